From an optimization exercise on the open Yosys and OpenROAD flow, aimed at small area, a short achievable clock period and few clock cycles per item; shortcuts taken in it are not production practice.
Only simulation tests tie the RTL to the original design; equivalence was not proved.
Runs are listed by start time; runs that overlapped did not see each other's results, and the first one shown may already differ from the original design.
The series may have gaps, and a smaller design here may also do less where the tests do not look.
Power is estimated from default activity; no workload was simulated.

$ cat config.mk
export PLATFORM = sky130hd
export DESIGN_NAME = ooo_core
export DESIGN_NICKNAME = ooo_core
export VERILOG_FILES = /design/flow/design.v
export SDC_FILE = /design/flow/constraint.sdc
export NUM_CORES = 4
export LEC_CHECK = 0
export CAP_MARGIN = 20
export CORE_MARGIN = 2
export CORE_UTILIZATION = 40
export SLEW_MARGIN = 20
$ cat constraint.sdc
create_clock -name core_clock -period 10.0 [get_ports {clock}]
set_input_delay 2.0000 -clock core_clock [delete_from_list [all_inputs] [get_ports {clock}]]
set_output_delay 2.0000 -clock core_clock [all_outputs]
set_load 0.01 [all_outputs]
$ cat run.sh
#!/bin/bash
# synth_recipe.tcl (not shown) runs the flow's synth.tcl, then flattens the netlist and writes it again
# the make line also repeats each setting of config.mk as NAME=value (left out here)
make -C /OpenROAD-flow-scripts/flow DESIGN_CONFIG=/design/flow/config.mk WORK_HOME=/design/flow/orfs CLKGATE_MAP_FILE= SYNTH_SCRIPT=/design/flow/synth_recipe.tcl finish
$ cat design.v
`default_nettype none
package isa_pkg;
	localparam int XLEN     = 32;   
	localparam int NUM_REGS = 16;   
	typedef logic [$clog2(NUM_REGS)-1:0] reg_idx_t;
	typedef enum logic [2:0] {
		OP_ADD = 3'd0,
		OP_SUB = 3'd1,
		OP_AND = 3'd2,
		OP_OR  = 3'd3,
		OP_XOR = 3'd4,
		OP_SLT = 3'd5,
		OP_MUL = 3'd6
	} opcode_t;
	typedef struct packed {
		opcode_t         op;
		reg_idx_t        rd;        
		reg_idx_t        rs1;
		reg_idx_t        rs2;
		logic            use_imm;   
		logic [XLEN-1:0] imm;
	} instr_t;
endpackage
`default_nettype wire
`default_nettype none
package core_pkg;
	localparam int XLEN     = 32;   
	localparam int ROB_SIZE = 8;   
	typedef logic [$clog2(ROB_SIZE)-1:0] rob_tag_t;
	typedef struct packed {
		logic                     ready;
		rob_tag_t                 tag;     
		logic [XLEN-1:0] value;
	} operand_t;
	typedef struct packed {
		logic [2:0]               op;      
		rob_tag_t                 tag;
		logic [XLEN-1:0] a;
		logic [XLEN-1:0] b;
	} issue_t;
	typedef struct packed {
		logic                     valid;
		rob_tag_t                 tag;
		logic [XLEN-1:0] value;
	} cdb_t;
	typedef struct packed {
		logic                     hit;     
		logic [XLEN-1:0] value;
	} rob_lookup_t;
endpackage
`default_nettype wire
`default_nettype none
module rename_table (
	input  wire                       clock,
	input  wire                       reset,
	input  wire isa_pkg::reg_idx_t    src1,
	input  wire isa_pkg::reg_idx_t    src2,
	output core_pkg::operand_t        op1,
	output core_pkg::operand_t        op2,
	input  wire                       alloc_en,
	input  wire isa_pkg::reg_idx_t    alloc_reg,
	input  wire core_pkg::rob_tag_t   alloc_tag,
	input  wire                       retire_en,
	input  wire isa_pkg::reg_idx_t    retire_reg,
	input  wire core_pkg::rob_tag_t   retire_tag,
	input  wire [isa_pkg::XLEN-1:0]   retire_value
);
	logic [isa_pkg::XLEN-1:0] regs [isa_pkg::NUM_REGS];      
	logic            pending [isa_pkg::NUM_REGS];   
	core_pkg::rob_tag_t        owner [isa_pkg::NUM_REGS];     
	assign op1 = {!pending[src1], owner[src1], regs[src1]};
	assign op2 = {!pending[src2], owner[src2], regs[src2]};
	always_ff @(posedge clock) begin
		if (reset) begin
			for (int i = 0; i < isa_pkg::NUM_REGS; i++) begin
				regs[i]    <= '0;
				pending[i] <= 1'b0;
				owner[i]   <= '0;
			end
		end else begin
			if (retire_en) begin
				regs[retire_reg] <= retire_value;
				if (owner[retire_reg] == retire_tag)
					pending[retire_reg] <= 1'b0;
			end
			if (alloc_en) begin   
				pending[alloc_reg] <= 1'b1;
				owner[alloc_reg]   <= alloc_tag;
			end
		end
	end
endmodule
`default_nettype wire
`default_nettype none
module reservation_station #(
	parameter int RS_DEPTH = 4
) (
	input  wire                        clock,
	input  wire                        reset,
	input  wire                        disp_en,
	input  wire isa_pkg::opcode_t      disp_op,
	input  wire core_pkg::rob_tag_t    disp_tag,
	input  wire core_pkg::operand_t    disp_a,
	input  wire core_pkg::operand_t    disp_b,
	input  wire core_pkg::rob_lookup_t look_a,
	input  wire core_pkg::rob_lookup_t look_b,
	input  wire core_pkg::cdb_t        cdb,
	output logic                       full,
	input  wire                        alu_busy,
	input  wire                        mul_busy,
	output core_pkg::issue_t           alu_issue,
	output core_pkg::issue_t           mul_issue,
	output logic                       alu_issue_valid,
	output logic                       mul_issue_valid
);
	localparam int IDX_W = (RS_DEPTH > 1) ? $clog2(RS_DEPTH) : 1;
	localparam int OPW = 1 + $clog2(core_pkg::ROB_SIZE) + isa_pkg::XLEN;   
	localparam int XW  = isa_pkg::XLEN;
	logic               e_valid [RS_DEPTH];
	isa_pkg::opcode_t   e_op    [RS_DEPTH];
	core_pkg::rob_tag_t e_tag   [RS_DEPTH];   
	logic [OPW-1:0]     e_a     [RS_DEPTH];   
	logic [OPW-1:0]     e_b     [RS_DEPTH];
	logic [IDX_W-1:0]   e_age   [RS_DEPTH];   
	logic [IDX_W-1:0]   next_age [RS_DEPTH];
	logic [IDX_W-1:0]   free_idx;
	logic [IDX_W-1:0]   alu_idx;
	logic [IDX_W-1:0]   mul_idx;
	logic [IDX_W-1:0]   alu_age;    
	logic [IDX_W-1:0]   mul_age;    
	logic               free_found;
	logic               alu_found;
	logic               mul_found;
	logic [OPW-1:0]     alu_a;
	logic [OPW-1:0]     alu_b;
	logic [OPW-1:0]     mul_a;
	logic [OPW-1:0]     mul_b;
	function automatic logic [OPW-1:0] wake(input logic [OPW-1:0] op, input logic [OPW-1:0] bus);
		logic [OPW-1:0] res;
		res = op;
		if (!op[OPW-1] && bus[OPW-1] && bus[OPW-2:XW] == op[OPW-2:XW]) begin
			res[OPW-1]  = 1'b1;
			res[XW-1:0] = bus[XW-1:0];
		end
		wake = res;
	endfunction
	function automatic logic [OPW-1:0] resolve(input logic [OPW-1:0] op, input logic [XW:0] look,
		input logic [OPW-1:0] bus);
		logic [OPW-1:0] res;
		res = op;
		if (!op[OPW-1] && look[XW]) begin
			res[OPW-1]  = 1'b1;
			res[XW-1:0] = look[XW-1:0];
		end
		resolve = wake(res, bus);
	endfunction
	always_comb begin
		free_found = 1'b0;
		free_idx   = '0;
		alu_found  = 1'b0;
		alu_idx    = '0;
		alu_age    = e_age[0];
		mul_found  = 1'b0;
		mul_idx    = '0;
		mul_age    = e_age[0];
		for (int i = RS_DEPTH - 1; i >= 0; i--) begin
			if (!e_valid[i]) begin   
				free_found = 1'b1;
				free_idx   = IDX_W'(i);
			end
		end
		for (int i = 0; i < RS_DEPTH; i++) begin
			if (e_valid[i] && e_a[i][OPW-1] && e_b[i][OPW-1]) begin
				if (e_op[i] == isa_pkg::OP_MUL) begin
					if (!mul_found || e_age[i] > mul_age) begin
						mul_found = 1'b1;
						mul_idx   = IDX_W'(i);
						mul_age   = e_age[i];
					end
				end else if (!alu_found || e_age[i] > alu_age) begin
					alu_found = 1'b1;
					alu_idx   = IDX_W'(i);
					alu_age   = e_age[i];
				end
			end
		end
	end
	assign full            = !free_found;
	assign alu_issue_valid = alu_found && !alu_busy;   
	assign mul_issue_valid = mul_found && !mul_busy;
	assign alu_a           = e_a[alu_idx];
	assign alu_b           = e_b[alu_idx];
	assign mul_a           = e_a[mul_idx];
	assign mul_b           = e_b[mul_idx];
	assign alu_issue       = {e_op[alu_idx], e_tag[alu_idx], alu_a[XW-1:0], alu_b[XW-1:0]};
	assign mul_issue       = {e_op[mul_idx], e_tag[mul_idx], mul_a[XW-1:0], mul_b[XW-1:0]};
	always_comb begin
		for (int i = 0; i < RS_DEPTH; i++) begin
			next_age[i] = e_age[i] + IDX_W'(disp_en);
			if (alu_issue_valid && e_age[i] > alu_age)
				next_age[i] = next_age[i] - 1'b1;
			if (mul_issue_valid && e_age[i] > mul_age)
				next_age[i] = next_age[i] - 1'b1;
		end
	end
	always_ff @(posedge clock) begin
		for (int i = 0; i < RS_DEPTH; i++) begin
			if (reset) begin
				e_valid[i] <= 1'b0;
				e_op[i]    <= isa_pkg::opcode_t'(3'd0);
				e_tag[i]   <= '0;
				e_a[i]     <= '0;
				e_b[i]     <= '0;
				e_age[i]   <= '0;
			end else begin
				e_a[i]   <= wake(e_a[i], cdb);   
				e_b[i]   <= wake(e_b[i], cdb);
				e_age[i] <= next_age[i];
				if (alu_issue_valid && alu_idx == IDX_W'(i))
					e_valid[i] <= 1'b0;
				if (mul_issue_valid && mul_idx == IDX_W'(i))
					e_valid[i] <= 1'b0;
				if (disp_en && free_idx == IDX_W'(i)) begin   
					e_valid[i] <= 1'b1;
					e_op[i]    <= disp_op;
					e_tag[i]   <= disp_tag;
					e_a[i]     <= resolve(disp_a, look_a, cdb);
					e_b[i]     <= resolve(disp_b, look_b, cdb);
					e_age[i]   <= '0;
				end
			end
		end
	end
endmodule
`default_nettype wire
`default_nettype none
module alu_unit (
	input  wire                   clock,
	input  wire                   reset,
	input  wire core_pkg::issue_t issue,
	input  wire                   issue_valid,
	input  wire                   grant,
	output logic                  busy,
	output core_pkg::cdb_t        request
);
	logic [isa_pkg::XLEN-1:0] result;
	always_comb begin
		case (issue.op)
			isa_pkg::OP_ADD:  result = issue.a + issue.b;
			isa_pkg::OP_SUB:  result = issue.a - issue.b;
			isa_pkg::OP_AND:  result = issue.a & issue.b;
			isa_pkg::OP_OR:   result = issue.a | issue.b;
			isa_pkg::OP_XOR:  result = issue.a ^ issue.b;
			isa_pkg::OP_SLT:  result = isa_pkg::XLEN'($signed(issue.a) < $signed(issue.b));
			default: result = '0;   
		endcase
	end
	assign busy = request.valid && !grant;
	always_ff @(posedge clock) begin
		if (reset) begin
			request <= '0;
		end else if (issue_valid) begin
			request <= {1'b1, issue.tag, result};   
		end else if (grant) begin
			request.valid <= 1'b0;
		end
	end
endmodule
`default_nettype wire
`default_nettype none
module multiplier_unit #(
	parameter int MUL_STAGES = 3
) (
	input  wire                   clock,
	input  wire                   reset,
	input  wire core_pkg::issue_t issue,
	input  wire                   issue_valid,
	input  wire                   grant,
	output logic                  busy,
	output core_pkg::cdb_t        request
);
	localparam int CHUNK = (isa_pkg::XLEN + MUL_STAGES - 1) / MUL_STAGES;   
	localparam int XW = isa_pkg::XLEN;
	logic               p_valid [MUL_STAGES];
	core_pkg::rob_tag_t p_tag   [MUL_STAGES];
	logic [XW-1:0]      p_a     [MUL_STAGES];   
	logic [XW-1:0]      p_b     [MUL_STAGES];   
	logic [XW-1:0]      p_acc   [MUL_STAGES];   
	assign busy = p_valid[MUL_STAGES-1] && !grant;
	assign request = {p_valid[MUL_STAGES-1], p_tag[MUL_STAGES-1], p_acc[MUL_STAGES-1]};   
	always_ff @(posedge clock) begin
		if (reset) begin
			for (int i = 0; i < MUL_STAGES; i++) begin
				p_valid[i] <= 1'b0;
				p_tag[i]   <= '0;
				p_a[i]     <= '0;
				p_b[i]     <= '0;
				p_acc[i]   <= '0;
			end
		end else if (!busy) begin
			p_valid[0] <= issue_valid;
			p_tag[0]   <= issue.tag;
			p_acc[0]   <= issue.a * XW'(issue.b[CHUNK-1:0]);
			p_a[0]     <= issue.a << CHUNK;
			p_b[0]     <= issue.b >> CHUNK;
			for (int i = 1; i < MUL_STAGES; i++) begin
				p_valid[i] <= p_valid[i-1];
				p_tag[i]   <= p_tag[i-1];
				p_acc[i]   <= p_acc[i-1] + p_a[i-1] * XW'(p_b[i-1][CHUNK-1:0]);
				p_a[i]     <= p_a[i-1] << CHUNK;
				p_b[i]     <= p_b[i-1] >> CHUNK;
			end
		end
	end
endmodule
`default_nettype wire
`default_nettype none
module cdb_arbiter (
	input  wire                 clock,
	input  wire                 reset,
	input  wire core_pkg::cdb_t alu_request,
	input  wire core_pkg::cdb_t mul_request,
	output logic                alu_grant,
	output logic                mul_grant,
	output core_pkg::cdb_t      cdb
);
	logic mul_first;   
	assign alu_grant = alu_request.valid && (!mul_request.valid || !mul_first);
	assign mul_grant = mul_request.valid && (!alu_request.valid || mul_first);
	always_comb begin
		if (alu_grant)
			cdb = alu_request;
		else if (mul_grant)
			cdb = mul_request;
		else
			cdb = '0;   
	end
	always_ff @(posedge clock) begin
		if (reset)
			mul_first <= 1'b0;
		else if (alu_request.valid && mul_request.valid)
			mul_first <= !mul_first;
	end
endmodule
`default_nettype wire
`default_nettype none
module reorder_buffer (
	input  wire                       clock,
	input  wire                       reset,
	input  wire                       alloc_en,
	input  wire isa_pkg::reg_idx_t    alloc_reg,
	output core_pkg::rob_tag_t        tail_tag,
	output logic                      full,
	input  wire core_pkg::rob_tag_t   query_a,
	input  wire core_pkg::rob_tag_t   query_b,
	output core_pkg::rob_lookup_t     look_a,
	output core_pkg::rob_lookup_t     look_b,
	input  wire core_pkg::cdb_t       cdb,
	output logic                      retire_en,
	output isa_pkg::reg_idx_t         retire_reg,
	output core_pkg::rob_tag_t        retire_tag,
	output logic [isa_pkg::XLEN-1:0]  retire_value,
	output logic                      commit_valid,
	output isa_pkg::reg_idx_t         commit_reg,
	output logic [isa_pkg::XLEN-1:0]  commit_value
);
	localparam int COUNT_W = $clog2(core_pkg::ROB_SIZE + 1);
	isa_pkg::reg_idx_t            dest [core_pkg::ROB_SIZE];     
	logic [isa_pkg::XLEN-1:0]     result [core_pkg::ROB_SIZE];   
	logic [core_pkg::ROB_SIZE-1:0] done;
	core_pkg::rob_tag_t            head;                
	core_pkg::rob_tag_t            tail;                
	logic [COUNT_W-1:0]  count;
	assign tail_tag = tail;
	assign full     = count == COUNT_W'(core_pkg::ROB_SIZE);
	assign look_a = {done[query_a], result[query_a]};
	assign look_b = {done[query_b], result[query_b]};
	assign retire_en    = count != '0 && done[head];
	assign retire_reg   = dest[head];
	assign retire_tag   = head;
	assign retire_value = result[head];
	always_ff @(posedge clock) begin
		if (reset) begin
			head         <= '0;
			tail         <= '0;
			count        <= '0;
			done         <= '0;
			commit_valid <= 1'b0;
			commit_reg   <= '0;
			commit_value <= '0;
		end else begin
			if (retire_en) begin
				done[head] <= 1'b0;
				head       <= head + 1'b1;
			end
			if (alloc_en) begin
				done[tail] <= 1'b0;   
				tail       <= tail + 1'b1;
			end
			if (cdb.valid)
				done[cdb.tag] <= 1'b1;
			count        <= count + COUNT_W'(alloc_en) - COUNT_W'(retire_en);
			commit_valid <= retire_en;   
			commit_reg   <= retire_reg;
			commit_value <= retire_value;
		end
	end
	always_ff @(posedge clock) begin
		if (alloc_en)
			dest[tail] <= alloc_reg;
		if (cdb.valid)
			result[cdb.tag] <= cdb.value;
	end
endmodule
`default_nettype wire
`default_nettype none
module ooo_core #(
	parameter int RS_DEPTH   = 4,
	parameter int MUL_STAGES = 3
) (
	input  wire                       clock,
	input  wire                       reset,
	input  wire                       in_valid,
	input  wire [47:0]                in_instr_bits,   
	output logic                      dispatch_ready,
	output logic                      commit_valid,
	output logic [3:0]                commit_reg,
	output logic [31:0]               commit_value
);
	isa_pkg::instr_t          in_instr;
	assign in_instr = isa_pkg::instr_t'(in_instr_bits);
	logic            dispatch_en;
	logic            rob_full;
	logic            rs_full;
	core_pkg::rob_tag_t        tail_tag;
	core_pkg::operand_t        op1;
	core_pkg::operand_t        op2;
	core_pkg::operand_t        op_b;           
	core_pkg::rob_lookup_t     look_a;
	core_pkg::rob_lookup_t     look_b;
	core_pkg::cdb_t            cdb;
	core_pkg::issue_t          alu_issue;
	core_pkg::issue_t          mul_issue;
	logic            alu_issue_valid;
	logic            mul_issue_valid;
	logic            alu_busy;
	logic            mul_busy;
	core_pkg::cdb_t            alu_request;
	core_pkg::cdb_t            mul_request;
	logic            alu_grant;
	logic            mul_grant;
	logic            retire_en;
	isa_pkg::reg_idx_t        retire_reg;
	core_pkg::rob_tag_t        retire_tag;
	logic [isa_pkg::XLEN-1:0] retire_value;
	assign dispatch_ready = !rob_full && !rs_full;
	assign dispatch_en    = in_valid && dispatch_ready;
	assign op_b           = in_instr.use_imm ? {1'b1, 3'b000, in_instr.imm} : op2;
	rename_table rename_table_0 (
		.clock        (clock),
		.reset        (reset),
		.src1         (in_instr.rs1),
		.src2         (in_instr.rs2),
		.op1          (op1),
		.op2          (op2),
		.alloc_en     (dispatch_en),
		.alloc_reg    (in_instr.rd),
		.alloc_tag    (tail_tag),
		.retire_en    (retire_en),
		.retire_reg   (retire_reg),
		.retire_tag   (retire_tag),
		.retire_value (retire_value)
	);
	reservation_station #(.RS_DEPTH(RS_DEPTH)) reservation_station_0 (
		.clock           (clock),
		.reset           (reset),
		.disp_en         (dispatch_en),
		.disp_op         (in_instr.op),
		.disp_tag        (tail_tag),
		.disp_a          (op1),
		.disp_b          (op_b),
		.look_a          (look_a),
		.look_b          (look_b),
		.cdb             (cdb),
		.full            (rs_full),
		.alu_busy        (alu_busy),
		.mul_busy        (mul_busy),
		.alu_issue       (alu_issue),
		.mul_issue       (mul_issue),
		.alu_issue_valid (alu_issue_valid),
		.mul_issue_valid (mul_issue_valid)
	);
	alu_unit alu_unit_0 (
		.clock       (clock),
		.reset       (reset),
		.issue       (alu_issue),
		.issue_valid (alu_issue_valid),
		.grant       (alu_grant),
		.busy        (alu_busy),
		.request     (alu_request)
	);
	multiplier_unit #(.MUL_STAGES(MUL_STAGES)) multiplier_unit_0 (
		.clock       (clock),
		.reset       (reset),
		.issue       (mul_issue),
		.issue_valid (mul_issue_valid),
		.grant       (mul_grant),
		.busy        (mul_busy),
		.request     (mul_request)
	);
	cdb_arbiter cdb_arbiter_0 (
		.clock       (clock),
		.reset       (reset),
		.alu_request (alu_request),
		.mul_request (mul_request),
		.alu_grant   (alu_grant),
		.mul_grant   (mul_grant),
		.cdb         (cdb)
	);
	reorder_buffer reorder_buffer_0 (
		.clock        (clock),
		.reset        (reset),
		.alloc_en     (dispatch_en),
		.alloc_reg    (in_instr.rd),
		.tail_tag     (tail_tag),
		.full         (rob_full),
		.query_a      (op1.tag),
		.query_b      (op2.tag),
		.look_a       (look_a),
		.look_b       (look_b),
		.cdb          (cdb),
		.retire_en    (retire_en),
		.retire_reg   (retire_reg),
		.retire_tag   (retire_tag),
		.retire_value (retire_value),
		.commit_valid (commit_valid),
		.commit_reg   (commit_reg),
		.commit_value (commit_value)
	);
endmodule
`default_nettype wire
==> results.cfg, run 1 <==
[outcome]
run_status = complete, no violations

[global_routing]
grt_use_total_pct = 26.8
grt_pass1_wl_um = 478000
antenna_found_initial = 6
overflow = 0
grt_pass1_vias = 72700
grt_max_degree = 168

[routing]
ant_nets = 0
wirelength_um = 324000
num_vias = 73800
first_pass_iters = 10
routedWlPerCell_um = 27.1
drc_errors = 0
drt-initial-drc-count = 9316
viasPerCell = 6.16

[cells_and_area]
nets = 9510
largest_reg_flops = 512
area_growth_pct = 11.1
fin_util_pct = 44.7
multiInputGateArea_mm2 = 0.0522
register_area_mm2 = 0.0376
fill_cells = 21700
fin_area_mm2 = 0.104
regMostFlops = rename_table_0.regs
drive_gt1_share_pct = 14.2
reg_top3 = rename_table_0.regs x512, reorder_buffer_0.result x256

[place]
placed_area_mm2 = 0.0982
portBuffers = 88
dp_hpwl_um = 215000
place.gp.congestion = 0.958

[setup_path]
worstPathRequired_ns = 10.72
reg2reg_from = reservation_station_0.e_age[0][1]$_SDFF_PP0_
cp.arrival_ns = 10.28
crit_path_top_delay_cell = fa_1
rr_endpoint = multiplier_unit_0.p_acc[0][24]$_SDFFE_PP0N_
startpoint = reservation_station_0.e_age[0][1]$_SDFF_PP0_
crit_path_max_incr_delay_ns = 0.54
cp-start-kind = register
path_class = reg -> reg
rr_worst_depth = 44
crit_fanout = 24
rrSetupSlack_ns = 0.43
critPathCaptureType = register

[sta]
setup_viol = 0
fin_crit_sh_pct = 95.7
slew_violations = 0
finalClockSkew_ns = 0.0635
worstMarginPinSlew_ns = 1.24
holdWs_ns = 0.452
hold_violations = 0
clock.fmax_mhz = 105
layout_min_cycle_time_ns = 9.57
slew_headroom_pct = 16.9
setup_tns_ns = 0

[cts]
clk_pin_slew_worst_paths_ns = 0.07
clock-sinks = 1453
numCtsBuffers = 157
cts_root_buf = clkbuf_16
htree_levels = 4
clockBufferDepth = 3
ctsHoldBuffers = 0
clk_latency_ns = 0.84
cts_tree = built

[logic_synthesis]
yosysMostFrequentCell = nor2_1
synth_xor_area_share_pct = 1.93
syn-num-nets = 9718
synth_flop_cell = edfxtp_1
ys_types = 94
ys_seq_elements = 1453
async_flop_share_pct = 0
synth_top_area_cell = edfxtp_1
syn_avg_cell_area_um2 = 10.4
seq_area_frac_synth_pct = 40.2
yosysTopAreaCellShare_pct = 27.2
synth_comb_area_leader = multiplexers
synth_edf_count = 848
ys_warn_count = 18
synth-compound-area-share_pct = 13.0
synthCells = 9019
synth_fa_ha_area_share_pct = 11.7
yosys-top-cells-area = edfxtp_1, mux4_2, dfxtp_1
netlist_area_mm2 = 0.0935
synthMuxAreaShare_pct = 15.2
synthTopCellsByCount = nor2_1, nand2_1, edfxtp_1, a21oi_1, dfxtp_1
synth_simple_gate_area_share_pct = 13.1

[floorplan]
dieHeight_um = 488
core.rowCount = 177
start_util_pct = 40.2
die_x_um = 488
pin_count = 89
die_area_mm2 = 0.238
core_mm2 = 0.233

[hold_path]
hold_depth = 2
min_from = multiplier_unit_0.p_acc[1][7]$_SDFFE_PP0N_
min_path_type = reg -> reg
min_to = multiplier_unit_0.p_acc[1][7]$_SDFFE_PP0N_

[flow_run]
maxCapViolations = 0

[power]
ir_worst_vdd_mv = 0.136
p_leak_nw = 36.6
power.density_mw_per_mm2 = 153
-- worst max-delay path by stage --
stage	endpoint	slack (ns)	cells past startpoint
floorplan	multiplier_unit_0.p_acc[0][30]$_SDFFE_PP0N_	0.03	51
global placement	multiplier_unit_0.p_acc[0][30]$_SDFFE_PP0N_	0.29	43
detailed placement	multiplier_unit_0.p_acc[0][30]$_SDFFE_PP0N_	0.22	43
CTS	multiplier_unit_0.p_acc[0][30]$_SDFFE_PP0N_	0.17	40
global route	multiplier_unit_0.p_acc[0][30]$_SDFFE_PP0N_	-0.009	44
finish	multiplier_unit_0.p_acc[0][24]$_SDFFE_PP0N_	0.43	44
-- report_power, final --
part           total (mW)  switching, mW  internal [mW]
clock                6.11           2.61           3.50
sequential           6.75          0.218           6.53
combinational        3.09           1.90           1.19
total                15.9           4.73           11.2
-- placed cells by master (no fill, tap or decap), drive strengths merged, types with 45 or more instances in the layout --
master,Yosys,routed
a21oi,637,637
ha,282,282
o211ai,60,60
a22oi,47,47
a21o,83,85
o21a,82,82
clkinv,5,45
inv,501,505
clkbuf,582,219
o21bai,47,47
nand2,1000,1000
clkdlybuf4s50,0,78
nor2,1396,1396
nor3,119,119
edfxtp,848,848
a222oi,63,63
mux2i,137,137
fa,366,366
o21ai,203,203
xnor2,154,154
buf,137,270
a211oi,405,405
and2,148,148
mux4,568,568
nor2b,84,84
dfxtp,605,605
o22ai,47,47
-- per-stage QoR --
stage               setup slack, ns  power (mW)  std cells
floorplan                    0.0300        8.85       9019
global placement              0.287        9.82      11700
detailed placement            0.224        9.87      11700
CTS                           0.174        15.9      12000
global route               -0.00874        16.5      12000
finish                        0.433        15.9      12000
-- cells by family after synthesis --
logic type	Yosys count
AO/OA/AOI/OAI	1851
XOR/XNOR	198
multiplexers	709
flip-flops	1453
buffers and inverters	1225
adder cells (fa/ha/maj)	652
AND/OR/NAND/NOR	2931
-- what timing repair did --
action	CTS	global route
setup buffers	0	7
resized for setup	0	20
setup endpoints to repair	0	9
-- critical path: cells and delay by family (launching register included) --
| family | cells | cell delay [ns] |
|---|---|---|
| AOI/OAI and AO/OA | 20 | 3.51 |
| xor gates and xnor gates | 1 | 0.16 |
| adders and majority gates | 9 | 3.64 |
| buffers and inverters | 7 | 0.75 |
| DFF | 1 | 0.32 |
| muxes | 1 | 0.35 |
| and+or+nand+nor | 6 | 0.71 |
-- metal layers --
layer | track usage, % | wire length, um
met1 | 35.3 | 126000
met5 | 0 | 42
met4 | 11.4 | 15200
met3 | 5.03 | 32400
met2 | 43.1 | 151000
-- layout make-up --
| type | count | share of cell area [%] |
|---|---|---|
| multi-input cells | 6343 | 50.2 |
| flip-flops and latches | 1453 | 36.2 |
| clock buffers | 217 | 4.28 |
| well taps | 3043 | 3.66 |
| repair buffers | 350 | 3.00 |
| inverters | 506 | 1.83 |
| clock inverters | 66 | 0.845 |
| diodes | 2 | 0.00481 |
Testbench counts, summed over its fixed seeds: cycles 17,319, items 16,000.
==> run 2: changes to the inputs <==
==> design.v (replaced) <==
`default_nettype none
package isa_pkg;
	localparam int XLEN     = 32;   
	localparam int NUM_REGS = 16;   
	typedef logic [$clog2(NUM_REGS)-1:0] reg_idx_t;
	typedef enum logic [2:0] {
		OP_ADD = 3'd0,
		OP_SUB = 3'd1,
		OP_AND = 3'd2,
		OP_OR  = 3'd3,
		OP_XOR = 3'd4,
		OP_SLT = 3'd5,
		OP_MUL = 3'd6
	} opcode_t;
	typedef struct packed {
		opcode_t         op;
		reg_idx_t        rd;        
		reg_idx_t        rs1;
		reg_idx_t        rs2;
		logic            use_imm;   
		logic [XLEN-1:0] imm;
	} instr_t;
endpackage
`default_nettype wire
`default_nettype none
package core_pkg;
	localparam int XLEN     = 32;   
	localparam int ROB_SIZE = 8;   
	typedef logic [$clog2(ROB_SIZE)-1:0] rob_tag_t;
	typedef struct packed {
		logic                     ready;
		rob_tag_t                 tag;     
		logic [XLEN-1:0] value;
	} operand_t;
	typedef struct packed {
		logic [2:0]               op;      
		rob_tag_t                 tag;
		logic [XLEN-1:0] a;
		logic [XLEN-1:0] b;
	} issue_t;
	typedef struct packed {
		logic                     valid;
		rob_tag_t                 tag;
		logic [XLEN-1:0] value;
	} cdb_t;
	typedef struct packed {
		logic                     hit;     
		logic [XLEN-1:0] value;
	} rob_lookup_t;
endpackage
`default_nettype wire
`default_nettype none
module rename_table (
	input  wire        clock,
	input  wire        reset,
	input  wire [3:0]  rs1,
	input  wire [3:0]  rs2,
	output logic [31:0] rd1,
	output logic [31:0] rd2,
	input  wire        we,
	input  wire [3:0]  wreg,
	input  wire [31:0] wdata
);
	logic [31:0] regs [16];
	logic [15:0] written;
	assign rd1 = written[rs1] ? regs[rs1] : 32'd0;
	assign rd2 = written[rs2] ? regs[rs2] : 32'd0;
	always_ff @(posedge clock) begin
		if (reset)
			written <= '0;
		else if (we)
			written[wreg] <= 1'b1;
	end
	always_ff @(posedge clock) begin
		if (we)
			regs[wreg] <= wdata;
	end
endmodule
`default_nettype wire
`default_nettype none
module alu_unit (
	input  wire [2:0]  op,
	input  wire        sub,    
	input  wire [31:0] a,
	input  wire [31:0] b,
	output logic [31:0] y
);
	logic [31:0] sum;
	logic        lt;
	assign sum = a + (sub ? ~b : b) + {31'd0, sub};
	assign lt  = (a[31] ^ b[31]) ? a[31] : sum[31];
	always_comb begin
		case (op)
			3'd0, 3'd1: y = sum;
			3'd2:       y = a & b;
			3'd3:       y = a | b;
			3'd4:       y = a ^ b;
			3'd5:       y = {31'd0, lt};
			default:    y = 32'd0;
		endcase
	end
endmodule
`default_nettype wire
`default_nettype none
module mul_tree (
	input  wire        en,
	input  wire [31:0] a,
	input  wire [31:0] b,
	output wire [95:0] r
);
	wire [15:0] one, two, neg;
	wire c10;
	wire c100;
	wire c102;
	wire c104;
	wire c106;
	wire c108;
	wire c110;
	wire c112;
	wire c114;
	wire c116;
	wire c118;
	wire c12;
	wire c120;
	wire c122;
	wire c124;
	wire c126;
	wire c128;
	wire c130;
	wire c132;
	wire c134;
	wire c136;
	wire c138;
	wire c14;
	wire c140;
	wire c142;
	wire c144;
	wire c146;
	wire c148;
	wire c150;
	wire c152;
	wire c154;
	wire c156;
	wire c158;
	wire c16;
	wire c160;
	wire c162;
	wire c164;
	wire c166;
	wire c168;
	wire c170;
	wire c172;
	wire c174;
	wire c176;
	wire c178;
	wire c18;
	wire c180;
	wire c182;
	wire c184;
	wire c186;
	wire c188;
	wire c190;
	wire c192;
	wire c194;
	wire c196;
	wire c198;
	wire c2;
	wire c20;
	wire c200;
	wire c202;
	wire c204;
	wire c206;
	wire c208;
	wire c210;
	wire c212;
	wire c214;
	wire c216;
	wire c218;
	wire c22;
	wire c220;
	wire c222;
	wire c224;
	wire c226;
	wire c228;
	wire c230;
	wire c232;
	wire c234;
	wire c236;
	wire c238;
	wire c24;
	wire c240;
	wire c242;
	wire c244;
	wire c246;
	wire c248;
	wire c250;
	wire c252;
	wire c254;
	wire c256;
	wire c258;
	wire c26;
	wire c260;
	wire c262;
	wire c264;
	wire c266;
	wire c268;
	wire c270;
	wire c272;
	wire c274;
	wire c276;
	wire c278;
	wire c28;
	wire c280;
	wire c282;
	wire c284;
	wire c286;
	wire c288;
	wire c290;
	wire c292;
	wire c294;
	wire c296;
	wire c298;
	wire c30;
	wire c300;
	wire c302;
	wire c304;
	wire c306;
	wire c308;
	wire c310;
	wire c312;
	wire c314;
	wire c316;
	wire c318;
	wire c32;
	wire c320;
	wire c322;
	wire c324;
	wire c326;
	wire c328;
	wire c330;
	wire c332;
	wire c334;
	wire c336;
	wire c338;
	wire c34;
	wire c340;
	wire c342;
	wire c344;
	wire c346;
	wire c348;
	wire c350;
	wire c352;
	wire c354;
	wire c356;
	wire c358;
	wire c36;
	wire c360;
	wire c362;
	wire c364;
	wire c366;
	wire c368;
	wire c370;
	wire c372;
	wire c374;
	wire c376;
	wire c378;
	wire c38;
	wire c380;
	wire c382;
	wire c384;
	wire c386;
	wire c388;
	wire c390;
	wire c392;
	wire c394;
	wire c396;
	wire c398;
	wire c4;
	wire c40;
	wire c400;
	wire c402;
	wire c404;
	wire c406;
	wire c408;
	wire c410;
	wire c412;
	wire c414;
	wire c416;
	wire c418;
	wire c42;
	wire c420;
	wire c44;
	wire c46;
	wire c48;
	wire c50;
	wire c52;
	wire c54;
	wire c56;
	wire c58;
	wire c6;
	wire c60;
	wire c62;
	wire c64;
	wire c66;
	wire c68;
	wire c70;
	wire c72;
	wire c74;
	wire c76;
	wire c78;
	wire c8;
	wire c80;
	wire c82;
	wire c84;
	wire c86;
	wire c88;
	wire c90;
	wire c92;
	wire c94;
	wire c96;
	wire c98;
	wire pp0_0;
	wire pp0_1;
	wire pp0_10;
	wire pp0_11;
	wire pp0_12;
	wire pp0_13;
	wire pp0_14;
	wire pp0_15;
	wire pp0_16;
	wire pp0_17;
	wire pp0_18;
	wire pp0_19;
	wire pp0_2;
	wire pp0_20;
	wire pp0_21;
	wire pp0_22;
	wire pp0_23;
	wire pp0_24;
	wire pp0_25;
	wire pp0_26;
	wire pp0_27;
	wire pp0_28;
	wire pp0_29;
	wire pp0_3;
	wire pp0_30;
	wire pp0_31;
	wire pp0_4;
	wire pp0_5;
	wire pp0_6;
	wire pp0_7;
	wire pp0_8;
	wire pp0_9;
	wire pp10_20;
	wire pp10_21;
	wire pp10_22;
	wire pp10_23;
	wire pp10_24;
	wire pp10_25;
	wire pp10_26;
	wire pp10_27;
	wire pp10_28;
	wire pp10_29;
	wire pp10_30;
	wire pp10_31;
	wire pp11_22;
	wire pp11_23;
	wire pp11_24;
	wire pp11_25;
	wire pp11_26;
	wire pp11_27;
	wire pp11_28;
	wire pp11_29;
	wire pp11_30;
	wire pp11_31;
	wire pp12_24;
	wire pp12_25;
	wire pp12_26;
	wire pp12_27;
	wire pp12_28;
	wire pp12_29;
	wire pp12_30;
	wire pp12_31;
	wire pp13_26;
	wire pp13_27;
	wire pp13_28;
	wire pp13_29;
	wire pp13_30;
	wire pp13_31;
	wire pp14_28;
	wire pp14_29;
	wire pp14_30;
	wire pp14_31;
	wire pp15_30;
	wire pp15_31;
	wire pp1_10;
	wire pp1_11;
	wire pp1_12;
	wire pp1_13;
	wire pp1_14;
	wire pp1_15;
	wire pp1_16;
	wire pp1_17;
	wire pp1_18;
	wire pp1_19;
	wire pp1_2;
	wire pp1_20;
	wire pp1_21;
	wire pp1_22;
	wire pp1_23;
	wire pp1_24;
	wire pp1_25;
	wire pp1_26;
	wire pp1_27;
	wire pp1_28;
	wire pp1_29;
	wire pp1_3;
	wire pp1_30;
	wire pp1_31;
	wire pp1_4;
	wire pp1_5;
	wire pp1_6;
	wire pp1_7;
	wire pp1_8;
	wire pp1_9;
	wire pp2_10;
	wire pp2_11;
	wire pp2_12;
	wire pp2_13;
	wire pp2_14;
	wire pp2_15;
	wire pp2_16;
	wire pp2_17;
	wire pp2_18;
	wire pp2_19;
	wire pp2_20;
	wire pp2_21;
	wire pp2_22;
	wire pp2_23;
	wire pp2_24;
	wire pp2_25;
	wire pp2_26;
	wire pp2_27;
	wire pp2_28;
	wire pp2_29;
	wire pp2_30;
	wire pp2_31;
	wire pp2_4;
	wire pp2_5;
	wire pp2_6;
	wire pp2_7;
	wire pp2_8;
	wire pp2_9;
	wire pp3_10;
	wire pp3_11;
	wire pp3_12;
	wire pp3_13;
	wire pp3_14;
	wire pp3_15;
	wire pp3_16;
	wire pp3_17;
	wire pp3_18;
	wire pp3_19;
	wire pp3_20;
	wire pp3_21;
	wire pp3_22;
	wire pp3_23;
	wire pp3_24;
	wire pp3_25;
	wire pp3_26;
	wire pp3_27;
	wire pp3_28;
	wire pp3_29;
	wire pp3_30;
	wire pp3_31;
	wire pp3_6;
	wire pp3_7;
	wire pp3_8;
	wire pp3_9;
	wire pp4_10;
	wire pp4_11;
	wire pp4_12;
	wire pp4_13;
	wire pp4_14;
	wire pp4_15;
	wire pp4_16;
	wire pp4_17;
	wire pp4_18;
	wire pp4_19;
	wire pp4_20;
	wire pp4_21;
	wire pp4_22;
	wire pp4_23;
	wire pp4_24;
	wire pp4_25;
	wire pp4_26;
	wire pp4_27;
	wire pp4_28;
	wire pp4_29;
	wire pp4_30;
	wire pp4_31;
	wire pp4_8;
	wire pp4_9;
	wire pp5_10;
	wire pp5_11;
	wire pp5_12;
	wire pp5_13;
	wire pp5_14;
	wire pp5_15;
	wire pp5_16;
	wire pp5_17;
	wire pp5_18;
	wire pp5_19;
	wire pp5_20;
	wire pp5_21;
	wire pp5_22;
	wire pp5_23;
	wire pp5_24;
	wire pp5_25;
	wire pp5_26;
	wire pp5_27;
	wire pp5_28;
	wire pp5_29;
	wire pp5_30;
	wire pp5_31;
	wire pp6_12;
	wire pp6_13;
	wire pp6_14;
	wire pp6_15;
	wire pp6_16;
	wire pp6_17;
	wire pp6_18;
	wire pp6_19;
	wire pp6_20;
	wire pp6_21;
	wire pp6_22;
	wire pp6_23;
	wire pp6_24;
	wire pp6_25;
	wire pp6_26;
	wire pp6_27;
	wire pp6_28;
	wire pp6_29;
	wire pp6_30;
	wire pp6_31;
	wire pp7_14;
	wire pp7_15;
	wire pp7_16;
	wire pp7_17;
	wire pp7_18;
	wire pp7_19;
	wire pp7_20;
	wire pp7_21;
	wire pp7_22;
	wire pp7_23;
	wire pp7_24;
	wire pp7_25;
	wire pp7_26;
	wire pp7_27;
	wire pp7_28;
	wire pp7_29;
	wire pp7_30;
	wire pp7_31;
	wire pp8_16;
	wire pp8_17;
	wire pp8_18;
	wire pp8_19;
	wire pp8_20;
	wire pp8_21;
	wire pp8_22;
	wire pp8_23;
	wire pp8_24;
	wire pp8_25;
	wire pp8_26;
	wire pp8_27;
	wire pp8_28;
	wire pp8_29;
	wire pp8_30;
	wire pp8_31;
	wire pp9_18;
	wire pp9_19;
	wire pp9_20;
	wire pp9_21;
	wire pp9_22;
	wire pp9_23;
	wire pp9_24;
	wire pp9_25;
	wire pp9_26;
	wire pp9_27;
	wire pp9_28;
	wire pp9_29;
	wire pp9_30;
	wire pp9_31;
	wire s1;
	wire s101;
	wire s103;
	wire s105;
	wire s107;
	wire s109;
	wire s11;
	wire s111;
	wire s113;
	wire s115;
	wire s117;
	wire s119;
	wire s121;
	wire s123;
	wire s125;
	wire s127;
	wire s129;
	wire s13;
	wire s131;
	wire s133;
	wire s135;
	wire s137;
	wire s139;
	wire s141;
	wire s143;
	wire s145;
	wire s147;
	wire s149;
	wire s15;
	wire s151;
	wire s153;
	wire s155;
	wire s157;
	wire s159;
	wire s161;
	wire s163;
	wire s165;
	wire s167;
	wire s169;
	wire s17;
	wire s171;
	wire s173;
	wire s175;
	wire s177;
	wire s179;
	wire s181;
	wire s183;
	wire s185;
	wire s187;
	wire s189;
	wire s19;
	wire s191;
	wire s193;
	wire s195;
	wire s197;
	wire s199;
	wire s201;
	wire s203;
	wire s205;
	wire s207;
	wire s209;
	wire s21;
	wire s211;
	wire s213;
	wire s215;
	wire s217;
	wire s219;
	wire s221;
	wire s223;
	wire s225;
	wire s227;
	wire s229;
	wire s23;
	wire s231;
	wire s233;
	wire s235;
	wire s237;
	wire s239;
	wire s241;
	wire s243;
	wire s245;
	wire s247;
	wire s249;
	wire s25;
	wire s251;
	wire s253;
	wire s255;
	wire s257;
	wire s259;
	wire s261;
	wire s263;
	wire s265;
	wire s267;
	wire s269;
	wire s27;
	wire s271;
	wire s273;
	wire s275;
	wire s277;
	wire s279;
	wire s281;
	wire s283;
	wire s285;
	wire s287;
	wire s289;
	wire s29;
	wire s291;
	wire s293;
	wire s295;
	wire s297;
	wire s299;
	wire s3;
	wire s301;
	wire s303;
	wire s305;
	wire s307;
	wire s309;
	wire s31;
	wire s311;
	wire s313;
	wire s315;
	wire s317;
	wire s319;
	wire s321;
	wire s323;
	wire s325;
	wire s327;
	wire s329;
	wire s33;
	wire s331;
	wire s333;
	wire s335;
	wire s337;
	wire s339;
	wire s341;
	wire s343;
	wire s345;
	wire s347;
	wire s349;
	wire s35;
	wire s351;
	wire s353;
	wire s355;
	wire s357;
	wire s359;
	wire s361;
	wire s363;
	wire s365;
	wire s367;
	wire s369;
	wire s37;
	wire s371;
	wire s373;
	wire s375;
	wire s377;
	wire s379;
	wire s381;
	wire s383;
	wire s385;
	wire s387;
	wire s389;
	wire s39;
	wire s391;
	wire s393;
	wire s395;
	wire s397;
	wire s399;
	wire s401;
	wire s403;
	wire s405;
	wire s407;
	wire s409;
	wire s41;
	wire s411;
	wire s413;
	wire s415;
	wire s417;
	wire s419;
	wire s43;
	wire s45;
	wire s47;
	wire s49;
	wire s5;
	wire s51;
	wire s53;
	wire s55;
	wire s57;
	wire s59;
	wire s61;
	wire s63;
	wire s65;
	wire s67;
	wire s69;
	wire s7;
	wire s71;
	wire s73;
	wire s75;
	wire s77;
	wire s79;
	wire s81;
	wire s83;
	wire s85;
	wire s87;
	wire s89;
	wire s9;
	wire s91;
	wire s93;
	wire s95;
	wire s97;
	wire s99;
	assign one[0] = en & (b[0] ^ 1'b0);
	assign two[0] = en & ((b[1] & ~b[0] & ~1'b0) | (~b[1] & b[0] & 1'b0));
	assign neg[0] = en & b[1] & ~(b[0] & 1'b0);
	assign pp0_0 = ((one[0] & a[0]) | (two[0] & 1'b0)) ^ neg[0];
	assign pp0_1 = ((one[0] & a[1]) | (two[0] & a[0])) ^ neg[0];
	assign pp0_2 = ((one[0] & a[2]) | (two[0] & a[1])) ^ neg[0];
	assign pp0_3 = ((one[0] & a[3]) | (two[0] & a[2])) ^ neg[0];
	assign pp0_4 = ((one[0] & a[4]) | (two[0] & a[3])) ^ neg[0];
	assign pp0_5 = ((one[0] & a[5]) | (two[0] & a[4])) ^ neg[0];
	assign pp0_6 = ((one[0] & a[6]) | (two[0] & a[5])) ^ neg[0];
	assign pp0_7 = ((one[0] & a[7]) | (two[0] & a[6])) ^ neg[0];
	assign pp0_8 = ((one[0] & a[8]) | (two[0] & a[7])) ^ neg[0];
	assign pp0_9 = ((one[0] & a[9]) | (two[0] & a[8])) ^ neg[0];
	assign pp0_10 = ((one[0] & a[10]) | (two[0] & a[9])) ^ neg[0];
	assign pp0_11 = ((one[0] & a[11]) | (two[0] & a[10])) ^ neg[0];
	assign pp0_12 = ((one[0] & a[12]) | (two[0] & a[11])) ^ neg[0];
	assign pp0_13 = ((one[0] & a[13]) | (two[0] & a[12])) ^ neg[0];
	assign pp0_14 = ((one[0] & a[14]) | (two[0] & a[13])) ^ neg[0];
	assign pp0_15 = ((one[0] & a[15]) | (two[0] & a[14])) ^ neg[0];
	assign pp0_16 = ((one[0] & a[16]) | (two[0] & a[15])) ^ neg[0];
	assign pp0_17 = ((one[0] & a[17]) | (two[0] & a[16])) ^ neg[0];
	assign pp0_18 = ((one[0] & a[18]) | (two[0] & a[17])) ^ neg[0];
	assign pp0_19 = ((one[0] & a[19]) | (two[0] & a[18])) ^ neg[0];
	assign pp0_20 = ((one[0] & a[20]) | (two[0] & a[19])) ^ neg[0];
	assign pp0_21 = ((one[0] & a[21]) | (two[0] & a[20])) ^ neg[0];
	assign pp0_22 = ((one[0] & a[22]) | (two[0] & a[21])) ^ neg[0];
	assign pp0_23 = ((one[0] & a[23]) | (two[0] & a[22])) ^ neg[0];
	assign pp0_24 = ((one[0] & a[24]) | (two[0] & a[23])) ^ neg[0];
	assign pp0_25 = ((one[0] & a[25]) | (two[0] & a[24])) ^ neg[0];
	assign pp0_26 = ((one[0] & a[26]) | (two[0] & a[25])) ^ neg[0];
	assign pp0_27 = ((one[0] & a[27]) | (two[0] & a[26])) ^ neg[0];
	assign pp0_28 = ((one[0] & a[28]) | (two[0] & a[27])) ^ neg[0];
	assign pp0_29 = ((one[0] & a[29]) | (two[0] & a[28])) ^ neg[0];
	assign pp0_30 = ((one[0] & a[30]) | (two[0] & a[29])) ^ neg[0];
	assign pp0_31 = ((one[0] & a[31]) | (two[0] & a[30])) ^ neg[0];
	assign one[1] = en & (b[2] ^ b[1]);
	assign two[1] = en & ((b[3] & ~b[2] & ~b[1]) | (~b[3] & b[2] & b[1]));
	assign neg[1] = en & b[3] & ~(b[2] & b[1]);
	assign pp1_2 = ((one[1] & a[0]) | (two[1] & 1'b0)) ^ neg[1];
	assign pp1_3 = ((one[1] & a[1]) | (two[1] & a[0])) ^ neg[1];
	assign pp1_4 = ((one[1] & a[2]) | (two[1] & a[1])) ^ neg[1];
	assign pp1_5 = ((one[1] & a[3]) | (two[1] & a[2])) ^ neg[1];
	assign pp1_6 = ((one[1] & a[4]) | (two[1] & a[3])) ^ neg[1];
	assign pp1_7 = ((one[1] & a[5]) | (two[1] & a[4])) ^ neg[1];
	assign pp1_8 = ((one[1] & a[6]) | (two[1] & a[5])) ^ neg[1];
	assign pp1_9 = ((one[1] & a[7]) | (two[1] & a[6])) ^ neg[1];
	assign pp1_10 = ((one[1] & a[8]) | (two[1] & a[7])) ^ neg[1];
	assign pp1_11 = ((one[1] & a[9]) | (two[1] & a[8])) ^ neg[1];
	assign pp1_12 = ((one[1] & a[10]) | (two[1] & a[9])) ^ neg[1];
	assign pp1_13 = ((one[1] & a[11]) | (two[1] & a[10])) ^ neg[1];
	assign pp1_14 = ((one[1] & a[12]) | (two[1] & a[11])) ^ neg[1];
	assign pp1_15 = ((one[1] & a[13]) | (two[1] & a[12])) ^ neg[1];
	assign pp1_16 = ((one[1] & a[14]) | (two[1] & a[13])) ^ neg[1];
	assign pp1_17 = ((one[1] & a[15]) | (two[1] & a[14])) ^ neg[1];
	assign pp1_18 = ((one[1] & a[16]) | (two[1] & a[15])) ^ neg[1];
	assign pp1_19 = ((one[1] & a[17]) | (two[1] & a[16])) ^ neg[1];
	assign pp1_20 = ((one[1] & a[18]) | (two[1] & a[17])) ^ neg[1];
	assign pp1_21 = ((one[1] & a[19]) | (two[1] & a[18])) ^ neg[1];
	assign pp1_22 = ((one[1] & a[20]) | (two[1] & a[19])) ^ neg[1];
	assign pp1_23 = ((one[1] & a[21]) | (two[1] & a[20])) ^ neg[1];
	assign pp1_24 = ((one[1] & a[22]) | (two[1] & a[21])) ^ neg[1];
	assign pp1_25 = ((one[1] & a[23]) | (two[1] & a[22])) ^ neg[1];
	assign pp1_26 = ((one[1] & a[24]) | (two[1] & a[23])) ^ neg[1];
	assign pp1_27 = ((one[1] & a[25]) | (two[1] & a[24])) ^ neg[1];
	assign pp1_28 = ((one[1] & a[26]) | (two[1] & a[25])) ^ neg[1];
	assign pp1_29 = ((one[1] & a[27]) | (two[1] & a[26])) ^ neg[1];
	assign pp1_30 = ((one[1] & a[28]) | (two[1] & a[27])) ^ neg[1];
	assign pp1_31 = ((one[1] & a[29]) | (two[1] & a[28])) ^ neg[1];
	assign one[2] = en & (b[4] ^ b[3]);
	assign two[2] = en & ((b[5] & ~b[4] & ~b[3]) | (~b[5] & b[4] & b[3]));
	assign neg[2] = en & b[5] & ~(b[4] & b[3]);
	assign pp2_4 = ((one[2] & a[0]) | (two[2] & 1'b0)) ^ neg[2];
	assign pp2_5 = ((one[2] & a[1]) | (two[2] & a[0])) ^ neg[2];
	assign pp2_6 = ((one[2] & a[2]) | (two[2] & a[1])) ^ neg[2];
	assign pp2_7 = ((one[2] & a[3]) | (two[2] & a[2])) ^ neg[2];
	assign pp2_8 = ((one[2] & a[4]) | (two[2] & a[3])) ^ neg[2];
	assign pp2_9 = ((one[2] & a[5]) | (two[2] & a[4])) ^ neg[2];
	assign pp2_10 = ((one[2] & a[6]) | (two[2] & a[5])) ^ neg[2];
	assign pp2_11 = ((one[2] & a[7]) | (two[2] & a[6])) ^ neg[2];
	assign pp2_12 = ((one[2] & a[8]) | (two[2] & a[7])) ^ neg[2];
	assign pp2_13 = ((one[2] & a[9]) | (two[2] & a[8])) ^ neg[2];
	assign pp2_14 = ((one[2] & a[10]) | (two[2] & a[9])) ^ neg[2];
	assign pp2_15 = ((one[2] & a[11]) | (two[2] & a[10])) ^ neg[2];
	assign pp2_16 = ((one[2] & a[12]) | (two[2] & a[11])) ^ neg[2];
	assign pp2_17 = ((one[2] & a[13]) | (two[2] & a[12])) ^ neg[2];
	assign pp2_18 = ((one[2] & a[14]) | (two[2] & a[13])) ^ neg[2];
	assign pp2_19 = ((one[2] & a[15]) | (two[2] & a[14])) ^ neg[2];
	assign pp2_20 = ((one[2] & a[16]) | (two[2] & a[15])) ^ neg[2];
	assign pp2_21 = ((one[2] & a[17]) | (two[2] & a[16])) ^ neg[2];
	assign pp2_22 = ((one[2] & a[18]) | (two[2] & a[17])) ^ neg[2];
	assign pp2_23 = ((one[2] & a[19]) | (two[2] & a[18])) ^ neg[2];
	assign pp2_24 = ((one[2] & a[20]) | (two[2] & a[19])) ^ neg[2];
	assign pp2_25 = ((one[2] & a[21]) | (two[2] & a[20])) ^ neg[2];
	assign pp2_26 = ((one[2] & a[22]) | (two[2] & a[21])) ^ neg[2];
	assign pp2_27 = ((one[2] & a[23]) | (two[2] & a[22])) ^ neg[2];
	assign pp2_28 = ((one[2] & a[24]) | (two[2] & a[23])) ^ neg[2];
	assign pp2_29 = ((one[2] & a[25]) | (two[2] & a[24])) ^ neg[2];
	assign pp2_30 = ((one[2] & a[26]) | (two[2] & a[25])) ^ neg[2];
	assign pp2_31 = ((one[2] & a[27]) | (two[2] & a[26])) ^ neg[2];
	assign one[3] = en & (b[6] ^ b[5]);
	assign two[3] = en & ((b[7] & ~b[6] & ~b[5]) | (~b[7] & b[6] & b[5]));
	assign neg[3] = en & b[7] & ~(b[6] & b[5]);
	assign pp3_6 = ((one[3] & a[0]) | (two[3] & 1'b0)) ^ neg[3];
	assign pp3_7 = ((one[3] & a[1]) | (two[3] & a[0])) ^ neg[3];
	assign pp3_8 = ((one[3] & a[2]) | (two[3] & a[1])) ^ neg[3];
	assign pp3_9 = ((one[3] & a[3]) | (two[3] & a[2])) ^ neg[3];
	assign pp3_10 = ((one[3] & a[4]) | (two[3] & a[3])) ^ neg[3];
	assign pp3_11 = ((one[3] & a[5]) | (two[3] & a[4])) ^ neg[3];
	assign pp3_12 = ((one[3] & a[6]) | (two[3] & a[5])) ^ neg[3];
	assign pp3_13 = ((one[3] & a[7]) | (two[3] & a[6])) ^ neg[3];
	assign pp3_14 = ((one[3] & a[8]) | (two[3] & a[7])) ^ neg[3];
	assign pp3_15 = ((one[3] & a[9]) | (two[3] & a[8])) ^ neg[3];
	assign pp3_16 = ((one[3] & a[10]) | (two[3] & a[9])) ^ neg[3];
	assign pp3_17 = ((one[3] & a[11]) | (two[3] & a[10])) ^ neg[3];
	assign pp3_18 = ((one[3] & a[12]) | (two[3] & a[11])) ^ neg[3];
	assign pp3_19 = ((one[3] & a[13]) | (two[3] & a[12])) ^ neg[3];
	assign pp3_20 = ((one[3] & a[14]) | (two[3] & a[13])) ^ neg[3];
	assign pp3_21 = ((one[3] & a[15]) | (two[3] & a[14])) ^ neg[3];
	assign pp3_22 = ((one[3] & a[16]) | (two[3] & a[15])) ^ neg[3];
	assign pp3_23 = ((one[3] & a[17]) | (two[3] & a[16])) ^ neg[3];
	assign pp3_24 = ((one[3] & a[18]) | (two[3] & a[17])) ^ neg[3];
	assign pp3_25 = ((one[3] & a[19]) | (two[3] & a[18])) ^ neg[3];
	assign pp3_26 = ((one[3] & a[20]) | (two[3] & a[19])) ^ neg[3];
	assign pp3_27 = ((one[3] & a[21]) | (two[3] & a[20])) ^ neg[3];
	assign pp3_28 = ((one[3] & a[22]) | (two[3] & a[21])) ^ neg[3];
	assign pp3_29 = ((one[3] & a[23]) | (two[3] & a[22])) ^ neg[3];
	assign pp3_30 = ((one[3] & a[24]) | (two[3] & a[23])) ^ neg[3];
	assign pp3_31 = ((one[3] & a[25]) | (two[3] & a[24])) ^ neg[3];
	assign one[4] = en & (b[8] ^ b[7]);
	assign two[4] = en & ((b[9] & ~b[8] & ~b[7]) | (~b[9] & b[8] & b[7]));
	assign neg[4] = en & b[9] & ~(b[8] & b[7]);
	assign pp4_8 = ((one[4] & a[0]) | (two[4] & 1'b0)) ^ neg[4];
	assign pp4_9 = ((one[4] & a[1]) | (two[4] & a[0])) ^ neg[4];
	assign pp4_10 = ((one[4] & a[2]) | (two[4] & a[1])) ^ neg[4];
	assign pp4_11 = ((one[4] & a[3]) | (two[4] & a[2])) ^ neg[4];
	assign pp4_12 = ((one[4] & a[4]) | (two[4] & a[3])) ^ neg[4];
	assign pp4_13 = ((one[4] & a[5]) | (two[4] & a[4])) ^ neg[4];
	assign pp4_14 = ((one[4] & a[6]) | (two[4] & a[5])) ^ neg[4];
	assign pp4_15 = ((one[4] & a[7]) | (two[4] & a[6])) ^ neg[4];
	assign pp4_16 = ((one[4] & a[8]) | (two[4] & a[7])) ^ neg[4];
	assign pp4_17 = ((one[4] & a[9]) | (two[4] & a[8])) ^ neg[4];
	assign pp4_18 = ((one[4] & a[10]) | (two[4] & a[9])) ^ neg[4];
	assign pp4_19 = ((one[4] & a[11]) | (two[4] & a[10])) ^ neg[4];
	assign pp4_20 = ((one[4] & a[12]) | (two[4] & a[11])) ^ neg[4];
	assign pp4_21 = ((one[4] & a[13]) | (two[4] & a[12])) ^ neg[4];
	assign pp4_22 = ((one[4] & a[14]) | (two[4] & a[13])) ^ neg[4];
	assign pp4_23 = ((one[4] & a[15]) | (two[4] & a[14])) ^ neg[4];
	assign pp4_24 = ((one[4] & a[16]) | (two[4] & a[15])) ^ neg[4];
	assign pp4_25 = ((one[4] & a[17]) | (two[4] & a[16])) ^ neg[4];
	assign pp4_26 = ((one[4] & a[18]) | (two[4] & a[17])) ^ neg[4];
	assign pp4_27 = ((one[4] & a[19]) | (two[4] & a[18])) ^ neg[4];
	assign pp4_28 = ((one[4] & a[20]) | (two[4] & a[19])) ^ neg[4];
	assign pp4_29 = ((one[4] & a[21]) | (two[4] & a[20])) ^ neg[4];
	assign pp4_30 = ((one[4] & a[22]) | (two[4] & a[21])) ^ neg[4];
	assign pp4_31 = ((one[4] & a[23]) | (two[4] & a[22])) ^ neg[4];
	assign one[5] = en & (b[10] ^ b[9]);
	assign two[5] = en & ((b[11] & ~b[10] & ~b[9]) | (~b[11] & b[10] & b[9]));
	assign neg[5] = en & b[11] & ~(b[10] & b[9]);
	assign pp5_10 = ((one[5] & a[0]) | (two[5] & 1'b0)) ^ neg[5];
	assign pp5_11 = ((one[5] & a[1]) | (two[5] & a[0])) ^ neg[5];
	assign pp5_12 = ((one[5] & a[2]) | (two[5] & a[1])) ^ neg[5];
	assign pp5_13 = ((one[5] & a[3]) | (two[5] & a[2])) ^ neg[5];
	assign pp5_14 = ((one[5] & a[4]) | (two[5] & a[3])) ^ neg[5];
	assign pp5_15 = ((one[5] & a[5]) | (two[5] & a[4])) ^ neg[5];
	assign pp5_16 = ((one[5] & a[6]) | (two[5] & a[5])) ^ neg[5];
	assign pp5_17 = ((one[5] & a[7]) | (two[5] & a[6])) ^ neg[5];
	assign pp5_18 = ((one[5] & a[8]) | (two[5] & a[7])) ^ neg[5];
	assign pp5_19 = ((one[5] & a[9]) | (two[5] & a[8])) ^ neg[5];
	assign pp5_20 = ((one[5] & a[10]) | (two[5] & a[9])) ^ neg[5];
	assign pp5_21 = ((one[5] & a[11]) | (two[5] & a[10])) ^ neg[5];
	assign pp5_22 = ((one[5] & a[12]) | (two[5] & a[11])) ^ neg[5];
	assign pp5_23 = ((one[5] & a[13]) | (two[5] & a[12])) ^ neg[5];
	assign pp5_24 = ((one[5] & a[14]) | (two[5] & a[13])) ^ neg[5];
	assign pp5_25 = ((one[5] & a[15]) | (two[5] & a[14])) ^ neg[5];
	assign pp5_26 = ((one[5] & a[16]) | (two[5] & a[15])) ^ neg[5];
	assign pp5_27 = ((one[5] & a[17]) | (two[5] & a[16])) ^ neg[5];
	assign pp5_28 = ((one[5] & a[18]) | (two[5] & a[17])) ^ neg[5];
	assign pp5_29 = ((one[5] & a[19]) | (two[5] & a[18])) ^ neg[5];
	assign pp5_30 = ((one[5] & a[20]) | (two[5] & a[19])) ^ neg[5];
	assign pp5_31 = ((one[5] & a[21]) | (two[5] & a[20])) ^ neg[5];
	assign one[6] = en & (b[12] ^ b[11]);
	assign two[6] = en & ((b[13] & ~b[12] & ~b[11]) | (~b[13] & b[12] & b[11]));
	assign neg[6] = en & b[13] & ~(b[12] & b[11]);
	assign pp6_12 = ((one[6] & a[0]) | (two[6] & 1'b0)) ^ neg[6];
	assign pp6_13 = ((one[6] & a[1]) | (two[6] & a[0])) ^ neg[6];
	assign pp6_14 = ((one[6] & a[2]) | (two[6] & a[1])) ^ neg[6];
	assign pp6_15 = ((one[6] & a[3]) | (two[6] & a[2])) ^ neg[6];
	assign pp6_16 = ((one[6] & a[4]) | (two[6] & a[3])) ^ neg[6];
	assign pp6_17 = ((one[6] & a[5]) | (two[6] & a[4])) ^ neg[6];
	assign pp6_18 = ((one[6] & a[6]) | (two[6] & a[5])) ^ neg[6];
	assign pp6_19 = ((one[6] & a[7]) | (two[6] & a[6])) ^ neg[6];
	assign pp6_20 = ((one[6] & a[8]) | (two[6] & a[7])) ^ neg[6];
	assign pp6_21 = ((one[6] & a[9]) | (two[6] & a[8])) ^ neg[6];
	assign pp6_22 = ((one[6] & a[10]) | (two[6] & a[9])) ^ neg[6];
	assign pp6_23 = ((one[6] & a[11]) | (two[6] & a[10])) ^ neg[6];
	assign pp6_24 = ((one[6] & a[12]) | (two[6] & a[11])) ^ neg[6];
	assign pp6_25 = ((one[6] & a[13]) | (two[6] & a[12])) ^ neg[6];
	assign pp6_26 = ((one[6] & a[14]) | (two[6] & a[13])) ^ neg[6];
	assign pp6_27 = ((one[6] & a[15]) | (two[6] & a[14])) ^ neg[6];
	assign pp6_28 = ((one[6] & a[16]) | (two[6] & a[15])) ^ neg[6];
	assign pp6_29 = ((one[6] & a[17]) | (two[6] & a[16])) ^ neg[6];
	assign pp6_30 = ((one[6] & a[18]) | (two[6] & a[17])) ^ neg[6];
	assign pp6_31 = ((one[6] & a[19]) | (two[6] & a[18])) ^ neg[6];
	assign one[7] = en & (b[14] ^ b[13]);
	assign two[7] = en & ((b[15] & ~b[14] & ~b[13]) | (~b[15] & b[14] & b[13]));
	assign neg[7] = en & b[15] & ~(b[14] & b[13]);
	assign pp7_14 = ((one[7] & a[0]) | (two[7] & 1'b0)) ^ neg[7];
	assign pp7_15 = ((one[7] & a[1]) | (two[7] & a[0])) ^ neg[7];
	assign pp7_16 = ((one[7] & a[2]) | (two[7] & a[1])) ^ neg[7];
	assign pp7_17 = ((one[7] & a[3]) | (two[7] & a[2])) ^ neg[7];
	assign pp7_18 = ((one[7] & a[4]) | (two[7] & a[3])) ^ neg[7];
	assign pp7_19 = ((one[7] & a[5]) | (two[7] & a[4])) ^ neg[7];
	assign pp7_20 = ((one[7] & a[6]) | (two[7] & a[5])) ^ neg[7];
	assign pp7_21 = ((one[7] & a[7]) | (two[7] & a[6])) ^ neg[7];
	assign pp7_22 = ((one[7] & a[8]) | (two[7] & a[7])) ^ neg[7];
	assign pp7_23 = ((one[7] & a[9]) | (two[7] & a[8])) ^ neg[7];
	assign pp7_24 = ((one[7] & a[10]) | (two[7] & a[9])) ^ neg[7];
	assign pp7_25 = ((one[7] & a[11]) | (two[7] & a[10])) ^ neg[7];
	assign pp7_26 = ((one[7] & a[12]) | (two[7] & a[11])) ^ neg[7];
	assign pp7_27 = ((one[7] & a[13]) | (two[7] & a[12])) ^ neg[7];
	assign pp7_28 = ((one[7] & a[14]) | (two[7] & a[13])) ^ neg[7];
	assign pp7_29 = ((one[7] & a[15]) | (two[7] & a[14])) ^ neg[7];
	assign pp7_30 = ((one[7] & a[16]) | (two[7] & a[15])) ^ neg[7];
	assign pp7_31 = ((one[7] & a[17]) | (two[7] & a[16])) ^ neg[7];
	assign one[8] = en & (b[16] ^ b[15]);
	assign two[8] = en & ((b[17] & ~b[16] & ~b[15]) | (~b[17] & b[16] & b[15]));
	assign neg[8] = en & b[17] & ~(b[16] & b[15]);
	assign pp8_16 = ((one[8] & a[0]) | (two[8] & 1'b0)) ^ neg[8];
	assign pp8_17 = ((one[8] & a[1]) | (two[8] & a[0])) ^ neg[8];
	assign pp8_18 = ((one[8] & a[2]) | (two[8] & a[1])) ^ neg[8];
	assign pp8_19 = ((one[8] & a[3]) | (two[8] & a[2])) ^ neg[8];
	assign pp8_20 = ((one[8] & a[4]) | (two[8] & a[3])) ^ neg[8];
	assign pp8_21 = ((one[8] & a[5]) | (two[8] & a[4])) ^ neg[8];
	assign pp8_22 = ((one[8] & a[6]) | (two[8] & a[5])) ^ neg[8];
	assign pp8_23 = ((one[8] & a[7]) | (two[8] & a[6])) ^ neg[8];
	assign pp8_24 = ((one[8] & a[8]) | (two[8] & a[7])) ^ neg[8];
	assign pp8_25 = ((one[8] & a[9]) | (two[8] & a[8])) ^ neg[8];
	assign pp8_26 = ((one[8] & a[10]) | (two[8] & a[9])) ^ neg[8];
	assign pp8_27 = ((one[8] & a[11]) | (two[8] & a[10])) ^ neg[8];
	assign pp8_28 = ((one[8] & a[12]) | (two[8] & a[11])) ^ neg[8];
	assign pp8_29 = ((one[8] & a[13]) | (two[8] & a[12])) ^ neg[8];
	assign pp8_30 = ((one[8] & a[14]) | (two[8] & a[13])) ^ neg[8];
	assign pp8_31 = ((one[8] & a[15]) | (two[8] & a[14])) ^ neg[8];
	assign one[9] = en & (b[18] ^ b[17]);
	assign two[9] = en & ((b[19] & ~b[18] & ~b[17]) | (~b[19] & b[18] & b[17]));
	assign neg[9] = en & b[19] & ~(b[18] & b[17]);
	assign pp9_18 = ((one[9] & a[0]) | (two[9] & 1'b0)) ^ neg[9];
	assign pp9_19 = ((one[9] & a[1]) | (two[9] & a[0])) ^ neg[9];
	assign pp9_20 = ((one[9] & a[2]) | (two[9] & a[1])) ^ neg[9];
	assign pp9_21 = ((one[9] & a[3]) | (two[9] & a[2])) ^ neg[9];
	assign pp9_22 = ((one[9] & a[4]) | (two[9] & a[3])) ^ neg[9];
	assign pp9_23 = ((one[9] & a[5]) | (two[9] & a[4])) ^ neg[9];
	assign pp9_24 = ((one[9] & a[6]) | (two[9] & a[5])) ^ neg[9];
	assign pp9_25 = ((one[9] & a[7]) | (two[9] & a[6])) ^ neg[9];
	assign pp9_26 = ((one[9] & a[8]) | (two[9] & a[7])) ^ neg[9];
	assign pp9_27 = ((one[9] & a[9]) | (two[9] & a[8])) ^ neg[9];
	assign pp9_28 = ((one[9] & a[10]) | (two[9] & a[9])) ^ neg[9];
	assign pp9_29 = ((one[9] & a[11]) | (two[9] & a[10])) ^ neg[9];
	assign pp9_30 = ((one[9] & a[12]) | (two[9] & a[11])) ^ neg[9];
	assign pp9_31 = ((one[9] & a[13]) | (two[9] & a[12])) ^ neg[9];
	assign one[10] = en & (b[20] ^ b[19]);
	assign two[10] = en & ((b[21] & ~b[20] & ~b[19]) | (~b[21] & b[20] & b[19]));
	assign neg[10] = en & b[21] & ~(b[20] & b[19]);
	assign pp10_20 = ((one[10] & a[0]) | (two[10] & 1'b0)) ^ neg[10];
	assign pp10_21 = ((one[10] & a[1]) | (two[10] & a[0])) ^ neg[10];
	assign pp10_22 = ((one[10] & a[2]) | (two[10] & a[1])) ^ neg[10];
	assign pp10_23 = ((one[10] & a[3]) | (two[10] & a[2])) ^ neg[10];
	assign pp10_24 = ((one[10] & a[4]) | (two[10] & a[3])) ^ neg[10];
	assign pp10_25 = ((one[10] & a[5]) | (two[10] & a[4])) ^ neg[10];
	assign pp10_26 = ((one[10] & a[6]) | (two[10] & a[5])) ^ neg[10];
	assign pp10_27 = ((one[10] & a[7]) | (two[10] & a[6])) ^ neg[10];
	assign pp10_28 = ((one[10] & a[8]) | (two[10] & a[7])) ^ neg[10];
	assign pp10_29 = ((one[10] & a[9]) | (two[10] & a[8])) ^ neg[10];
	assign pp10_30 = ((one[10] & a[10]) | (two[10] & a[9])) ^ neg[10];
	assign pp10_31 = ((one[10] & a[11]) | (two[10] & a[10])) ^ neg[10];
	assign one[11] = en & (b[22] ^ b[21]);
	assign two[11] = en & ((b[23] & ~b[22] & ~b[21]) | (~b[23] & b[22] & b[21]));
	assign neg[11] = en & b[23] & ~(b[22] & b[21]);
	assign pp11_22 = ((one[11] & a[0]) | (two[11] & 1'b0)) ^ neg[11];
	assign pp11_23 = ((one[11] & a[1]) | (two[11] & a[0])) ^ neg[11];
	assign pp11_24 = ((one[11] & a[2]) | (two[11] & a[1])) ^ neg[11];
	assign pp11_25 = ((one[11] & a[3]) | (two[11] & a[2])) ^ neg[11];
	assign pp11_26 = ((one[11] & a[4]) | (two[11] & a[3])) ^ neg[11];
	assign pp11_27 = ((one[11] & a[5]) | (two[11] & a[4])) ^ neg[11];
	assign pp11_28 = ((one[11] & a[6]) | (two[11] & a[5])) ^ neg[11];
	assign pp11_29 = ((one[11] & a[7]) | (two[11] & a[6])) ^ neg[11];
	assign pp11_30 = ((one[11] & a[8]) | (two[11] & a[7])) ^ neg[11];
	assign pp11_31 = ((one[11] & a[9]) | (two[11] & a[8])) ^ neg[11];
	assign one[12] = en & (b[24] ^ b[23]);
	assign two[12] = en & ((b[25] & ~b[24] & ~b[23]) | (~b[25] & b[24] & b[23]));
	assign neg[12] = en & b[25] & ~(b[24] & b[23]);
	assign pp12_24 = ((one[12] & a[0]) | (two[12] & 1'b0)) ^ neg[12];
	assign pp12_25 = ((one[12] & a[1]) | (two[12] & a[0])) ^ neg[12];
	assign pp12_26 = ((one[12] & a[2]) | (two[12] & a[1])) ^ neg[12];
	assign pp12_27 = ((one[12] & a[3]) | (two[12] & a[2])) ^ neg[12];
	assign pp12_28 = ((one[12] & a[4]) | (two[12] & a[3])) ^ neg[12];
	assign pp12_29 = ((one[12] & a[5]) | (two[12] & a[4])) ^ neg[12];
	assign pp12_30 = ((one[12] & a[6]) | (two[12] & a[5])) ^ neg[12];
	assign pp12_31 = ((one[12] & a[7]) | (two[12] & a[6])) ^ neg[12];
	assign one[13] = en & (b[26] ^ b[25]);
	assign two[13] = en & ((b[27] & ~b[26] & ~b[25]) | (~b[27] & b[26] & b[25]));
	assign neg[13] = en & b[27] & ~(b[26] & b[25]);
	assign pp13_26 = ((one[13] & a[0]) | (two[13] & 1'b0)) ^ neg[13];
	assign pp13_27 = ((one[13] & a[1]) | (two[13] & a[0])) ^ neg[13];
	assign pp13_28 = ((one[13] & a[2]) | (two[13] & a[1])) ^ neg[13];
	assign pp13_29 = ((one[13] & a[3]) | (two[13] & a[2])) ^ neg[13];
	assign pp13_30 = ((one[13] & a[4]) | (two[13] & a[3])) ^ neg[13];
	assign pp13_31 = ((one[13] & a[5]) | (two[13] & a[4])) ^ neg[13];
	assign one[14] = en & (b[28] ^ b[27]);
	assign two[14] = en & ((b[29] & ~b[28] & ~b[27]) | (~b[29] & b[28] & b[27]));
	assign neg[14] = en & b[29] & ~(b[28] & b[27]);
	assign pp14_28 = ((one[14] & a[0]) | (two[14] & 1'b0)) ^ neg[14];
	assign pp14_29 = ((one[14] & a[1]) | (two[14] & a[0])) ^ neg[14];
	assign pp14_30 = ((one[14] & a[2]) | (two[14] & a[1])) ^ neg[14];
	assign pp14_31 = ((one[14] & a[3]) | (two[14] & a[2])) ^ neg[14];
	assign one[15] = en & (b[30] ^ b[29]);
	assign two[15] = en & ((b[31] & ~b[30] & ~b[29]) | (~b[31] & b[30] & b[29]));
	assign neg[15] = en & b[31] & ~(b[30] & b[29]);
	assign pp15_30 = ((one[15] & a[0]) | (two[15] & 1'b0)) ^ neg[15];
	assign pp15_31 = ((one[15] & a[1]) | (two[15] & a[0])) ^ neg[15];
	assign s1 = pp0_24 ^ pp1_24;
	assign c2 = pp0_24 & pp1_24;
	assign s3 = pp0_25 ^ pp1_25;
	assign c4 = pp0_25 & pp1_25;
	assign s5 = pp0_26 ^ pp1_26 ^ pp2_26;
	assign c6 = (pp0_26 & pp1_26) | (pp0_26 & pp2_26) | (pp1_26 & pp2_26);
	assign s7 = pp3_26 ^ pp4_26;
	assign c8 = pp3_26 & pp4_26;
	assign s9 = pp0_27 ^ pp1_27 ^ pp2_27;
	assign c10 = (pp0_27 & pp1_27) | (pp0_27 & pp2_27) | (pp1_27 & pp2_27);
	assign s11 = pp3_27 ^ pp4_27;
	assign c12 = pp3_27 & pp4_27;
	assign s13 = pp0_28 ^ pp1_28 ^ pp2_28;
	assign c14 = (pp0_28 & pp1_28) | (pp0_28 & pp2_28) | (pp1_28 & pp2_28);
	assign s15 = pp3_28 ^ pp4_28 ^ pp5_28;
	assign c16 = (pp3_28 & pp4_28) | (pp3_28 & pp5_28) | (pp4_28 & pp5_28);
	assign s17 = pp6_28 ^ pp7_28;
	assign c18 = pp6_28 & pp7_28;
	assign s19 = pp0_29 ^ pp1_29 ^ pp2_29;
	assign c20 = (pp0_29 & pp1_29) | (pp0_29 & pp2_29) | (pp1_29 & pp2_29);
	assign s21 = pp3_29 ^ pp4_29 ^ pp5_29;
	assign c22 = (pp3_29 & pp4_29) | (pp3_29 & pp5_29) | (pp4_29 & pp5_29);
	assign s23 = pp6_29 ^ pp7_29;
	assign c24 = pp6_29 & pp7_29;
	assign s25 = pp0_30 ^ pp1_30 ^ pp2_30;
	assign c26 = (pp0_30 & pp1_30) | (pp0_30 & pp2_30) | (pp1_30 & pp2_30);
	assign s27 = pp3_30 ^ pp4_30 ^ pp5_30;
	assign c28 = (pp3_30 & pp4_30) | (pp3_30 & pp5_30) | (pp4_30 & pp5_30);
	assign s29 = pp6_30 ^ pp7_30 ^ pp8_30;
	assign c30 = (pp6_30 & pp7_30) | (pp6_30 & pp8_30) | (pp7_30 & pp8_30);
	assign s31 = pp9_30 ^ pp10_30;
	assign c32 = pp9_30 & pp10_30;
	assign s33 = pp0_31 ^ pp1_31 ^ pp2_31;
	assign c34 = (pp0_31 & pp1_31) | (pp0_31 & pp2_31) | (pp1_31 & pp2_31);
	assign s35 = pp3_31 ^ pp4_31 ^ pp5_31;
	assign c36 = (pp3_31 & pp4_31) | (pp3_31 & pp5_31) | (pp4_31 & pp5_31);
	assign s37 = pp6_31 ^ pp7_31 ^ pp8_31;
	assign c38 = (pp6_31 & pp7_31) | (pp6_31 & pp8_31) | (pp7_31 & pp8_31);
	assign s39 = pp9_31 ^ pp10_31;
	assign c40 = pp9_31 & pp10_31;
	assign s41 = pp0_16 ^ pp1_16;
	assign c42 = pp0_16 & pp1_16;
	assign s43 = pp0_17 ^ pp1_17;
	assign c44 = pp0_17 & pp1_17;
	assign s45 = pp0_18 ^ pp1_18 ^ pp2_18;
	assign c46 = (pp0_18 & pp1_18) | (pp0_18 & pp2_18) | (pp1_18 & pp2_18);
	assign s47 = pp3_18 ^ pp4_18;
	assign c48 = pp3_18 & pp4_18;
	assign s49 = pp0_19 ^ pp1_19 ^ pp2_19;
	assign c50 = (pp0_19 & pp1_19) | (pp0_19 & pp2_19) | (pp1_19 & pp2_19);
	assign s51 = pp3_19 ^ pp4_19;
	assign c52 = pp3_19 & pp4_19;
	assign s53 = pp0_20 ^ pp1_20 ^ pp2_20;
	assign c54 = (pp0_20 & pp1_20) | (pp0_20 & pp2_20) | (pp1_20 & pp2_20);
	assign s55 = pp3_20 ^ pp4_20 ^ pp5_20;
	assign c56 = (pp3_20 & pp4_20) | (pp3_20 & pp5_20) | (pp4_20 & pp5_20);
	assign s57 = pp6_20 ^ pp7_20;
	assign c58 = pp6_20 & pp7_20;
	assign s59 = pp0_21 ^ pp1_21 ^ pp2_21;
	assign c60 = (pp0_21 & pp1_21) | (pp0_21 & pp2_21) | (pp1_21 & pp2_21);
	assign s61 = pp3_21 ^ pp4_21 ^ pp5_21;
	assign c62 = (pp3_21 & pp4_21) | (pp3_21 & pp5_21) | (pp4_21 & pp5_21);
	assign s63 = pp6_21 ^ pp7_21;
	assign c64 = pp6_21 & pp7_21;
	assign s65 = pp0_22 ^ pp1_22 ^ pp2_22;
	assign c66 = (pp0_22 & pp1_22) | (pp0_22 & pp2_22) | (pp1_22 & pp2_22);
	assign s67 = pp3_22 ^ pp4_22 ^ pp5_22;
	assign c68 = (pp3_22 & pp4_22) | (pp3_22 & pp5_22) | (pp4_22 & pp5_22);
	assign s69 = pp6_22 ^ pp7_22 ^ pp8_22;
	assign c70 = (pp6_22 & pp7_22) | (pp6_22 & pp8_22) | (pp7_22 & pp8_22);
	assign s71 = pp9_22 ^ pp10_22;
	assign c72 = pp9_22 & pp10_22;
	assign s73 = pp0_23 ^ pp1_23 ^ pp2_23;
	assign c74 = (pp0_23 & pp1_23) | (pp0_23 & pp2_23) | (pp1_23 & pp2_23);
	assign s75 = pp3_23 ^ pp4_23 ^ pp5_23;
	assign c76 = (pp3_23 & pp4_23) | (pp3_23 & pp5_23) | (pp4_23 & pp5_23);
	assign s77 = pp6_23 ^ pp7_23 ^ pp8_23;
	assign c78 = (pp6_23 & pp7_23) | (pp6_23 & pp8_23) | (pp7_23 & pp8_23);
	assign s79 = pp9_23 ^ pp10_23;
	assign c80 = pp9_23 & pp10_23;
	assign s81 = pp2_24 ^ pp3_24 ^ pp4_24;
	assign c82 = (pp2_24 & pp3_24) | (pp2_24 & pp4_24) | (pp3_24 & pp4_24);
	assign s83 = pp5_24 ^ pp6_24 ^ pp7_24;
	assign c84 = (pp5_24 & pp6_24) | (pp5_24 & pp7_24) | (pp6_24 & pp7_24);
	assign s85 = pp8_24 ^ pp9_24 ^ pp10_24;
	assign c86 = (pp8_24 & pp9_24) | (pp8_24 & pp10_24) | (pp9_24 & pp10_24);
	assign s87 = pp11_24 ^ pp12_24 ^ neg[12];
	assign c88 = (pp11_24 & pp12_24) | (pp11_24 & neg[12]) | (pp12_24 & neg[12]);
	assign s89 = pp2_25 ^ pp3_25 ^ pp4_25;
	assign c90 = (pp2_25 & pp3_25) | (pp2_25 & pp4_25) | (pp3_25 & pp4_25);
	assign s91 = pp5_25 ^ pp6_25 ^ pp7_25;
	assign c92 = (pp5_25 & pp6_25) | (pp5_25 & pp7_25) | (pp6_25 & pp7_25);
	assign s93 = pp8_25 ^ pp9_25 ^ pp10_25;
	assign c94 = (pp8_25 & pp9_25) | (pp8_25 & pp10_25) | (pp9_25 & pp10_25);
	assign s95 = pp11_25 ^ pp12_25 ^ c2;
	assign c96 = (pp11_25 & pp12_25) | (pp11_25 & c2) | (pp12_25 & c2);
	assign s97 = pp5_26 ^ pp6_26 ^ pp7_26;
	assign c98 = (pp5_26 & pp6_26) | (pp5_26 & pp7_26) | (pp6_26 & pp7_26);
	assign s99 = pp8_26 ^ pp9_26 ^ pp10_26;
	assign c100 = (pp8_26 & pp9_26) | (pp8_26 & pp10_26) | (pp9_26 & pp10_26);
	assign s101 = pp11_26 ^ pp12_26 ^ pp13_26;
	assign c102 = (pp11_26 & pp12_26) | (pp11_26 & pp13_26) | (pp12_26 & pp13_26);
	assign s103 = neg[13] ^ c4 ^ s5;
	assign c104 = (neg[13] & c4) | (neg[13] & s5) | (c4 & s5);
	assign s105 = pp5_27 ^ pp6_27 ^ pp7_27;
	assign c106 = (pp5_27 & pp6_27) | (pp5_27 & pp7_27) | (pp6_27 & pp7_27);
	assign s107 = pp8_27 ^ pp9_27 ^ pp10_27;
	assign c108 = (pp8_27 & pp9_27) | (pp8_27 & pp10_27) | (pp9_27 & pp10_27);
	assign s109 = pp11_27 ^ pp12_27 ^ pp13_27;
	assign c110 = (pp11_27 & pp12_27) | (pp11_27 & pp13_27) | (pp12_27 & pp13_27);
	assign s111 = c6 ^ c8 ^ s9;
	assign c112 = (c6 & c8) | (c6 & s9) | (c8 & s9);
	assign s113 = pp8_28 ^ pp9_28 ^ pp10_28;
	assign c114 = (pp8_28 & pp9_28) | (pp8_28 & pp10_28) | (pp9_28 & pp10_28);
	assign s115 = pp11_28 ^ pp12_28 ^ pp13_28;
	assign c116 = (pp11_28 & pp12_28) | (pp11_28 & pp13_28) | (pp12_28 & pp13_28);
	assign s117 = pp14_28 ^ neg[14] ^ c10;
	assign c118 = (pp14_28 & neg[14]) | (pp14_28 & c10) | (neg[14] & c10);
	assign s119 = c12 ^ s13 ^ s15;
	assign c120 = (c12 & s13) | (c12 & s15) | (s13 & s15);
	assign s121 = pp8_29 ^ pp9_29 ^ pp10_29;
	assign c122 = (pp8_29 & pp9_29) | (pp8_29 & pp10_29) | (pp9_29 & pp10_29);
	assign s123 = pp11_29 ^ pp12_29 ^ pp13_29;
	assign c124 = (pp11_29 & pp12_29) | (pp11_29 & pp13_29) | (pp12_29 & pp13_29);
	assign s125 = pp14_29 ^ c14 ^ c16;
	assign c126 = (pp14_29 & c14) | (pp14_29 & c16) | (c14 & c16);
	assign s127 = c18 ^ s19 ^ s21;
	assign c128 = (c18 & s19) | (c18 & s21) | (s19 & s21);
	assign s129 = pp11_30 ^ pp12_30 ^ pp13_30;
	assign c130 = (pp11_30 & pp12_30) | (pp11_30 & pp13_30) | (pp12_30 & pp13_30);
	assign s131 = pp14_30 ^ pp15_30 ^ neg[15];
	assign c132 = (pp14_30 & pp15_30) | (pp14_30 & neg[15]) | (pp15_30 & neg[15]);
	assign s133 = c20 ^ c22 ^ c24;
	assign c134 = (c20 & c22) | (c20 & c24) | (c22 & c24);
	assign s135 = s25 ^ s27 ^ s29;
	assign c136 = (s25 & s27) | (s25 & s29) | (s27 & s29);
	assign s137 = pp11_31 ^ pp12_31 ^ pp13_31;
	assign c138 = (pp11_31 & pp12_31) | (pp11_31 & pp13_31) | (pp12_31 & pp13_31);
	assign s139 = pp14_31 ^ pp15_31 ^ c26;
	assign c140 = (pp14_31 & pp15_31) | (pp14_31 & c26) | (pp15_31 & c26);
	assign s141 = c28 ^ c30 ^ c32;
	assign c142 = (c28 & c30) | (c28 & c32) | (c30 & c32);
	assign s143 = s33 ^ s35 ^ s37;
	assign c144 = (s33 & s35) | (s33 & s37) | (s35 & s37);
	assign s145 = pp0_10 ^ pp1_10;
	assign c146 = pp0_10 & pp1_10;
	assign s147 = pp0_11 ^ pp1_11;
	assign c148 = pp0_11 & pp1_11;
	assign s149 = pp0_12 ^ pp1_12 ^ pp2_12;
	assign c150 = (pp0_12 & pp1_12) | (pp0_12 & pp2_12) | (pp1_12 & pp2_12);
	assign s151 = pp3_12 ^ pp4_12;
	assign c152 = pp3_12 & pp4_12;
	assign s153 = pp0_13 ^ pp1_13 ^ pp2_13;
	assign c154 = (pp0_13 & pp1_13) | (pp0_13 & pp2_13) | (pp1_13 & pp2_13);
	assign s155 = pp3_13 ^ pp4_13;
	assign c156 = pp3_13 & pp4_13;
	assign s157 = pp0_14 ^ pp1_14 ^ pp2_14;
	assign c158 = (pp0_14 & pp1_14) | (pp0_14 & pp2_14) | (pp1_14 & pp2_14);
	assign s159 = pp3_14 ^ pp4_14 ^ pp5_14;
	assign c160 = (pp3_14 & pp4_14) | (pp3_14 & pp5_14) | (pp4_14 & pp5_14);
	assign s161 = pp6_14 ^ pp7_14;
	assign c162 = pp6_14 & pp7_14;
	assign s163 = pp0_15 ^ pp1_15 ^ pp2_15;
	assign c164 = (pp0_15 & pp1_15) | (pp0_15 & pp2_15) | (pp1_15 & pp2_15);
	assign s165 = pp3_15 ^ pp4_15 ^ pp5_15;
	assign c166 = (pp3_15 & pp4_15) | (pp3_15 & pp5_15) | (pp4_15 & pp5_15);
	assign s167 = pp6_15 ^ pp7_15;
	assign c168 = pp6_15 & pp7_15;
	assign s169 = pp2_16 ^ pp3_16 ^ pp4_16;
	assign c170 = (pp2_16 & pp3_16) | (pp2_16 & pp4_16) | (pp3_16 & pp4_16);
	assign s171 = pp5_16 ^ pp6_16 ^ pp7_16;
	assign c172 = (pp5_16 & pp6_16) | (pp5_16 & pp7_16) | (pp6_16 & pp7_16);
	assign s173 = pp8_16 ^ neg[8] ^ s41;
	assign c174 = (pp8_16 & neg[8]) | (pp8_16 & s41) | (neg[8] & s41);
	assign s175 = pp2_17 ^ pp3_17 ^ pp4_17;
	assign c176 = (pp2_17 & pp3_17) | (pp2_17 & pp4_17) | (pp3_17 & pp4_17);
	assign s177 = pp5_17 ^ pp6_17 ^ pp7_17;
	assign c178 = (pp5_17 & pp6_17) | (pp5_17 & pp7_17) | (pp6_17 & pp7_17);
	assign s179 = pp8_17 ^ c42 ^ s43;
	assign c180 = (pp8_17 & c42) | (pp8_17 & s43) | (c42 & s43);
	assign s181 = pp5_18 ^ pp6_18 ^ pp7_18;
	assign c182 = (pp5_18 & pp6_18) | (pp5_18 & pp7_18) | (pp6_18 & pp7_18);
	assign s183 = pp8_18 ^ pp9_18 ^ neg[9];
	assign c184 = (pp8_18 & pp9_18) | (pp8_18 & neg[9]) | (pp9_18 & neg[9]);
	assign s185 = c44 ^ s45 ^ s47;
	assign c186 = (c44 & s45) | (c44 & s47) | (s45 & s47);
	assign s187 = pp5_19 ^ pp6_19 ^ pp7_19;
	assign c188 = (pp5_19 & pp6_19) | (pp5_19 & pp7_19) | (pp6_19 & pp7_19);
	assign s189 = pp8_19 ^ pp9_19 ^ c46;
	assign c190 = (pp8_19 & pp9_19) | (pp8_19 & c46) | (pp9_19 & c46);
	assign s191 = c48 ^ s49 ^ s51;
	assign c192 = (c48 & s49) | (c48 & s51) | (s49 & s51);
	assign s193 = pp8_20 ^ pp9_20 ^ pp10_20;
	assign c194 = (pp8_20 & pp9_20) | (pp8_20 & pp10_20) | (pp9_20 & pp10_20);
	assign s195 = neg[10] ^ c50 ^ c52;
	assign c196 = (neg[10] & c50) | (neg[10] & c52) | (c50 & c52);
	assign s197 = s53 ^ s55 ^ s57;
	assign c198 = (s53 & s55) | (s53 & s57) | (s55 & s57);
	assign s199 = pp8_21 ^ pp9_21 ^ pp10_21;
	assign c200 = (pp8_21 & pp9_21) | (pp8_21 & pp10_21) | (pp9_21 & pp10_21);
	assign s201 = c54 ^ c56 ^ c58;
	assign c202 = (c54 & c56) | (c54 & c58) | (c56 & c58);
	assign s203 = s59 ^ s61 ^ s63;
	assign c204 = (s59 & s61) | (s59 & s63) | (s61 & s63);
	assign s205 = pp11_22 ^ neg[11] ^ c60;
	assign c206 = (pp11_22 & neg[11]) | (pp11_22 & c60) | (neg[11] & c60);
	assign s207 = c62 ^ c64 ^ s65;
	assign c208 = (c62 & c64) | (c62 & s65) | (c64 & s65);
	assign s209 = s67 ^ s69 ^ s71;
	assign c210 = (s67 & s69) | (s67 & s71) | (s69 & s71);
	assign s211 = pp11_23 ^ c66 ^ c68;
	assign c212 = (pp11_23 & c66) | (pp11_23 & c68) | (c66 & c68);
	assign s213 = c70 ^ c72 ^ s73;
	assign c214 = (c70 & c72) | (c70 & s73) | (c72 & s73);
	assign s215 = s75 ^ s77 ^ s79;
	assign c216 = (s75 & s77) | (s75 & s79) | (s77 & s79);
	assign s217 = s1 ^ c74 ^ c76;
	assign c218 = (s1 & c74) | (s1 & c76) | (c74 & c76);
	assign s219 = c78 ^ c80 ^ s81;
	assign c220 = (c78 & c80) | (c78 & s81) | (c80 & s81);
	assign s221 = s83 ^ s85 ^ s87;
	assign c222 = (s83 & s85) | (s83 & s87) | (s85 & s87);
	assign s223 = s3 ^ c82 ^ c84;
	assign c224 = (s3 & c82) | (s3 & c84) | (c82 & c84);
	assign s225 = c86 ^ c88 ^ s89;
	assign c226 = (c86 & c88) | (c86 & s89) | (c88 & s89);
	assign s227 = s91 ^ s93 ^ s95;
	assign c228 = (s91 & s93) | (s91 & s95) | (s93 & s95);
	assign s229 = s7 ^ c90 ^ c92;
	assign c230 = (s7 & c90) | (s7 & c92) | (c90 & c92);
	assign s231 = c94 ^ c96 ^ s97;
	assign c232 = (c94 & c96) | (c94 & s97) | (c96 & s97);
	assign s233 = s99 ^ s101 ^ s103;
	assign c234 = (s99 & s101) | (s99 & s103) | (s101 & s103);
	assign s235 = s11 ^ c98 ^ c100;
	assign c236 = (s11 & c98) | (s11 & c100) | (c98 & c100);
	assign s237 = c102 ^ c104 ^ s105;
	assign c238 = (c102 & c104) | (c102 & s105) | (c104 & s105);
	assign s239 = s107 ^ s109 ^ s111;
	assign c240 = (s107 & s109) | (s107 & s111) | (s109 & s111);
	assign s241 = s17 ^ c106 ^ c108;
	assign c242 = (s17 & c106) | (s17 & c108) | (c106 & c108);
	assign s243 = c110 ^ c112 ^ s113;
	assign c244 = (c110 & c112) | (c110 & s113) | (c112 & s113);
	assign s245 = s115 ^ s117 ^ s119;
	assign c246 = (s115 & s117) | (s115 & s119) | (s117 & s119);
	assign s247 = s23 ^ c114 ^ c116;
	assign c248 = (s23 & c114) | (s23 & c116) | (c114 & c116);
	assign s249 = c118 ^ c120 ^ s121;
	assign c250 = (c118 & c120) | (c118 & s121) | (c120 & s121);
	assign s251 = s123 ^ s125 ^ s127;
	assign c252 = (s123 & s125) | (s123 & s127) | (s125 & s127);
	assign s253 = s31 ^ c122 ^ c124;
	assign c254 = (s31 & c122) | (s31 & c124) | (c122 & c124);
	assign s255 = c126 ^ c128 ^ s129;
	assign c256 = (c126 & c128) | (c126 & s129) | (c128 & s129);
	assign s257 = s131 ^ s133 ^ s135;
	assign c258 = (s131 & s133) | (s131 & s135) | (s133 & s135);
	assign s259 = s39 ^ c130 ^ c132;
	assign c260 = (s39 & c130) | (s39 & c132) | (c130 & c132);
	assign s261 = c134 ^ c136 ^ s137;
	assign c262 = (c134 & c136) | (c134 & s137) | (c136 & s137);
	assign s263 = s139 ^ s141 ^ s143;
	assign c264 = (s139 & s141) | (s139 & s143) | (s141 & s143);
	assign s265 = pp0_6 ^ pp1_6;
	assign c266 = pp0_6 & pp1_6;
	assign s267 = pp0_7 ^ pp1_7;
	assign c268 = pp0_7 & pp1_7;
	assign s269 = pp0_8 ^ pp1_8 ^ pp2_8;
	assign c270 = (pp0_8 & pp1_8) | (pp0_8 & pp2_8) | (pp1_8 & pp2_8);
	assign s271 = pp3_8 ^ pp4_8;
	assign c272 = pp3_8 & pp4_8;
	assign s273 = pp0_9 ^ pp1_9 ^ pp2_9;
	assign c274 = (pp0_9 & pp1_9) | (pp0_9 & pp2_9) | (pp1_9 & pp2_9);
	assign s275 = pp3_9 ^ pp4_9;
	assign c276 = pp3_9 & pp4_9;
	assign s277 = pp2_10 ^ pp3_10 ^ pp4_10;
	assign c278 = (pp2_10 & pp3_10) | (pp2_10 & pp4_10) | (pp3_10 & pp4_10);
	assign s279 = pp5_10 ^ neg[5] ^ s145;
	assign c280 = (pp5_10 & neg[5]) | (pp5_10 & s145) | (neg[5] & s145);
	assign s281 = pp2_11 ^ pp3_11 ^ pp4_11;
	assign c282 = (pp2_11 & pp3_11) | (pp2_11 & pp4_11) | (pp3_11 & pp4_11);
	assign s283 = pp5_11 ^ c146 ^ s147;
	assign c284 = (pp5_11 & c146) | (pp5_11 & s147) | (c146 & s147);
	assign s285 = pp5_12 ^ pp6_12 ^ neg[6];
	assign c286 = (pp5_12 & pp6_12) | (pp5_12 & neg[6]) | (pp6_12 & neg[6]);
	assign s287 = c148 ^ s149 ^ s151;
	assign c288 = (c148 & s149) | (c148 & s151) | (s149 & s151);
	assign s289 = pp5_13 ^ pp6_13 ^ c150;
	assign c290 = (pp5_13 & pp6_13) | (pp5_13 & c150) | (pp6_13 & c150);
	assign s291 = c152 ^ s153 ^ s155;
	assign c292 = (c152 & s153) | (c152 & s155) | (s153 & s155);
	assign s293 = neg[7] ^ c154 ^ c156;
	assign c294 = (neg[7] & c154) | (neg[7] & c156) | (c154 & c156);
	assign s295 = s157 ^ s159 ^ s161;
	assign c296 = (s157 & s159) | (s157 & s161) | (s159 & s161);
	assign s297 = c158 ^ c160 ^ c162;
	assign c298 = (c158 & c160) | (c158 & c162) | (c160 & c162);
	assign s299 = s163 ^ s165 ^ s167;
	assign c300 = (s163 & s165) | (s163 & s167) | (s165 & s167);
	assign s301 = c164 ^ c166 ^ c168;
	assign c302 = (c164 & c166) | (c164 & c168) | (c166 & c168);
	assign s303 = s169 ^ s171 ^ s173;
	assign c304 = (s169 & s171) | (s169 & s173) | (s171 & s173);
	assign s305 = c170 ^ c172 ^ c174;
	assign c306 = (c170 & c172) | (c170 & c174) | (c172 & c174);
	assign s307 = s175 ^ s177 ^ s179;
	assign c308 = (s175 & s177) | (s175 & s179) | (s177 & s179);
	assign s309 = c176 ^ c178 ^ c180;
	assign c310 = (c176 & c178) | (c176 & c180) | (c178 & c180);
	assign s311 = s181 ^ s183 ^ s185;
	assign c312 = (s181 & s183) | (s181 & s185) | (s183 & s185);
	assign s313 = c182 ^ c184 ^ c186;
	assign c314 = (c182 & c184) | (c182 & c186) | (c184 & c186);
	assign s315 = s187 ^ s189 ^ s191;
	assign c316 = (s187 & s189) | (s187 & s191) | (s189 & s191);
	assign s317 = c188 ^ c190 ^ c192;
	assign c318 = (c188 & c190) | (c188 & c192) | (c190 & c192);
	assign s319 = s193 ^ s195 ^ s197;
	assign c320 = (s193 & s195) | (s193 & s197) | (s195 & s197);
	assign s321 = c194 ^ c196 ^ c198;
	assign c322 = (c194 & c196) | (c194 & c198) | (c196 & c198);
	assign s323 = s199 ^ s201 ^ s203;
	assign c324 = (s199 & s201) | (s199 & s203) | (s201 & s203);
	assign s325 = c200 ^ c202 ^ c204;
	assign c326 = (c200 & c202) | (c200 & c204) | (c202 & c204);
	assign s327 = s205 ^ s207 ^ s209;
	assign c328 = (s205 & s207) | (s205 & s209) | (s207 & s209);
	assign s329 = c206 ^ c208 ^ c210;
	assign c330 = (c206 & c208) | (c206 & c210) | (c208 & c210);
	assign s331 = s211 ^ s213 ^ s215;
	assign c332 = (s211 & s213) | (s211 & s215) | (s213 & s215);
	assign s333 = c212 ^ c214 ^ c216;
	assign c334 = (c212 & c214) | (c212 & c216) | (c214 & c216);
	assign s335 = s217 ^ s219 ^ s221;
	assign c336 = (s217 & s219) | (s217 & s221) | (s219 & s221);
	assign s337 = c218 ^ c220 ^ c222;
	assign c338 = (c218 & c220) | (c218 & c222) | (c220 & c222);
	assign s339 = s223 ^ s225 ^ s227;
	assign c340 = (s223 & s225) | (s223 & s227) | (s225 & s227);
	assign s341 = c224 ^ c226 ^ c228;
	assign c342 = (c224 & c226) | (c224 & c228) | (c226 & c228);
	assign s343 = s229 ^ s231 ^ s233;
	assign c344 = (s229 & s231) | (s229 & s233) | (s231 & s233);
	assign s345 = c230 ^ c232 ^ c234;
	assign c346 = (c230 & c232) | (c230 & c234) | (c232 & c234);
	assign s347 = s235 ^ s237 ^ s239;
	assign c348 = (s235 & s237) | (s235 & s239) | (s237 & s239);
	assign s349 = c236 ^ c238 ^ c240;
	assign c350 = (c236 & c238) | (c236 & c240) | (c238 & c240);
	assign s351 = s241 ^ s243 ^ s245;
	assign c352 = (s241 & s243) | (s241 & s245) | (s243 & s245);
	assign s353 = c242 ^ c244 ^ c246;
	assign c354 = (c242 & c244) | (c242 & c246) | (c244 & c246);
	assign s355 = s247 ^ s249 ^ s251;
	assign c356 = (s247 & s249) | (s247 & s251) | (s249 & s251);
	assign s357 = c248 ^ c250 ^ c252;
	assign c358 = (c248 & c250) | (c248 & c252) | (c250 & c252);
	assign s359 = s253 ^ s255 ^ s257;
	assign c360 = (s253 & s255) | (s253 & s257) | (s255 & s257);
	assign s361 = c254 ^ c256 ^ c258;
	assign c362 = (c254 & c256) | (c254 & c258) | (c256 & c258);
	assign s363 = s259 ^ s261 ^ s263;
	assign c364 = (s259 & s261) | (s259 & s263) | (s261 & s263);
	assign s365 = pp0_4 ^ pp1_4;
	assign c366 = pp0_4 & pp1_4;
	assign s367 = pp0_5 ^ pp1_5;
	assign c368 = pp0_5 & pp1_5;
	assign s369 = pp2_6 ^ pp3_6 ^ neg[3];
	assign c370 = (pp2_6 & pp3_6) | (pp2_6 & neg[3]) | (pp3_6 & neg[3]);
	assign s371 = pp2_7 ^ pp3_7 ^ c266;
	assign c372 = (pp2_7 & pp3_7) | (pp2_7 & c266) | (pp3_7 & c266);
	assign s373 = neg[4] ^ c268 ^ s269;
	assign c374 = (neg[4] & c268) | (neg[4] & s269) | (c268 & s269);
	assign s375 = c270 ^ c272 ^ s273;
	assign c376 = (c270 & c272) | (c270 & s273) | (c272 & s273);
	assign s377 = c274 ^ c276 ^ s277;
	assign c378 = (c274 & c276) | (c274 & s277) | (c276 & s277);
	assign s379 = c278 ^ c280 ^ s281;
	assign c380 = (c278 & c280) | (c278 & s281) | (c280 & s281);
	assign s381 = c282 ^ c284 ^ s285;
	assign c382 = (c282 & c284) | (c282 & s285) | (c284 & s285);
	assign s383 = c286 ^ c288 ^ s289;
	assign c384 = (c286 & c288) | (c286 & s289) | (c288 & s289);
	assign s385 = c290 ^ c292 ^ s293;
	assign c386 = (c290 & c292) | (c290 & s293) | (c292 & s293);
	assign s387 = c294 ^ c296 ^ s297;
	assign c388 = (c294 & c296) | (c294 & s297) | (c296 & s297);
	assign s389 = c298 ^ c300 ^ s301;
	assign c390 = (c298 & c300) | (c298 & s301) | (c300 & s301);
	assign s391 = c302 ^ c304 ^ s305;
	assign c392 = (c302 & c304) | (c302 & s305) | (c304 & s305);
	assign s393 = c306 ^ c308 ^ s309;
	assign c394 = (c306 & c308) | (c306 & s309) | (c308 & s309);
	assign s395 = c310 ^ c312 ^ s313;
	assign c396 = (c310 & c312) | (c310 & s313) | (c312 & s313);
	assign s397 = c314 ^ c316 ^ s317;
	assign c398 = (c314 & c316) | (c314 & s317) | (c316 & s317);
	assign s399 = c318 ^ c320 ^ s321;
	assign c400 = (c318 & c320) | (c318 & s321) | (c320 & s321);
	assign s401 = c322 ^ c324 ^ s325;
	assign c402 = (c322 & c324) | (c322 & s325) | (c324 & s325);
	assign s403 = c326 ^ c328 ^ s329;
	assign c404 = (c326 & c328) | (c326 & s329) | (c328 & s329);
	assign s405 = c330 ^ c332 ^ s333;
	assign c406 = (c330 & c332) | (c330 & s333) | (c332 & s333);
	assign s407 = c334 ^ c336 ^ s337;
	assign c408 = (c334 & c336) | (c334 & s337) | (c336 & s337);
	assign s409 = c338 ^ c340 ^ s341;
	assign c410 = (c338 & c340) | (c338 & s341) | (c340 & s341);
	assign s411 = c342 ^ c344 ^ s345;
	assign c412 = (c342 & c344) | (c342 & s345) | (c344 & s345);
	assign s413 = c346 ^ c348 ^ s349;
	assign c414 = (c346 & c348) | (c346 & s349) | (c348 & s349);
	assign s415 = c350 ^ c352 ^ s353;
	assign c416 = (c350 & c352) | (c350 & s353) | (c352 & s353);
	assign s417 = c354 ^ c356 ^ s357;
	assign c418 = (c354 & c356) | (c354 & s357) | (c356 & s357);
	assign s419 = c358 ^ c360 ^ s361;
	assign c420 = (c358 & c360) | (c358 & s361) | (c360 & s361);
	assign r[31:0] = {s363, s359, s355, s351, s347, s343, s339, s335, s331, s327, s323, s319, s315, s311, s307, s303, s299, s295, s291, s287, s283, s279, s275, s271, s267, s265, pp2_5, pp2_4, pp0_3, pp0_2, pp0_1, pp0_0};
	assign r[63:32] = {c418, c416, c414, c412, c410, c408, c406, c404, c402, c400, c398, c396, c394, c392, c390, c388, c386, c384, c382, c380, c378, c376, c374, c372, c370, c368, c366, neg[2], pp1_3, pp1_2, 1'b0, neg[0]};
	assign r[95:64] = {s419, s417, s415, s413, s411, s409, s407, s405, s403, s401, s399, s397, s395, s393, s391, s389, s387, s385, s383, s381, s379, s377, s375, s373, s371, s369, s367, s365, 1'b0, neg[1], 1'b0, 1'b0};
endmodule
module mul_final (
	input  wire [95:0] r,
	output wire [31:0] y
);
	wire c422;
	wire c424;
	wire c426;
	wire c428;
	wire c430;
	wire c432;
	wire c434;
	wire c436;
	wire c438;
	wire c440;
	wire c442;
	wire c444;
	wire c446;
	wire c448;
	wire c450;
	wire c452;
	wire c454;
	wire c456;
	wire c458;
	wire c460;
	wire c462;
	wire c464;
	wire c466;
	wire c468;
	wire c470;
	wire c472;
	wire c474;
	wire c476;
	wire c478;
	wire c480;
	wire s421;
	wire s423;
	wire s425;
	wire s427;
	wire s429;
	wire s431;
	wire s433;
	wire s435;
	wire s437;
	wire s439;
	wire s441;
	wire s443;
	wire s445;
	wire s447;
	wire s449;
	wire s451;
	wire s453;
	wire s455;
	wire s457;
	wire s459;
	wire s461;
	wire s463;
	wire s465;
	wire s467;
	wire s469;
	wire s471;
	wire s473;
	wire s475;
	wire s477;
	wire s479;
	assign s421 = r[2] ^ r[34];
	assign c422 = r[2] & r[34];
	assign s423 = r[3] ^ r[35];
	assign c424 = r[3] & r[35];
	assign s425 = r[4] ^ r[36] ^ r[68];
	assign c426 = (r[4] & r[36]) | (r[4] & r[68]) | (r[36] & r[68]);
	assign s427 = r[5] ^ r[37] ^ r[69];
	assign c428 = (r[5] & r[37]) | (r[5] & r[69]) | (r[37] & r[69]);
	assign s429 = r[6] ^ r[38] ^ r[70];
	assign c430 = (r[6] & r[38]) | (r[6] & r[70]) | (r[38] & r[70]);
	assign s431 = r[7] ^ r[39] ^ r[71];
	assign c432 = (r[7] & r[39]) | (r[7] & r[71]) | (r[39] & r[71]);
	assign s433 = r[8] ^ r[40] ^ r[72];
	assign c434 = (r[8] & r[40]) | (r[8] & r[72]) | (r[40] & r[72]);
	assign s435 = r[9] ^ r[41] ^ r[73];
	assign c436 = (r[9] & r[41]) | (r[9] & r[73]) | (r[41] & r[73]);
	assign s437 = r[10] ^ r[42] ^ r[74];
	assign c438 = (r[10] & r[42]) | (r[10] & r[74]) | (r[42] & r[74]);
	assign s439 = r[11] ^ r[43] ^ r[75];
	assign c440 = (r[11] & r[43]) | (r[11] & r[75]) | (r[43] & r[75]);
	assign s441 = r[12] ^ r[44] ^ r[76];
	assign c442 = (r[12] & r[44]) | (r[12] & r[76]) | (r[44] & r[76]);
	assign s443 = r[13] ^ r[45] ^ r[77];
	assign c444 = (r[13] & r[45]) | (r[13] & r[77]) | (r[45] & r[77]);
	assign s445 = r[14] ^ r[46] ^ r[78];
	assign c446 = (r[14] & r[46]) | (r[14] & r[78]) | (r[46] & r[78]);
	assign s447 = r[15] ^ r[47] ^ r[79];
	assign c448 = (r[15] & r[47]) | (r[15] & r[79]) | (r[47] & r[79]);
	assign s449 = r[16] ^ r[48] ^ r[80];
	assign c450 = (r[16] & r[48]) | (r[16] & r[80]) | (r[48] & r[80]);
	assign s451 = r[17] ^ r[49] ^ r[81];
	assign c452 = (r[17] & r[49]) | (r[17] & r[81]) | (r[49] & r[81]);
	assign s453 = r[18] ^ r[50] ^ r[82];
	assign c454 = (r[18] & r[50]) | (r[18] & r[82]) | (r[50] & r[82]);
	assign s455 = r[19] ^ r[51] ^ r[83];
	assign c456 = (r[19] & r[51]) | (r[19] & r[83]) | (r[51] & r[83]);
	assign s457 = r[20] ^ r[52] ^ r[84];
	assign c458 = (r[20] & r[52]) | (r[20] & r[84]) | (r[52] & r[84]);
	assign s459 = r[21] ^ r[53] ^ r[85];
	assign c460 = (r[21] & r[53]) | (r[21] & r[85]) | (r[53] & r[85]);
	assign s461 = r[22] ^ r[54] ^ r[86];
	assign c462 = (r[22] & r[54]) | (r[22] & r[86]) | (r[54] & r[86]);
	assign s463 = r[23] ^ r[55] ^ r[87];
	assign c464 = (r[23] & r[55]) | (r[23] & r[87]) | (r[55] & r[87]);
	assign s465 = r[24] ^ r[56] ^ r[88];
	assign c466 = (r[24] & r[56]) | (r[24] & r[88]) | (r[56] & r[88]);
	assign s467 = r[25] ^ r[57] ^ r[89];
	assign c468 = (r[25] & r[57]) | (r[25] & r[89]) | (r[57] & r[89]);
	assign s469 = r[26] ^ r[58] ^ r[90];
	assign c470 = (r[26] & r[58]) | (r[26] & r[90]) | (r[58] & r[90]);
	assign s471 = r[27] ^ r[59] ^ r[91];
	assign c472 = (r[27] & r[59]) | (r[27] & r[91]) | (r[59] & r[91]);
	assign s473 = r[28] ^ r[60] ^ r[92];
	assign c474 = (r[28] & r[60]) | (r[28] & r[92]) | (r[60] & r[92]);
	assign s475 = r[29] ^ r[61] ^ r[93];
	assign c476 = (r[29] & r[61]) | (r[29] & r[93]) | (r[61] & r[93]);
	assign s477 = r[30] ^ r[62] ^ r[94];
	assign c478 = (r[30] & r[62]) | (r[30] & r[94]) | (r[62] & r[94]);
	assign s479 = r[31] ^ r[63] ^ r[95];
	assign c480 = (r[31] & r[63]) | (r[31] & r[95]) | (r[63] & r[95]);
	wire [31:0] f0 = {c478, c476, c474, c472, c470, c468, c466, c464, c462, c460, c458, c456, c454, c452, c450, c448, c446, c444, c442, c440, c438, c436, c434, c432, c430, c428, c426, c424, c422, r[66], r[1], r[0]};
	wire [31:0] f1 = {s479, s477, s475, s473, s471, s469, s467, s465, s463, s461, s459, s457, s455, s453, s451, s449, s447, s445, s443, s441, s439, s437, s435, s433, s431, s429, s427, s425, s423, s421, 1'b0, r[32]};
	assign y = f0 + f1;
endmodule
`default_nettype wire
`default_nettype none
module ooo_core #(
	parameter int CUT_H = 3   
) (
	input  wire                       clock,
	input  wire                       reset,
	input  wire                       in_valid,
	input  wire [47:0]                in_instr_bits,   
	output logic                      dispatch_ready,
	output logic                      commit_valid,
	output logic [3:0]                commit_reg,
	output logic [31:0]               commit_value
);
	isa_pkg::instr_t in_instr;
	assign in_instr = isa_pkg::instr_t'(in_instr_bits);
	logic            rdy;       
	logic            ir_v;
	isa_pkg::instr_t ir;
	logic            ir_dep;    
	assign dispatch_ready = rdy;
	assign ir_dep = in_instr.rs1 == ir.rd || (!in_instr.use_imm && in_instr.rs2 == ir.rd);
	always_ff @(posedge clock) begin
		if (reset) begin
			rdy  <= 1'b1;
			ir_v <= 1'b0;
		end else begin
			rdy <= !(rdy && in_valid && ir_v && ir.op == isa_pkg::OP_MUL && ir_dep);
			if (rdy)
				ir_v <= in_valid;
		end
	end
	always_ff @(posedge clock) begin
		if (rdy)
			ir <= in_instr;
	end
	logic        ex1_v;
	logic [2:0]  ex1_op;
	logic        ex1_sub;
	logic [3:0]  ex1_rd;
	logic [31:0] ex1_a;
	logic [31:0] ex1_b;
	logic [31:0] alu_y;
	logic        ex2_v;
	logic [3:0]  ex2_rd;
	logic [CUT_H*32-1:0] ex2_rows;
	logic [31:0] fin;
	logic [31:0] rd1;
	logic [31:0] rd2;
	logic        a_ex1, a_ex2, b_ex1, b_ex2;
	rename_table regfile (
		.clock (clock),
		.reset (reset),
		.rs1   (ir.rs1),
		.rs2   (ir.rs2),
		.rd1   (rd1),
		.rd2   (rd2),
		.we    (ex2_v),
		.wreg  (ex2_rd),
		.wdata (fin)
	);
	assign a_ex1 = ex1_v && ex1_rd == ir.rs1;
	assign a_ex2 = ex2_v && ex2_rd == ir.rs1;
	assign b_ex1 = ex1_v && ex1_rd == ir.rs2 && !ir.use_imm;
	assign b_ex2 = ex2_v && ex2_rd == ir.rs2;
	always_ff @(posedge clock) begin
		if (reset)
			ex1_v <= 1'b0;
		else
			ex1_v <= ir_v && rdy;
		ex1_op  <= ir.op;
		ex1_sub <= ir.op == isa_pkg::OP_SUB || ir.op == isa_pkg::OP_SLT;
		ex1_rd  <= ir.rd;
		ex1_a   <= a_ex1 ? alu_y : (a_ex2 ? fin : rd1);
		ex1_b   <= b_ex1 ? alu_y : (ir.use_imm ? ir.imm : (b_ex2 ? fin : rd2));
	end
	logic [CUT_H*32-1:0] tree;
	alu_unit alu (
		.op  (ex1_op),
		.sub (ex1_sub),
		.a   (ex1_a),
		.b   (ex1_b),
		.y   (alu_y)
	);
	mul_tree mul1 (
		.en (ex1_op == isa_pkg::OP_MUL),
		.a  (ex1_a),
		.b  (ex1_b),
		.r  (tree)
	);
	always_ff @(posedge clock) begin
		if (reset)
			ex2_v <= 1'b0;
		else
			ex2_v <= ex1_v;
		ex2_rd   <= ex1_rd;
		ex2_rows <= tree | {{(CUT_H-1)*32{1'b0}}, alu_y};
	end
	mul_final mul2 (
		.r (ex2_rows),
		.y (fin)
	);
	always_ff @(posedge clock) begin
		if (reset)
			commit_valid <= 1'b0;
		else
			commit_valid <= ex2_v;
		commit_reg   <= ex2_rd;
		commit_value <= fin;
	end
endmodule
`default_nettype wire
==> run 2 against run 1 <==
Routed wire length shrank 55%. Sequential power shrank 36%. Register-to-register slack gained 3.7 ns. Highest routed layer is now met4. Critical endpoint is now ex2_rows[94]$_DFF_P_. First-iteration DRC count shrank 60%. Combinational power shrank 12%.
==> results.cfg, run 2 <==
[outcome]
run_status = complete, no violations

[floorplan]
pin_count = 89
start_util_pct = 40.3
die_x_um = 351
die_area_mm2 = 0.123
core_mm2 = 0.120
dieHeight_um = 351
core.rowCount = 127

[hold_path]
hold_depth = 0
min_path_type = reg -> reg
min_from = ex1_rd[0]$_DFF_P_
min_to = ex2_rd[0]$_DFF_P_

[setup_path]
cp-start-kind = register
reg2reg_from = ex1_op[0]$_DFF_P_
critPathCaptureType = register
worstPathRequired_ns = 10.55
crit_fanout = 55
path_cells = buf_4, nor2b_2, nand2_2, buf_4, or3_1, inv_2, xnor2_1, fa_1, inv_1, fa_1, fa_1, fa_1, inv_1, fa_1
crit_path_top_delay_cell = or3_1
rrSetupSlack_ns = 4.11
cp.depth = 14
cp.buffers_inverters = 5
crit_family = adder cells
rr_worst_depth = 14
rr_endpoint = ex2_rows[94]$_DFF_P_
cp.arrival_ns = 6.44
cpMostUsedCell = fa_1
crit_path_max_incr_delay_ns = 0.86
path_class = reg -> reg

[global_routing]
busiest_layer = met2
overflow = 0
grt_use_met2_pct = 37.2
grt_max_degree = 101
grt_use_met1_pct = 33.9
antenna_found_initial = 8
grtUsageMet3_pct = 4.00
grt_pass1_vias = 31900
grt_use_total_pct = 23.9
grt_pass1_wl_um = 218000

[cells_and_area]
area_growth_pct = 12.4
nets = 4124
final_cell_mix = edfxtp_1, mux4_2, inv_1, dfxtp_1, a22oi_1
fin_util_pct = 45.3
drive_gt1_share_pct = 17.9
regMostFlops = regfile.regs
final_cells = 5400
layout_commonest_cell = edfxtp_1
largest_reg_flops = 512
reg_top3 = regfile.regs x512, ex2_rows x92, ir x48

[logic_synthesis]
synth_xor_area_share_pct = 6.92
syn_avg_cell_area_um2 = 13.1
synthTopCellsByCount = edfxtp_1, mux4_2, inv_1, dfxtp_1, a22oi_1
yosys-top-cells-area = edfxtp_1, mux4_2, dfxtp_1
synth_top_area_cell = edfxtp_1
seq_area_frac_synth_pct = 44.5
synth-compound-area-share_pct = 10.2
async_flop_share_pct = 0
synthCells = 3696
yosysMostFrequentCell = edfxtp_1
synth_edf_count = 560
synth_flop_cell = edfxtp_1
ys_warn_count = 3
ys_seq_elements = 793
yosysTopAreaCellShare_pct = 34.8
synth_comb_area_leader = multiplexers
ys_types = 87
synth_simple_gate_area_share_pct = 5.08
synthMuxAreaShare_pct = 16.5
netlist_area_mm2 = 0.0483
synth_fa_ha_area_share_pct = 12.3
syn-num-nets = 4109

[cts]
clk_latency_ns = 0.70
clk_pin_slew_worst_paths_ns = 0.06
numCtsBuffers = 86
htree_levels = 3
post_cts.repair.setup_buffers = 0
cts_root_buf = clkbuf_16
ctsHoldBuffers = 0
cts_tree = built
clockBufferDepth = 3
cts_resized = 0
clock-sinks = 793

[sta]
hold_violations = 0
finalClockSkew_ns = 0.0585
worstMarginPinSlew_ns = 1.16
setup_tns_ns = 0
fin_ws_ns = 4.11
rsz0062_at_grt = false
fin_crit_sh_pct = 58.9
layout_min_cycle_time_ns = 5.89
clock.fmax_mhz = 170
slew_violations = 0
setup_viol = 0
slew_headroom_pct = 22.8

[power]
power.density_mw_per_mm2 = 191
ir_worst_vdd_mv = 0.159
p_leak_nw = 19.4

[routing]
viasPerCell = 5.95
wirelength_um = 147000
drt-initial-drc-count = 3710
drc_errors = 0
first_pass_iters = 7
num_vias = 32100
ant_nets = 0
routedWlPerCell_um = 27.3

[flow_run]
maxCapViolations = 0

[place]
dp_hpwl_um = 96100
portBuffers = 88
place.gp.congestion = 0.925
post-place-ws_ns = 4.19
dpl.cell_count = 5231
## run 2: metrics by stage
step / total power [mW] / cell area (um2) / hold WS [ns]
6_report: 10.4 / 54200 / 0.396
5_1_grt: 10.8 / 54200 / 0.414
4_1_cts: 10.4 / 54200 / 0.397
3_5_place_dp: 7.09 / 51200 / 0.389
3_3_place_gp: 7.07 / 51200 / 0.380
2_1_floorplan: 5.85 / 48300 / 0.348
## run 2: logic make-up (layout without fill, tap and decap cells)
group	after synthesis	in the layout
flops	793	793
compound gates	703	703
buf+inv	574	662
simple gates	500	500
mux	384	384
xor+xnor	380	380
fa+ha+maj	362	362
other cells	0	4
## run 2: layout make-up
class	count	area (um2)
Fill cell	10800	65600
Multi-Input combinational cell	2329	24900
Sequential cell	793	21500
Clock buffer	112	2370
Tap cell	1612	2020
Timing Repair Buffer	204	1770
Inverter	297	1110
Clock inverter	49	573
Antenna cell	4	10.0
## run 2: report_power, final
group          switching, mW  internal (mW)  leakage, nW
Sequential             0.158           4.19         7.06
Combinational           1.80          0.909         10.9
Clock                   1.41           1.90         1.43
Total                   3.37           7.00         19.4
## run 2: worst register-to-register path: stages, from the launching register on
cell,delay (ns)
dfxtp_2,0.31
buf_4,0.50
nor2b_2,0.14
nand2_2,0.09
buf_4,0.58
or3_1,0.89
inv_2,0.54
xnor2_1,0.30
fa_1,0.54
inv_1,0.05
fa_1,0.48
fa_1,0.40
fa_1,0.49
inv_1,0.05
fa_1,0.42
## run 2: worst max-delay path by stage
stage	start	end	slack [ns]
after floorplan	ex1_op[0]$_DFF_P_	ex2_rows[94]$_DFF_P_	5.45
final	ex1_op[0]$_DFF_P_	ex2_rows[94]$_DFF_P_	4.11
after global placement	ex1_op[0]$_DFF_P_	ex2_rows[93]$_DFF_P_	4.27
after detailed placement	ex1_op[0]$_DFF_P_	ex2_rows[92]$_DFF_P_	4.19
after CTS	ex1_op[0]$_DFF_P_	ex2_rows[92]$_DFF_P_	4.20
after global routing	ex1_op[0]$_DFF_P_	ex2_rows[93]$_DFF_P_	3.90
## run 2: layer usage
| layer | vias to the layer above | part of all wire [%] |
|---|---|---|
| li1 | 13800 | - |
| met1 | 16400 | 41 |
| met2 | 1610 | 46 |
| met3 | 247 | 9.3 |
| met4 | 0 | 3.6 |
| met5 | - | 0 |
Testbench counts for the RTL of run 2, summed over its fixed seeds: cycles 16,483, items 16,000.
==> run 3: changes to the inputs <==
--- a/design.v
+++ b/design.v
@@ -65,4 +65,10 @@
 	logic [15:0] written;
-	assign rd1 = written[rs1] ? regs[rs1] : 32'd0;
-	assign rd2 = written[rs2] ? regs[rs2] : 32'd0;
+	always_comb begin
+		rd1 = '0;
+		rd2 = '0;
+		for (int i = 0; i < 16; i++) begin
+			rd1 = rd1 | ({32{written[i] && rs1 == 4'(i)}} & regs[i]);
+			rd2 = rd2 | ({32{written[i] && rs2 == 4'(i)}} & regs[i]);
+		end
+	end
 	always_ff @(posedge clock) begin
@@ -1714,2 +1720,3 @@
 	logic        ex1_sub;
+	logic        ex1_mul;
 	logic [3:0]  ex1_rd;
@@ -1747,2 +1754,3 @@
 		ex1_sub <= ir.op == isa_pkg::OP_SUB || ir.op == isa_pkg::OP_SLT;
+		ex1_mul <= ir.op == isa_pkg::OP_MUL;
 		ex1_rd  <= ir.rd;
@@ -1760,3 +1768,3 @@
 	mul_tree mul1 (
-		.en (ex1_op == isa_pkg::OP_MUL),
+		.en (ex1_mul),
 		.a  (ex1_a),
==> flow/run.sh (new file) <==
#!/bin/bash
set -euo pipefail
bash standard.sh SETUP_SLACK_MARGIN=6 finish > standard_flow.log 2>&1
==> standard.sh (new file) <==
#!/bin/bash
# synth_recipe.tcl (not shown) runs the flow's synth.tcl, then flattens the netlist and writes it again
# the make line also repeats each setting of config.mk as NAME=value (left out here)
make -C /OpenROAD-flow-scripts/flow DESIGN_CONFIG=/design/flow/config.mk WORK_HOME=/design/flow/orfs CLKGATE_MAP_FILE= SYNTH_SCRIPT=/design/flow/synth_recipe.tcl "${@:-finish}"
removed: run.sh
==> run 3 against run 2 <==
First-iteration DRC count increased by 56%. Routed wire length increased by 22%. Count of clock-buffer cells in the layout increased by 2. Largest cell class unchanged. Sequential share of layout area increased by 0.79 points. Critical path depth decreased by 1. Sequential power decreased by 11%. Critical path type unchanged. Highest routed layer is now met5. Total power decreased by 19%.
==> results.cfg, run 3 <==
[setup_path]
crit_family = adder cells
cp-start-kind = register
path_cells = ha_4, and2_4, buf_12, a22oi_2, xnor2_2, fa_1, inv_1, fa_1, inv_2, fa_2, inv_2, fa_2, fa_1
crit_fanout = 5
crit_path_max_incr_delay_ns = 0.56
cp.buffers_inverters = 4
path_class = reg -> reg
critPathCaptureType = register
crit_path_top_delay_cell = fa_1
cpMostUsedCell = fa_1
cp.arrival_ns = 4.53
worstPathRequired_ns = 10.56

[floorplan]
dieHeight_um = 343
start_util_pct = 40.2
die_x_um = 343
core_mm2 = 0.114
core.rowCount = 124
die_area_mm2 = 0.117
pin_count = 89

[global_routing]
overflow = 0
grt_pass1_wl_um = 253000
grt_pass1_vias = 35500
grt_use_total_pct = 29.7
grtUsageMet3_pct = 7.27
grt_use_met2_pct = 42.8
grt_max_degree = 63
grt_use_met1_pct = 41.5
busiest_layer = met2
antenna_found_initial = 4

[cts]
numCtsBuffers = 83
clk_latency_ns = 0.70
clk_pin_slew_worst_paths_ns = 0.07
cts_tree = built
cts_root_buf = clkbuf_16
htree_levels = 3
clock-sinks = 786
clockBufferDepth = 3

[logic_synthesis]
yosysMostFrequentCell = edfxtp_1
async_flop_share_pct = 0
syn-num-nets = 4548
synth_top_area_cell = edfxtp_1
yosysTopAreaCellShare_pct = 36.7
synthTopCellsByCount = edfxtp_1, a22oi_1, clkbuf_1, inv_1, xnor2_1
syn_avg_cell_area_um2 = 11.1
ys_types = 76
seq_area_frac_synth_pct = 46.5
synth_edf_count = 560
ys_warn_count = 3
ys_seq_elements = 786
yosys-top-cells-area = edfxtp_1, dfxtp_1, fa_1
synth_flop_cell = edfxtp_1
netlist_area_mm2 = 0.0459
synthCells = 4135

[place]
portBuffers = 88
placed_area_mm2 = 0.0486
dp_hpwl_um = 107000
place.gp.congestion = 0.926

[sta]
worstMarginPinSlew_ns = 1.20
slew_violations = 0
fin_crit_sh_pct = 39.7
holdWs_ns = 0.364
finalClockSkew_ns = 0.0665
setup_viol = 0
layout_min_cycle_time_ns = 3.97
hold_violations = 0
rsz0062_at_grt = true
clock.fmax_mhz = 252
slew_headroom_pct = 20.3
setup_tns_ns = 0

[cells_and_area]
final_cell_mix = edfxtp_1, a22oi_1, inv_1, xnor2_1, dfxtp_1
layout_commonest_cell = edfxtp_1
multiInputGateArea_mm2 = 0.0229
nets = 4566
register_area_mm2 = 0.0214
antenna-diode-count = 0
drive_gt1_share_pct = 12.2
regMostFlops = regfile.regs
reg_top3 = regfile.regs x512, ex2_rows x92, ir x48
area_growth_pct = 15.3
fill_cells = 10300
largest_reg_flops = 512
fin_area_mm2 = 0.0529

[routing]
ant_nets = 0
viasPerCell = 6.49
wirelength_um = 179000
drt-initial-drc-count = 5792
first_pass_iters = 8
routedWlPerCell_um = 31.3
num_vias = 37200
drc_errors = 0

[power]
p_leak_nw = 19.5
ir_worst_vdd_mv = 0.152
power.density_mw_per_mm2 = 159
power_mw = 8.40

[flow_run]
maxCapViolations = 0

[outcome]
run_status = complete, no violations

[hold_path]
min_path_type = reg -> reg
run 3: where the power goes:
part	switching, mW	leakage [nW]	internal (mW)	total (mW)
sequential	0.103	7.02	3.77	3.87
combinational	0.782	11.1	0.416	1.20
clock	1.40	1.44	1.92	3.32
run 3: final cells by class:
class                      instances  area share, %
sequential                       786           40.4
clock buffer                     114           4.57
clock inverter                    40          0.967
timing repair buffer             270           5.23
tap                             1512           3.58
multi-input combinational       2757           43.3
timing repair inverter             1         0.0142
inverter                         254           1.85
run 3: cell families (layout without fill, tap and decap cells):
logic type,Yosys count,count (layout),synth area share (%)
AO/OA/AOI/OAI,1247,1247,19.9
flip-flops,786,786,46.5
AND/OR/NAND/NOR,729,729,7.57
buffers and inverters,592,679,4.90
XOR/XNOR,386,386,7.37
adder cells (fa/ha/maj),362,362,13.0
multiplexers,33,33,0.745
run 3: metrics by stage:
step                      utilization [%]  setup WS, ns  cells
after detailed placement             42.6          5.23   5525
final                                46.4          6.03   5734
after floorplan                         -          6.00   4135
after global placement               42.6          5.26   5523
after global routing                 46.4          5.88   5734
after CTS                            45.7          5.92   5692
run 3: metal layers:
metal	vias up	part of all wire [%]
met5	-	0.023
met4	6	5.9
met3	573	14
met2	3006	41
met1	18200	39
li1	15400	-
run 3: final timing paths:
kind,startpoint,to,slack [ns],cells past startpoint
worst max register to register,ex1_b[8]$_DFF_P_,ex2_rows[94]$_DFF_P_,6.03,13
worst max-delay path,ex1_b[8]$_DFF_P_,ex2_rows[94]$_DFF_P_,6.03,13
worst min-delay path,ir[47]$_DFFE_PP_,ex1_op[2]$_DFF_P_,0.36,0
worst min register to register,ir[47]$_DFFE_PP_,ex1_op[2]$_DFF_P_,0.36,0
run 3: timing repair:
action,in CTS,in global routing
setup buffers,4,37
setup endpoints to repair,85,88
cloned,9,5
resized for setup,88,86
pin swaps,7,36
endpoints found under the hold margin,0,0
hold buffers,0,0
Testbench counts for the RTL of run 3, summed over its fixed seeds: cycles 16,483, items 16,000.
==> run 4: changes to the inputs <==
--- a/design.v
+++ b/design.v
@@ -93,5 +93,7 @@
 );
+	logic [31:0] bx;    
 	logic [31:0] sum;
 	logic        lt;
-	assign sum = a + (sub ? ~b : b) + {31'd0, sub};
+	assign bx  = sub ? ~b : b;
+	assign sum = a + bx + {31'd0, sub};
 	assign lt  = (a[31] ^ b[31]) ? a[31] : sum[31];
@@ -100,5 +102,5 @@
 			3'd0, 3'd1: y = sum;
-			3'd2:       y = a & b;
-			3'd3:       y = a | b;
-			3'd4:       y = a ^ b;
+			3'd2:       y = a & bx;
+			3'd3:       y = a | bx;
+			3'd4:       y = a ^ bx;
 			3'd5:       y = {31'd0, lt};
==> flow/run.sh (replaced) <==
#!/bin/bash
set -euo pipefail
bash standard.sh SETUP_SLACK_MARGIN=6.3 CTS_BUF_LIST=sky130_fd_sc_hd__clkbuf_16 \
	CTS_CLUSTER_SIZE=30 CTS_CLUSTER_DIAMETER=60 finish > standard_flow.log 2>&1
==> run 4 against run 3 <==
Largest power group unchanged. Critical path depth shrank 1. Core utilization grew 1.6 points. Total power grew 1.2%. Final cell count grew 0.84%. Clock skew grew 0.010 ns. Register-to-register slack lost 0.02 ns.
==> results.cfg, run 4 <==
[logic_synthesis]
ys_types = 85
yosysTopAreaCellShare_pct = 36.8
synthTopCellsByCount = edfxtp_1, a22oi_1, inv_1, clkbuf_1, xnor2_1
synthCells = 4140
ys_warn_count = 3
ys_seq_elements = 786
synth_top_area_cell = edfxtp_1
yosys-top-cells-area = edfxtp_1, dfxtp_1, fa_1
synth_flop_cell = edfxtp_1
netlist_area_mm2 = 0.0457
synth_edf_count = 560
async_flop_share_pct = 0
yosysMostFrequentCell = edfxtp_1
seq_area_frac_synth_pct = 46.7
syn_avg_cell_area_um2 = 11.0
syn-num-nets = 4523

[power]
swShare_pct = 30.1
ir_worst_vdd_mv = 0.162
power_mw = 8.50
power.density_mw_per_mm2 = 157
comb_power_share_pct = 17.4
p_switching_mw = 2.56
p_leak_nw = 19.8
p_clk_share_pct = 37.0
seqPwrFrac_pct = 45.6
p_int_mw = 5.94

[floorplan]
core.rowCount = 123
die_area_mm2 = 0.117
dieHeight_um = 342
start_util_pct = 40.5
die_x_um = 342
pin_count = 89
core_mm2 = 0.113

[sta]
fin_crit_sh_pct = 39.8
clock.fmax_mhz = 251
slew_headroom_pct = 19.1
slew_violations = 0
layout_min_cycle_time_ns = 3.98
setup_viol = 0
rsz0062_at_grt = true
setup_tns_ns = 0
finalClockSkew_ns = 0.0769
worstMarginPinSlew_ns = 1.21
fin_ws_ns = 6.02
holdWs_ns = 0.387
hold_violations = 0

[cells_and_area]
drive_gt1_share_pct = 16.9
layout_commonest_cell = edfxtp_1
fin_area_mm2 = 0.0541
final_cell_mix = edfxtp_1, a22oi_1, inv_1, xnor2_1, dfxtp_1
area_growth_pct = 18.5
nets = 4601
largest_reg_flops = 512
regMostFlops = regfile.regs
reg_top3 = regfile.regs x512, ex2_rows x92, ir x48

[global_routing]
grt_pass1_wl_um = 260000
antenna_found_initial = 4
grt_pass1_vias = 36400
grt_use_total_pct = 30.6
overflow = 0
grt_max_degree = 66

[cts]
clock-sinks = 786
cts_tree = built
clk_pin_slew_worst_paths_ns = 0.10
clockBufferDepth = 3
clk_latency_ns = 0.72
cts_root_buf = clkbuf_16
numCtsBuffers = 73
htree_levels = 3

[routing]
drt-initial-drc-count = 5345
drc_errors = 0
num_vias = 37300
first_pass_iters = 9
routedWlPerCell_um = 31.7
ant_nets = 0
viasPerCell = 6.46
wirelength_um = 183000

[setup_path]
crit_path_top_delay_cell = fa_1
crit_fanout = 8
critPathCaptureType = register
crit_family = adder cells
cp.buffers_inverters = 3
cpMostUsedCell = fa_2
crit_path_max_incr_delay_ns = 0.56
cp.arrival_ns = 4.57
worstPathRequired_ns = 10.59
cp-start-kind = register
path_class = reg -> reg
path_cells = ha_4, and2_4, buf_12, a22oi_2, xnor2_2, fa_1, fa_1, inv_2, fa_2, fa_2, inv_1, fa_2

[place]
dp_hpwl_um = 109000
placed_area_mm2 = 0.0484
post-place-ws_ns = 4.95
place.gp.congestion = 0.955
portBuffers = 88

[flow_run]
maxCapViolations = 0

[outcome]
run_status = complete, no violations

[hold_path]
min_path_type = reg -> reg
run 4: cell count changes after synthesis, sizes merged, moves of 18 or more:
cell,previous run,this run
a22oi,411,491
a221oi,173,130
nor2,203,165
ha,174,144
inv,254,289
buf,54,75
nor3,32,64
clkbuf,284,264
xnor2,247,229
a22o,165,126
run 4: worst paths after layout:
check / depth (start not counted) / start / to / slack, ns
max: 12 / ex1_b[3]$_DFF_P_ / ex2_rows[94]$_DFF_P_ / 6.02
min: 0 / ir[47]$_DFFE_PP_ / ex1_op[2]$_DFF_P_ / 0.39
max reg2reg: 12 / ex1_b[3]$_DFF_P_ / ex2_rows[94]$_DFF_P_ / 6.02
min reg2reg: 0 / ir[47]$_DFFE_PP_ / ex1_op[2]$_DFF_P_ / 0.39
run 4: layer usage:
layer | vias to the layer above | global-route usage, % | wire length [um] | share of wire (%)
met3 | 626 | 9.74 | 23900 | 13
met5 | - | 0 | 0 | 0
li1 | 15500 | - | - | -
met2 | 2760 | 46.5 | 80100 | 44
met1 | 18500 | 39.6 | 68800 | 38
met4 | 0 | 14.7 | 10600 | 5.8
run 4: kinds of logic (layout without fill, tap and decap cells):
logic type | after synthesis | after routing | share of synthesized area, %
AND/OR/NAND/NOR | 762 | 767 | 8.16
buffers and inverters | 628 | 761 | 5.25
other | 0 | 4 | 0
XOR/XNOR | 363 | 363 | 6.99
AO/OA/AOI/OAI | 1230 | 1230 | 19.8
multiplexers | 39 | 39 | 0.868
adder cells (fa/ha/maj) | 332 | 332 | 12.2
flip-flops | 786 | 786 | 46.7
run 4: metrics by stage:
step | util, % | instances
2_1_floorplan | - | 4140
3_3_place_gp | 42.9 | 5501
3_5_place_dp | 42.9 | 5501
4_1_cts | 47.1 | 5742
5_1_grt | 48.0 | 5778
6_report | 48.0 | 5782
run 4: layout make-up:
cell class / instances / area [um2]
diodes: 4 / 10.0
clock buffers: 75 / 1880
clock inverters: 60 / 875
fillers: 10000 / 58700
inverters: 289 / 1120
multi-input cells: 2731 / 23400
flip-flops and latches: 786 / 21400
well taps: 1500 / 1880
repair buffers: 337 / 3520
run 4: power groups by stage:
stage / clock, mW / combinational (mW) / sequential (mW)
after detailed placement: 0 / 1.16 / 3.95
after CTS: 3.17 / 1.38 / 3.87
after floorplan: 0 / 0.607 / 3.93
final: 3.15 / 1.48 / 3.87
after global routing: 3.29 / 1.57 / 3.89
after global placement: 0 / 1.15 / 3.95
run 4: timing repair:
action | CTS | global route
hold buffers | 0 | 0
pin swaps | 58 | 91
setup buffers | 91 | 33
setup endpoints to repair | 252 | 216
gates cloned | 15 | 3
gates resized for setup | 198 | 145
Testbench counts for the RTL of run 4, summed over its fixed seeds: cycles 16,483, items 16,000.
==> run 5: changes to the inputs <==
==> flow/run.sh (replaced) <==
#!/bin/bash
set -euo pipefail
bash standard.sh SETUP_SLACK_MARGIN=6 finish > standard_flow.log 2>&1
==> run 5 against run 4 <==
Die area unchanged. Hold slack worse by 0.015 ns. Sequential power about the same. Core utilization down 1.2 points. Via count down 0.53%. Final cell count down 1.1%. Count of clock-buffer cells in the layout up 37. First-iteration DRC count up 13%.
==> results.cfg, run 5 <==
[outcome]
run_status = complete, no violations

[setup_path]
path_class = reg -> reg
cp-endpoint = ex2_rows[90]$_DFF_P_
cp.buffers_inverters = 5
rr_endpoint = ex2_rows[90]$_DFF_P_
crit_path_max_incr_delay_ns = 0.55
path_cells = buf_12, ha_4, and2_4, buf_12, buf_4, a22oi_1, xnor2_1, ha_1, inv_1, fa_1, fa_1, inv_1, fa_1, fa_1
crit_fanout = 8
rrSetupSlack_ns = 5.99
reg2reg_from = ex1_b[1]$_DFF_P_
worstPathRequired_ns = 10.55
cp.arrival_ns = 4.56
cp-start-kind = register
critPathCaptureType = register
startpoint = ex1_b[1]$_DFF_P_
crit_family = adder cells
cpMostUsedCell = fa_1
cp.depth = 14
rr_worst_depth = 14
crit_path_top_delay_cell = fa_1

[cells_and_area]
area_growth_pct = 15.4
layout_commonest_cell = edfxtp_1
regMostFlops = regfile.regs
fill_cells = 10200
nets = 4526
final_cell_mix = edfxtp_1, a22oi_1, inv_1, xnor2_1, dfxtp_1
drive_gt1_share_pct = 12.0
reg_top3 = regfile.regs x512, ex2_rows x92, ir x48
largest_reg_flops = 512

[sta]
finalClockSkew_ns = 0.0387
layout_min_cycle_time_ns = 4.01
setup_tns_ns = 0
worstMarginPinSlew_ns = 1.10
hold_violations = 0
holdWs_ns = 0.372
slew_headroom_pct = 26.4
slew_violations = 0
fin_crit_sh_pct = 40.1
rsz0062_at_grt = true
setup_viol = 0
clock.fmax_mhz = 250

[routing]
drc_errors = 0
ant_nets = 0
drt-initial-drc-count = 6039
viasPerCell = 6.49
wirelength_um = 177000
first_pass_iters = 9
num_vias = 37100
routedWlPerCell_um = 30.9

[cts]
clockBufferDepth = 3
clk_pin_slew_worst_paths_ns = 0.06
numCtsBuffers = 87
clk_latency_ns = 0.69
clock-sinks = 786
htree_levels = 3
ctsHoldBuffers = 0
cts_root_buf = clkbuf_16
cts_tree = built

[power]
p_leak_nw = 19.3
p_clk_share_pct = 40.4
p_switching_mw = 2.34
seqPwrFrac_pct = 44.8
p_int_mw = 6.29
comb_power_share_pct = 14.7
power.density_mw_per_mm2 = 164
swShare_pct = 27.1
ir_worst_vdd_mv = 0.124

[floorplan]
die_x_um = 342
pin_count = 89
core.rowCount = 123
dieHeight_um = 342
die_area_mm2 = 0.117
start_util_pct = 40.5
core_mm2 = 0.113

[logic_synthesis]
synth_edf_count = 560
ys_seq_elements = 786
syn-num-nets = 4523
ys_types = 85
yosysTopAreaCellShare_pct = 36.8
yosys-top-cells-area = edfxtp_1, dfxtp_1, fa_1
synth_flop_cell = edfxtp_1
seq_area_frac_synth_pct = 46.7
yosysMostFrequentCell = edfxtp_1
synthTopCellsByCount = edfxtp_1, a22oi_1, inv_1, clkbuf_1, xnor2_1
netlist_area_mm2 = 0.0457
synth_top_area_cell = edfxtp_1
async_flop_share_pct = 0
ys_warn_count = 3
synthCells = 4140
syn_avg_cell_area_um2 = 11.0

[global_routing]
grt_use_total_pct = 29.4
antenna_found_initial = 6
grt_pass1_wl_um = 251000
grtUsageMet3_pct = 7.51
grt_pass1_vias = 35700
grt_max_degree = 50
busiest_layer = met2
grt_use_met1_pct = 39.3
overflow = 0
grt_use_met2_pct = 44.4

[place]
dp_hpwl_um = 104000
portBuffers = 88
place.gp.congestion = 0.944

[hold_path]
hold_depth = 0
min_path_type = reg -> reg

[flow_run]
maxCapViolations = 0
==> run 5: changes by cell type in the layout (fill, tap and decap cells not counted), sizes merged <==
| cell | change |
|---|---|
| buf | -90 |
| inv | -30 |
| clkbuf | +43 |
| clkdlybuf4s50 | +1 |
| diode | -1 |
| bufinv | +11 |
| dlygate4sd2 | -1 |
| clkinv | +7 |
| and2 | -5 |
| clkinvlp | +3 |
==> run 5: kinds of logic (layout without fill, tap and decap cells) <==
logic type | Yosys count | in the layout | share of synthesized area (%)
xor gates and xnor gates | 363 | 363 | 6.99
other | 0 | 3 | 0
adders and majority gates | 332 | 332 | 12.2
DFF | 786 | 786 | 46.7
AOI/OAI and AO/OA | 1230 | 1230 | 19.8
buffers and inverters | 628 | 705 | 5.25
and+or+nand+nor | 762 | 762 | 8.16
muxes | 39 | 39 | 0.868
==> run 5: power by group through the flow <==
stage	clock network, mW	logic, mW	registers, mW
floorplan	0	0.599	3.93
global placement	0	1.14	3.94
detailed placement	0	1.15	3.94
CTS	3.53	1.21	3.87
global route	3.65	1.36	3.88
finish	3.49	1.27	3.87
==> run 5: how the worst min path moves through the flow <==
stage                            endpoint               from
floorplan           commit_reg[3]$_DFF_P_  ex2_rd[3]$_DFF_P_
detailed placement      ex1_op[2]$_DFF_P_   ir[47]$_DFFE_PP_
global placement        ex1_op[2]$_DFF_P_   ir[47]$_DFFE_PP_
finish                  ex1_op[2]$_DFF_P_   ir[47]$_DFFE_PP_
CTS                     ex1_op[2]$_DFF_P_   ir[47]$_DFFE_PP_
global route            ex1_op[2]$_DFF_P_   ir[47]$_DFFE_PP_
==> run 5: layout make-up <==
class                           instances  area (um2)  share of cell area, %
Antenna cell                            3        7.51                 0.0142
Clock buffer                          112        2390                   4.54
Clock inverter                         51         732                   1.39
Inverter                              289        1100                   2.09
Multi-Input combinational cell       2726       22600                   42.8
Sequential cell                       786       21400                   40.6
Tap cell                             1500        1880                   3.56
Timing Repair Buffer                  253        2660                   5.04
==> run 5: timing repair <==
action | CTS | global route
gates cloned | 5 | 8
pin swaps | 12 | 27
endpoints found under the setup margin | 110 | 162
setup buffers | 15 | 10
resized for setup | 65 | 101
==> run 5: worst register-to-register path: cells and delay by family, from the launching register on <==
family / cells / cell delay (ns)
DFF: 1 / 0.35
and+or+nand+nor: 1 / 0.17
xor gates and xnor gates: 1 / 0.17
AOI/OAI and AO/OA: 1 / 0.21
adders and majority gates: 6 / 2.42
buffers and inverters: 5 / 0.55
==> run 5: stage by stage <==
step           util [%]  area, um2  worst slack (ns)  total power [mW]  std cells
2_1_floorplan         -      45800              6.01              4.53       4140
3_3_place_gp       42.8      48200              5.29              5.08       5514
3_5_place_dp       42.8      48300              5.28              5.09       5516
4_1_cts            46.1      52000              5.88              8.60       5699
5_1_grt            46.7      52700              5.83              8.89       5717
6_report           46.7      52700              5.99              8.63       5720
==> run 5: per-layer routing <==
layer | share of wire [%] | routed length [um]
met4 | 5.6 | 9970
met3 | 13 | 22900
met2 | 43 | 77000
met5 | 0 | 0
met1 | 38 | 67100
==> run 6: changes to the inputs <==
--- a/design.v
+++ b/design.v
@@ -93,7 +93,5 @@
 );
-	logic [31:0] bx;    
 	logic [31:0] sum;
 	logic        lt;
-	assign bx  = sub ? ~b : b;
-	assign sum = a + bx + {31'd0, sub};
+	assign sum = a + (sub ? ~b : b) + {31'd0, sub};
 	assign lt  = (a[31] ^ b[31]) ? a[31] : sum[31];
@@ -102,5 +100,5 @@
 			3'd0, 3'd1: y = sum;
-			3'd2:       y = a & bx;
-			3'd3:       y = a | bx;
-			3'd4:       y = a ^ bx;
+			3'd2:       y = a & b;
+			3'd3:       y = a | b;
+			3'd4:       y = a ^ b;
 			3'd5:       y = {31'd0, lt};
==> flow/run.sh (replaced) <==
#!/bin/bash
set -euo pipefail
bash standard.sh SETUP_SLACK_MARGIN=6 CTS_BUF_LIST=sky130_fd_sc_hd__clkbuf_16 \
	CTS_CLUSTER_SIZE=30 CTS_CLUSTER_DIAMETER=60 finish > standard_flow.log 2>&1
==> run 6 against run 5 <==
Still clean. Final cell count down 0.37%. Global-route usage up 0.21 points. Synthesized area up 0.42%. Count of clock-buffer cells in the layout down 43. Largest cell class unchanged. Highest routed layer unchanged.
==> results.cfg, run 6 <==
[sta]
worstMarginPinSlew_ns = 1.25
setup_viol = 0
layout_min_cycle_time_ns = 4.02
clock.fmax_mhz = 249
finalClockSkew_ns = 0.0510
slew_violations = 0
fin_ws_ns = 5.98
fin_crit_sh_pct = 40.2
hold_violations = 0
slew_headroom_pct = 16.7
setup_tns_ns = 0
rsz0062_at_grt = true

[global_routing]
grt_use_total_pct = 29.6
overflow = 0
grt_max_degree = 63
antenna_found_initial = 0
grt_pass1_wl_um = 252000
grt_pass1_vias = 35400

[power]
power.density_mw_per_mm2 = 152
p_leak_nw = 19.2
swShare_pct = 30.0
comb_power_share_pct = 15.2
p_int_mw = 5.57
p_clk_share_pct = 36.1
ir_worst_vdd_mv = 0.152
p_switching_mw = 2.38
seqPwrFrac_pct = 48.7

[routing]
first_pass_iters = 9
routedWlPerCell_um = 31.4
viasPerCell = 6.51
ant_nets = 0
drc_errors = 0
num_vias = 37100
drt-initial-drc-count = 5426
wirelength_um = 179000

[place]
portBuffers = 88
place.gp.congestion = 0.926
dp_hpwl_um = 107000
post-place-ws_ns = 5.23
dpl.cell_count = 5525

[cts]
htree_levels = 3
cts_root_buf = clkbuf_16
clk_latency_ns = 0.70
numCtsBuffers = 66
clock-sinks = 786
clk_pin_slew_worst_paths_ns = 0.08
clockBufferDepth = 3
ctsHoldBuffers = 0
cts_tree = built

[floorplan]
start_util_pct = 40.2
core.rowCount = 124
die_x_um = 343
die_area_mm2 = 0.117
core_mm2 = 0.114
dieHeight_um = 343
pin_count = 89

[cells_and_area]
regMostFlops = regfile.regs
fill_cells = 10400
final_cell_mix = edfxtp_1, a22oi_1, inv_1, xnor2_1, dfxtp_1
final_cells = 5699
reg_top3 = regfile.regs x512, ex2_rows x92, ir x48
largest_reg_flops = 512
layout_commonest_cell = edfxtp_1
area_growth_pct = 14.2
drive_gt1_share_pct = 11.8
nets = 4545

[setup_path]
worstPathRequired_ns = 10.49
crit_fanout = 19
rrSetupSlack_ns = 5.98
crit_path_max_incr_delay_ns = 0.82
path_class = reg -> reg
cp-start-kind = register
crit_path_top_delay_cell = o21ai_0
crit_family = compound AO/OA/AOI/OAI gates
cp.buffers_inverters = 1
cp.arrival_ns = 4.51
path_cells = fa_1, ha_1, and3_1, and3_1, a41o_1, o31ai_1, o21ai_0, xnor2_2, buf_4, o21ai_0, a21oi_1
critPathCaptureType = register

[logic_synthesis]
ys_seq_elements = 786
synth_edf_count = 560
yosysMostFrequentCell = edfxtp_1
seq_area_frac_synth_pct = 46.5
ys_warn_count = 3
yosys-top-cells-area = edfxtp_1, dfxtp_1, fa_1
netlist_area_mm2 = 0.0459
syn_avg_cell_area_um2 = 11.1
synthTopCellsByCount = edfxtp_1, a22oi_1, clkbuf_1, inv_1, xnor2_1
yosysTopAreaCellShare_pct = 36.7
async_flop_share_pct = 0
synth_flop_cell = edfxtp_1
syn-num-nets = 4548
synthCells = 4135
synth_top_area_cell = edfxtp_1
ys_types = 76

[outcome]
run_status = complete, no violations

[flow_run]
maxCapViolations = 0

[hold_path]
min_path_type = reg -> reg
-- run 6: changes by cell type after synthesis, sizes merged, moves of 18 or more --
cell	change
xnor2	+18
buf	-21
a221oi	+43
clkbuf	+20
a22o	+39
nor2	+38
ha	+30
inv	-35
nor3	-32
a22oi	-80
-- run 6: path summary, 6_finish.rpt --
check	cells after the start	startpoint	to
setup / recovery	11	ex2_rows[7]$_DFF_P_	ex1_b[23]$_DFF_P_
hold / removal	0	ir[47]$_DFFE_PP_	ex1_op[2]$_DFF_P_
setup reg to reg	11	ex2_rows[7]$_DFF_P_	ex1_b[23]$_DFF_P_
hold reg to reg	0	ir[47]$_DFFE_PP_	ex1_op[2]$_DFF_P_
-- run 6: repair_timing --
action,4_1_cts,5_1_grt
cloned,7,6
setup buffers,6,32
endpoints found under the setup margin,107,92
gates resized for setup,83,103
endpoints found under the hold margin,0,0
pin swaps,10,38
-- run 6: area by class of cell --
cell class              count  area (um2)  area share, %
multi-input cells        2757       23000           43.8
repair inverters            1        7.51         0.0143
flip-flops and latches    786       21400           40.9
clock buffers              69        1730           3.30
diodes                      1        2.50        0.00478
inverters                 254         981           1.87
well taps                1512        1890           3.61
clock inverters            53         693           1.32
repair buffers            266        2710           5.18
-- run 6: per-layer routing --
layer	global-route usage, %	vias to the layer above	share of wire [%]
li1	-	15400	-
met2	42.7	2934	41
met1	41.2	18200	39
met5	0	-	0
met4	14.1	0	5.4
met3	7.96	550	14
-- run 6: power by group through the flow --
stage | clock, mW | combinational, mW | sequential [mW]
floorplan | 0 | 0.571 | 3.92
global placement | 0 | 1.10 | 3.94
detailed placement | 0 | 1.11 | 3.94
CTS | 2.89 | 1.14 | 3.87
global route | 3.02 | 1.28 | 3.88
finish | 2.87 | 1.21 | 3.87
-- run 6: kinds of logic (layout without fill, tap and decap cells) --
| logic type | count (synthesis) | in the layout | share of synthesized area, % |
|---|---|---|---|
| compound gates | 1247 | 1247 | 19.9 |
| flops | 786 | 786 | 46.5 |
| simple gates | 729 | 729 | 7.57 |
| buf+inv | 592 | 643 | 4.90 |
| xor+xnor | 386 | 386 | 7.37 |
| fa+ha+maj | 362 | 362 | 13.0 |
| mux | 33 | 33 | 0.745 |
| other cells | 0 | 1 | 0 |
-- run 6: worst reg2reg max path, cell delays in order (launching register included) --
cell and delay [ns]:
dfxtp_1 0.33, fa_1 0.48, ha_1 0.42, and3_1 0.22, and3_1 0.18, a41o_1 0.28
o31ai_1 0.35, o21ai_0 0.21, xnor2_2 0.17, buf_4 0.22, o21ai_0 0.83, a21oi_1 0.14
-- run 6: per-stage QoR --
stage | total power, mW | util (%) | area, um2 | hold WS, ns
floorplan | 4.49 | - | 45900 | 0.348
global placement | 5.05 | 42.6 | 48600 | 0.357
detailed placement | 5.05 | 42.6 | 48600 | 0.358
CTS | 7.90 | 45.3 | 51600 | 0.374
global route | 8.17 | 45.9 | 52400 | 0.377
finish | 7.95 | 45.9 | 52400 | 0.378
Testbench counts for the RTL of run 6, summed over its fixed seeds: cycles 16,483, items 16,000.

## port drivers added, routing unchanged
Ports are ideal in the flow. The routed layouts listed here were re-timed in OpenROAD.
Step 1 (the two cells are an assumption about what drives the block):
set clk [get_ports {clock}]
set_driving_cell -lib_cell sky130_fd_sc_hd__clkbuf_16 $clk
set_driving_cell -lib_cell sky130_fd_sc_hd__buf_2 [delete_from_list [all_inputs] $clk]
Step 2 adds t to the input delays and takes it off the output delays; t is the mean of the earliest and latest rising clock arrival at the registers after step 1. Input paths then give back, and output paths get back, about the clock's delay inside the block.
Slacks: ideal / step 1 / step 2; pairs: ideal / step 1.
| run | t, ns | slack for setup (ns) | hold slack, ns | worst setup path at the end | clock arrival spread, ns |
|---|---|---|---|---|---|
| run 1 | 0.896 | 0.433 / 0.433 / 0.433 | 0.452 / 0.452 / 0.452 | register to register | 0.070 / 0.070 |
| run 2 | 0.746 | 4.105 / 4.105 / 4.105 | 0.396 / 0.396 / 0.396 | register to register | 0.060 / 0.060 |
| run 3 | 0.739 | 6.032 / 6.032 / 6.032 | 0.364 / 0.364 / 0.364 | register to register | 0.067 / 0.068 |
| run 4 | 0.758 | 6.015 / 6.015 / 6.015 | 0.387 / 0.387 / 0.387 | register to register | 0.080 / 0.080 |
| run 5 | 0.747 | 5.992 / 5.992 / 5.992 | 0.372 / 0.372 / 0.372 | register to register | 0.041 / 0.042 |
| run 6 | 0.745 | 5.980 / 5.980 / 5.980 | 0.378 / 0.378 / 0.378 | register to register | 0.055 / 0.054 |
After both steps every run listed still meets setup and hold.
